From an optimization exercise on the open Yosys and OpenROAD flow, aimed at small area and few clock cycles per item; shortcuts taken in it are not production practice. The RTL was checked by simulation tests, not by an equivalence proof against the original design. Runs are listed by start time; runs that overlapped did not see each other's results, and the first one shown may already differ from the original design. The series may have gaps, and a smaller design here may also do less where the tests do not look.

`config.mk`:
```
export PLATFORM = sky130hd
export DESIGN_NAME = rgb_to_hsi_convert
export DESIGN_NICKNAME = rgb_to_hsi_convert
export VERILOG_FILES = /design/flow/design.v
export SDC_FILE = /design/flow/constraint.sdc
export NUM_CORES = 4
export LEC_CHECK = 0
export CAP_MARGIN = 20
export CORE_MARGIN = 2
export CORE_UTILIZATION = 40
export SLEW_MARGIN = 20
```
`constraint.sdc`:
```
create_clock -name core_clock -period 12.5 [get_ports {clk}]
set_input_delay 2.5000 -clock core_clock [delete_from_list [all_inputs] [get_ports {clk}]]
set_output_delay 2.5000 -clock core_clock [all_outputs]
set_load 0.01 [all_outputs]
```
`design.v`:
```
package rhc_pkg;
  localparam int unsigned HUE_FRAC_DEF = 6;
  localparam int unsigned ANG_BITS     = 16;
  localparam int unsigned CORDIC_STEPS = 18;
  localparam int unsigned XW           = 28;
  localparam int unsigned AW           = 26;
  localparam int unsigned ZW           = 25;
  localparam logic [16:0] SQRT3_Q16    = 17'd113512;
  localparam logic [17:0] RECIP3_Q19   = 18'd174763;
  localparam logic [16:0] SAT_TWICE    = 17'd131070;
  typedef logic signed [XW-1:0] cw_t;
  typedef logic signed [AW-1:0] ang_t;
  typedef struct packed {
    logic gray;
    logic vneg;
    logic uneg;
  } side_t;
  localparam logic [18*23-1:0] ATAN_Q16 = {
    23'd29,
    23'd57,
    23'd115,
    23'd229,
    23'd458,
    23'd917,
    23'd1833,
    23'd3667,
    23'd7334,
    23'd14668,
    23'd29335,
    23'd58666,
    23'd117304,
    23'd234379,
    23'd466945,
    23'd919879,
    23'd1740967,
    23'd2949120
  };
endpackage
import rhc_pkg::*;
module rgb_to_hsi_convert #(
  parameter int unsigned HUE_FRAC_BITS = rhc_pkg::HUE_FRAC_DEF
) (
  input  logic        clk,
  input  logic        rst_n,
  input  logic        in_tvalid,
  output logic        in_tready,
  input  logic [23:0] in_tdata,    
  output logic        out_tvalid,
  input  logic        out_tready,
  output logic [47:0] out_tdata    
);
  localparam int unsigned NST  = 8;
  localparam int unsigned SH   = ANG_BITS - HUE_FRAC_BITS;
  localparam logic [ZW-1:0] HALF   = ZW'((64'd1 << SH) >> 1);
  localparam logic [ZW-1:0] GRAY   = ZW'(64'd360 << HUE_FRAC_BITS);
  localparam logic [ZW-1:0] FULL   = ZW'(64'd360 << ANG_BITS);
  localparam logic [ZW-1:0] HALFTN = ZW'(64'd180 << ANG_BITS);
  localparam rhc_pkg::ang_t RIGHT  = AW'(64'd90 << ANG_BITS);
  logic [NST-1:0] vld_r;
  logic           adv;
  assign adv        = !vld_r[NST-1] || out_tready;
  assign in_tready  = adv;
  assign out_tvalid = vld_r[NST-1];
  always_ff @(posedge clk) begin
    if (!rst_n) begin
      vld_r <= '0;
    end else if (adv) begin
      vld_r <= {vld_r[NST-2:0], in_tvalid};
    end
  end
  logic [7:0]        red, green, blue, mx, mn;
  logic [9:0]        sum;
  logic signed [10:0] vv;
  logic signed [8:0]  uu;
  logic [9:0]        av;
  logic [7:0]        au;
  logic [24:0]       yprod;
  assign red   = in_tdata[7:0];
  assign green = in_tdata[15:8];
  assign blue  = in_tdata[23:16];
  always_comb begin
    mx = red;
    mn = red;
    if (green > mx) mx = green;
    if (blue > mx)  mx = blue;
    if (green < mn) mn = green;
    if (blue < mn)  mn = blue;
    sum   = 10'(red) + 10'(green) + 10'(blue);
    vv    = $signed({2'b0, red, 1'b0}) - $signed({3'b0, green}) - $signed({3'b0, blue});
    uu    = $signed({1'b0, green}) - $signed({1'b0, blue});
    av    = vv[10] ? 10'(-vv) : 10'(vv);
    au    = uu[8] ? 8'(-uu) : 8'(uu);
    yprod = 25'(au) * 25'(SQRT3_Q16);
  end
  logic [2:0]  sb_r [0:NST-2];    
  rhc_pkg::cw_t         cx_r [0:6];
  rhc_pkg::cw_t         cy_r [0:6];
  rhc_pkg::ang_t        ca_r [0:6];
  logic [9:0]  a1_r [0:1];
  logic [9:0]  b1_r [0:1];
  logic [9:0]  a2_r [0:1];
  logic [9:0]  b2_r [0:1];
  logic [17:0] nint_r;
  logic [35:0] iprod_r;
  logic [19:0] p1_r, p2_r;
  always_ff @(posedge clk) begin
    if (adv) begin
      sb_r[0]  <= {mx == mn, vv[10], uu[8]};
      cx_r[0]  <= XW'({2'b0, av, 16'h0});
      cy_r[0]  <= XW'({3'b0, yprod});
      ca_r[0]  <= '0;
      a1_r[0]  <= 10'({mx, 1'b0}) + 10'(mx) - sum;
      b1_r[0]  <= 10'd765 - sum;
      a2_r[0]  <= sum - 10'({mn, 1'b0}) - 10'(mn);
      b2_r[0]  <= sum;
      nint_r   <= 18'(sum) * 18'd257 + 18'd1;
      for (int k = 1; k < NST - 1; k++) begin
        sb_r[k] <= sb_r[k-1];
      end
      a1_r[1]  <= a1_r[0];
      b1_r[1]  <= b1_r[0];
      a2_r[1]  <= a2_r[0];
      b2_r[1]  <= b2_r[0];
      p1_r     <= 20'(a1_r[0]) * 20'(b2_r[0]);
      p2_r     <= 20'(a2_r[0]) * 20'(b1_r[0]);
      iprod_r  <= 36'(nint_r) * 36'(RECIP3_Q19);
    end
  end
  for (genvar gs = 0; gs < 6; gs++) begin : g_cordic
    rhc_pkg::cw_t  x, y, xo;
    rhc_pkg::ang_t a;
    always_comb begin
      x = cx_r[gs];
      y = cy_r[gs];
      a = ca_r[gs];
      for (int j = 0; j < 3; j++) begin
        xo = x;
        if (!y[XW-1]) begin
          x = x + (y >>> (gs * 3 + j));
          y = y - (xo >>> (gs * 3 + j));
          a = a + AW'(ATAN_Q16[23 * (gs * 3 + j) +: 23]);
        end else begin
          x = x - (y >>> (gs * 3 + j));
          y = y + (xo >>> (gs * 3 + j));
          a = a - AW'(ATAN_Q16[23 * (gs * 3 + j) +: 23]);
        end
      end
    end
    always_ff @(posedge clk) begin
      if (adv) begin
        cx_r[gs+1] <= x;
        cy_r[gs+1] <= y;
        ca_r[gs+1] <= a;
      end
    end
  end
  logic [26:0] rm_r [0:4];
  logic [15:0] qt_r [0:4];
  logic [10:0] dd_r [0:4];
  logic        cl_r [0:4];
  logic [15:0] it_r [0:4];
  logic [9:0]  na, nb;
  always_comb begin
    if (p1_r >= p2_r) begin
      na = a1_r[1];
      nb = b1_r[1];
    end else begin
      na = a2_r[1];
      nb = b2_r[1];
    end
  end
  always_ff @(posedge clk) begin
    if (adv) begin
      rm_r[0] <= 27'(na) * 27'(SAT_TWICE) + 27'(nb);
      qt_r[0] <= '0;
      dd_r[0] <= {nb, 1'b0};
      cl_r[0] <= na >= nb;
      it_r[0] <= iprod_r[34:19];
      for (int k = 1; k < 5; k++) begin
        dd_r[k] <= dd_r[k-1];
        cl_r[k] <= cl_r[k-1];
        it_r[k] <= it_r[k-1];
      end
    end
  end
  for (genvar gd = 0; gd < 4; gd++) begin : g_div
    logic [26:0] rem;
    logic [15:0] q;
    always_comb begin
      rem = rm_r[gd];
      q   = qt_r[gd];
      for (int j = 0; j < 4; j++) begin
        if (rem >= (27'(dd_r[gd]) << (15 - (gd * 4 + j)))) begin
          rem = rem - (27'(dd_r[gd]) << (15 - (gd * 4 + j)));
          q[15 - (gd * 4 + j)] = 1'b1;
        end
      end
    end
    always_ff @(posedge clk) begin
      if (adv) begin
        rm_r[gd+1] <= rem;
        qt_r[gd+1] <= q;
      end
    end
  end
  rhc_pkg::ang_t          ac;
  logic [ZW-1:0] z, h;
  logic [14:0]   hue_r;
  logic [15:0]   sat_r, int_r;
  always_comb begin
    ac = ca_r[6];
    if (ac[AW-1]) ac = '0;
    if (ac > RIGHT) ac = RIGHT;
    if (!sb_r[6][1] && !sb_r[6][0]) begin
      z = ZW'(ac);
    end else if (sb_r[6][1] && !sb_r[6][0]) begin
      z = HALFTN - ZW'(ac);
    end else if (sb_r[6][1]) begin
      z = HALFTN + ZW'(ac);
    end else begin
      z = FULL - ZW'(ac);
    end
    if (z >= FULL) z = z - FULL;
    h = (z + HALF) >> SH;
    if (h >= GRAY) h = GRAY - ZW'(1);
  end
  always_ff @(posedge clk) begin
    if (adv) begin
      hue_r <= sb_r[6][2] ? GRAY[14:0] : h[14:0];
      sat_r <= sb_r[6][2] ? 16'd0 : (cl_r[4] ? 16'hFFFF : qt_r[4]);
      int_r <= it_r[4];
    end
  end
  assign out_tdata = {1'b0, int_r, sat_r, hue_r};
endmodule
```
`run.sh`:
```
#!/bin/bash
# synth_recipe.tcl (not shown) runs the flow's synth.tcl, then flattens the netlist and writes it again
# the make line also repeats each setting of config.mk as NAME=value (left out here)
make -C /OpenROAD-flow-scripts/flow DESIGN_CONFIG=/design/flow/config.mk WORK_HOME=/design/flow/orfs CLKGATE_MAP_FILE= SYNTH_SCRIPT=/design/flow/synth_recipe.tcl finish
```
==> impl_metrics.py, run 1 <==
metrics = {
    "yosys": {
        "syn_area_per_cell_um2": 8.65,
        "synthFlopType": "edfxtp_1",
        "ys_types": 106,
        "yosys_warnings": 14,
        "synthCells": 14700,
        "synth_area_um2": 127000,
        "yosysSeqAreaShare_pct": 22.2,
        "ys_ff_latch": 941,
        "synth_edf_count": 933,
        "async_flop_share_pct": 0,
    },
    "flow_run": {
        "maxCapViolCount": 0,
    },
    "floorplan": {
        "io_pins": 78,
        "core_area_um2": 315000,
        "die_h_um": 567,
        "dieArea_um2": 322000,
        "fp.dieW_um": 567,
        "core.rowCount": 206,
        "start_util_pct": 40.3,
    },
    "clock_tree": {
        "cts_tree": "built",
        "cts.path.max_buffers": 4,
        "cts_buffers": 118,
        "cts.reportedPaths.clkPinSlew_ns": 0.06,
        "cts.sinks": 941,
        "clkLatencyLatePin_ns": 0.91,
        "clock-root-buffer": "clkbuf_16",
        "h-tree-depth": 3,
    },
    "cells_and_area": {
        "syn_to_final_growth_pct": 9.23,
        "regArea_um2": 28200,
        "nNetsFinal": 17300,
        "layout-drive-gt1-share_pct": 5.20,
        "fillers": 31300,
        "multi_input_area_um2": 93600,
    },
    "global_route": {
        "grtUsageMet3_pct": 1.53,
        "grt_pass1_wl_um": 523000,
        "grt_busiest_layer": "met2",
        "use_met2_pct": 33.7,
        "grt_pass1_vias": 99000,
        "grt_max_degree": 151,
        "overflow": 0,
        "track_usage_pct": 19.7,
        "antenna_found_initial": 9,
        "use_met1_pct": 26.8,
    },
    "sta": {
        "finalSetupViolCount": 0,
        "period_share_pct": 94.6,
        "max_freq_mhz": 84.5,
        "finalHoldViolCount": 0,
        "slew_headroom_pct": 28.5,
        "setup_tns_ns": 0,
        "finalClockSkew_ns": 0.0938,
        "worst_pin_slew_ns": 1.07,
        "worst_slack_ns": 0.671,
        "holdWs_ns": 0.375,
        "post-route-min-period_ns": 11.83,
        "drv_slew": 0,
    },
    "routing": {
        "wl_per_cell_um": 17.0,
        "drt_pass1_iterations": 6,
        "drc": 0,
        "drt_wl_total_um": 325000,
        "dr_total_vias": 104000,
        "drtIter0Drc": 6447,
        "vias_per_cell": 5.40,
        "postRouteAntennaNets": 0,
    },
    "placed_design": {
        "post-place-ws_ns": 0.0308,
        "io_buffers": 76,
        "dp.final_hpwl_um": 268000,
        "finalWeightedCongestion": 0.937,
    },
    "min_path": {
        "min_path_type": "reg2reg",
    },
    "critical_path": {
        "crit_arrival_ns": 12.40,
        "max_stage_delay_ns": 0.44,
        "endpoint_kind": "flip-flop",
        "critPathSlowestCell": "edfxtp_1",
        "crit_top_cell": "a21oi_1",
        "required_ns": 13.07,
        "worst-setup-path-type": "reg2reg",
        "r2r_slack_ns": 0.67,
        "critPathMaxFanout": 12,
        "startpoint_type": "flip-flop",
    },
    "status": {
        "status": "timing/DRC/antenna clean",
    },
}
## sequential cells by signal, indices dropped and copies added (netlist names), 21 cells and up
register  flops
it_r         80
qt_r         40
ca_r        135
sb_r         21
cx_r        149
cy_r        161
rm_r        108
dd_r         36
## stage by stage
step | instances | util [%] | area [um^2]
floorplan | 14700 | - | 127000
global placement | 18900 | 42.5 | 134000
detailed placement | 18900 | 42.5 | 134000
CTS | 19200 | 43.7 | 138000
global route | 19200 | 44.0 | 139000
finish | 19200 | 44.0 | 139000
## final timing paths
path | startpoint | endpoint | cells past startpoint
worst max register to register | cx_r[2][7] | cy_r[3][27] | 55
worst max-delay path | cx_r[2][7] | cy_r[3][27] | 55
worst min-delay path | dd_r[1][6] | dd_r[2][6] | 0
worst min register to register | dd_r[1][6] | dd_r[2][6] | 0
## what timing repair did
action,in CTS,in global routing
setup buffers,0,21
pin swaps,0,17
endpoints found under the setup margin,1,141
gates resized for setup,1,152
hold endpoints to repair,0,0
hold buffers,0,0
## cell usage after synthesis (35+ instances only)
library cell	count	area share, %
ha_1	1913	19
nor2_1	1401	4.1
inv_1	1318	3.9
xnor2_1	1263	8.7
a21oi_1	1140	4.5
edfxtp_1	933	22
nand2_1	927	2.7
o21ai_0	792	3.1
xor2_1	545	3.8
nor3_1	420	1.7
fa_1	400	6.3
a21o_1	327	1.9
nand3_1	257	1.0
o21a_1	226	1.3
nor2b_1	219	1.1
nand2b_1	197	0.97
clkbuf_1	193	0.57
o21bai_1	177	1.0
and2_1	168	0.83
or3_1	129	0.64
a21boi_0	123	0.73
and3_1	117	0.58
nor4_1	110	0.54
a31oi_1	109	0.54
a211oi_1	101	0.60
o31ai_1	85	0.50
mux2i_1	78	0.61
or2_2	78	0.38
nand4_1	74	0.36
mux2_2	70	0.62
o41ai_1	64	0.44
o211ai_1	60	0.35
or4_1	45	0.27
nand3b_1	40	0.24
o31a_1	35	0.24
## critical path: cells and delay by family, from the launching register on
family | cells | cell delay (ns)
AOI/OAI and AO/OA | 36 | 7.64
and+or+nand+nor | 7 | 1.17
adders and majority gates | 3 | 0.84
xor gates and xnor gates | 5 | 0.78
buffers and inverters | 4 | 0.67
DFF | 1 | 0.44
## logic make-up after synthesis
group                    synth area share, %
AND/OR/NAND/NOR                         16.4
AO/OA/AOI/OAI                           17.9
adder cells (fa/ha/maj)                 25.2
XOR/XNOR                                12.5
buffers and inverters                   4.63
flip-flops                              22.2
multiplexers                            1.25
other                                0.00295
## per-layer routing
| layer | wire length [um] | vias up |
|---|---|---|
| li1 | - | 52800 |
| met1 | 153000 | 48700 |
| met2 | 153000 | 1709 |
| met3 | 12000 | 350 |
| met4 | 7560 | 0 |
| met5 | 0 | - |
## placed cells by master (no fill, tap or decap), types with 225 or more instances in the layout
| master | netlist | routed |
|---|---|---|
| nand2_1 | 927 | 926 |
| nor3_1 | 420 | 410 |
| xnor2_1 | 1263 | 1255 |
| a21oi_1 | 1140 | 1124 |
| xor2_1 | 545 | 542 |
| inv_1 | 1318 | 1314 |
| o21ai_0 | 792 | 763 |
| nand3_1 | 257 | 257 |
| o21a_1 | 226 | 225 |
| nor2_1 | 1401 | 1398 |
| edfxtp_1 | 933 | 933 |
| a21o_1 | 327 | 327 |
| fa_1 | 400 | 400 |
| buf_4 | 4 | 258 |
| ha_1 | 1913 | 1913 |
## area by class of cell
class	instances	area share, %
Timing Repair Buffer	349	2.12
Inverter	1329	3.61
Clock buffer	138	2.20
Multi-Input combinational cell	12200	67.4
Antenna cell	2	0.00361
Tap cell	4160	3.75
Sequential cell	941	20.3
Clock inverter	76	0.565
Testbench counts, summed over its fixed seeds: cycles 16,064, items 16,000.
Power of run 1 is not shown: default switching activity piles up to over one toggle a cycle in this logic, so the estimate is an artifact.
==> run 2: too many edits to list; what changed since run 1 <==
design.v: 235 -> 15068 lines; modules unchanged: 0
  rgb_to_hsi_convert: edited, 196 -> 15029 lines, shown in part
==> module rgb_to_hsi_convert, changes in run 2, first 55 of 15180 lines <==
@@ -10,187 +10,15020 @@
   input  logic        out_tready,
   output logic [47:0] out_tdata    
 );
-  localparam int unsigned NST  = 8;
-  localparam int unsigned SH   = ANG_BITS - HUE_FRAC_BITS;
-  localparam logic [ZW-1:0] HALF   = ZW'((64'd1 << SH) >> 1);
-  localparam logic [ZW-1:0] GRAY   = ZW'(64'd360 << HUE_FRAC_BITS);
-  localparam logic [ZW-1:0] FULL   = ZW'(64'd360 << ANG_BITS);
-  localparam logic [ZW-1:0] HALFTN = ZW'(64'd180 << ANG_BITS);
-  localparam rhc_pkg::ang_t RIGHT  = AW'(64'd90 << ANG_BITS);
-  logic [NST-1:0] vld_r;
-  logic           adv;
-  assign adv        = !vld_r[NST-1] || out_tready;
+  logic [4:0] vld_r;
+  logic adv;
+  assign adv        = !vld_r[4] || out_tready;
   assign in_tready  = adv;
-  assign out_tvalid = vld_r[NST-1];
+  assign out_tvalid = vld_r[4];
   always_ff @(posedge clk) begin
-    if (!rst_n) begin
-      vld_r <= '0;
-    end else if (adv) begin
-      vld_r <= {vld_r[NST-2:0], in_tvalid};
-    end
+    if (!rst_n) vld_r <= '0;
+    else if (adv) vld_r <= {vld_r[3:0], in_tvalid};
   end
-  logic [7:0]        red, green, blue, mx, mn;
-  logic [9:0]        sum;
+  logic [7:0] red, green, blue, mx, mn;
+  logic [9:0] sum;
   logic signed [10:0] vv;
-  logic signed [8:0]  uu;
-  logic [9:0]        av;
-  logic [7:0]        au;
-  logic [24:0]       yprod;
-  assign red   = in_tdata[7:0];
+  logic signed [8:0] uu;
+  logic [8:0] av;
+  logic [7:0] au;
+  logic gray, vneg, uneg;
+  assign red = in_tdata[7:0];
   assign green = in_tdata[15:8];
-  assign blue  = in_tdata[23:16];
+  assign blue = in_tdata[23:16];
   always_comb begin
-    mx = red;
-    mn = red;
+    mx = red; mn = red;
     if (green > mx) mx = green;
-    if (blue > mx)  mx = blue;
+    if (blue > mx) mx = blue;
     if (green < mn) mn = green;
--- a/config.mk
+++ b/config.mk
@@ -5,6 +5,7 @@
 export SDC_FILE = /design/flow/constraint.sdc
 export NUM_CORES = 4
 export LEC_CHECK = 0
+export ABC_AREA = 1
 export CAP_MARGIN = 20
 export CORE_MARGIN = 2
 export CORE_UTILIZATION = 40
==> run 2 against run 1 <==
  * Worst setup slack got worse by 0.0050 ns
  * Flip-flop and latch count fell by 562
  * Critical endpoint is now dr_x_4928_q2
  * Synthesized cell count fell by 60%
  * Synthesized area fell by 58%
  * Critical path depth fell by 16
  * Count of clock-buffer cells in the layout fell by 88
  * Wire length fell by 64%
  * Cell area fell by 58%
  * Clock skew fell by 0.073 ns
  * Hold slack improved by 0.034 ns
  * Sequential share of layout area fell by 0.75 points
==> impl_metrics.py, run 2 <==
metrics = {
    "yosys": {
        "synth_edf_count": 374,
        "ys_ff_latch": 379,
        "synth.most_common_cell": "inv_1",
        "synth_area_um2": 53000,
        "synth_top_area_share_pct": 21.2,
        "yosys_warnings": 1,
        "ys_types": 59,
        "synthFlopType": "edfxtp_1",
        "synthTopCellsByCount": "inv_1, nand2_1, ha_1, xor2_1, fa_1",
        "async_flop_share_pct": 0,
        "synthCells": 5886,
        "yosysTopAreaCell": "edfxtp_1",
        "syn_area_per_cell_um2": 9.01,
        "synthTopCellsByArea": "edfxtp_1, ha_1, fa_1, inv_1, xor2_1",
        "yosysSeqAreaShare_pct": 21.4,
    },
    "status": {
        "status": "timing/DRC/antenna clean",
    },
    "sta": {
        "max_freq_mhz": 84.5,
        "finalSetupViolCount": 0,
        "post-route-min-period_ns": 11.83,
        "drv_slew": 0,
        "slew_headroom_pct": 30.8,
        "worst_pin_slew_ns": 1.04,
        "finalHoldViolCount": 0,
        "period_share_pct": 94.7,
        "finalClockSkew_ns": 0.0205,
    },
    "routing": {
        "vias_per_cell": 4.84,
        "dr_total_vias": 37700,
        "wl_per_cell_um": 14.8,
        "drtIter0Drc": 1654,
        "drc": 0,
        "drt_pass1_iterations": 5,
        "postRouteAntennaNets": 0,
        "drt_wl_total_um": 116000,
    },
    "cells_and_area": {
        "postLayoutCellArea_um2": 57900,
        "final_cell_mix": "inv_1, nand2_1, ha_1, fa_1, xor2_1",
        "largest_register_ff_count": 5,
        "layout_commonest_cell": "inv_1",
        "syn_to_final_growth_pct": 9.21,
        "layout-drive-gt1-share_pct": 5.14,
        "largest_register": "vld_r",
        "nNetsFinal": 7278,
    },
    "placed_design": {
        "dpl_cell_area_um2": 55900,
        "io_buffers": 76,
        "dp.final_hpwl_um": 99200,
        "finalWeightedCongestion": 0.889,
    },
    "critical_path": {
        "startpoint_type": "flip-flop",
        "endpoint_kind": "flip-flop",
        "critPathSlowestCell": "fa_1",
        "max_stage_delay_ns": 0.75,
        "crit_top_cell": "fa_1",
        "worst-setup-path-type": "reg2reg",
        "required_ns": 12.84,
        "crit_arrival_ns": 12.17,
        "critPathMaxFanout": 21,
    },
    "clock_tree": {
        "cts.path.max_buffers": 3,
        "hold_buffers": 0,
        "cts.sinks": 379,
        "h-tree-depth": 2,
        "cts_buffers": 46,
        "cts.reportedPaths.clkPinSlew_ns": 0.06,
        "clock-root-buffer": "clkbuf_16",
        "clkLatencyLatePin_ns": 0.61,
        "cts_tree": "built",
    },
    "floorplan": {
        "core_area_um2": 131000,
        "core.rowCount": 133,
        "fp.dieW_um": 368,
        "dieArea_um2": 136000,
        "die_h_um": 368,
        "start_util_pct": 40.3,
        "io_pins": 78,
    },
    "global_route": {
        "grt_max_degree": 97,
        "grt_pass1_wl_um": 193000,
        "track_usage_pct": 17.2,
        "overflow": 0,
        "antenna_found_initial": 3,
        "grt_pass1_vias": 38400,
    },
    "flow_run": {
        "maxCapViolCount": 0,
    },
    "min_path": {
        "min_path_type": "reg2reg",
    },
}
run 2: cell count changes in the layout (fill, tap and decap cells not counted), moves of 183 or more:
cell / change
ha_1: -1132
xnor2_1: -1019
nand2b_1: -197
nor3_1: -381
a21oi_1: -844
buf_4: -183
nor2_1: -1190
o21a_1: -191
edfxtp_1: -559
nor2b_1: -218
a21o_1: -258
o21ai_0: -570
run 2: stage by stage:
step | utilization [%] | std cells | setup slack (ns) | hold slack, ns | TNS (ns)
finish | 44.1 | 7785 | 0.666 | 0.410 | 0
floorplan | - | 5892 | 0.0825 | 0.400 | 0
CTS | 43.7 | 7760 | 0.0238 | 0.409 | 0
global route | 44.1 | 7784 | -0.0534 | 0.410 | -0.235
detailed placement | 42.5 | 7677 | -0.0344 | 0.405 | -0.0703
global placement | 42.5 | 7677 | 0.0487 | 0.402 | 0
run 2: area by class of cell:
type	count	area [um^2]
Antenna cell	1	2.50
Clock buffer	50	1190
Timing Repair Buffer	155	1400
Multi-Input combinational cell	4210	36900
Inverter	1202	4530
Clock inverter	33	328
Fill cell	12800	73500
Sequential cell	379	11300
Tap cell	1755	2200
run 2: timing repair:
item / CTS / global route
endpoints found under the setup margin: 20 / 82
cloned: 0 / 1
pin swaps: 0 / 11
setup buffers: 0 / 22
resized for setup: 3 / 68
run 2: final timing paths:
path / startpoint / endpoint / slack (ns) / depth (start not counted)
min: dl_dl_x_4855_q2_q3 / dl_dl_dl_x_4855_q2_q3_q4 / 0.41 / 0
max: fe_mn_19_q1 / dr_x_4928_q2 / 0.67 / 39
max reg2reg: fe_mn_19_q1 / dr_x_4928_q2 / 0.67 / 39
min reg2reg: dl_dl_x_4855_q2_q3 / dl_dl_dl_x_4855_q2_q3_q4 / 0.41 / 0
run 2: kinds of logic after synthesis:
logic type      share of synthesized area [%]
buf+inv                                  9.53
fa+ha+maj                                36.4
other cells                           0.00707
flops                                    21.4
compound gates                           8.79
simple gates                             11.5
xor+xnor                                 12.3
mux                                     0.189
run 2: layer usage:
layer / track usage [%] / vias up / share of wire (%)
met5: 0 / - / 0
li1: - / 19100 / -
met2: 31.0 / 531 / 49
met1: 22.0 / 17900 / 45
met4: 4.59 / 0 / 2.8
met3: 1.48 / 162 / 2.8
run 2: critical path, delay by kind of cell (launching register included):
kind,cells,cell delay (ns)
adder cells (fa/ha/maj),18,7.50
AND/OR/NAND/NOR,12,1.86
AO/OA/AOI/OAI,3,0.59
flip-flops,1,0.57
buffers and inverters,4,0.55
XOR/XNOR,2,0.51
Testbench counts for the RTL of run 2, summed over its fixed seeds: cycles 16,040, items 16,000.
Power of run 2 is left out for the same reason.
## Run 3: large edit since run 2, in outline
design.v: 15068 -> 14761 lines; modules unchanged: 0
  rgb_to_hsi_convert: edited, 15029 -> 14722 lines, shown in part
==> module rgb_to_hsi_convert as of run 3, first 70 of 14722 lines <==
module rgb_to_hsi_convert #(
  parameter int unsigned HUE_FRAC_BITS = rhc_pkg::HUE_FRAC_DEF
) (
  input  logic        clk,
  input  logic        rst_n,
  input  logic        in_tvalid,
  output logic        in_tready,
  input  logic [23:0] in_tdata,    
  output logic        out_tvalid,
  input  logic        out_tready,
  output logic [47:0] out_tdata    
);
  logic [4:0] vld_r;
  logic adv;
  assign adv        = !vld_r[4] || out_tready;
  assign in_tready  = adv;
  assign out_tvalid = vld_r[4];
  always_ff @(posedge clk) begin
    if (!rst_n) vld_r <= '0;
    else if (adv) vld_r <= {vld_r[3:0], in_tvalid};
  end
  logic n_1;
  assign n_1 = ~in_tdata[16];
  logic n_2;
  assign n_2 = ~in_tdata[17];
  logic n_3;
  assign n_3 = ~in_tdata[18];
  logic n_4;
  assign n_4 = ~in_tdata[19];
  logic n_5;
  assign n_5 = ~in_tdata[20];
  logic n_6;
  assign n_6 = ~in_tdata[21];
  logic n_7;
  assign n_7 = ~in_tdata[22];
  logic n_8;
  assign n_8 = ~in_tdata[23];
  logic a_9;
  assign a_9 = in_tdata[8] & n_1;
  logic a_10;
  assign a_10 = in_tdata[9] & n_2;
  logic a_11;
  assign a_11 = in_tdata[10] & n_3;
  logic a_12;
  assign a_12 = in_tdata[11] & n_4;
  logic a_13;
  assign a_13 = in_tdata[12] & n_5;
  logic a_14;
  assign a_14 = in_tdata[13] & n_6;
  logic a_15;
  assign a_15 = in_tdata[14] & n_7;
  logic a_16;
  assign a_16 = in_tdata[15] & n_8;
  logic x_17;
  assign x_17 = in_tdata[8] ^ n_1;
  logic x_18;
  assign x_18 = in_tdata[9] ^ n_2;
  logic x_19;
  assign x_19 = in_tdata[10] ^ n_3;
  logic x_20;
  assign x_20 = in_tdata[11] ^ n_4;
  logic x_21;
  assign x_21 = in_tdata[12] ^ n_5;
  logic x_22;
  assign x_22 = in_tdata[13] ^ n_6;
  logic x_23;
  assign x_23 = in_tdata[14] ^ n_7;
  logic x_24;
  assign x_24 = in_tdata[15] ^ n_8;
  logic o_25;
--- a/config.mk
+++ b/config.mk
@@ -8,5 +8,5 @@
 export ABC_AREA = 1
 export CAP_MARGIN = 20
 export CORE_MARGIN = 2
-export CORE_UTILIZATION = 40
+export CORE_UTILIZATION = 65
 export SLEW_MARGIN = 20
==> run 3 against run 2 <==
  * Sequential share of layout area grew 0.51 points
  * Core utilization grew 27 points
  * Synthesized area fell by 1.2%
  * Maximum frequency up 0.23%
  * Via count decreased by 1.0%
  * Clock skew increased by 0.013 ns
  * First-iteration DRC count increased by 5.9%
  * Die area fell by 39%
  * Non-clock buffer count grew 34
  * Global-route usage is 9.1 points higher
  * Largest cell class unchanged
==> impl_metrics.py, run 3 <==
metrics = {
    "floorplan": {
        "io_pins": 78,
        "core_area_um2": 80200,
        "core.rowCount": 104,
        "fp.dieW_um": 288,
        "dieArea_um2": 82900,
        "die_h_um": 288,
        "start_util_pct": 65.4,
    },
    "placed_design": {
        "dpl_cell_area_um2": 54700,
        "placed_cells": 6898,
        "io_buffers": 76,
        "dp.final_hpwl_um": 90100,
        "finalWeightedCongestion": 0.896,
    },
    "yosys": {
        "synthCells": 5766,
        "yosys_warnings": 1,
        "synthFlopType": "edfxtp_1",
        "synth_edf_count": 376,
        "async_flop_share_pct": 0,
        "yosysTopAreaCell": "edfxtp_1",
        "ys_ff_latch": 381,
        "yosysSeqAreaShare_pct": 21.7,
        "synth_top_area_share_pct": 21.5,
        "ys_types": 71,
        "synthTopCellsByCount": "inv_1, nand2_1, ha_1, fa_1, edfxtp_1",
        "synthTopCellsByArea": "edfxtp_1, fa_1, ha_1, inv_1, nand2_1",
        "syn_area_per_cell_um2": 9.09,
        "synth_area_um2": 52400,
        "synth.most_common_cell": "inv_1",
    },
    "routing": {
        "postRouteAntennaNets": 0,
        "dr_total_vias": 37300,
        "drt_pass1_iterations": 5,
        "drc": 0,
        "drtIter0Drc": 1752,
        "vias_per_cell": 5.33,
        "drt_wl_total_um": 107000,
        "wl_per_cell_um": 15.2,
    },
    "sta": {
        "worst_pin_slew_ns": 1.05,
        "max_freq_mhz": 84.7,
        "finalHoldViolCount": 0,
        "period_share_pct": 94.5,
        "post-route-min-period_ns": 11.81,
        "finalClockSkew_ns": 0.0339,
        "holdWs_ns": 0.403,
        "drv_slew": 0,
        "slew_headroom_pct": 30.2,
        "finalSetupViolCount": 0,
    },
    "cells_and_area": {
        "layout.cells.non_filler": 7000,
        "layout-drive-gt1-share_pct": 5.99,
        "postLayoutCellArea_um2": 56700,
        "layout_commonest_cell": "inv_1",
        "post-route-util_pct": 70.8,
        "regArea_um2": 11400,
        "multi_input_area_um2": 36500,
        "largest_register_ff_count": 5,
        "largest_register": "vld_r",
        "insertedDiodeCount": 0,
        "fillers": 6411,
        "final_cell_mix": "inv_1, nand2_1, ha_1, fa_1, edfxtp_1",
        "nNetsFinal": 7179,
        "syn_to_final_growth_pct": 8.26,
    },
    "min_path": {
        "min_path_type": "reg2reg",
        "holdCritStartpoint": "dir_n_2540_q3",
        "min_to": "dir_dir_n_2540_q3_q4",
        "min_path_cells": 0,
    },
    "global_route": {
        "grt_pass1_wl_um": 179000,
        "overflow": 0,
        "track_usage_pct": 26.4,
        "grt_pass1_vias": 37100,
        "antenna_found_initial": 0,
        "grt_max_degree": 89,
    },
    "clock_tree": {
        "h-tree-depth": 2,
        "hold_buffers": 0,
        "cts.reportedPaths.clkPinSlew_ns": 0.07,
        "cts.sinks": 381,
        "cts_buffers": 49,
        "cts_tree": "built",
        "clkLatencyLatePin_ns": 0.60,
        "cts.path.max_buffers": 3,
        "clock-root-buffer": "clkbuf_16",
    },
    "status": {
        "status": "timing/DRC/antenna clean",
    },
    "critical_path": {
        "critPathSlowestCell": "fa_1",
        "endpoint_kind": "flip-flop",
        "crit_top_cell": "fa_1",
        "startpoint_type": "input port",
        "required_ns": 12.84,
        "critPathMaxFanout": 32,
        "crit_arrival_ns": 12.15,
        "r2r_cells": 69,
        "max_stage_delay_ns": 0.51,
        "reg2reg_to": "cu_x_3439_q3",
        "r2r_slack_ns": 0.87,
        "rr_startpoint": "cu_x_2184_q2",
        "worst-setup-path-type": "in2reg",
    },
    "flow_run": {
        "maxCapViolCount": 0,
    },
}
==> run 3: cell count changes in the layout (fill, tap and decap cells not counted), sizes merged, moves of 25 or more <==
cell	delta
o21a	-26
xor2	-117
buf	+34
nand2	+35
xnor2	+77
nand3	+36
a21oi	-38
ha	-25
inv	-81
==> run 3: how the worst max path moves through the flow <==
stage | slack (ns) | end | cells after the start | start
final | 0.69 | c1_n_4730_q1 | 45 | in_tdata[9]
after global routing | -0.06 | dq_o_6297_q5 | 73 | dn_dn_dn_n_4852_q2_q3_q4
after CTS | 0.08 | cu_x_2185_q2 | 71 | cx_x_484_q1
after detailed placement | -0.04 | cu_x_2185_q2 | 71 | cx_x_484_q1
after global placement | 0.07 | cu_x_2184_q2 | 71 | cx_x_484_q1
after floorplan | 0.04 | in_tready | 2 | out_tready
==> run 3: layout make-up <==
type / instances / share of cell area (%)
Multi-Input combinational cell: 4157 / 64.3
Sequential cell: 381 / 20.1
Inverter: 1124 / 7.47
Timing Repair Buffer: 189 / 2.99
Tap cell: 1060 / 2.34
Clock buffer: 58 / 2.30
Clock inverter: 30 / 0.538
Timing Repair inverter: 1 / 0.00882
==> run 3: cell families (layout without fill, tap and decap cells) <==
logic type / after synthesis / in the layout / synth area share, %
other: 1 / 1 / 0.00715
buffers and inverters: 1228 / 1402 / 9.18
adders and majority gates: 1248 / 1248 / 36.8
DFF: 381 / 381 / 21.7
AOI/OAI and AO/OA: 729 / 729 / 8.40
and+or+nand+nor: 1482 / 1482 / 12.1
xor gates and xnor gates: 690 / 690 / 11.6
muxes: 7 / 7 / 0.143
==> run 3: worst max-delay path: cells and delay by family <==
family / cells / cell delay, ns
adder cells (fa/ha/maj): 16 / 5.51
AO/OA/AOI/OAI: 7 / 1.10
buffers and inverters: 7 / 1.07
AND/OR/NAND/NOR: 14 / 1.80
XOR/XNOR: 1 / 0.15
==> run 3: through the flow <==
step / setup WS (ns) / TNS [ns]
2_1_floorplan: 0.0439 / 0
3_3_place_gp: 0.0655 / 0
3_5_place_dp: -0.0444 / -0.663
4_1_cts: 0.0801 / 0
5_1_grt: -0.0598 / -0.0598
6_report: 0.693 / 0
==> run 3: repair_timing <==
item                       4_1_cts  5_1_grt
setup endpoints to repair       23       85
setup buffers                    0       13
gates cloned                     0        1
pin swaps                        0        2
hold endpoints to repair         0        0
resized for setup                1       66
==> run 3: layer usage <==
metal / up-vias / share of wire (%) / routed length, um / GRT usage, %
met5: - / 0 / 0 / 0
met4: 0 / 2.2 / 2300 / 6.10
met3: 140 / 3.1 / 3350 / 2.25
met2: 569 / 50 / 53600 / 47.2
met1: 17700 / 44 / 47300 / 34.7
li1: 18900 / - / - / -
Testbench counts for the RTL of run 3, summed over its fixed seeds: cycles 16,040, items 16,000.
Power of run 3 is left out for the same reason.
--- run 4: outline of the changes from run 3 ---
design.v: 14761 -> 16393 lines; modules unchanged: 0
  rgb_to_hsi_convert: edited, 14722 -> 16354 lines, shown in part
==> module rgb_to_hsi_convert, changes in run 4, first 64 of 26006 lines <==
@@ -10,14 +10,14 @@
   input  logic        out_tready,
   output logic [47:0] out_tdata    
 );
-  logic [4:0] vld_r;
+  logic [3:0] vld_r;
   logic adv;
-  assign adv        = !vld_r[4] || out_tready;
+  assign adv        = !vld_r[3] || out_tready;
   assign in_tready  = adv;
-  assign out_tvalid = vld_r[4];
+  assign out_tvalid = vld_r[3];
   always_ff @(posedge clk) begin
     if (!rst_n) vld_r <= '0;
-    else if (adv) vld_r <= {vld_r[3:0], in_tvalid};
+    else if (adv) vld_r <= {vld_r[2:0], in_tvalid};
   end
   logic n_1;
   assign n_1 = ~in_tdata[16];
@@ -1551,12746 +1551,14436 @@
   logic a_742;
   assign a_742 = x_708 & x_707;
   logic a_743;
-  assign a_743 = a_715 & o_711;
+  assign a_743 = x_689 & o_711;
   logic o_744;
-  assign o_744 = o_714 | a_743;
+  assign o_744 = a_666 | a_743;
   logic a_745;
-  assign a_745 = a_715 & a_712;
+  assign a_745 = x_689 & a_712;
   logic a_746;
-  assign a_746 = a_721 & o_717;
+  assign a_746 = a_715 & o_711;
   logic o_747;
-  assign o_747 = o_720 | a_746;
+  assign o_747 = o_714 | a_746;
   logic a_748;
-  assign a_748 = a_721 & a_718;
+  assign a_748 = a_715 & a_712;
   logic a_749;
-  assign a_749 = a_727 & o_723;
+  assign a_749 = x_693 & o_717;
   logic o_750;
-  assign o_750 = o_726 | a_749;
+  assign o_750 = a_670 | a_749;
   logic a_751;
-  assign a_751 = a_727 & a_724;
+  assign a_751 = x_693 & a_718;
   logic a_752;
-  assign a_752 = a_733 & o_729;
+  assign a_752 = a_721 & o_717;
   logic o_753;
-  assign o_753 = o_732 | a_752;
+  assign o_753 = o_720 | a_752;
   logic a_754;
-  assign a_754 = a_733 & a_730;
+  assign a_754 = a_721 & a_718;
   logic a_755;
-  assign a_755 = a_739 & o_735;
+  assign a_755 = x_697 & o_723;
   logic o_756;
-  assign o_756 = o_738 | a_755;
+  assign o_756 = a_674 | a_755;
--- a/config.mk
+++ b/config.mk
@@ -8,5 +8,5 @@
 export ABC_AREA = 1
 export CAP_MARGIN = 20
 export CORE_MARGIN = 2
-export CORE_UTILIZATION = 65
+export CORE_UTILIZATION = 40
 export SLEW_MARGIN = 20
==> run 4 against run 3 <==
  * Critical path depth is 2 higher
  * Global-route usage shrank 8.8 points
  * Flip-flop and latch count is 51 lower
  * Count of clock-buffer cells in the layout fell by 9
  * Final cell count is 11% higher
  * Wire length rose by 4.6%
  * Sequential share of layout area down 2.3 points
  * Critical path type is now reg2out
  * Highest routed layer unchanged
  * Cell area is 2.3% lower
  * Synthesized cell count grew 3.7%
  * Synthesized area fell by 4.3%
==> impl_metrics.py, run 4 <==
metrics = {
    "critical_path": {
        "crit_arrival_ns": 9.35,
        "critPathMaxFanout": 12,
        "r2r_slack_ns": 0.69,
        "startpoint_type": "flip-flop",
        "endpoint_kind": "output port",
        "r2r_cells": 81,
        "worst-setup-path-type": "reg2out",
        "crit_end": "out_tdata[9]",
        "crit_top_cell": "nand2_1",
        "critPathSlowestCell": "clkdlybuf4s50_1",
        "reg2reg_to": "ce_x_4825_q4",
        "max_stage_delay_ns": 0.55,
        "crit_start": "ce_x_4825_q4",
        "rr_startpoint": "cx_x_3729_q3",
        "required_ns": 10.00,
    },
    "clock_tree": {
        "cts.path.max_buffers": 3,
        "hold_buffers": 0,
        "cts_tree": "built",
        "cts.sinks": 330,
        "cts.reportedPaths.clkPinSlew_ns": 0.06,
        "clkLatencyLatePin_ns": 0.61,
        "h-tree-depth": 2,
        "cts_buffers": 43,
        "clock-root-buffer": "clkbuf_16",
    },
    "placed_design": {
        "finalWeightedCongestion": 0.897,
        "post-place-ws_ns": -0.102,
        "placed_cells": 7685,
        "dp.final_hpwl_um": 95500,
        "io_buffers": 76,
        "dpl_cell_area_um2": 53200,
    },
    "sta": {
        "holdWs_ns": 0.412,
        "period_share_pct": 94.8,
        "finalSetupViolCount": 0,
        "worst_slack_ns": 0.647,
        "slew_headroom_pct": 32.2,
        "rsz0062_at_grt": "true",
        "finalHoldViolCount": 0,
        "max_freq_mhz": 84.4,
        "post-route-min-period_ns": 11.85,
        "worst_pin_slew_ns": 1.01,
        "finalClockSkew_ns": 0.0218,
        "drv_slew": 0,
    },
    "yosys": {
        "synth_area_um2": 50200,
        "yosysTopAreaCell": "edfxtp_1",
        "synth_top_area_share_pct": 19.5,
        "ys_types": 67,
        "yosysSeqAreaShare_pct": 19.7,
        "synthTopCellsByCount": "inv_1, nand2_1, ha_1, xor2_1, a21oi_1",
        "synth_edf_count": 326,
        "syn_area_per_cell_um2": 8.39,
        "yosys_warnings": 1,
        "synthFlopType": "edfxtp_1",
        "synth.most_common_cell": "inv_1",
        "synthCells": 5982,
        "async_flop_share_pct": 0,
        "ys_ff_latch": 330,
        "synthTopCellsByArea": "edfxtp_1, ha_1, fa_1, inv_1, xor2_1",
    },
    "routing": {
        "drc": 0,
        "drt_pass1_iterations": 5,
        "drtIter0Drc": 1716,
        "wl_per_cell_um": 14.3,
        "postRouteAntennaNets": 0,
        "dr_total_vias": 37700,
        "drt_wl_total_um": 112000,
        "vias_per_cell": 4.83,
    },
    "cells_and_area": {
        "syn_to_final_growth_pct": 10.5,
        "multi_input_area_um2": 36000,
        "postLayoutCellArea_um2": 55400,
        "fillers": 12200,
        "nNetsFinal": 7256,
        "largest_register": "vld_r",
        "layout-drive-gt1-share_pct": 6.38,
        "regArea_um2": 9870,
        "layout.cells.non_filler": 7802,
        "layout_commonest_cell": "inv_1",
        "final_cell_mix": "inv_1, nand2_1, ha_1, xor2_1, a21oi_1",
        "largest_register_ff_count": 4,
    },
    "global_route": {
        "antenna_found_initial": 2,
        "grt_max_degree": 155,
        "grt_pass1_vias": 37400,
        "overflow": 0,
        "grt_pass1_wl_um": 186000,
        "track_usage_pct": 17.6,
    },
    "floorplan": {
        "die_h_um": 358,
        "core_area_um2": 124000,
        "core.rowCount": 129,
        "io_pins": 78,
        "fp.dieW_um": 358,
        "dieArea_um2": 128000,
        "start_util_pct": 40.4,
    },
    "min_path": {
        "min_path_type": "reg2reg",
    },
    "status": {
        "status": "timing/DRC/antenna clean",
    },
    "flow_run": {
        "maxCapViolCount": 0,
    },
}
## run 4: cell count changes in the layout (fill, tap and decap cells not counted), moves of 50 or more
| cell | previous run | this run |
|---|---|---|
| fa_1 | 492 | 354 |
| a21oi_1 | 242 | 379 |
| xor2_1 | 365 | 463 |
| edfxtp_1 | 376 | 326 |
| nor2_1 | 232 | 294 |
| nand2_1 | 892 | 954 |
## run 4: cell type report
class	count	area share [%]
multi-input cells	4422	64.9
flip-flops and latches	330	17.8
inverters	1131	7.68
well taps	1637	3.69
repair buffers	202	3.18
clock buffers	49	1.98
clock inverters	30	0.767
diodes	1	0.00451
## run 4: metrics by stage
| step | utilization (%) | setup TNS [ns] |
|---|---|---|
| 3_5_place_dp | 42.8 | -0.102 |
| 3_3_place_gp | 42.8 | 0 |
| 4_1_cts | 44.1 | 0 |
| 6_report | 44.7 | 0 |
| 5_1_grt | 44.7 | -0.389 |
| 2_1_floorplan | - | 0 |
## run 4: critical path, delay by kind of cell, from the launching register on
family	cells	cell delay [ns]
fa+ha+maj	8	2.93
simple gates	14	1.73
compound gates	12	1.69
buf+inv	10	1.36
xor+xnor	3	0.56
flops	1	0.46
## run 4: per-layer routing
| metal | share of wire [%] | wire, um | global-route usage [%] | vias up |
|---|---|---|---|---|
| li1 | - | - | - | 19600 |
| met1 | 46 | 51700 | 22.9 | 17500 |
| met2 | 49 | 54500 | 31.3 | 486 |
| met3 | 2.6 | 2920 | 1.74 | 135 |
| met4 | 2.3 | 2520 | 4.07 | 0 |
| met5 | 0 | 0 | 0 | - |
## run 4: how the worst min path moves through the flow
stage / cells past startpoint / endpoint / start / slack, ns
finish: 0 / dl_dl_dl_x_5775_q2_q3_q4 / dl_dl_x_5775_q2_q3 / 0.41
global route: 0 / dq_dq_o_5909_q2_q3 / dq_o_5909_q2 / 0.42
floorplan: 0 / c1_c1_c1_c1_n_5494_q1_q2_q3_q4 / c1_c1_c1_n_5494_q1_q2_q3 / 0.40
detailed placement: 0 / dir_dir_dir_n_662_q2_q3_q4 / dir_dir_n_662_q2_q3 / 0.40
global placement: 0 / fl_fl_fl_n_296_q1_q2_q3 / fl_fl_n_296_q1_q2 / 0.40
CTS: 0 / dl_dl_dl_x_5775_q2_q3_q4 / dl_dl_x_5775_q2_q3 / 0.41
## run 4: timing repair
action,CTS,global route
endpoints found under the setup margin,12,62
gates cloned,0,0
endpoints found under the hold margin,0,0
pin swaps,1,57
resized for setup,9,109
setup buffers,1,36
## run 4: logic make-up (layout without fill, tap and decap cells)
kind of cell | after synthesis | count (layout) | share of synthesized area (%)
buffers and inverters | 1230 | 1412 | 9.46
AND/OR/NAND/NOR | 1619 | 1619 | 13.6
other | 1 | 2 | 0.00748
flip-flops | 330 | 330 | 19.7
adder cells (fa/ha/maj) | 1098 | 1098 | 32.7
XOR/XNOR | 817 | 817 | 14.4
multiplexers | 3 | 3 | 0.0648
AO/OA/AOI/OAI | 884 | 884 | 10.1
Testbench counts for the RTL of run 4, summed over its fixed seeds: cycles 16,032, items 16,000.
Power of run 4 is left out for the same reason.
--- run 5: outline of the changes from run 4 ---
design.v: 16393 -> 16355 lines; modules unchanged: 0
  rgb_to_hsi_convert: edited, 16354 -> 16316 lines, shown in part
==> module rgb_to_hsi_convert, changes in run 5, first 68 of 23311 lines <==
@@ -1027,44 +1027,77 @@
   assign x_503 = n_304 ^ o_482;
   logic n_504;
   assign n_504 = ~o_465;
+  logic y0_x_389_q1;
+  logic y0_x_483_q1;
+  logic y0_x_484_q1;
+  logic y0_x_485_q1;
+  logic y0_x_486_q1;
+  logic y0_x_487_q1;
+  logic y0_x_488_q1;
+  logic y0_x_489_q1;
+  logic y0_x_490_q1;
+  logic y0_x_491_q1;
+  logic y0_x_492_q1;
+  logic y0_x_493_q1;
+  logic y0_x_494_q1;
+  logic y0_x_495_q1;
+  logic y0_x_496_q1;
+  logic y0_x_497_q1;
+  logic y0_x_498_q1;
+  logic y0_x_499_q1;
+  logic y0_x_500_q1;
+  logic y0_x_501_q1;
+  logic y0_x_502_q1;
+  logic y0_x_503_q1;
+  logic y0_n_504_q1;
+  logic fe_x_144_q1;
+  logic fe_x_145_q1;
+  logic fe_x_146_q1;
+  logic fe_x_147_q1;
+  logic fe_x_148_q1;
+  logic fe_x_149_q1;
+  logic fe_x_150_q1;
+  logic fe_x_151_q1;
+  logic fe_x_152_q1;
+  logic fl_n_143_q1;
   logic a_505;
-  assign a_505 = x_495 & x_144;
+  assign a_505 = y0_x_495_q1 & fe_x_144_q1;
   logic a_506;
-  assign a_506 = x_496 & x_145;
+  assign a_506 = y0_x_496_q1 & fe_x_145_q1;
   logic a_507;
-  assign a_507 = x_497 & x_146;
+  assign a_507 = y0_x_497_q1 & fe_x_146_q1;
   logic a_508;
-  assign a_508 = x_498 & x_147;
+  assign a_508 = y0_x_498_q1 & fe_x_147_q1;
   logic a_509;
-  assign a_509 = x_499 & x_148;
+  assign a_509 = y0_x_499_q1 & fe_x_148_q1;
   logic a_510;
-  assign a_510 = x_500 & x_149;
+  assign a_510 = y0_x_500_q1 & fe_x_149_q1;
   logic a_511;
-  assign a_511 = x_501 & x_150;
+  assign a_511 = y0_x_501_q1 & fe_x_150_q1;
   logic a_512;
-  assign a_512 = x_502 & x_151;
+  assign a_512 = y0_x_502_q1 & fe_x_151_q1;
   logic a_513;
-  assign a_513 = x_503 & x_152;
+  assign a_513 = y0_x_503_q1 & fe_x_152_q1;
   logic x_514;
-  assign x_514 = x_495 ^ x_144;
+  assign x_514 = y0_x_495_q1 ^ fe_x_144_q1;
   logic x_515;
==> run 5 against run 4 <==
  * Maximum frequency fell by 1.3%
  * Synthesized area fell by 0.44%
  * Hold slack improved by 0.0012 ns
  * Synthesized cell count rose by 1.5%
  * Register-to-register slack got worse by 0.20 ns
  * Global-route usage rose by 0.11 points
  * Critical path depth rose by 45
  * Clock skew rose by 0.017 ns
==> impl_metrics.py, run 5 <==
metrics = {
    "clock_tree": {
        "h-tree-depth": 2,
        "hold_buffers": 0,
        "cts.path.max_buffers": 3,
        "clock-root-buffer": "clkbuf_16",
        "cts_buffers": 42,
        "clkLatencyLatePin_ns": 0.64,
        "cts.reportedPaths.clkPinSlew_ns": 0.08,
        "cts.sinks": 315,
        "cts_tree": "built",
    },
    "global_route": {
        "grt_pass1_wl_um": 186000,
        "grt_pass1_vias": 37900,
        "grt_max_degree": 94,
        "track_usage_pct": 17.7,
        "overflow": 0,
        "antenna_found_initial": 1,
    },
    "yosys": {
        "async_flop_share_pct": 0,
        "ys_types": 67,
        "synth_top_area_share_pct": 18.7,
        "yosys_warnings": 1,
        "synth.most_common_cell": "inv_1",
        "ys_ff_latch": 315,
        "synthTopCellsByArea": "edfxtp_1, ha_1, fa_1, inv_1, xor2_1",
        "synthTopCellsByCount": "inv_1, nand2_1, ha_1, xor2_1, a21oi_1",
        "synthCells": 6069,
        "yosysTopAreaCell": "edfxtp_1",
        "syn_area_per_cell_um2": 8.23,
        "yosysSeqAreaShare_pct": 18.9,
        "synthFlopType": "edfxtp_1",
        "synth_area_um2": 49900,
        "synth_edf_count": 311,
    },
    "critical_path": {
        "critPathSlowestCell": "fa_2",
        "worst-setup-path-type": "reg2reg",
        "startpoint_type": "flip-flop",
        "crit_family": "compound AO/OA/AOI/OAI gates",
        "critPathMaxFanout": 5,
        "crit_top_cell": "nand2_1",
        "required_ns": 12.89,
        "endpoint_kind": "flip-flop",
        "max_stage_delay_ns": 0.41,
        "crit_arrival_ns": 12.40,
        "crit_buf_inv": 10,
    },
    "routing": {
        "postRouteAntennaNets": 0,
        "dr_total_vias": 38300,
        "vias_per_cell": 4.81,
        "wl_per_cell_um": 14.2,
        "drc": 0,
        "drtIter0Drc": 1801,
        "drt_wl_total_um": 113000,
        "drt_pass1_iterations": 5,
    },
    "sta": {
        "finalClockSkew_ns": 0.0385,
        "slew_headroom_pct": 25.3,
        "finalSetupViolCount": 0,
        "post-route-min-period_ns": 12.01,
        "period_share_pct": 96.1,
        "holdWs_ns": 0.413,
        "finalHoldViolCount": 0,
        "rsz0062_at_grt": "true",
        "drv_slew": 0,
        "worst_pin_slew_ns": 1.11,
        "max_freq_mhz": 83.3,
    },
    "placed_design": {
        "dp.final_hpwl_um": 96200,
        "dpl_cell_area_um2": 53400,
        "placed_cells": 7825,
        "io_buffers": 76,
        "finalWeightedCongestion": 0.890,
    },
    "cells_and_area": {
        "nNetsFinal": 7429,
        "layout.cells.non_filler": 7976,
        "largest_register_ff_count": 4,
        "fillers": 12000,
        "syn_to_final_growth_pct": 12.7,
        "final_cell_mix": "inv_1, nand2_1, ha_1, xor2_1, a21oi_1",
        "layout-drive-gt1-share_pct": 8.17,
        "postLayoutCellArea_um2": 56300,
        "layout_commonest_cell": "inv_1",
        "largest_register": "vld_r",
    },
    "status": {
        "status": "timing/DRC/antenna clean",
    },
    "floorplan": {
        "core.rowCount": 129,
        "core_area_um2": 124000,
        "die_h_um": 357,
        "fp.dieW_um": 357,
        "io_pins": 78,
        "start_util_pct": 40.3,
        "dieArea_um2": 128000,
    },
    "min_path": {
        "min_path_type": "reg2reg",
    },
    "flow_run": {
        "maxCapViolCount": 0,
    },
}
[run 5: path summary, 6_finish.rpt]
path / slack (ns) / endpoint / from / cells past startpoint
max: 0.49 / ce_x_4821_q4 / cx_x_3725_q3 / 92
min: 0.41 / dl_dl_x_5776_q2_q3 / dl_x_5776_q2 / 0
max reg2reg: 0.49 / ce_x_4821_q4 / cx_x_3725_q3 / 92
min reg2reg: 0.41 / dl_dl_x_5776_q2_q3 / dl_x_5776_q2 / 0
[run 5: cells by family (layout without fill, tap and decap cells)]
group           Yosys count  after routing  synth area share [%]
mux                       3              3                0.0651
other cells               1              2               0.00751
buf+inv                1278           1545                  9.86
simple gates           1715           1717                  14.3
fa+ha+maj              1096           1096                  32.8
compound gates          868            868                  9.88
flops                   315            315                  18.9
xor+xnor                793            793                  14.2
[run 5: through the flow]
stage | utilization (%) | TNS, ns | setup WS (ns)
final | 45.5 | 0 | 0.491
after global routing | 45.4 | -1.03 | -0.471
after CTS | 44.3 | -0.0243 | -0.0243
after detailed placement | 43.1 | 0 | 0.0814
after global placement | 43.1 | 0 | 0.268
after floorplan | - | 0 | 0.0776
[run 5: repair_timing]
item	in CTS	in global routing
pin swaps	1	77
setup endpoints to repair	2	84
gates cloned	0	2
setup buffers	1	70
gates resized for setup	3	182
[run 5: cell type report]
type | count | area, um^2 | share of cell area (%)
multi-input combinational | 4478 | 36400 | 64.7
clock buffer | 43 | 1050 | 1.87
inverter | 1180 | 4440 | 7.90
antenna | 1 | 2.50 | 0.00445
timing repair buffer | 288 | 2490 | 4.42
sequential | 315 | 9420 | 16.7
tap | 1637 | 2050 | 3.64
clock inverter | 34 | 415 | 0.738
[run 5: layer usage]
| layer | part of all wire [%] | wire [um] | vias up | GRT usage (%) |
|---|---|---|---|---|
| li1 | - | - | 19900 | - |
| met1 | 45 | 50800 | 17800 | 22.3 |
| met2 | 49 | 55100 | 532 | 31.5 |
| met3 | 3.5 | 3950 | 167 | 2.24 |
| met4 | 3.0 | 3340 | 0 | 5.17 |
| met5 | 0 | 0 | - | 0 |
Testbench counts for the RTL of run 5, summed over its fixed seeds: cycles 16,032, items 16,000.
Power of run 5 is left out for the same reason.
==> run 6, diff against run 5 <==
--- a/config.mk
+++ b/config.mk
@@ -9,4 +9,6 @@
 export CAP_MARGIN = 20
 export CORE_MARGIN = 2
 export CORE_UTILIZATION = 40
+export CTS_CLUSTER_DIAMETER = 60
+export CTS_CLUSTER_SIZE = 30
 export SLEW_MARGIN = 20
==> run 6 against run 5 <==
  * Still clean
  * Synthesized area is the same
  * Maximum frequency grew 0.23%
  * First-iteration DRC count shrank 6.9%
  * Critical path depth is the same
  * Worst setup slack gained 0.028 ns
  * Critical path type unchanged
  * Highest routed layer unchanged
==> impl_metrics.py, run 6 <==
metrics = {
    "status": {
        "status": "timing/DRC/antenna clean",
    },
    "yosys": {
        "yosys-mux-area-fraction_pct": 0.0651,
        "synthTopCellsByCount": "inv_1, nand2_1, ha_1, xor2_1, a21oi_1",
        "synth_area_um2": 49900,
        "async_flop_share_pct": 0,
        "synthAdderAreaFrac_pct": 32.8,
        "synthCells": 6069,
        "synth_top_area_share_pct": 18.7,
        "yosysSeqAreaShare_pct": 18.9,
        "synthXorXnorAreaFrac_pct": 14.2,
        "syn_area_per_cell_um2": 8.23,
        "synth_comb_area_leader": "adder cells",
        "yosys_warnings": 1,
        "ys_ff_latch": 315,
        "synthFlopType": "edfxtp_1",
        "synth_edf_count": 311,
        "synth.most_common_cell": "inv_1",
        "yosysTopAreaCell": "edfxtp_1",
        "synthTopCellsByArea": "edfxtp_1, ha_1, fa_1, inv_1, xor2_1",
        "synth_compound_area_share_pct": 9.88,
        "ys_types": 67,
        "synth-simple-area-share_pct": 14.3,
    },
    "sta": {
        "slew_headroom_pct": 25.4,
        "drv_slew": 0,
        "finalSetupViolCount": 0,
        "period_share_pct": 95.8,
        "finalHoldViolCount": 0,
        "worst_pin_slew_ns": 1.11,
        "max_freq_mhz": 83.5,
        "rsz0062_at_grt": "true",
        "finalClockSkew_ns": 0.0755,
        "post-route-min-period_ns": 11.98,
    },
    "clock_tree": {
        "cts_tree": "built",
        "cts.sinks": 315,
        "clkLatencyLatePin_ns": 0.67,
        "cts.reportedPaths.clkPinSlew_ns": 0.10,
        "hold_buffers": 0,
        "cts.path.max_buffers": 3,
        "cts_buffers": 37,
        "clock-root-buffer": "clkbuf_16",
        "h-tree-depth": 2,
    },
    "routing": {
        "postRouteAntennaNets": 0,
        "wl_per_cell_um": 14.1,
        "dr_total_vias": 38300,
        "vias_per_cell": 4.81,
        "drt_wl_total_um": 113000,
        "drc": 0,
        "drtIter0Drc": 1676,
        "drt_pass1_iterations": 6,
    },
    "floorplan": {
        "die_h_um": 357,
        "core_area_um2": 124000,
        "start_util_pct": 40.3,
        "fp.dieW_um": 357,
        "core.rowCount": 129,
        "io_pins": 78,
        "dieArea_um2": 128000,
    },
    "critical_path": {
        "crit_start": "cu_x_3903_q3",
        "crit_top_cell": "nand2_1",
        "rr_startpoint": "cu_x_3903_q3",
        "r2r_slack_ns": 0.52,
        "max_stage_delay_ns": 0.42,
        "r2r_cells": 92,
        "endpoint_kind": "flip-flop",
        "required_ns": 12.87,
        "reg2reg_to": "ce_x_4821_q4",
        "critPathSlowestCell": "edfxtp_1",
        "startpoint_type": "flip-flop",
        "critPathMaxFanout": 4,
        "worst-setup-path-type": "reg2reg",
        "crit_arrival_ns": 12.35,
    },
    "global_route": {
        "antenna_found_initial": 1,
        "grtUsageMet3_pct": 2.11,
        "grt_max_degree": 94,
        "grt_busiest_layer": "met2",
        "grt_pass1_vias": 37900,
        "overflow": 0,
        "grt_pass1_wl_um": 185000,
        "use_met2_pct": 31.4,
        "track_usage_pct": 17.6,
        "use_met1_pct": 22.2,
    },
    "placed_design": {
        "dpl_cell_area_um2": 53400,
        "dp.final_hpwl_um": 96200,
        "io_buffers": 76,
        "finalWeightedCongestion": 0.890,
        "placed_cells": 7825,
    },
    "min_path": {
        "holdCritStartpoint": "fl_n_62_q1",
        "min_to": "fl_fl_n_62_q1_q2",
        "min_path_type": "reg2reg",
        "min_path_cells": 0,
    },
    "cells_and_area": {
        "postLayoutCellArea_um2": 56200,
        "final_cell_mix": "inv_1, nand2_1, ha_1, xor2_1, a21oi_1",
        "largest_register_ff_count": 4,
        "multi_input_area_um2": 36400,
        "nNetsFinal": 7424,
        "insertedDiodeCount": 0,
        "largest_register": "vld_r",
        "layout-drive-gt1-share_pct": 8.08,
        "regArea_um2": 9420,
        "fillers": 12000,
        "syn_to_final_growth_pct": 12.4,
        "layout_commonest_cell": "inv_1",
        "layout.cells.non_filler": 7964,
    },
    "flow_run": {
        "maxCapViolCount": 0,
    },
}
-- run 6: cell counts after synthesis --
No cell type changed its count.
-- run 6: what timing repair did --
action | 4_1_cts | 5_1_grt
setup endpoints to repair | 2 | 84
pin swaps | 1 | 96
gates cloned | 0 | 2
setup buffers | 1 | 70
resized for setup | 3 | 188
-- run 6: cells by family after synthesis --
family | Yosys count
AO/OA/AOI/OAI | 868
XOR/XNOR | 793
adder cells (fa/ha/maj) | 1096
buffers and inverters | 1278
flip-flops | 315
multiplexers | 3
other | 1
AND/OR/NAND/NOR | 1715
-- run 6: metrics by stage --
stage | hold WS, ns | TNS [ns] | utilization [%] | worst slack, ns
3_5_place_dp | 0.405 | 0 | 43.1 | 0.0814
5_1_grt | 0.424 | -1.11 | 45.4 | -0.489
2_1_floorplan | 0.400 | 0 | - | 0.0776
6_report | 0.410 | 0 | 45.4 | 0.519
3_3_place_gp | 0.401 | 0 | 43.1 | 0.268
4_1_cts | 0.411 | 0 | 44.3 | 0.000258
-- run 6: worst max path at each step --
stage / end
2_1_floorplan: ce_x_4821_q4
5_1_grt: ce_x_4821_q4
3_3_place_gp: ce_x_4821_q4
3_5_place_dp: ce_x_4821_q4
6_report: ce_x_4821_q4
4_1_cts: out_tdata[15]
-- run 6: layer usage --
metal	share of wire [%]	vias to the layer above	wire, um
met5	0	-	0
met4	3.0	0	3380
met3	3.2	162	3660
met2	49	515	55000
met1	45	17800	50500
li1	-	19800	-
-- run 6: area by class of cell --
cell class / instances / share of cell area [%]
Sequential cell: 315 / 16.8
Inverter: 1180 / 7.91
Tap cell: 1637 / 3.65
Multi-Input combinational cell: 4478 / 64.8
Clock inverter: 29 / 0.816
Timing Repair Buffer: 288 / 4.43
Clock buffer: 37 / 1.65
-- run 6: critical path, delay by kind of cell (launching register included) --
kind | cells | cell delay (ns)
AOI/OAI and AO/OA | 30 | 4.11
and+or+nand+nor | 35 | 2.45
adders and majority gates | 8 | 2.25
xor gates and xnor gates | 9 | 1.66
buffers and inverters | 10 | 0.83
DFF | 1 | 0.42
Power of run 6 is left out for the same reason.
==> run 7, diff against run 6 <==
==> design.v: back to that of run 4 <==
--- a/config.mk
+++ b/config.mk
@@ -8,7 +8,7 @@
 export ABC_AREA = 1
 export CAP_MARGIN = 20
 export CORE_MARGIN = 2
-export CORE_UTILIZATION = 40
+export CORE_UTILIZATION = 55
 export CTS_CLUSTER_DIAMETER = 60
 export CTS_CLUSTER_SIZE = 30
 export SLEW_MARGIN = 20
==> run 7 against run 6 <==
  * Wire length shrank 0.23%
  * Critical path depth decreased by 9
  * Non-clock buffer count shrank 83
  * Via count fell by 1.3%
  * Synthesized cell count decreased by 1.4%
  * Flip-flop and latch count rose by 15
  * Largest cell class unchanged
  * Register-to-register slack improved by 0.08 ns
  * Cell area down 2.3%
  * Sequential share of layout area increased by 1.2 points
  * Hold slack got worse by 0.0036 ns
  * Worst setup slack better by 0.079 ns
  * Global-route usage up 7.1 points
==> impl_metrics.py, run 7 <==
metrics = {
    "critical_path": {
        "startpoint_type": "flip-flop",
        "worstSetupPathDepth": 83,
        "crit_arrival_ns": 12.25,
        "max_stage_delay_ns": 0.40,
        "crit_end": "ce_x_4825_q4",
        "r2r_cells": 83,
        "crit_start": "cu_x_3907_q3",
        "required_ns": 12.84,
        "endpoint_kind": "flip-flop",
        "crit_buf_inv": 7,
        "worst-setup-path-type": "reg2reg",
        "reg2reg_to": "ce_x_4825_q4",
        "rr_startpoint": "cu_x_3907_q3",
        "critPathSlowestCell": "fa_1",
        "crit_family": "compound AO/OA/AOI/OAI gates",
        "critPathMaxFanout": 6,
        "crit_top_cell": "nand2_1",
        "r2r_slack_ns": 0.60,
    },
    "sta": {
        "rsz0062_at_grt": "true",
        "slew_headroom_pct": 36.3,
        "max_freq_mhz": 84.0,
        "worst_pin_slew_ns": 0.949,
        "finalSetupViolCount": 0,
        "finalClockSkew_ns": 0.0445,
        "post-route-min-period_ns": 11.90,
        "finalHoldViolCount": 0,
        "drv_slew": 0,
        "period_share_pct": 95.2,
    },
    "yosys": {
        "synth_comb_area_leader": "adder cells",
        "synth.most_common_cell": "inv_1",
        "yosys-mux-area-fraction_pct": 0.0648,
        "synth_top_area_share_pct": 19.5,
        "synthTopCellsByArea": "edfxtp_1, ha_1, fa_1, inv_1, xor2_1",
        "yosys_warnings": 1,
        "syn_area_per_cell_um2": 8.39,
        "synthFlopType": "edfxtp_1",
        "synthCells": 5982,
        "synthXorXnorAreaFrac_pct": 14.4,
        "yosysTopAreaCell": "edfxtp_1",
        "synth-simple-area-share_pct": 13.6,
        "synth_edf_count": 326,
        "ys_ff_latch": 330,
        "synthAdderAreaFrac_pct": 32.7,
        "yosysSeqAreaShare_pct": 19.7,
        "synth_area_um2": 50200,
        "synthTopCellsByCount": "inv_1, nand2_1, ha_1, xor2_1, a21oi_1",
        "async_flop_share_pct": 0,
        "ys_types": 67,
        "synth_compound_area_share_pct": 10.1,
    },
    "clock_tree": {
        "cts.path.max_buffers": 3,
        "h-tree-depth": 2,
        "cts_tree": "built",
        "cts.sinks": 330,
        "clkLatencyLatePin_ns": 0.62,
        "clock-root-buffer": "clkbuf_16",
        "cts_buffers": 42,
        "cts.reportedPaths.clkPinSlew_ns": 0.08,
        "hold_buffers": 0,
    },
    "placed_design": {
        "finalWeightedCongestion": 0.886,
        "dpl_cell_area_um2": 52800,
        "dp.final_hpwl_um": 96100,
        "io_buffers": 76,
    },
    "floorplan": {
        "dieArea_um2": 93600,
        "fp.dieW_um": 306,
        "start_util_pct": 55.6,
        "core.rowCount": 110,
        "die_h_um": 306,
        "io_pins": 78,
        "core_area_um2": 90100,
    },
    "cells_and_area": {
        "insertedDiodeCount": 0,
        "syn_to_final_growth_pct": 9.36,
        "layout-drive-gt1-share_pct": 6.37,
        "layout_commonest_cell": "inv_1",
        "fillers": 8218,
        "post-route-util_pct": 60.9,
        "largest_register_ff_count": 4,
        "largest_register": "vld_r",
        "final_cell_mix": "inv_1, nand2_1, ha_1, xor2_1, a21oi_1",
        "postLayoutCellArea_um2": 54900,
        "nNetsFinal": 7259,
    },
    "routing": {
        "dr_total_vias": 37800,
        "vias_per_cell": 5.15,
        "wl_per_cell_um": 15.3,
        "drtIter0Drc": 1674,
        "postRouteAntennaNets": 0,
        "drt_pass1_iterations": 7,
        "drc": 0,
        "drt_wl_total_um": 112000,
    },
    "flow_run": {
        "maxCapViolCount": 0,
    },
    "global_route": {
        "track_usage_pct": 24.7,
        "grt_pass1_vias": 38500,
        "grt_max_degree": 173,
        "grt_pass1_wl_um": 190000,
        "overflow": 0,
        "antenna_found_initial": 3,
    },
    "status": {
        "status": "timing/DRC/antenna clean",
    },
    "min_path": {
        "min_path_type": "reg2reg",
    },
}
[run 7: cell count changes after synthesis, sizes merged, moves of 15 or more]
| cell | delta |
|---|---|
| o21ai | -20 |
| inv | -49 |
| nor2 | +21 |
| edfxtp | +15 |
| xor2 | -19 |
| xnor2 | +43 |
| nand3 | -26 |
| nand2 | -85 |
[run 7: final cells by class]
class	count	area [um^2]	area share [%]
multi-input combinational	4423	36000	65.6
sequential	330	9870	18.0
inverter	1131	4260	7.76
timing repair buffer	205	1770	3.23
tap	1176	1470	2.68
clock buffer	46	1090	1.98
clock inverter	31	442	0.805
[run 7: repair_timing]
item,4_1_cts,5_1_grt
resized for setup,3,99
pin swaps,1,28
setup endpoints to repair,5,61
setup buffers,1,15
gates cloned,0,1
[run 7: per-layer routing]
metal	GRT usage, %	vias to the layer above	share of wire [%]
li1	-	19500	-
met5	0	-	0.012
met3	2.52	139	2.8
met2	45.5	471	51
met4	5.95	2	2.3
met1	30.9	17600	44
[run 7: stage by stage]
stage	setup TNS, ns	worst slack [ns]	std cells	hold slack [ns]
after global routing	-0.800	-0.315	7342	0.423
final	0	0.598	7342	0.406
after CTS	0	0.0449	7326	0.407
after global placement	0	0.204	7248	0.401
after detailed placement	0	0.0163	7248	0.405
after floorplan	0	0.404	5982	0.400
[run 7: cell families after synthesis]
logic type | after synthesis
flip-flops | 330
adder cells (fa/ha/maj) | 1098
AND/OR/NAND/NOR | 1619
multiplexers | 3
AO/OA/AOI/OAI | 884
buffers and inverters | 1230
XOR/XNOR | 817
other | 1
[run 7: how the worst min path moves through the flow]
stage / start / end / slack, ns / cells past startpoint
2_1_floorplan: c1_c1_c1_n_5494_q1_q2_q3 / c1_c1_c1_c1_n_5494_q1_q2_q3_q4 / 0.40 / 0
3_3_place_gp: dq_o_6413_q3 / dq_dq_o_6413_q3_q4 / 0.40 / 0
3_5_place_dp: dir_dir_n_1139_q2_q3 / dir_dir_dir_n_1139_q2_q3_q4 / 0.41 / 0
4_1_cts: dq_o_6077_q3 / dq_dq_o_6077_q3_q4 / 0.41 / 0
5_1_grt: dq_o_6077_q3 / dq_dq_o_6077_q3_q4 / 0.42 / 0
6_report: dq_o_6077_q3 / dq_dq_o_6077_q3_q4 / 0.41 / 0
Testbench counts for the RTL of run 7, summed over its fixed seeds: cycles 16,032, items 16,000.
Power of run 7 is left out for the same reason.
==> run 8, diff against run 7 <==
--- a/config.mk
+++ b/config.mk
@@ -9,6 +9,4 @@
 export CAP_MARGIN = 20
 export CORE_MARGIN = 2
 export CORE_UTILIZATION = 55
-export CTS_CLUSTER_DIAMETER = 60
-export CTS_CLUSTER_SIZE = 30
 export SLEW_MARGIN = 20
==> run 8 against run 7 <==
  * Final cell count about the same
  * Via count is 0.15% higher
  * Cell area fell by 0.30%
  * Synthesized area unchanged
  * Synthesized cell count did not move
  * Maximum frequency grew 0.73%
  * Core utilization is 0.18 points lower
  * Sequential share of layout area is 0.054 points higher
  * Clock skew down 0.022 ns
  * Critical path type is now reg2out
  * Highest routed layer unchanged
==> impl_metrics.py, run 8 <==
metrics = {
    "status": {
        "status": "timing/DRC/antenna clean",
    },
    "cells_and_area": {
        "layout.cells.non_filler": 7345,
        "syn_to_final_growth_pct": 9.03,
        "layout-drive-gt1-share_pct": 6.36,
        "largest_register_ff_count": 4,
        "largest_register": "vld_r",
        "layout_commonest_cell": "inv_1",
        "final_cell_mix": "inv_1, nand2_1, ha_1, xor2_1, a21oi_1",
        "nNetsFinal": 7260,
    },
    "critical_path": {
        "max_stage_delay_ns": 0.48,
        "crit_arrival_ns": 9.32,
        "startpoint_type": "flip-flop",
        "critPathMaxFanout": 12,
        "endpoint_kind": "output port",
        "required_ns": 10.00,
        "critPathSlowestCell": "clkdlybuf4s50_1",
        "worst-setup-path-type": "reg2out",
        "crit_top_cell": "inv_1",
    },
    "yosys": {
        "yosys-mux-area-fraction_pct": 0.0648,
        "synth_area_um2": 50200,
        "synth-simple-area-share_pct": 13.6,
        "yosysTopAreaCell": "edfxtp_1",
        "yosys_warnings": 1,
        "synthAdderAreaFrac_pct": 32.7,
        "syn_area_per_cell_um2": 8.39,
        "yosysSeqAreaShare_pct": 19.7,
        "ys_ff_latch": 330,
        "synth.most_common_cell": "inv_1",
        "synth_comb_area_leader": "adder cells",
        "synth_edf_count": 326,
        "synth_compound_area_share_pct": 10.1,
        "synth_top_area_share_pct": 19.5,
        "synthXorXnorAreaFrac_pct": 14.4,
        "synthTopCellsByCount": "inv_1, nand2_1, ha_1, xor2_1, a21oi_1",
        "synthTopCellsByArea": "edfxtp_1, ha_1, fa_1, inv_1, xor2_1",
        "ys_types": 67,
        "synthCells": 5982,
        "async_flop_share_pct": 0,
        "synthFlopType": "edfxtp_1",
    },
    "placed_design": {
        "dp.final_hpwl_um": 96100,
        "io_buffers": 76,
        "placed_cells": 7248,
        "finalWeightedCongestion": 0.886,
    },
    "sta": {
        "slew_headroom_pct": 35.0,
        "period_share_pct": 94.5,
        "finalSetupViolCount": 0,
        "finalClockSkew_ns": 0.0221,
        "post-route-min-period_ns": 11.82,
        "finalHoldViolCount": 0,
        "drv_slew": 0,
        "worst_pin_slew_ns": 0.969,
        "rsz0062_at_grt": "true",
        "max_freq_mhz": 84.6,
    },
    "clock_tree": {
        "cts.path.max_buffers": 3,
        "clkLatencyLatePin_ns": 0.61,
        "cts_tree": "built",
        "h-tree-depth": 2,
        "cts_buffers": 42,
        "cts.sinks": 330,
        "hold_buffers": 0,
        "cts.reportedPaths.clkPinSlew_ns": 0.05,
        "clock-root-buffer": "clkbuf_16",
    },
    "routing": {
        "dr_total_vias": 37900,
        "wl_per_cell_um": 15.3,
        "vias_per_cell": 5.15,
        "postRouteAntennaNets": 0,
        "drt_pass1_iterations": 6,
        "drtIter0Drc": 1590,
        "drc": 0,
        "drt_wl_total_um": 113000,
    },
    "floorplan": {
        "fp.dieW_um": 306,
        "start_util_pct": 55.6,
        "io_pins": 78,
        "die_h_um": 306,
        "core_area_um2": 90100,
        "core.rowCount": 110,
        "dieArea_um2": 93600,
    },
    "global_route": {
        "antenna_found_initial": 3,
        "grt_pass1_wl_um": 190000,
        "grt_max_degree": 173,
        "track_usage_pct": 24.8,
        "grt_pass1_vias": 38500,
        "overflow": 0,
    },
    "min_path": {
        "min_path_type": "reg2reg",
    },
    "flow_run": {
        "maxCapViolCount": 0,
    },
}
[run 8: repair_timing]
action,4_1_cts,5_1_grt
pin swaps,1,33
gates cloned,0,1
endpoints found under the hold margin,0,0
resized for setup,1,106
setup buffers,1,16
endpoints found under the setup margin,5,62
[run 8: cell families after synthesis]
logic type | count (synthesis)
fa+ha+maj | 1098
compound gates | 884
flops | 330
simple gates | 1619
buf+inv | 1230
xor+xnor | 817
mux | 3
other cells | 1
[run 8: area by class of cell]
type | count | area [um^2]
inverter | 1131 | 4260
tap | 1176 | 1470
antenna | 1 | 2.50
multi-input combinational | 4423 | 36000
timing repair buffer | 206 | 1780
sequential | 330 | 9870
clock inverter | 29 | 246
clock buffer | 49 | 1090
fill | 8265 | 35500
[run 8: critical path: cells and delay by family (launching register included)]
| family | cells | cell delay [ns] |
|---|---|---|
| DFF | 1 | 0.44 |
| adders and majority gates | 8 | 2.98 |
| xor gates and xnor gates | 3 | 0.52 |
| and+or+nand+nor | 14 | 1.86 |
| AOI/OAI and AO/OA | 13 | 1.69 |
| buffers and inverters | 9 | 1.19 |
[run 8: worst paths after layout]
path                      from                  to  slack (ns)  cells after the start
hold / removal    dq_o_6077_q3  dq_dq_o_6077_q3_q4        0.42                      0
setup / recovery  ce_x_4825_q4       out_tdata[11]        0.68                     47
hold reg to reg   dq_o_6077_q3  dq_dq_o_6077_q3_q4        0.42                      0
setup reg to reg  cu_x_3907_q3        ce_x_4825_q4        0.74                     83
[run 8: stage by stage]
| stage | setup slack, ns | instance area (um^2) | TNS, ns | utilization [%] | hold WS, ns |
|---|---|---|---|---|---|
| 6_report | 0.684 | 54700 | 0 | 60.7 | 0.416 |
| 5_1_grt | -0.206 | 54700 | -0.407 | 60.7 | 0.425 |
| 4_1_cts | 0.00468 | 54100 | 0 | 60.0 | 0.417 |
| 3_5_place_dp | 0.0163 | 52800 | 0 | 58.6 | 0.405 |
| 3_3_place_gp | 0.204 | 52800 | 0 | 58.6 | 0.401 |
| 2_1_floorplan | 0.404 | 50200 | 0 | - | 0.400 |
[run 8: routing by layer]
layer | GRT usage, % | vias up | routed length [um]
li1 | - | 19500 | -
met1 | 30.9 | 17700 | 49700
met2 | 45.5 | 480 | 56900
met3 | 2.23 | 140 | 3160
met4 | 6.80 | 2 | 2860
met5 | 0 | - | 13
Power of run 8 is left out for the same reason.
==> run 9, diff against run 8 <==
--- a/config.mk
+++ b/config.mk
@@ -9,4 +9,5 @@
 export CAP_MARGIN = 20
 export CORE_MARGIN = 2
 export CORE_UTILIZATION = 55
+export CTS_BUF_LIST = sky130_fd_sc_hd__clkbuf_8
 export SLEW_MARGIN = 20
==> run 9 against run 8 <==
  * Synthesized cell count is the same
  * Count of clock-buffer cells in the layout grew 17
  * Core utilization is essentially flat
  * Global-route usage grew 0.12 points
  * Clock skew grew 0.015 ns
  * Synthesized area is the same
  * Register-to-register slack lost 0.15 ns
  * Die area is the same
  * Via count grew 0.35%
  * Wire length grew 0.32%
  * Critical path type is now reg2reg
  * Highest routed layer unchanged
==> impl_metrics.py, run 9 <==
metrics = {
    "status": {
        "status": "timing/DRC/antenna clean",
    },
    "cells_and_area": {
        "final_cell_mix": "inv_1, nand2_1, ha_1, xor2_1, a21oi_1",
        "largest_register": "vld_r",
        "largest_register_ff_count": 4,
        "nNetsFinal": 7285,
        "syn_to_final_growth_pct": 9.03,
        "layout-drive-gt1-share_pct": 6.67,
        "layout_commonest_cell": "inv_1",
        "layout.cells.non_filler": 7387,
    },
    "global_route": {
        "overflow": 0,
        "grt_pass1_wl_um": 190000,
        "grt_pass1_vias": 38700,
        "track_usage_pct": 24.9,
        "grt_max_degree": 173,
        "antenna_found_initial": 5,
    },
    "clock_tree": {
        "hold_buffers": 0,
        "cts_tree": "built",
        "cts.reportedPaths.clkPinSlew_ns": 0.06,
        "h-tree-depth": 3,
        "cts.sinks": 330,
        "clkLatencyLatePin_ns": 0.70,
        "clock-root-buffer": "clkbuf_8",
        "cts_buffers": 66,
        "cts.path.max_buffers": 3,
    },
    "critical_path": {
        "required_ns": 12.91,
        "critPathMaxFanout": 6,
        "crit_end": "ce_x_4825_q4",
        "r2r_cells": 83,
        "r2r_slack_ns": 0.59,
        "max_stage_delay_ns": 0.40,
        "critPathSlowestCell": "fa_1",
        "crit_arrival_ns": 12.33,
        "startpoint_type": "flip-flop",
        "endpoint_kind": "flip-flop",
        "rr_startpoint": "cu_x_3907_q3",
        "reg2reg_to": "ce_x_4825_q4",
        "crit_top_cell": "nand2_1",
        "worst-setup-path-type": "reg2reg",
        "crit_start": "cu_x_3907_q3",
    },
    "routing": {
        "vias_per_cell": 5.14,
        "dr_total_vias": 38000,
        "wl_per_cell_um": 15.3,
        "postRouteAntennaNets": 0,
        "drt_wl_total_um": 113000,
        "wl_met1_um": 49800,
        "wl_met3_um": 3390,
        "met2_length_um": 56800,
        "topRoutingLayerUsed": "met5",
        "drc": 0,
        "drtIter0Drc": 1643,
        "drt_pass1_iterations": 5,
    },
    "floorplan": {
        "io_pins": 78,
        "fp.dieW_um": 306,
        "core_area_um2": 90100,
        "start_util_pct": 55.6,
        "dieArea_um2": 93600,
        "die_h_um": 306,
        "core.rowCount": 110,
    },
    "sta": {
        "period_share_pct": 95.3,
        "finalSetupViolCount": 0,
        "max_freq_mhz": 83.9,
        "finalHoldViolCount": 0,
        "rsz0062_at_grt": "true",
        "holdWs_ns": 0.404,
        "post-route-min-period_ns": 11.91,
        "finalClockSkew_ns": 0.0375,
        "worst_pin_slew_ns": 0.947,
        "drv_slew": 0,
        "slew_headroom_pct": 36.4,
    },
    "yosys": {
        "ys_ff_latch": 330,
        "yosysTopAreaCell": "edfxtp_1",
        "synth_edf_count": 326,
        "synthTopCellsByArea": "edfxtp_1, ha_1, fa_1, inv_1, xor2_1",
        "synth.most_common_cell": "inv_1",
        "syn_area_per_cell_um2": 8.39,
        "async_flop_share_pct": 0,
        "synthCells": 5982,
        "yosys_warnings": 1,
        "synthFlopType": "edfxtp_1",
        "synthTopCellsByCount": "inv_1, nand2_1, ha_1, xor2_1, a21oi_1",
        "synth_area_um2": 50200,
        "ys_types": 67,
        "yosysSeqAreaShare_pct": 19.7,
        "synth_top_area_share_pct": 19.5,
    },
    "placed_design": {
        "io_buffers": 76,
        "dp.final_hpwl_um": 96100,
        "finalWeightedCongestion": 0.886,
        "placed_cells": 7248,
    },
    "min_path": {
        "min_path_cells": 0,
        "min_path_type": "reg2reg",
    },
    "flow_run": {
        "maxCapViolCount": 0,
    },
}
==> run 9: cell type report <==
type / count / area (um^2)
Sequential cell: 330 / 9870
Antenna cell: 2 / 5.00
Clock buffer: 66 / 908
Timing Repair Buffer: 207 / 1790
Inverter: 1131 / 4260
Multi-Input combinational cell: 4423 / 36000
Tap cell: 1176 / 1470
Clock inverter: 52 / 418
Fill cell: 8282 / 35500
==> run 9: worst min path at each step <==
stage | from | endpoint | slack, ns
3_5_place_dp | dir_dir_n_1139_q2_q3 | dir_dir_dir_n_1139_q2_q3_q4 | 0.41
3_3_place_gp | dq_o_6413_q3 | dq_dq_o_6413_q3_q4 | 0.40
5_1_grt | dir_n_3501_q3 | dir_dir_n_3501_q3_q4 | 0.42
4_1_cts | fl_fl_n_296_q1_q2 | fl_fl_fl_n_296_q1_q2_q3 | 0.41
2_1_floorplan | c1_c1_c1_n_5494_q1_q2_q3 | c1_c1_c1_c1_n_5494_q1_q2_q3_q4 | 0.40
6_report | fl_fl_n_296_q1_q2 | fl_fl_fl_n_296_q1_q2_q3 | 0.40
==> run 9: timing repair <==
action | CTS | global route
pin swaps | 1 | 31
setup buffers | 1 | 17
setup endpoints to repair | 8 | 60
gates resized for setup | 4 | 102
cloned | 0 | 1
==> run 9: cell families after synthesis <==
group | count (synthesis) | share of synthesized area, %
AO/OA/AOI/OAI | 884 | 10.1
buffers and inverters | 1230 | 9.46
adder cells (fa/ha/maj) | 1098 | 32.7
XOR/XNOR | 817 | 14.4
other | 1 | 0.00748
flip-flops | 330 | 19.7
multiplexers | 3 | 0.0648
AND/OR/NAND/NOR | 1619 | 13.6
==> run 9: per-stage QoR <==
step / setup WS (ns) / setup TNS, ns / instance area, um^2 / util (%)
after floorplan: 0.404 / 0 / 50200 / -
after global placement: 0.204 / 0 / 52800 / 58.6
after detailed placement: 0.0163 / 0 / 52800 / 58.6
after CTS: 0.00108 / 0 / 54100 / 60.1
after global routing: -0.323 / -0.399 / 54700 / 60.7
final: 0.587 / 0 / 54700 / 60.7
==> run 9: layer usage <==
metal,global-route usage (%),vias to the layer above
li1,-,19600
met1,30.9,17700
met2,45.5,488
met3,2.92,165
met4,6.75,2
met5,0,-
==> run 9: worst max-delay path: cells and delay by family, from the launching register on <==
family | cells | cell delay, ns
XOR/XNOR | 10 | 1.50
flip-flops | 1 | 0.37
adder cells (fa/ha/maj) | 7 | 2.21
buffers and inverters | 7 | 0.62
AND/OR/NAND/NOR | 27 | 2.51
AO/OA/AOI/OAI | 32 | 4.36
Power of run 9 is left out for the same reason.
==> run 10, diff against run 9 <==
--- a/config.mk
+++ b/config.mk
@@ -9,5 +9,5 @@
 export CAP_MARGIN = 20
 export CORE_MARGIN = 2
 export CORE_UTILIZATION = 55
-export CTS_BUF_LIST = sky130_fd_sc_hd__clkbuf_8
+export CTS_BUF_LIST = sky130_fd_sc_hd__clkbuf_4 sky130_fd_sc_hd__clkbuf_8
 export SLEW_MARGIN = 20
==> run 10 against run 9 <==
  * Cell area rose by 0.12%
  * Critical endpoint unchanged
  * Flip-flop and latch count is the same
  * Non-clock buffer count unchanged
  * Largest cell class unchanged
==> impl_metrics.py, run 10 <==
metrics = {
    "status": {
        "status": "timing/DRC/antenna clean",
    },
    "global_route": {
        "grt_max_degree": 173,
        "grt_pass1_vias": 38700,
        "grt_pass1_wl_um": 190000,
        "overflow": 0,
        "track_usage_pct": 24.9,
        "antenna_found_initial": 5,
    },
    "yosys": {
        "synth.most_common_cell": "inv_1",
        "synthTopCellsByCount": "inv_1, nand2_1, ha_1, xor2_1, a21oi_1",
        "async_flop_share_pct": 0,
        "ys_ff_latch": 330,
        "yosys_warnings": 1,
        "synthFlopType": "edfxtp_1",
        "synthCells": 5982,
        "synth_top_area_share_pct": 19.5,
        "synth_area_um2": 50200,
        "yosysTopAreaCell": "edfxtp_1",
        "ys_types": 67,
        "syn_area_per_cell_um2": 8.39,
        "yosysSeqAreaShare_pct": 19.7,
        "synthTopCellsByArea": "edfxtp_1, ha_1, fa_1, inv_1, xor2_1",
        "synth_edf_count": 326,
    },
    "cells_and_area": {
        "largest_register": "vld_r",
        "layout.cells.non_filler": 7387,
        "largest_register_ff_count": 4,
        "layout-drive-gt1-share_pct": 6.94,
        "post-route-util_pct": 60.7,
        "syn_to_final_growth_pct": 9.15,
        "final_cell_mix": "inv_1, nand2_1, ha_1, xor2_1, a21oi_1",
        "layout_commonest_cell": "inv_1",
        "nNetsFinal": 7285,
    },
    "routing": {
        "drt_wl_total_um": 113000,
        "drt_pass1_iterations": 5,
        "postRouteAntennaNets": 0,
        "drc": 0,
        "dr_total_vias": 38000,
        "wl_per_cell_um": 15.3,
        "drtIter0Drc": 1719,
        "vias_per_cell": 5.15,
    },
    "critical_path": {
        "startpoint_type": "flip-flop",
        "endpoint_kind": "flip-flop",
        "crit_top_cell": "nand2_1",
        "crit_arrival_ns": 12.34,
        "critPathMaxFanout": 6,
        "worst-setup-path-type": "reg2reg",
        "crit_family": "compound AO/OA/AOI/OAI gates",
        "required_ns": 12.91,
        "crit_buf_inv": 7,
        "critPathSlowestCell": "fa_1",
        "max_stage_delay_ns": 0.40,
    },
    "floorplan": {
        "core_area_um2": 90100,
        "core.rowCount": 110,
        "io_pins": 78,
        "start_util_pct": 55.6,
        "fp.dieW_um": 306,
        "die_h_um": 306,
        "dieArea_um2": 93600,
    },
    "clock_tree": {
        "h-tree-depth": 3,
        "cts_buffers": 66,
        "clkLatencyLatePin_ns": 0.70,
        "cts.path.max_buffers": 3,
        "clock-root-buffer": "clkbuf_8",
        "cts_tree": "built",
        "cts.sinks": 330,
        "cts.reportedPaths.clkPinSlew_ns": 0.06,
    },
    "sta": {
        "worst_pin_slew_ns": 0.951,
        "period_share_pct": 95.4,
        "holdWs_ns": 0.405,
        "max_freq_mhz": 83.9,
        "finalSetupViolCount": 0,
        "slew_headroom_pct": 36.1,
        "post-route-min-period_ns": 11.92,
        "finalHoldViolCount": 0,
        "drv_slew": 0,
        "rsz0062_at_grt": "true",
        "finalClockSkew_ns": 0.0375,
    },
    "min_path": {
        "min_path_type": "reg2reg",
    },
    "placed_design": {
        "dp.final_hpwl_um": 96100,
        "placed_cells": 7248,
        "io_buffers": 76,
        "finalWeightedCongestion": 0.886,
    },
    "flow_run": {
        "maxCapViolCount": 0,
    },
}
## run 10: per-layer routing
layer	share of wire, %	up-vias	global-route usage [%]
met5	0.011	-	0
met4	2.6	2	6.75
met3	3.1	166	2.92
met2	50	544	45.5
met1	44	17700	30.9
li1	-	19600	-
## run 10: final cells by class
type / count / area (um^2)
multi-input cells: 4423 / 36000
fillers: 8278 / 35400
flip-flops and latches: 330 / 9870
inverters: 1131 / 4260
repair buffers: 207 / 1790
well taps: 1176 / 1470
clock buffers: 83 / 1040
clock inverters: 35 / 354
diodes: 2 / 5.00
## run 10: path summary, 6_finish.rpt
path / start / endpoint / slack (ns) / cells after the start
setup / recovery: cu_x_3907_q3 / ce_x_4825_q4 / 0.58 / 83
hold reg to reg: fl_fl_n_296_q1_q2 / fl_fl_fl_n_296_q1_q2_q3 / 0.41 / 0
setup reg to reg: cu_x_3907_q3 / ce_x_4825_q4 / 0.58 / 83
hold / removal: fl_fl_n_296_q1_q2 / fl_fl_fl_n_296_q1_q2_q3 / 0.41 / 0
## run 10: timing repair
action / in CTS / in global routing
endpoints found under the setup margin: 8 / 60
resized for setup: 4 / 102
setup buffers: 1 / 17
pin swaps: 1 / 31
cloned: 0 / 1
hold buffers: 0 / 0
hold endpoints to repair: 0 / 0
## run 10: logic make-up (layout without fill, tap and decap cells)
logic type	after synthesis	after routing	synth area share, %
adders and majority gates	1098	1098	32.7
muxes	3	3	0.0648
DFF	330	330	19.7
buffers and inverters	1230	1456	9.46
xor gates and xnor gates	817	817	14.4
AOI/OAI and AO/OA	884	884	10.1
other	1	3	0.00748
and+or+nand+nor	1619	1620	13.6
## run 10: per-stage QoR
| step | instance area (um^2) | setup slack, ns | setup TNS [ns] |
|---|---|---|---|
| floorplan | 50200 | 0.404 | 0 |
| global placement | 52800 | 0.204 | 0 |
| detailed placement | 52800 | 0.0163 | 0 |
| CTS | 54200 | 0.00142 | 0 |
| global route | 54800 | -0.323 | -0.401 |
| finish | 54800 | 0.577 | 0 |
Power of run 10 is left out for the same reason.
==> run 11: too many edits to list; what changed since run 10 <==
design.v: 16393 -> 15567 lines; modules unchanged: 0
  rgb_to_hsi_convert: edited, 16354 -> 15528 lines, shown in part
==> module rgb_to_hsi_convert, changes in run 11, first 66 of 26614 lines <==
@@ -1551,10141 +1551,10173 @@
   logic a_742;
   assign a_742 = x_708 & x_707;
   logic a_743;
-  assign a_743 = x_689 & o_711;
+  assign a_743 = a_715 & o_711;
   logic o_744;
-  assign o_744 = a_666 | a_743;
+  assign o_744 = o_714 | a_743;
   logic a_745;
-  assign a_745 = x_689 & a_712;
+  assign a_745 = a_715 & a_712;
   logic a_746;
-  assign a_746 = a_715 & o_711;
+  assign a_746 = a_721 & o_717;
   logic o_747;
-  assign o_747 = o_714 | a_746;
+  assign o_747 = o_720 | a_746;
   logic a_748;
-  assign a_748 = a_715 & a_712;
+  assign a_748 = a_721 & a_718;
   logic a_749;
-  assign a_749 = x_693 & o_717;
+  assign a_749 = a_727 & o_723;
   logic o_750;
-  assign o_750 = a_670 | a_749;
+  assign o_750 = o_726 | a_749;
   logic a_751;
-  assign a_751 = x_693 & a_718;
+  assign a_751 = a_727 & a_724;
   logic a_752;
-  assign a_752 = a_721 & o_717;
+  assign a_752 = a_733 & o_729;
   logic o_753;
-  assign o_753 = o_720 | a_752;
+  assign o_753 = o_732 | a_752;
   logic a_754;
-  assign a_754 = a_721 & a_718;
+  assign a_754 = a_733 & a_730;
   logic a_755;
-  assign a_755 = x_697 & o_723;
+  assign a_755 = a_739 & o_735;
   logic o_756;
-  assign o_756 = a_674 | a_755;
+  assign o_756 = o_738 | a_755;
   logic a_757;
-  assign a_757 = x_697 & a_724;
+  assign a_757 = a_739 & a_736;
   logic a_758;
-  assign a_758 = a_727 & o_723;
+  assign a_758 = a_745 & a_663;
   logic o_759;
-  assign o_759 = o_726 | a_758;
+  assign o_759 = o_744 | a_758;
   logic a_760;
-  assign a_760 = a_727 & a_724;
-  logic a_761;
-  assign a_761 = x_701 & o_729;
-  logic o_762;
-  assign o_762 = a_678 | a_761;
+  assign a_760 = a_751 & o_747;
+  logic o_761;
+  assign o_761 = o_750 | a_760;
+  logic a_762;
+  assign a_762 = a_751 & a_748;
   logic a_763;
--- a/config.mk
+++ b/config.mk
@@ -9,5 +9,5 @@
 export CAP_MARGIN = 20
 export CORE_MARGIN = 2
 export CORE_UTILIZATION = 55
-export CTS_BUF_LIST = sky130_fd_sc_hd__clkbuf_4 sky130_fd_sc_hd__clkbuf_8
+export CTS_BUF_LIST = sky130_fd_sc_hd__clkbuf_8
 export SLEW_MARGIN = 20
==> run 11 against run 10 <==
  * Critical endpoint is now ce_x_4512_q4
  * First-iteration DRC count down 11%
  * Still clean
  * Maximum frequency up 0.14%
  * Count of clock-buffer cells in the layout down 15
  * Critical path depth up 5
  * Synthesized cell count down 3.5%
==> impl_metrics.py, run 11 <==
metrics = {
    "status": {
        "status": "timing/DRC/antenna clean",
    },
    "clock_tree": {
        "hold_buffers": 0,
        "cts.sinks": 330,
        "clock-root-buffer": "clkbuf_8",
        "cts_tree": "built",
        "cts.reportedPaths.clkPinSlew_ns": 0.06,
        "h-tree-depth": 3,
        "cts_buffers": 67,
        "cts.path.max_buffers": 3,
        "clkLatencyLatePin_ns": 0.71,
    },
    "critical_path": {
        "worst-setup-path-type": "reg2reg",
        "max_stage_delay_ns": 0.41,
        "r2r_cells": 88,
        "critPathSlowestCell": "fa_2",
        "required_ns": 12.92,
        "rr_startpoint": "cx_x_3416_q3",
        "critPathMaxFanout": 8,
        "endpoint_kind": "flip-flop",
        "crit_top_cell": "a21oi_2",
        "reg2reg_to": "ce_x_4512_q4",
        "crit_start": "cx_x_3416_q3",
        "r2r_slack_ns": 0.59,
        "crit_arrival_ns": 12.32,
        "startpoint_type": "flip-flop",
    },
    "yosys": {
        "yosysTopAreaCell": "edfxtp_1",
        "async_flop_share_pct": 0,
        "ys_types": 73,
        "ys_ff_latch": 330,
        "synth_area_um2": 50300,
        "synthTopCellsByCount": "inv_1, nand2_1, ha_1, xor2_1, fa_1",
        "syn_area_per_cell_um2": 8.70,
        "synth_edf_count": 326,
        "synthTopCellsByArea": "edfxtp_1, ha_1, fa_1, inv_1, xor2_1",
        "synthCells": 5774,
        "synth.most_common_cell": "inv_1",
        "synth_top_area_share_pct": 19.5,
        "synthFlopType": "edfxtp_1",
        "yosysSeqAreaShare_pct": 19.6,
        "yosys_warnings": 1,
    },
    "min_path": {
        "min_path_type": "reg2reg",
        "holdCritStartpoint": "dir_n_1452_q2",
        "min_path_cells": 0,
        "min_to": "dir_dir_n_1452_q2_q3",
    },
    "routing": {
        "drt_wl_total_um": 117000,
        "vias_per_cell": 5.09,
        "drt_pass1_iterations": 5,
        "postRouteAntennaNets": 0,
        "dr_total_vias": 37000,
        "wl_per_cell_um": 16.0,
        "drc": 0,
        "drtIter0Drc": 1522,
    },
    "floorplan": {
        "core.rowCount": 110,
        "io_pins": 78,
        "fp.dieW_um": 306,
        "start_util_pct": 55.7,
        "die_h_um": 306,
        "core_area_um2": 90300,
        "dieArea_um2": 93800,
    },
    "sta": {
        "finalSetupViolCount": 0,
        "finalHoldViolCount": 0,
        "drv_slew": 0,
        "rsz0062_at_grt": "true",
        "post-route-min-period_ns": 11.91,
        "worst_pin_slew_ns": 0.970,
        "finalClockSkew_ns": 0.0619,
        "slew_headroom_pct": 34.9,
        "period_share_pct": 95.3,
        "max_freq_mhz": 84.0,
    },
    "cells_and_area": {
        "largest_register": "vld_r",
        "layout_commonest_cell": "inv_1",
        "largest_register_ff_count": 4,
        "final_cell_mix": "inv_1, nand2_1, ha_1, fa_1, xor2_1",
        "syn_to_final_growth_pct": 11.8,
        "fillers": 7991,
        "nNetsFinal": 7228,
        "post-route-util_pct": 62.2,
        "layout-drive-gt1-share_pct": 10.9,
    },
    "global_route": {
        "overflow": 0,
        "grt_pass1_vias": 37300,
        "track_usage_pct": 25.0,
        "antenna_found_initial": 1,
        "grt_max_degree": 174,
        "grt_pass1_wl_um": 189000,
    },
    "flow_run": {
        "maxCapViolCount": 0,
    },
    "placed_design": {
        "io_buffers": 76,
        "finalWeightedCongestion": 0.895,
        "dp.final_hpwl_um": 98200,
    },
}
run 11: cell count changes after synthesis, sizes merged, moves of 13 or more:
cell and delta:
nand2 -82, a21oi -69, fa +65, xor2 -44, o21ai +39, nor2 -24
inv -18, ha -14, nand3 -13, o21bai -13
run 11: metrics by stage:
stage | hold slack [ns] | TNS (ns) | setup slack (ns) | area (um^2) | std cells
after floorplan | 0.400 | 0 | 0.307 | 50300 | 5774
after global placement | 0.402 | 0 | 0.125 | 53200 | 7082
after detailed placement | 0.405 | -0.0929 | -0.0929 | 53200 | 7082
after CTS | 0.385 | 0 | 0.0380 | 54600 | 7200
after global routing | 0.414 | -2.58 | -0.414 | 56200 | 7273
final | 0.397 | 0 | 0.594 | 56200 | 7273
run 11: critical path, delay by kind of cell, from the launching register on:
family | cells | cell delay (ns)
flip-flops | 1 | 0.39
AO/OA/AOI/OAI | 31 | 3.91
adder cells (fa/ha/maj) | 8 | 2.41
buffers and inverters | 10 | 0.72
XOR/XNOR | 9 | 1.37
AND/OR/NAND/NOR | 30 | 2.85
run 11: routing by layer:
| metal | track usage, % | wire length (um) | vias up |
|---|---|---|---|
| met2 | 46.7 | 60300 | 443 |
| met4 | 7.16 | 3220 | 0 |
| met5 | 0 | 0 | - |
| li1 | - | - | 19100 |
| met3 | 2.35 | 3010 | 153 |
| met1 | 30.3 | 50000 | 17300 |
run 11: cell families (layout without fill, tap and decap cells):
group / after synthesis / count (layout) / synth area share [%]
AO/OA/AOI/OAI: 830 / 830 / 9.56
XOR/XNOR: 761 / 761 / 13.3
adder cells (fa/ha/maj): 1149 / 1149 / 34.9
buffers and inverters: 1209 / 1530 / 9.34
flip-flops: 330 / 330 / 19.6
multiplexers: 3 / 3 / 0.0647
other: 1 / 2 / 0.00746
AND/OR/NAND/NOR: 1491 / 1492 / 13.1
run 11: final cells by class:
class	count	area [um^2]	share of cell area (%)
Sequential cell	330	9870	17.6
Antenna cell	1	2.50	0.00445
Clock buffer	68	936	1.67
Multi-Input combinational cell	4236	36700	65.4
Timing Repair Buffer	303	2580	4.60
Clock inverter	46	399	0.710
Inverter	1113	4190	7.45
Tap cell	1176	1470	2.62
run 11: worst max-delay path by stage:
stage	endpoint	slack, ns	cells past startpoint
6_report	ce_x_4512_q4	0.59	88
3_5_place_dp	ce_x_4512_q4	-0.09	87
5_1_grt	ce_x_4512_q4	-0.41	87
4_1_cts	ce_x_4512_q4	0.04	86
3_3_place_gp	ce_x_4512_q4	0.13	87
2_1_floorplan	ce_x_4512_q4	0.31	87
run 11: what timing repair did:
item | CTS | global route
hold endpoints to repair | 0 | 0
gates resized for setup | 9 | 229
pin swaps | 2 | 82
setup buffers | 4 | 69
setup endpoints to repair | 8 | 83
gates cloned | 0 | 3
Testbench counts for the RTL of run 11, summed over its fixed seeds: cycles 16,032, items 16,000.
Power of run 11 is left out for the same reason.
==> run 12, diff against run 11 <==
==> design.v: back to that of run 4 <==
--- a/config.mk
+++ b/config.mk
@@ -8,6 +8,6 @@
 export ABC_AREA = 1
 export CAP_MARGIN = 20
 export CORE_MARGIN = 2
-export CORE_UTILIZATION = 55
+export CORE_UTILIZATION = 80
 export CTS_BUF_LIST = sky130_fd_sc_hd__clkbuf_8
 export SLEW_MARGIN = 20
==> run 12 against run 11 <==
  * The layout now fails its checks (negative setup slack)
  * Count of clock-buffer cells in the layout is 10 lower
  * Hold slack lost 0.0030 ns
  * Core utilization rose by 25 points
  * Worst setup slack worse by 2.7 ns
  * Critical endpoint is now ce_x_4825_q4
  * Highest routed layer is now met5
==> impl_metrics.py, run 12 <==
metrics = {
    "status": {
        "status": "failed layout checks",
        "so_faults": "negative setup slack",
    },
    "critical_path": {
        "worst-setup-path-type": "reg2reg",
        "crit_top_cell": "nand2_1",
        "max_stage_delay_ns": 0.43,
        "crit_arrival_ns": 15.05,
        "critPathSlowestCell": "edfxtp_1",
        "endpoint_kind": "flip-flop",
        "startpoint_type": "flip-flop",
        "required_ns": 12.94,
        "critPathMaxFanout": 8,
    },
    "cells_and_area": {
        "final_cell_mix": "inv_1, nand2_1, ha_1, xor2_1, a21oi_1",
        "fillers": 3225,
        "layout-drive-gt1-share_pct": 6.80,
        "largest_register": "vld_r",
        "syn_to_final_growth_pct": 8.11,
        "post-route-util_pct": 87.7,
        "largest_register_ff_count": 4,
        "layout_commonest_cell": "inv_1",
        "nNetsFinal": 7261,
    },
    "routing": {
        "postRouteAntennaNets": 0,
        "drt_pass1_iterations": 9,
        "drc": 0,
        "vias_per_cell": 5.99,
        "dr_total_vias": 42100,
        "drt_wl_total_um": 131000,
        "wl_per_cell_um": 18.6,
        "drtIter0Drc": 3580,
    },
    "sta": {
        "worst_pin_slew_ns": 1.22,
        "slew_headroom_pct": 18.6,
        "drv_slew": 0,
        "post-route-min-period_ns": 14.61,
        "finalHoldViolCount": 0,
        "period_share_pct": 117,
        "finalClockSkew_ns": 0.0457,
        "rsz0062_at_grt": "true",
        "finalSetupViolCount": 24,
        "max_freq_mhz": 68.5,
        "worst_slack_ns": -2.11,
    },
    "yosys": {
        "synth.most_common_cell": "inv_1",
        "synthCells": 5982,
        "syn_area_per_cell_um2": 8.39,
        "yosysSeqAreaShare_pct": 19.7,
        "synth_area_um2": 50200,
        "synthTopCellsByArea": "edfxtp_1, ha_1, fa_1, inv_1, xor2_1",
        "synth_top_area_share_pct": 19.5,
        "synthFlopType": "edfxtp_1",
        "synthTopCellsByCount": "inv_1, nand2_1, ha_1, xor2_1, a21oi_1",
        "yosys_warnings": 1,
        "async_flop_share_pct": 0,
        "ys_ff_latch": 330,
        "yosysTopAreaCell": "edfxtp_1",
        "synth_edf_count": 326,
        "ys_types": 67,
    },
    "placed_design": {
        "dp.final_hpwl_um": 94100,
        "finalWeightedCongestion": 0.934,
        "io_buffers": 76,
        "post-place-ws_ns": -0.358,
    },
    "floorplan": {
        "io_pins": 78,
        "dieArea_um2": 64700,
        "core_area_um2": 61800,
        "die_h_um": 254,
        "fp.dieW_um": 254,
        "start_util_pct": 81.1,
        "core.rowCount": 91,
    },
    "clock_tree": {
        "cts.sinks": 330,
        "hold_buffers": 0,
        "clkLatencyLatePin_ns": 0.70,
        "h-tree-depth": 2,
        "cts.reportedPaths.clkPinSlew_ns": 0.08,
        "cts_buffers": 58,
        "cts.path.max_buffers": 3,
        "clock-root-buffer": "clkbuf_8",
        "cts_tree": "built",
    },
    "min_path": {
        "min_path_type": "reg2reg",
    },
    "global_route": {
        "antenna_found_initial": 5,
        "track_usage_pct": 36.0,
        "grt_pass1_wl_um": 189000,
        "grt_pass1_vias": 40500,
        "overflow": 0,
        "grt_max_degree": 186,
    },
    "flow_run": {
        "maxCapViolCount": 0,
    },
}
## run 12: logic make-up after synthesis
family	synth area share [%]
xor+xnor	14.4
fa+ha+maj	32.7
mux	0.0648
buf+inv	9.46
other cells	0.00748
flops	19.7
compound gates	10.1
simple gates	13.6
## run 12: per-stage QoR
stage | instance area [um^2] | TNS (ns) | std cells | hold WS [ns]
2_1_floorplan | 50200 | 0 | 5982 | 0.400
3_3_place_gp | 51900 | 0 | 6853 | 0.401
3_5_place_dp | 51900 | -0.358 | 6853 | 0.405
4_1_cts | 53300 | 0 | 6967 | 0.408
5_1_grt | 54200 | -41.89 | 7021 | 0.417
6_report | 54200 | -17.80 | 7024 | 0.394
## run 12: layout make-up
cell class	count	area [um^2]	area share [%]
diodes	6	15.0	0.0277
clock buffers	58	798	1.47
clock inverters	48	394	0.727
inverters	1131	4260	7.86
multi-input cells	4422	36100	66.6
flip-flops and latches	330	9870	18.2
well taps	837	1050	1.93
repair buffers	192	1710	3.16
## run 12: routing by layer
metal | global-route usage (%) | wire (um)
met5 | 0 | 192
met4 | 18.3 | 9170
met1 | 41.0 | 47000
met3 | 4.61 | 10600
met2 | 66.2 | 63800
## run 12: repair_timing
action                     4_1_cts  5_1_grt
setup buffers                    8       50
setup endpoints to repair       13       68
pin swaps                        8       61
gates resized for setup         21      137
## run 12: path summary, 6_finish.rpt
path / startpoint / endpoint / slack, ns / depth (start not counted)
hold reg to reg: dir_n_3501_q3 / dir_dir_n_3501_q3_q4 / 0.39 / 0
setup reg to reg: cx_x_3733_q3 / ce_x_4825_q4 / -2.11 / 82
hold / removal: dir_n_3501_q3 / dir_dir_n_3501_q3_q4 / 0.39 / 0
setup / recovery: cx_x_3733_q3 / ce_x_4825_q4 / -2.11 / 82
## run 12: worst max-delay path: cells and delay by family, from the launching register on
kind                     cells  cell delay (ns)
adder cells (fa/ha/maj)      5             1.74
AO/OA/AOI/OAI               29             5.22
XOR/XNOR                    10             1.85
AND/OR/NAND/NOR             28             3.77
flip-flops                   1             0.43
buffers and inverters       10             1.33
Testbench counts for the RTL of run 12, summed over its fixed seeds: cycles 16,032, items 16,000.
Power of run 12 is left out for the same reason.
==> run 13, diff against run 12 <==
--- a/config.mk
+++ b/config.mk
@@ -8,6 +8,6 @@
 export ABC_AREA = 1
 export CAP_MARGIN = 20
 export CORE_MARGIN = 2
-export CORE_UTILIZATION = 80
+export CORE_UTILIZATION = 70
 export CTS_BUF_LIST = sky130_fd_sc_hd__clkbuf_8
 export SLEW_MARGIN = 20
==> run 13 against run 12 <==
  * Via count down 8.5%
  * Global-route usage shrank 6.6 points
  * Highest routed layer unchanged
  * Now clean on timing, DRC and antenna
  * Core utilization fell by 12 points
  * Worst setup slack gained 2.6 ns
  * Sequential share of layout area increased by 0.091 points
  * First-iteration DRC count down 47%
  * Die area rose by 14%
  * Hold slack improved by 0.016 ns
  * Critical path depth decreased by 34
  * Non-clock buffer count shrank 29
  * Final cell count rose by 1.1%
  * Critical endpoint is now out_tdata[11]
==> impl_metrics.py, run 13 <==
metrics = {
    "status": {
        "status": "timing/DRC/antenna clean",
    },
    "cells_and_area": {
        "syn_to_final_growth_pct": 7.57,
        "largest_register": "vld_r",
        "fillers": 5426,
        "regArea_um2": 9870,
        "layout-drive-gt1-share_pct": 5.88,
        "layout_commonest_cell": "inv_1",
        "layout.cells.non_filler": 7104,
        "final_cell_mix": "inv_1, nand2_1, ha_1, xor2_1, a21oi_1",
        "largest_register_ff_count": 4,
        "nNetsFinal": 7234,
        "postLayoutCellArea_um2": 54000,
        "multi_input_area_um2": 36000,
    },
    "critical_path": {
        "max_stage_delay_ns": 0.49,
        "worst-setup-path-type": "reg2out",
        "rr_startpoint": "cu_x_3907_q3",
        "endpoint_kind": "output port",
        "critPathSlowestCell": "edfxtp_1",
        "critPathMaxFanout": 5,
        "crit_top_cell": "inv_1",
        "crit_buf_inv": 9,
        "crit_start": "ce_x_4825_q4",
        "required_ns": 10.00,
        "crit_family": "adder cells",
        "startpoint_type": "flip-flop",
        "crit_arrival_ns": 9.49,
    },
    "floorplan": {
        "core_area_um2": 71200,
        "fp.dieW_um": 272,
        "core.rowCount": 98,
        "io_pins": 78,
        "start_util_pct": 70.4,
        "die_h_um": 272,
        "dieArea_um2": 73800,
    },
    "global_route": {
        "antenna_found_initial": 2,
        "grt_pass1_vias": 38100,
        "overflow": 0,
        "grt_pass1_wl_um": 179000,
        "track_usage_pct": 29.4,
        "grt_max_degree": 79,
    },
    "routing": {
        "drtIter0Drc": 1899,
        "drt_pass1_iterations": 5,
        "postRouteAntennaNets": 0,
        "drt_wl_total_um": 109000,
        "wl_per_cell_um": 15.3,
        "vias_per_cell": 5.42,
        "drc": 0,
        "dr_total_vias": 38500,
    },
    "yosys": {
        "synth_top_area_share_pct": 19.5,
        "synthFlopType": "edfxtp_1",
        "ys_types": 67,
        "ys_ff_latch": 330,
        "synth_edf_count": 326,
        "yosysTopAreaCell": "edfxtp_1",
        "synth_area_um2": 50200,
        "synthTopCellsByCount": "inv_1, nand2_1, ha_1, xor2_1, a21oi_1",
        "yosysSeqAreaShare_pct": 19.7,
        "yosys_warnings": 1,
        "synthTopCellsByArea": "edfxtp_1, ha_1, fa_1, inv_1, xor2_1",
        "synthCells": 5982,
        "synth.most_common_cell": "inv_1",
        "syn_area_per_cell_um2": 8.39,
        "async_flop_share_pct": 0,
    },
    "placed_design": {
        "dpl_cell_area_um2": 52100,
        "io_buffers": 76,
        "dp.final_hpwl_um": 91300,
        "placed_cells": 6971,
        "finalWeightedCongestion": 0.912,
    },
    "min_path": {
        "holdCritStartpoint": "dq_o_6413_q3",
        "min_path_type": "reg2reg",
    },
    "clock_tree": {
        "cts.reportedPaths.clkPinSlew_ns": 0.06,
        "cts_tree": "built",
        "cts.path.max_buffers": 3,
        "clock-root-buffer": "clkbuf_8",
        "cts.sinks": 330,
        "hold_buffers": 0,
        "clkLatencyLatePin_ns": 0.71,
        "h-tree-depth": 2,
        "cts_buffers": 59,
    },
    "flow_run": {
        "maxCapViolCount": 0,
    },
    "sta": {
        "rsz0062_at_grt": "true",
        "slew_headroom_pct": 22.6,
        "drv_slew": 0,
        "finalSetupViolCount": 0,
        "finalClockSkew_ns": 0.0505,
        "finalHoldViolCount": 0,
        "worst_pin_slew_ns": 1.16,
        "post-route-min-period_ns": 11.99,
        "period_share_pct": 95.9,
        "max_freq_mhz": 83.4,
    },
}
==> run 13: cell count changes in the layout (fill, tap and decap cells not counted), sizes merged <==
cell,previous run,this run
nand2,1001,1002
clkbuf,58,59
diode,6,1
inv,1144,1146
clkinvlp,5,1
clkinv,24,25
buf,116,87
==> run 13: cell type report <==
type	count	area share, %
multi-input combinational	4423	66.7
sequential	330	18.3
inverter	1131	7.89
timing repair buffer	163	2.70
tap	950	2.20
clock buffer	59	1.50
clock inverter	47	0.730
antenna	1	0.00464
==> run 13: worst paths after layout <==
kind / slack, ns / cells after the start / end
min: 0.41 / 0 / dq_dq_o_6413_q3_q4
min reg2reg: 0.41 / 0 / dq_dq_o_6413_q3_q4
max reg2reg: 0.62 / 83 / ce_x_4825_q4
max: 0.51 / 48 / out_tdata[11]
==> run 13: cells by family after synthesis <==
group / synth area share (%)
simple gates: 13.6
buf+inv: 9.46
fa+ha+maj: 32.7
compound gates: 10.1
xor+xnor: 14.4
flops: 19.7
mux: 0.0648
other cells: 0.00748
==> run 13: repair_timing <==
action                                  in CTS  in global routing
pin swaps                                    1                 39
cloned                                       0                  1
setup buffers                                1                 25
endpoints found under the setup margin      10                 61
resized for setup                           10                108
==> run 13: metrics by stage <==
step / setup WS (ns) / TNS [ns] / util, % / hold WS, ns
floorplan: 0.404 / 0 / - / 0.400
global placement: 0.379 / 0 / 73.1 / 0.401
detailed placement: -0.111 / -0.111 / 73.1 / 0.405
CTS: 0.0325 / 0 / 74.9 / 0.410
global route: -0.496 / -0.820 / 75.8 / 0.413
finish: 0.514 / 0 / 75.8 / 0.410
==> run 13: layer usage <==
metal	routed length, um	global-route usage (%)	vias to the layer above
met5	13	0	-
met4	3330	8.99	2
met3	4520	3.46	212
met2	54100	53.0	749
met1	46700	37.0	18100
li1	-	-	19500
Power of run 13 is left out for the same reason.
==> run 14: too many edits to list; what changed since run 13 <==
design.v: 16393 -> 15767 lines; modules unchanged: 0
  rgb_to_hsi_convert: edited, 16354 -> 15728 lines, shown in part
==> module rgb_to_hsi_convert, changes in run 14, first 66 of 26813 lines <==
@@ -1551,10141 +1551,10173 @@
   logic a_742;
   assign a_742 = x_708 & x_707;
   logic a_743;
-  assign a_743 = x_689 & o_711;
+  assign a_743 = a_715 & o_711;
   logic o_744;
-  assign o_744 = a_666 | a_743;
+  assign o_744 = o_714 | a_743;
   logic a_745;
-  assign a_745 = x_689 & a_712;
+  assign a_745 = a_715 & a_712;
   logic a_746;
-  assign a_746 = a_715 & o_711;
+  assign a_746 = a_721 & o_717;
   logic o_747;
-  assign o_747 = o_714 | a_746;
+  assign o_747 = o_720 | a_746;
   logic a_748;
-  assign a_748 = a_715 & a_712;
+  assign a_748 = a_721 & a_718;
   logic a_749;
-  assign a_749 = x_693 & o_717;
+  assign a_749 = a_727 & o_723;
   logic o_750;
-  assign o_750 = a_670 | a_749;
+  assign o_750 = o_726 | a_749;
   logic a_751;
-  assign a_751 = x_693 & a_718;
+  assign a_751 = a_727 & a_724;
   logic a_752;
-  assign a_752 = a_721 & o_717;
+  assign a_752 = a_733 & o_729;
   logic o_753;
-  assign o_753 = o_720 | a_752;
+  assign o_753 = o_732 | a_752;
   logic a_754;
-  assign a_754 = a_721 & a_718;
+  assign a_754 = a_733 & a_730;
   logic a_755;
-  assign a_755 = x_697 & o_723;
+  assign a_755 = a_739 & o_735;
   logic o_756;
-  assign o_756 = a_674 | a_755;
+  assign o_756 = o_738 | a_755;
   logic a_757;
-  assign a_757 = x_697 & a_724;
+  assign a_757 = a_739 & a_736;
   logic a_758;
-  assign a_758 = a_727 & o_723;
+  assign a_758 = a_745 & a_663;
   logic o_759;
-  assign o_759 = o_726 | a_758;
+  assign o_759 = o_744 | a_758;
   logic a_760;
-  assign a_760 = a_727 & a_724;
-  logic a_761;
-  assign a_761 = x_701 & o_729;
-  logic o_762;
-  assign o_762 = a_678 | a_761;
+  assign a_760 = a_751 & o_747;
+  logic o_761;
+  assign o_761 = o_750 | a_760;
+  logic a_762;
+  assign a_762 = a_751 & a_748;
   logic a_763;
==> run 14 against run 13 <==
  * Highest routed layer is now met4
  * Die area rose by 0.90%
  * Count of clock-buffer cells in the layout shrank 4
  * Hold slack worse by 0.0082 ns
  * Register-to-register slack got worse by 0.20 ns
==> impl_metrics.py, run 14 <==
metrics = {
    "yosys": {
        "yosysSeqAreaShare_pct": 19.5,
        "synth_compound_area_share_pct": 9.50,
        "synth_area_um2": 50600,
        "synthFlopType": "edfxtp_1",
        "synth_comb_area_leader": "adder cells",
        "synth.most_common_cell": "inv_1",
        "synth-simple-area-share_pct": 13.3,
        "synthXorXnorAreaFrac_pct": 13.4,
        "synthAdderAreaFrac_pct": 34.7,
        "synthCells": 5879,
        "async_flop_share_pct": 0,
        "synthTopCellsByCount": "inv_1, nand2_1, ha_1, fa_1, xor2_1",
        "ys_types": 74,
        "synthTopCellsByArea": "edfxtp_1, ha_1, fa_1, inv_1, nand2_1",
        "yosys-mux-area-fraction_pct": 0.0643,
        "ys_ff_latch": 330,
        "yosys_warnings": 1,
        "synth_top_area_share_pct": 19.3,
        "yosysTopAreaCell": "edfxtp_1",
        "syn_area_per_cell_um2": 8.61,
        "synth_edf_count": 326,
    },
    "cells_and_area": {
        "fillers": 5176,
        "nNetsFinal": 7285,
        "post-route-util_pct": 77.7,
        "final_cell_mix": "inv_1, nand2_1, ha_1, fa_1, xor2_1",
        "largest_register": "vld_r",
        "layout_commonest_cell": "inv_1",
        "layout.cells.non_filler": 7095,
        "syn_to_final_growth_pct": 9.79,
        "largest_register_ff_count": 4,
        "layout-drive-gt1-share_pct": 8.84,
    },
    "clock_tree": {
        "clock-root-buffer": "clkbuf_8",
        "cts_tree": "built",
        "cts.reportedPaths.clkPinSlew_ns": 0.07,
        "cts_buffers": 55,
        "h-tree-depth": 2,
        "cts.path.max_buffers": 3,
        "cts.sinks": 330,
        "hold_buffers": 0,
        "clkLatencyLatePin_ns": 0.71,
    },
    "critical_path": {
        "crit_buf_inv": 8,
        "endpoint_kind": "output port",
        "crit_arrival_ns": 9.64,
        "reg2reg_to": "ce_x_4512_q4",
        "r2r_slack_ns": 0.42,
        "crit_top_cell": "nand2_1",
        "crit_family": "adder cells",
        "critPathSlowestCell": "fa_1",
        "worst-setup-path-type": "reg2out",
        "max_stage_delay_ns": 0.59,
        "required_ns": 10.00,
        "rr_startpoint": "cx_x_3416_q3",
        "critPathMaxFanout": 7,
        "r2r_cells": 89,
        "startpoint_type": "flip-flop",
    },
    "min_path": {
        "min_to": "dir_dir_n_2550_q3_q4",
        "min_path_type": "reg2reg",
        "min_path_cells": 0,
        "holdCritStartpoint": "dir_n_2550_q3",
    },
    "floorplan": {
        "fp.dieW_um": 273,
        "core_area_um2": 71500,
        "core.rowCount": 98,
        "start_util_pct": 70.8,
        "io_pins": 78,
        "die_h_um": 273,
        "dieArea_um2": 74500,
    },
    "placed_design": {
        "finalWeightedCongestion": 0.949,
        "dp.final_hpwl_um": 96500,
        "post-place-ws_ns": -0.0319,
        "io_buffers": 76,
        "placed_cells": 6936,
    },
    "sta": {
        "drv_slew": 0,
        "holdWs_ns": 0.402,
        "worst_pin_slew_ns": 0.933,
        "finalSetupViolCount": 0,
        "worst_slack_ns": 0.360,
        "post-route-min-period_ns": 12.14,
        "finalHoldViolCount": 0,
        "slew_headroom_pct": 37.3,
        "rsz0062_at_grt": "true",
        "finalClockSkew_ns": 0.0435,
        "period_share_pct": 97.1,
        "max_freq_mhz": 82.4,
    },
    "routing": {
        "dr_total_vias": 39100,
        "drc": 0,
        "drtIter0Drc": 1955,
        "vias_per_cell": 5.51,
        "wl_per_cell_um": 16.5,
        "drt_wl_total_um": 117000,
        "drt_pass1_iterations": 6,
        "postRouteAntennaNets": 0,
    },
    "flow_run": {
        "maxCapViolCount": 0,
    },
    "global_route": {
        "grt_pass1_vias": 39000,
        "grt_pass1_wl_um": 188000,
        "antenna_found_initial": 2,
        "track_usage_pct": 30.9,
        "overflow": 0,
        "grt_max_degree": 160,
    },
    "status": {
        "status": "timing/DRC/antenna clean",
    },
}
==> run 14: cell types whose count changed after synthesis, moves of 9 or more <==
| cell | delta |
|---|---|
| xor2_1 | -74 |
| a21oi_1 | -63 |
| fa_1 | +55 |
| nand3_1 | -26 |
| nor2_1 | -24 |
| nand2_1 | -12 |
| nand3b_1 | +12 |
| nor3_1 | -12 |
| inv_1 | +11 |
| o21a_1 | -11 |
| a221oi_1 | +9 |
| o21bai_1 | -9 |
==> run 14: kinds of logic after synthesis <==
| group | count (synthesis) |
|---|---|
| buf+inv | 1239 |
| compound gates | 825 |
| fa+ha+maj | 1157 |
| flops | 330 |
| mux | 3 |
| other cells | 1 |
| simple gates | 1569 |
| xor+xnor | 755 |
==> run 14: metal layers <==
layer / vias to the layer above / GRT usage (%) / share of wire, %
li1: 19300 / - / -
met1: 18600 / 36.4 / 40
met2: 877 / 57.6 / 52
met3: 256 / 3.30 / 4.0
met4: 0 / 12.0 / 4.4
met5: - / 0 / 0
==> run 14: worst register-to-register path, delay by kind of cell, from the launching register on <==
kind            cells  cell delay, ns
simple gates       27            2.41
flops               1            0.37
compound gates     34            4.48
buf+inv            11            0.77
xor+xnor            9            1.49
fa+ha+maj           8            2.35
==> run 14: stage by stage <==
stage	cell area [um^2]	setup TNS (ns)
6_report	55600	0
5_1_grt	55600	-3.71
4_1_cts	54300	0
3_5_place_dp	53000	-0.0319
3_3_place_gp	53000	0
2_1_floorplan	50600	0
==> run 14: cell type report <==
class                   instances  area, um^2  area share [%]
multi-input cells            4315       36900            66.3
flip-flops and latches        330        9870            17.8
clock buffers                  55         757            1.36
inverters                    1143        4300            7.74
clock inverters                45         417           0.750
well taps                     950        1190            2.14
repair buffers                255        2170            3.90
diodes                          2        5.00         0.00900
==> run 14: how the worst max path moves through the flow <==
stage	startpoint	endpoint	slack (ns)	cells after the start
2_1_floorplan	cu_x_3594_q3	ce_x_4512_q4	0.23	89
3_3_place_gp	in_tdata[17]	c1_n_5181_q1	0.24	40
3_5_place_dp	cu_x_3594_q3	ce_x_4512_q4	-0.03	88
4_1_cts	ce_x_4512_q4	out_tdata[12]	0.05	50
5_1_grt	cx_x_3416_q3	ce_x_4512_q4	-0.55	89
6_report	ce_x_4512_q4	out_tdata[9]	0.36	46
==> run 14: what timing repair did <==
| item | CTS | global route |
|---|---|---|
| cloned | 0 | 5 |
| setup endpoints to repair | 12 | 82 |
| hold endpoints to repair | 0 | 0 |
| setup buffers | 6 | 46 |
| pin swaps | 1 | 76 |
| resized for setup | 9 | 185 |
Testbench counts for the RTL of run 14, summed over its fixed seeds: cycles 16,032, items 16,000.
Power of run 14 is left out for the same reason.
==> run 15, diff against run 14 <==
==> design.v: back to that of run 4 <==
==> flow/run.sh (new file) <==
#!/bin/bash
# The standard layout (standard.sh, standard synthesis unchanged), with ORFS's power
# recovery step enabled after global routing: repair_timing -recover_power downsizes gates
# on paths that keep positive slack. Each step's full output goes to its own log file here.
set -euo pipefail
export RECOVER_POWER=100
bash standard.sh synth > run_synth.log 2>&1
bash standard.sh finish > run_layout.log 2>&1
==> standard.sh (new file) <==
#!/bin/bash
# synth_recipe.tcl (not shown) runs the flow's synth.tcl, then flattens the netlist and writes it again
# the make line also repeats each setting of config.mk as NAME=value (left out here)
make -C /OpenROAD-flow-scripts/flow DESIGN_CONFIG=/design/flow/config.mk WORK_HOME=/design/flow/orfs CLKGATE_MAP_FILE= SYNTH_SCRIPT=/design/flow/synth_recipe.tcl "${@:-finish}"
removed: run.sh
==> run 15 against run 14 <==
  * Synthesized cell count up 1.8%
  * Register-to-register slack better by 0.19 ns
  * Sequential share of layout area up 0.53 points
  * Wire length down 7.1%
  * Final cell count up 0.13%
  * Cell area down 2.9%
  * Synthesized area down 0.90%
  * Critical path depth up 2
  * Clock skew up 0.0069 ns
  * Critical endpoint is now out_tdata[11]
  * Largest cell class unchanged
==> impl_metrics.py, run 15 <==
metrics = {
    "status": {
        "status": "timing/DRC/antenna clean",
    },
    "sta": {
        "post-route-min-period_ns": 11.99,
        "drv_slew": 0,
        "worst_pin_slew_ns": 1.16,
        "finalClockSkew_ns": 0.0504,
        "slew_headroom_pct": 22.8,
        "finalSetupViolCount": 0,
        "max_freq_mhz": 83.4,
        "period_share_pct": 95.9,
        "holdWs_ns": 0.410,
        "finalHoldViolCount": 0,
        "rsz0062_at_grt": "true",
    },
    "min_path": {
        "min_path_cells": 0,
        "min_path_type": "reg2reg",
    },
    "routing": {
        "vias_per_cell": 5.42,
        "dr_total_vias": 38500,
        "drt_pass1_iterations": 6,
        "drc": 0,
        "drtIter0Drc": 1981,
        "postRouteAntennaNets": 0,
        "wl_per_cell_um": 15.3,
        "drt_wl_total_um": 109000,
    },
    "yosys": {
        "synth.most_common_cell": "inv_1",
        "synth_top_area_share_pct": 19.5,
        "synth_edf_count": 326,
        "synthTopCellsByCount": "inv_1, nand2_1, ha_1, xor2_1, a21oi_1",
        "ys_ff_latch": 330,
        "yosysSeqAreaShare_pct": 19.7,
        "ys_types": 67,
        "yosysTopAreaCell": "edfxtp_1",
        "syn_area_per_cell_um2": 8.39,
        "yosys_warnings": 1,
        "synth_area_um2": 50200,
        "synthFlopType": "edfxtp_1",
        "async_flop_share_pct": 0,
        "synthTopCellsByArea": "edfxtp_1, ha_1, fa_1, inv_1, xor2_1",
        "synthCells": 5982,
    },
    "critical_path": {
        "required_ns": 10.00,
        "startpoint_type": "flip-flop",
        "worst-setup-path-type": "reg2out",
        "critPathMaxFanout": 5,
        "endpoint_kind": "output port",
        "crit_top_cell": "inv_1",
        "critPathSlowestCell": "edfxtp_1",
        "crit_arrival_ns": 9.49,
        "max_stage_delay_ns": 0.49,
        "r2r_cells": 83,
    },
    "global_route": {
        "grt_pass1_wl_um": 179000,
        "grt_pass1_vias": 38100,
        "track_usage_pct": 29.4,
        "antenna_found_initial": 2,
        "overflow": 0,
        "grt_max_degree": 79,
    },
    "clock_tree": {
        "cts.sinks": 330,
        "hold_buffers": 0,
        "cts_tree": "built",
        "clkLatencyLatePin_ns": 0.71,
        "cts.path.max_buffers": 3,
        "clock-root-buffer": "clkbuf_8",
        "cts.reportedPaths.clkPinSlew_ns": 0.06,
        "h-tree-depth": 2,
        "cts_buffers": 59,
    },
    "cells_and_area": {
        "final_cell_mix": "inv_1, nand2_1, ha_1, xor2_1, a21oi_1",
        "layout_commonest_cell": "inv_1",
        "largest_register_ff_count": 4,
        "nNetsFinal": 7234,
        "layout-drive-gt1-share_pct": 5.83,
        "fillers": 5430,
        "largest_register": "vld_r",
        "syn_to_final_growth_pct": 7.55,
    },
    "floorplan": {
        "start_util_pct": 70.4,
        "dieArea_um2": 73800,
        "fp.dieW_um": 272,
        "core_area_um2": 71200,
        "core.rowCount": 98,
        "die_h_um": 272,
        "io_pins": 78,
    },
    "flow_run": {
        "maxCapViolCount": 0,
    },
    "placed_design": {
        "io_buffers": 76,
        "finalWeightedCongestion": 0.912,
        "dp.final_hpwl_um": 91300,
    },
}
run 15: cell families (layout without fill, tap and decap cells):
kind of cell,count (synthesis),after routing,share of synthesized area [%]
AND/OR/NAND/NOR,1619,1620,13.6
buffers and inverters,1230,1400,9.46
adder cells (fa/ha/maj),1098,1098,32.7
AO/OA/AOI/OAI,884,884,10.1
XOR/XNOR,817,817,14.4
flip-flops,330,330,19.7
multiplexers,3,3,0.0648
other,1,2,0.00748
run 15: area by class of cell:
cell class / instances / area, um^2 / area share (%)
Timing Repair Buffer: 163 / 1450 / 2.68
Tap cell: 950 / 1190 / 2.20
Sequential cell: 330 / 9870 / 18.3
Antenna cell: 1 / 2.50 / 0.00464
Clock inverter: 47 / 394 / 0.730
Clock buffer: 59 / 812 / 1.51
Multi-Input combinational cell: 4423 / 36000 / 66.7
Inverter: 1131 / 4260 / 7.89
run 15: critical path: cells and delay by family (launching register included):
family                   cells  cell delay, ns
adder cells (fa/ha/maj)      8            2.98
AO/OA/AOI/OAI               15            2.27
AND/OR/NAND/NOR             13            1.57
buffers and inverters        9            0.87
XOR/XNOR                     3            0.59
flip-flops                   1            0.49
run 15: path summary, 6_finish.rpt:
path	to	startpoint	slack [ns]
setup / recovery	out_tdata[11]	ce_x_4825_q4	0.51
hold / removal	dq_dq_o_6413_q3_q4	dq_o_6413_q3	0.41
setup reg to reg	ce_x_4825_q4	cu_x_3907_q3	0.61
hold reg to reg	dq_dq_o_6413_q3_q4	dq_o_6413_q3	0.41
run 15: routing by layer:
| metal | GRT usage, % | wire, um | share of wire [%] | vias to the layer above |
|---|---|---|---|---|
| met3 | 3.46 | 4370 | 4.0 | 208 |
| met5 | 0 | 13 | 0.012 | - |
| met2 | 53.0 | 54200 | 50 | 754 |
| met1 | 37.0 | 46900 | 43 | 18100 |
| li1 | - | - | - | 19500 |
| met4 | 8.99 | 3320 | 3.1 | 2 |
run 15: what timing repair did:
action / CTS / global route
resized for setup: 10 / 108
gates cloned: 0 / 1
pin swaps: 1 / 39
setup buffers: 1 / 25
setup endpoints to repair: 10 / 61
run 15: metrics by stage:
| step | TNS [ns] | setup slack, ns | std cells | util, % | area [um^2] |
|---|---|---|---|---|---|
| 3_3_place_gp | 0 | 0.379 | 6971 | 73.1 | 52100 |
| 4_1_cts | 0 | 0.0325 | 7078 | 74.9 | 53400 |
| 3_5_place_dp | -0.111 | -0.111 | 6971 | 73.1 | 52100 |
| 2_1_floorplan | 0 | 0.404 | 5982 | - | 50200 |
| 6_report | 0 | 0.515 | 7104 | 75.7 | 54000 |
| 5_1_grt | -2.00 | -0.498 | 7104 | 75.7 | 54000 |
Testbench counts for the RTL of run 15, summed over its fixed seeds: cycles 16,032, items 16,000.
Power of run 15 is left out for the same reason.
==> run 16, diff against run 15 <==
==> run.sh (new file) <==
#!/bin/bash
# synth_recipe.tcl (not shown) runs the flow's synth.tcl, then flattens the netlist and writes it again
# the make line also repeats each setting of config.mk as NAME=value (left out here)
make -C /OpenROAD-flow-scripts/flow DESIGN_CONFIG=/design/flow/config.mk WORK_HOME=/design/flow/orfs CLKGATE_MAP_FILE= SYNTH_SCRIPT=/design/flow/synth_recipe.tcl finish
--- a/config.mk
+++ b/config.mk
@@ -8,6 +8,6 @@
 export ABC_AREA = 1
 export CAP_MARGIN = 20
 export CORE_MARGIN = 2
-export CORE_UTILIZATION = 70
+export CORE_UTILIZATION = 65
 export CTS_BUF_LIST = sky130_fd_sc_hd__clkbuf_8
 export SLEW_MARGIN = 20
removed: flow/run.sh
removed: standard.sh
==> run 16 against run 15 <==
  * Still clean
  * Wire length increased by 1.8%
  * Synthesized cell count unchanged
  * Hold slack got worse by 0.0037 ns
  * Critical path depth grew 1
  * Flip-flop and latch count unchanged
  * Maximum frequency hardly changed
  * Die area is 7.6% higher
  * Cell area grew 0.36%
  * Core utilization decreased by 4.7 points
  * Worst setup slack is essentially flat
  * Critical path type unchanged
==> impl_metrics.py, run 16 <==
metrics = {
    "sta": {
        "worst_slack_ns": 0.515,
        "slew_headroom_pct": 29.0,
        "finalHoldViolCount": 0,
        "rsz0062_at_grt": "true",
        "finalClockSkew_ns": 0.0294,
        "drv_slew": 0,
        "post-route-min-period_ns": 11.99,
        "period_share_pct": 95.9,
        "worst_pin_slew_ns": 1.06,
        "finalSetupViolCount": 0,
        "max_freq_mhz": 83.4,
    },
    "global_route": {
        "overflow": 0,
        "grt_pass1_wl_um": 183000,
        "grt_pass1_vias": 37700,
        "grt_max_degree": 157,
        "antenna_found_initial": 1,
        "track_usage_pct": 28.2,
    },
    "cells_and_area": {
        "postLayoutCellArea_um2": 54100,
        "largest_register_ff_count": 4,
        "syn_to_final_growth_pct": 7.94,
        "layout-drive-gt1-share_pct": 6.15,
        "nNetsFinal": 7250,
        "final_cell_mix": "inv_1, nand2_1, ha_1, xor2_1, a21oi_1",
        "layout_commonest_cell": "inv_1",
        "layout.cells.non_filler": 7206,
        "largest_register": "vld_r",
    },
    "floorplan": {
        "fp.dieW_um": 282,
        "start_util_pct": 65.8,
        "dieArea_um2": 79400,
        "core_area_um2": 76200,
        "core.rowCount": 101,
        "die_h_um": 282,
        "io_pins": 78,
    },
    "yosys": {
        "ys_types": 67,
        "synthFlopType": "edfxtp_1",
        "async_flop_share_pct": 0,
        "synthCells": 5982,
        "synthTopCellsByCount": "inv_1, nand2_1, ha_1, xor2_1, a21oi_1",
        "yosysTopAreaCell": "edfxtp_1",
        "yosys_warnings": 1,
        "yosysSeqAreaShare_pct": 19.7,
        "ys_ff_latch": 330,
        "syn_area_per_cell_um2": 8.39,
        "synth_area_um2": 50200,
        "synth_top_area_share_pct": 19.5,
        "synthTopCellsByArea": "edfxtp_1, ha_1, fa_1, inv_1, xor2_1",
        "synth_edf_count": 326,
        "synth.most_common_cell": "inv_1",
    },
    "routing": {
        "drc": 0,
        "drt_pass1_iterations": 6,
        "wl_per_cell_um": 15.4,
        "dr_total_vias": 38300,
        "postRouteAntennaNets": 0,
        "drtIter0Drc": 1762,
        "drt_wl_total_um": 111000,
        "vias_per_cell": 5.31,
    },
    "min_path": {
        "min_path_type": "reg2reg",
    },
    "critical_path": {
        "critPathSlowestCell": "clkdlybuf4s50_1",
        "critPathMaxFanout": 12,
        "startpoint_type": "flip-flop",
        "worst-setup-path-type": "reg2out",
        "required_ns": 10.00,
        "endpoint_kind": "output port",
        "crit_arrival_ns": 9.49,
        "max_stage_delay_ns": 0.53,
        "crit_top_cell": "nand2_1",
    },
    "status": {
        "status": "timing/DRC/antenna clean",
    },
    "clock_tree": {
        "cts.sinks": 330,
        "clkLatencyLatePin_ns": 0.69,
        "cts_buffers": 61,
        "clock-root-buffer": "clkbuf_8",
        "hold_buffers": 0,
        "cts.reportedPaths.clkPinSlew_ns": 0.06,
        "h-tree-depth": 2,
        "cts.path.max_buffers": 3,
        "cts_tree": "built",
    },
    "placed_design": {
        "io_buffers": 76,
        "placed_cells": 7066,
        "finalWeightedCongestion": 0.932,
        "post-place-ws_ns": -0.113,
        "dp.final_hpwl_um": 93000,
        "dpl_cell_area_um2": 52300,
    },
    "flow_run": {
        "maxCapViolCount": 0,
    },
}
run 16: cell counts after synthesis:
Identical to the previous run, type by type.
run 16: logic make-up (layout without fill, tap and decap cells):
logic type,count (synthesis),count (layout),synth area share [%]
multiplexers,3,3,0.0648
AND/OR/NAND/NOR,1619,1619,13.6
buffers and inverters,1230,1423,9.46
adder cells (fa/ha/maj),1098,1098,32.7
XOR/XNOR,817,817,14.4
AO/OA/AOI/OAI,884,884,10.1
other,1,2,0.00748
flip-flops,330,330,19.7
run 16: what timing repair did:
action	in CTS	in global routing
endpoints found under the setup margin	6	79
pin swaps	0	45
setup buffers	0	24
resized for setup	9	103
run 16: layout make-up:
type	instances	area, um^2
Sequential cell	330	9870
Inverter	1131	4260
Clock inverter	53	307
Fill cell	6282	22100
Tap cell	1030	1290
Antenna cell	1	2.50
Timing Repair Buffer	178	1590
Clock buffer	61	840
Multi-Input combinational cell	4422	36000
run 16: through the flow:
step	setup TNS (ns)	utilization [%]	hold slack, ns
after global routing	-1.12	71.1	0.410
after detailed placement	-0.113	68.7	0.405
after global placement	0	68.7	0.401
after CTS	0	70.2	0.399
after floorplan	0	-	0.400
final	0	71.1	0.406
run 16: worst paths after layout:
path                                   start                 end  slack, ns  cells past startpoint
worst max-delay path            ce_x_4825_q4       out_tdata[12]       0.51                     49
worst min-delay path            dl_x_5776_q2  dl_dl_x_5776_q2_q3       0.41                      0
worst max register to register  cu_x_3907_q3        ce_x_4825_q4       0.62                     81
worst min register to register  dl_x_5776_q2  dl_dl_x_5776_q2_q3       0.41                      0
run 16: worst max-delay path, delay by kind of cell (launching register included):
family / cells / cell delay (ns)
DFF: 1 / 0.49
adders and majority gates: 8 / 2.88
AOI/OAI and AO/OA: 13 / 1.94
and+or+nand+nor: 15 / 1.44
buffers and inverters: 9 / 1.33
xor gates and xnor gates: 4 / 0.74
run 16: per-layer routing:
layer	up-vias	wire length (um)	track usage (%)
met3	174	3730	2.76
met1	18000	48300	35.4
li1	19500	-	-
met4	0	2720	7.26
met5	-	0	0
met2	624	55900	51.7
Power of run 16 is left out for the same reason.
==> run 17, diff against run 16 <==
--- a/config.mk
+++ b/config.mk
@@ -8,6 +8,7 @@
 export ABC_AREA = 1
 export CAP_MARGIN = 20
 export CORE_MARGIN = 2
-export CORE_UTILIZATION = 65
+export CORE_UTILIZATION = 70
 export CTS_BUF_LIST = sky130_fd_sc_hd__clkbuf_8
+export GPL_TIMING_DRIVEN = 0
 export SLEW_MARGIN = 20
==> run 17 against run 16 <==
  * The layout now fails its checks (negative setup slack)
  * Critical path type is now reg2reg
  * Clock skew grew 0.026 ns
  * Count of clock-buffer cells in the layout is 2 lower
  * Non-clock buffer count grew 116
  * Final cell count rose by 0.40%
  * Register-to-register slack got worse by 0.63 ns
  * Highest routed layer unchanged
  * Core utilization up 6.7 points
==> impl_metrics.py, run 17 <==
metrics = {
    "critical_path": {
        "worst-setup-path-type": "reg2reg",
        "endpoint_kind": "flip-flop",
        "crit_top_cell": "a21oi_2",
        "crit_buf_inv": 8,
        "startpoint_type": "flip-flop",
        "critPathMaxFanout": 6,
        "critPathSlowestCell": "fa_2",
        "crit_arrival_ns": 12.89,
        "max_stage_delay_ns": 0.41,
        "crit_family": "compound AO/OA/AOI/OAI gates",
        "required_ns": 12.88,
    },
    "status": {
        "status": "failed layout checks",
        "so_faults": "negative setup slack",
    },
    "clock_tree": {
        "cts.reportedPaths.clkPinSlew_ns": 0.06,
        "hold_buffers": 0,
        "h-tree-depth": 2,
        "clkLatencyLatePin_ns": 0.68,
        "cts.path.max_buffers": 3,
        "cts_tree": "built",
        "cts.sinks": 330,
        "cts_buffers": 58,
        "clock-root-buffer": "clkbuf_8",
    },
    "routing": {
        "dr_total_vias": 39200,
        "drtIter0Drc": 1910,
        "drt_pass1_iterations": 5,
        "wl_per_cell_um": 15.5,
        "vias_per_cell": 5.42,
        "drc": 0,
        "drt_wl_total_um": 112000,
        "postRouteAntennaNets": 0,
    },
    "yosys": {
        "synth.most_common_cell": "inv_1",
        "synthTopCellsByCount": "inv_1, nand2_1, ha_1, xor2_1, a21oi_1",
        "async_flop_share_pct": 0,
        "synth-simple-area-share_pct": 13.6,
        "yosysTopAreaCell": "edfxtp_1",
        "yosys_warnings": 1,
        "synth_comb_area_leader": "adder cells",
        "yosysSeqAreaShare_pct": 19.7,
        "synthCells": 5982,
        "synth_edf_count": 326,
        "synth_compound_area_share_pct": 10.1,
        "syn_area_per_cell_um2": 8.39,
        "synthXorXnorAreaFrac_pct": 14.4,
        "yosys-mux-area-fraction_pct": 0.0648,
        "ys_types": 67,
        "synth_top_area_share_pct": 19.5,
        "synthTopCellsByArea": "edfxtp_1, ha_1, fa_1, inv_1, xor2_1",
        "synthFlopType": "edfxtp_1",
        "ys_ff_latch": 330,
        "synth_area_um2": 50200,
        "synthAdderAreaFrac_pct": 32.7,
    },
    "placed_design": {
        "dp.final_hpwl_um": 90800,
        "placed_cells": 7014,
        "finalWeightedCongestion": 0.908,
        "io_buffers": 76,
    },
    "sta": {
        "worst_pin_slew_ns": 1.00,
        "post-route-min-period_ns": 12.51,
        "finalClockSkew_ns": 0.0554,
        "max_freq_mhz": 79.9,
        "worst_slack_ns": -0.00881,
        "drv_slew": 0,
        "finalSetupViolCount": 1,
        "finalHoldViolCount": 0,
        "period_share_pct": 100,
        "slew_headroom_pct": 32.8,
        "rsz0062_at_grt": "true",
    },
    "global_route": {
        "overflow": 0,
        "grt_pass1_vias": 38400,
        "track_usage_pct": 29.4,
        "grt_pass1_wl_um": 179000,
        "antenna_found_initial": 2,
        "grt_max_degree": 117,
    },
    "floorplan": {
        "core_area_um2": 71200,
        "die_h_um": 272,
        "dieArea_um2": 73800,
        "start_util_pct": 70.4,
        "io_pins": 78,
        "core.rowCount": 98,
        "fp.dieW_um": 272,
    },
    "flow_run": {
        "maxCapViolCount": 0,
    },
    "cells_and_area": {
        "layout-drive-gt1-share_pct": 8.53,
        "layout.cells.non_filler": 7235,
        "final_cell_mix": "inv_1, nand2_1, ha_1, xor2_1, a21oi_1",
        "largest_register": "vld_r",
        "layout_commonest_cell": "inv_1",
        "syn_to_final_growth_pct": 10.4,
        "fillers": 5221,
        "nNetsFinal": 7364,
        "largest_register_ff_count": 4,
    },
    "min_path": {
        "min_path_type": "reg2reg",
    },
}
-- run 17: cell counts after synthesis --
Identical to the previous run, type by type.
-- run 17: logic make-up after synthesis --
logic type	Yosys count
simple gates	1619
buf+inv	1230
fa+ha+maj	1098
compound gates	884
xor+xnor	817
flops	330
mux	3
other cells	1
-- run 17: layout make-up --
| cell class | instances | area, um^2 | share of cell area [%] |
|---|---|---|---|
| sequential | 330 | 9870 | 17.8 |
| clock buffer | 59 | 812 | 1.47 |
| timing repair buffer | 200 | 1800 | 3.25 |
| antenna | 2 | 5.00 | 0.00903 |
| tap | 950 | 1190 | 2.15 |
| buffer | 94 | 593 | 1.07 |
| multi-input combinational | 4423 | 36400 | 65.7 |
| inverter | 1131 | 4270 | 7.70 |
| clock inverter | 46 | 479 | 0.865 |
-- run 17: per-stage QoR --
step / hold slack (ns) / setup TNS [ns] / instance area [um^2] / utilization [%] / worst slack, ns
finish: 0.402 / -0.00881 / 55400 / 77.8 / -0.00881
detailed placement: 0.405 / -55.49 / 52200 / 73.3 / -2.30
floorplan: 0.400 / 0 / 50200 / - / 0.404
global placement: 0.401 / -46.13 / 52100 / 73.2 / -3.32
global route: 0.421 / -3.50 / 55400 / 77.8 / -0.827
CTS: 0.404 / -0.108 / 54000 / 75.8 / -0.108
-- run 17: worst paths after layout --
path	start	to	slack [ns]	depth (start not counted)
setup / recovery	cx_x_3729_q3	ce_x_4825_q4	-0.009	85
hold / removal	dq_dq_o_5909_q2_q3	dq_dq_dq_o_5909_q2_q3_q4	0.40	0
setup reg to reg	cx_x_3729_q3	ce_x_4825_q4	-0.009	85
hold reg to reg	dq_dq_o_5909_q2_q3	dq_dq_dq_o_5909_q2_q3_q4	0.40	0
-- run 17: layer usage --
| layer | global-route usage, % | part of all wire [%] | wire [um] |
|---|---|---|---|
| met4 | 10.5 | 3.8 | 4270 |
| met1 | 34.8 | 40 | 45100 |
| met2 | 55.1 | 52 | 58300 |
| met3 | 2.97 | 3.9 | 4330 |
| met5 | 0 | 0 | 0 |
-- run 17: timing repair --
action	4_1_cts	5_1_grt
pin swaps	21	90
hold endpoints to repair	0	0
setup buffers	30	86
endpoints found under the setup margin	49	73
gates cloned	0	3
resized for setup	72	192
Power of run 17 is left out for the same reason.
==> run 18, diff against run 17 <==
==> design.v: back to that of run 5 <==
--- a/config.mk
+++ b/config.mk
@@ -10,5 +10,4 @@
 export CORE_MARGIN = 2
 export CORE_UTILIZATION = 70
 export CTS_BUF_LIST = sky130_fd_sc_hd__clkbuf_8
-export GPL_TIMING_DRIVEN = 0
 export SLEW_MARGIN = 20
==> run 18 against run 17 <==
  * The run now finishes clean
  * Synthesized area decreased by 0.44%
  * Hold slack worse by 0.0062 ns
  * Worst setup slack better by 0.52 ns
  * Clock skew fell by 0.017 ns
  * Wire length shrank 0.31%
  * Sequential share of layout area down 0.60 points
  * Global-route usage is 0.86 points higher
  * Critical endpoint is now out_tdata[14]
==> impl_metrics.py, run 18 <==
metrics = {
    "placed_design": {
        "dpl_cell_area_um2": 52100,
        "placed_cells": 7074,
        "finalWeightedCongestion": 0.931,
        "dp.final_hpwl_um": 91400,
        "io_buffers": 76,
    },
    "sta": {
        "drv_slew": 0,
        "finalClockSkew_ns": 0.0382,
        "max_freq_mhz": 83.4,
        "post-route-min-period_ns": 11.99,
        "setup_tns_ns": 0,
        "holdWs_ns": 0.395,
        "finalSetupViolCount": 0,
        "period_share_pct": 95.9,
        "rsz0062_at_grt": "true",
        "slew_headroom_pct": 28.8,
        "worst_pin_slew_ns": 1.06,
        "finalHoldViolCount": 0,
    },
    "min_path": {
        "min_path_type": "reg2reg",
        "holdCritStartpoint": "fl_fl_fl_n_62_q1_q2_q3",
    },
    "yosys": {
        "yosysTopAreaCell": "edfxtp_1",
        "synth.most_common_cell": "inv_1",
        "synth_top_area_share_pct": 18.7,
        "syn_area_per_cell_um2": 8.23,
        "synthCells": 6069,
        "async_flop_share_pct": 0,
        "synthFlopType": "edfxtp_1",
        "synth_area_um2": 49900,
        "yosys_warnings": 1,
        "ys_types": 67,
        "ys_ff_latch": 315,
        "yosysSeqAreaShare_pct": 18.9,
        "synth_edf_count": 311,
        "synthTopCellsByArea": "edfxtp_1, ha_1, fa_1, inv_1, xor2_1",
        "synthTopCellsByCount": "inv_1, nand2_1, ha_1, xor2_1, a21oi_1",
    },
    "global_route": {
        "overflow": 0,
        "grt_max_degree": 82,
        "antenna_found_initial": 2,
        "grt_pass1_wl_um": 184000,
        "grt_pass1_vias": 38700,
        "track_usage_pct": 30.3,
    },
    "critical_path": {
        "crit_top_cell": "nand2_1",
        "rr_startpoint": "cx_x_3725_q3",
        "critPathSlowestCell": "fa_1",
        "crit_arrival_ns": 9.49,
        "max_stage_delay_ns": 0.55,
        "critPathMaxFanout": 10,
        "startpoint_type": "flip-flop",
        "endpoint_kind": "output port",
        "required_ns": 10.00,
        "crit_start": "ce_x_4821_q4",
        "worst-setup-path-type": "reg2out",
    },
    "cells_and_area": {
        "largest_register": "vld_r",
        "layout_commonest_cell": "inv_1",
        "postLayoutCellArea_um2": 54700,
        "layout-drive-gt1-share_pct": 7.69,
        "syn_to_final_growth_pct": 9.56,
        "nNetsFinal": 7389,
        "layout.cells.non_filler": 7250,
        "final_cell_mix": "inv_1, nand2_1, ha_1, xor2_1",
        "largest_register_ff_count": 4,
    },
    "floorplan": {
        "die_h_um": 271,
        "io_pins": 78,
        "core.rowCount": 97,
        "start_util_pct": 71.0,
        "fp.dieW_um": 271,
        "dieArea_um2": 73500,
        "core_area_um2": 70400,
    },
    "clock_tree": {
        "hold_buffers": 0,
        "clkLatencyLatePin_ns": 0.70,
        "clock-root-buffer": "clkbuf_8",
        "cts.path.max_buffers": 3,
        "cts_tree": "built",
        "cts_buffers": 58,
        "cts.sinks": 315,
        "h-tree-depth": 2,
        "cts.reportedPaths.clkPinSlew_ns": 0.06,
    },
    "routing": {
        "drc": 0,
        "wl_per_cell_um": 15.4,
        "vias_per_cell": 5.44,
        "drtIter0Drc": 2254,
        "drt_pass1_iterations": 6,
        "drt_wl_total_um": 112000,
        "dr_total_vias": 39500,
        "postRouteAntennaNets": 0,
    },
    "status": {
        "status": "timing/DRC/antenna clean",
    },
    "flow_run": {
        "maxCapViolCount": 0,
    },
}
==> run 18: cell count changes after synthesis, moves of 10 or more <==
cell      change
a21oi_1      -10
edfxtp_1     -15
inv_1        +55
nand2_1      +88
nand3_1      +29
nor2_1       -14
o21ai_0      +20
xnor2_1      -45
xor2_1       +22
==> run 18: final cells by class <==
cell class	count	area, um^2
clock buffer	61	840
timing repair buffer	231	1990
fill	5193	15700
antenna	1	2.50
multi-input combinational	4479	36400
tap	940	1180
clock inverter	43	395
sequential	315	9420
inverter	1180	4450
==> run 18: per-stage QoR <==
stage               worst slack, ns  util (%)
floorplan                    0.0776         -
global placement              0.190      74.0
detailed placement          -0.0288      74.0
CTS                         0.00114      75.8
global route                 -0.290      77.7
finish                        0.508      77.7
==> run 18: metal layers <==
metal	GRT usage [%]	routed length, um	vias to the layer above
li1	-	-	19800
met1	41.1	50000	18500
met2	51.7	53300	926
met3	3.99	6070	175
met4	6.93	2370	0
met5	0	0	-
==> run 18: path summary, 6_finish.rpt <==
kind | to | slack (ns) | cells past startpoint
setup / recovery | out_tdata[14] | 0.51 | 46
hold / removal | fl_fl_fl_fl_n_62_q1_q2_q3_q4 | 0.40 | 0
setup reg to reg | ce_x_4821_q4 | 0.60 | 91
hold reg to reg | fl_fl_fl_fl_n_62_q1_q2_q3_q4 | 0.40 | 0
==> run 18: what timing repair did <==
action	4_1_cts	5_1_grt
pin swaps	2	66
setup buffers	2	66
setup endpoints to repair	11	86
cloned	0	3
gates resized for setup	10	185
==> run 18: cells by family after synthesis <==
| family | count (synthesis) | share of synthesized area [%] |
|---|---|---|
| simple gates | 1715 | 14.3 |
| buf+inv | 1278 | 9.86 |
| fa+ha+maj | 1096 | 32.8 |
| compound gates | 868 | 9.88 |
| xor+xnor | 793 | 14.2 |
| flops | 315 | 18.9 |
| mux | 3 | 0.0651 |
| other cells | 1 | 0.00751 |
==> run 18: worst max-delay path: cells and delay by family, from the launching register on <==
family / cells / cell delay (ns)
flip-flops: 1 / 0.50
AND/OR/NAND/NOR: 14 / 1.37
adder cells (fa/ha/maj): 7 / 2.63
buffers and inverters: 8 / 1.46
XOR/XNOR: 4 / 0.66
AO/OA/AOI/OAI: 13 / 2.18
Testbench counts for the RTL of run 18, summed over its fixed seeds: cycles 16,032, items 16,000.
Power of run 18 is left out for the same reason.
==> run 19, diff against run 18 <==
==> design.v: back to that of run 4 <==
--- a/config.mk
+++ b/config.mk
@@ -6,8 +6,8 @@
 export NUM_CORES = 4
 export LEC_CHECK = 0
 export ABC_AREA = 1
-export CAP_MARGIN = 20
+export CAP_MARGIN = 10
 export CORE_MARGIN = 2
 export CORE_UTILIZATION = 70
 export CTS_BUF_LIST = sky130_fd_sc_hd__clkbuf_8
-export SLEW_MARGIN = 20
+export SLEW_MARGIN = 10
==> run 19 against run 18 <==
  * Synthesized cell count is 1.4% lower
  * Still clean
  * Sequential share of layout area up 1.1 points
  * Clock skew is 0.012 ns higher
  * Final cell count fell by 2.0%
  * Synthesized area rose by 0.44%
  * Count of clock-buffer cells in the layout is 2 lower
  * Non-clock buffer count down 68
  * Maximum frequency about the same
  * Via count is 2.4% lower
  * Global-route usage decreased by 0.84 points
  * Wire length is 2.7% lower
==> impl_metrics.py, run 19 <==
metrics = {
    "cells_and_area": {
        "postLayoutCellArea_um2": 54000,
        "largest_register": "vld_r",
        "final_cell_mix": "inv_1, nand2_1, ha_1, xor2_1, a21oi_1",
        "fillers": 5426,
        "regArea_um2": 9870,
        "layout_commonest_cell": "inv_1",
        "layout-drive-gt1-share_pct": 5.88,
        "syn_to_final_growth_pct": 7.57,
        "nNetsFinal": 7234,
        "multi_input_area_um2": 36000,
        "largest_register_ff_count": 4,
    },
    "sta": {
        "rsz0062_at_grt": "true",
        "post-route-min-period_ns": 11.99,
        "worst_pin_slew_ns": 1.16,
        "period_share_pct": 95.9,
        "slew_headroom_pct": 22.6,
        "max_freq_mhz": 83.4,
        "finalClockSkew_ns": 0.0505,
        "finalSetupViolCount": 0,
        "finalHoldViolCount": 0,
        "drv_slew": 0,
    },
    "placed_design": {
        "finalWeightedCongestion": 0.912,
        "io_buffers": 76,
        "dp.final_hpwl_um": 91300,
        "dpl_cell_area_um2": 52100,
    },
    "floorplan": {
        "start_util_pct": 70.4,
        "die_h_um": 272,
        "fp.dieW_um": 272,
        "io_pins": 78,
        "core_area_um2": 71200,
        "dieArea_um2": 73800,
        "core.rowCount": 98,
    },
    "global_route": {
        "track_usage_pct": 29.4,
        "grt_pass1_vias": 38100,
        "overflow": 0,
        "grt_pass1_wl_um": 179000,
        "grt_max_degree": 79,
        "antenna_found_initial": 2,
    },
    "routing": {
        "wl_per_cell_um": 15.3,
        "drtIter0Drc": 1899,
        "postRouteAntennaNets": 0,
        "drt_wl_total_um": 109000,
        "vias_per_cell": 5.42,
        "dr_total_vias": 38500,
        "drt_pass1_iterations": 5,
        "drc": 0,
    },
    "yosys": {
        "synthTopCellsByArea": "edfxtp_1, ha_1, fa_1, inv_1, xor2_1",
        "synth.most_common_cell": "inv_1",
        "synthTopCellsByCount": "inv_1, nand2_1, ha_1, xor2_1, a21oi_1",
        "synthCells": 5982,
        "ys_types": 67,
        "yosysSeqAreaShare_pct": 19.7,
        "async_flop_share_pct": 0,
        "ys_ff_latch": 330,
        "yosysTopAreaCell": "edfxtp_1",
        "synth_edf_count": 326,
        "yosys_warnings": 1,
        "synth_top_area_share_pct": 19.5,
        "synthFlopType": "edfxtp_1",
        "syn_area_per_cell_um2": 8.39,
        "synth_area_um2": 50200,
    },
    "clock_tree": {
        "clkLatencyLatePin_ns": 0.71,
        "cts.sinks": 330,
        "cts_buffers": 59,
        "hold_buffers": 0,
        "cts.reportedPaths.clkPinSlew_ns": 0.06,
        "h-tree-depth": 2,
        "clock-root-buffer": "clkbuf_8",
        "cts.path.max_buffers": 3,
        "cts_tree": "built",
    },
    "critical_path": {
        "startpoint_type": "flip-flop",
        "critPathSlowestCell": "edfxtp_1",
        "worst-setup-path-type": "reg2out",
        "crit_arrival_ns": 9.49,
        "critPathMaxFanout": 5,
        "endpoint_kind": "output port",
        "max_stage_delay_ns": 0.49,
        "required_ns": 10.00,
        "crit_top_cell": "inv_1",
    },
    "min_path": {
        "min_path_type": "reg2reg",
    },
    "flow_run": {
        "maxCapViolCount": 0,
    },
    "status": {
        "status": "timing/DRC/antenna clean",
    },
}
-- run 19: logic make-up after synthesis --
logic type	count (synthesis)	share of synthesized area (%)
compound gates	884	10.1
xor+xnor	817	14.4
fa+ha+maj	1098	32.7
buf+inv	1230	9.46
flops	330	19.7
mux	3	0.0648
other cells	1	0.00748
simple gates	1619	13.6
-- run 19: cell type report --
class	count	share of cell area [%]
antenna	1	0.00464
clock inverter	47	0.730
tap	950	2.20
clock buffer	59	1.50
inverter	1131	7.89
multi-input combinational	4423	66.7
sequential	330	18.3
timing repair buffer	163	2.70
-- run 19: repair_timing --
item,4_1_cts,5_1_grt
gates cloned,0,1
endpoints found under the setup margin,10,61
setup buffers,1,25
pin swaps,1,39
resized for setup,10,108
-- run 19: critical path, delay by kind of cell (launching register included) --
kind	cells	cell delay [ns]
xor gates and xnor gates	3	0.59
buffers and inverters	9	0.87
DFF	1	0.49
and+or+nand+nor	13	1.57
adders and majority gates	8	2.98
AOI/OAI and AO/OA	15	2.27
-- run 19: metal layers --
layer,global-route usage (%),share of wire [%],up-vias
met5,0,0.012,-
met4,8.99,3.1,2
met3,3.46,4.2,212
met2,53.0,50,749
met1,37.0,43,18100
li1,-,-,19500
-- run 19: stage by stage --
stage               std cells  util [%]  setup slack [ns]  hold WS, ns  setup TNS (ns)
finish                   7104      75.8             0.514        0.410               0
global route             7104      75.8            -0.496        0.413          -0.820
CTS                      7078      74.9            0.0325        0.410               0
detailed placement       6971      73.1            -0.111        0.405          -0.111
global placement         6971      73.1             0.379        0.401               0
floorplan                5982         -             0.404        0.400               0
-- run 19: worst paths after layout --
kind         slack [ns]            endpoint          from  depth (start not counted)
max                0.51       out_tdata[11]  ce_x_4825_q4                         48
min                0.41  dq_dq_o_6413_q3_q4  dq_o_6413_q3                          0
max reg2reg        0.62        ce_x_4825_q4  cu_x_3907_q3                         83
min reg2reg        0.41  dq_dq_o_6413_q3_q4  dq_o_6413_q3                          0
Testbench counts for the RTL of run 19, summed over its fixed seeds: cycles 16,032, items 16,000.
Power of run 19 is left out for the same reason.
==> run 20, diff against run 19 <==
--- a/config.mk
+++ b/config.mk
@@ -6,8 +6,8 @@
 export NUM_CORES = 4
 export LEC_CHECK = 0
 export ABC_AREA = 1
-export CAP_MARGIN = 10
+export CAP_MARGIN = 0
 export CORE_MARGIN = 2
 export CORE_UTILIZATION = 70
 export CTS_BUF_LIST = sky130_fd_sc_hd__clkbuf_8
-export SLEW_MARGIN = 10
+export SLEW_MARGIN = 0
==> run 20 against run 19 <==
  * Wire length stayed put
  * Via count unchanged
  * Global-route usage did not move
  * Core utilization unchanged
  * Highest routed layer unchanged
==> impl_metrics.py, run 20 <==
metrics = {
    "yosys": {
        "synthTopCellsByArea": "edfxtp_1, ha_1, fa_1, inv_1, xor2_1",
        "synthFlopType": "edfxtp_1",
        "synth_area_um2": 50200,
        "yosys_warnings": 1,
        "async_flop_share_pct": 0,
        "synthTopCellsByCount": "inv_1, nand2_1, ha_1, xor2_1, a21oi_1",
        "synth.most_common_cell": "inv_1",
        "ys_ff_latch": 330,
        "yosysSeqAreaShare_pct": 19.7,
        "syn_area_per_cell_um2": 8.39,
        "synthCells": 5982,
        "yosysTopAreaCell": "edfxtp_1",
        "synth_edf_count": 326,
        "synth_top_area_share_pct": 19.5,
        "ys_types": 67,
    },
    "clock_tree": {
        "cts_tree": "built",
        "clkLatencyLatePin_ns": 0.71,
        "clock-root-buffer": "clkbuf_8",
        "cts.sinks": 330,
        "h-tree-depth": 2,
        "cts.reportedPaths.clkPinSlew_ns": 0.06,
        "cts.path.max_buffers": 3,
        "cts_buffers": 59,
    },
    "routing": {
        "drtIter0Drc": 1899,
        "wl_per_cell_um": 15.3,
        "postRouteAntennaNets": 0,
        "vias_per_cell": 5.42,
        "drt_pass1_iterations": 5,
        "drc": 0,
        "drt_wl_total_um": 109000,
        "dr_total_vias": 38500,
    },
    "global_route": {
        "use_met2_pct": 53.0,
        "grt_busiest_layer": "met2",
        "grt_pass1_wl_um": 179000,
        "grt_pass1_vias": 38100,
        "grt_max_degree": 79,
        "track_usage_pct": 29.4,
        "overflow": 0,
        "use_met1_pct": 37.0,
        "antenna_found_initial": 2,
        "grtUsageMet3_pct": 3.46,
    },
    "sta": {
        "drv_slew": 0,
        "max_freq_mhz": 83.4,
        "post-route-min-period_ns": 11.99,
        "rsz0062_at_grt": "true",
        "slew_headroom_pct": 22.6,
        "worst_pin_slew_ns": 1.16,
        "finalSetupViolCount": 0,
        "finalClockSkew_ns": 0.0505,
        "finalHoldViolCount": 0,
        "period_share_pct": 95.9,
    },
    "floorplan": {
        "dieArea_um2": 73800,
        "core.rowCount": 98,
        "io_pins": 78,
        "core_area_um2": 71200,
        "start_util_pct": 70.4,
        "die_h_um": 272,
        "fp.dieW_um": 272,
    },
    "critical_path": {
        "required_ns": 10.00,
        "critPathMaxFanout": 5,
        "r2r_cells": 83,
        "endpoint_kind": "output port",
        "crit_family": "adder cells",
        "crit_buf_inv": 9,
        "critPathSlowestCell": "edfxtp_1",
        "worst-setup-path-type": "reg2out",
        "crit_arrival_ns": 9.49,
        "rr_startpoint": "cu_x_3907_q3",
        "reg2reg_to": "ce_x_4825_q4",
        "crit_top_cell": "inv_1",
        "max_stage_delay_ns": 0.49,
        "startpoint_type": "flip-flop",
        "r2r_slack_ns": 0.62,
    },
    "cells_and_area": {
        "largest_register_ff_count": 4,
        "nNetsFinal": 7234,
        "layout-drive-gt1-share_pct": 5.88,
        "fillers": 5426,
        "final_cell_mix": "inv_1, nand2_1, ha_1, xor2_1, a21oi_1",
        "syn_to_final_growth_pct": 7.57,
        "layout.cells.non_filler": 7104,
        "postLayoutCellArea_um2": 54000,
        "largest_register": "vld_r",
        "layout_commonest_cell": "inv_1",
    },
    "placed_design": {
        "dpl_cell_area_um2": 52100,
        "io_buffers": 76,
        "dp.final_hpwl_um": 91300,
        "placed_cells": 6971,
        "finalWeightedCongestion": 0.912,
    },
    "min_path": {
        "holdCritStartpoint": "dq_o_6413_q3",
        "min_to": "dq_dq_o_6413_q3_q4",
        "min_path_cells": 0,
        "min_path_type": "reg2reg",
    },
    "flow_run": {
        "maxCapViolCount": 0,
    },
    "status": {
        "status": "timing/DRC/antenna clean",
    },
}
## run 20: metrics by stage
| stage | utilization (%) | setup TNS, ns | hold slack (ns) | setup WS (ns) |
|---|---|---|---|---|
| final | 75.8 | 0 | 0.410 | 0.514 |
| after global routing | 75.8 | -0.820 | 0.413 | -0.496 |
| after CTS | 74.9 | 0 | 0.410 | 0.0325 |
| after detailed placement | 73.1 | -0.111 | 0.405 | -0.111 |
| after global placement | 73.1 | 0 | 0.401 | 0.379 |
| after floorplan | - | 0 | 0.400 | 0.404 |
## run 20: worst reg2reg max path: cells and delay by family, from the launching register on
family	cells	cell delay, ns
compound gates	33	4.68
simple gates	27	2.38
fa+ha+maj	8	2.35
xor+xnor	10	1.48
buf+inv	5	0.38
flops	1	0.37
## run 20: cell families (layout without fill, tap and decap cells)
| family | Yosys count | count (layout) | share of synthesized area (%) |
|---|---|---|---|
| fa+ha+maj | 1098 | 1098 | 32.7 |
| compound gates | 884 | 884 | 10.1 |
| simple gates | 1619 | 1620 | 13.6 |
| flops | 330 | 330 | 19.7 |
| xor+xnor | 817 | 817 | 14.4 |
| mux | 3 | 3 | 0.0648 |
| other cells | 1 | 2 | 0.00748 |
| buf+inv | 1230 | 1400 | 9.46 |
## run 20: final cells by class
class                      count  area [um^2]  share of cell area [%]
tap                          950         1190                    2.20
clock buffer                  59          812                    1.50
multi-input combinational   4423        36000                    66.7
sequential                   330         9870                    18.3
antenna                        1         2.50                 0.00464
clock inverter                47          394                   0.730
inverter                    1131         4260                    7.89
timing repair buffer         163         1460                    2.70
## run 20: repair_timing
action,4_1_cts,5_1_grt
gates resized for setup,10,108
cloned,0,1
setup endpoints to repair,10,61
setup buffers,1,25
pin swaps,1,39
hold buffers,0,0
## run 20: metal layers
layer  share of wire, %  vias to the layer above
li1                   -                    19500
met1                 43                    18100
met2                 50                      749
met3                4.2                      212
met4                3.1                        2
met5              0.012                        -
## run 20: worst max-delay path by stage
stage                 start  depth (start not counted)  slack (ns)       endpoint
5_1_grt        cx_x_3731_q3                         80       -0.50   ce_x_4825_q4
3_5_place_dp   cu_x_3907_q3                         79       -0.11   ce_x_4825_q4
3_3_place_gp   in_tdata[17]                         41        0.38   c1_n_5494_q1
4_1_cts        ce_x_4825_q4                         47        0.03  out_tdata[11]
6_report       ce_x_4825_q4                         48        0.51  out_tdata[11]
2_1_floorplan  cu_x_3907_q3                         82        0.40   ce_x_4825_q4
Power of run 20 is left out for the same reason.

## static timing again, ports no longer ideal
The flow's constraints put no driver on any port. The routed layouts listed below were extracted and timed again, unchanged, in two steps.
Step 1: set_driving_cell puts a clkbuf_16 on clk and a buf_2 on each other input, an assumption about the parent block.
Step 2 also shifts input and output timing later by t, the mid clock arrival at the registers, as if the neighbouring blocks saw the same clock.
a / b / c = no drivers / after step 1 / after step 2; a / b = the first two.
run	shift t [ns]	setup WS [ns]	worst hold slack (ns)	worst setup path after step 2
run 1	0.966	0.671 / 0.671 / 0.671	0.375 / 0.375 / 0.375	register to register
run 2	0.662	0.666 / 0.666 / 0.666	0.410 / 0.410 / 0.410	register to register
run 3	0.653	0.693 / 0.731 / 0.078	0.403 / 0.403 / 0.403	input to register
run 4	0.677	0.647 / 0.571 / 0.103	0.412 / 0.412 / 0.412	input to register
run 5	0.686	0.491 / 0.491 / 0.194	0.413 / 0.413 / 0.413	input to register
run 6	0.698	0.519 / 0.519 / 0.192	0.410 / 0.410 / 0.410	input to register
run 7	0.661	0.598 / 0.598 / 0.079	0.406 / 0.406 / 0.406	input to register
run 8	0.663	0.684 / 0.620 / 0.097	0.416 / 0.416 / 0.416	input to register
run 9	0.744	0.587 / 0.587 / 0.002	0.404 / 0.404 / 0.404	input to register
run 10	0.746	0.577 / 0.577 / 0.002	0.405 / 0.405 / 0.405	input to register
run 11	0.742	0.594 / 0.569 / 0.140	0.397 / 0.397 / 0.397	input to register
run 12	0.736	-2.107 / -2.107 / -2.107	0.394 / 0.394 / 0.394	register to register
run 13	0.752	0.514 / 0.445 / 0.202	0.410 / 0.410 / 0.410	input to register
run 14	0.758	0.360 / 0.293 / 0.117	0.402 / 0.402 / 0.402	input to register
run 15	0.752	0.515 / 0.446 / 0.203	0.410 / 0.410 / 0.410	input to register
run 16	0.747	0.515 / 0.446 / 0.168	0.406 / 0.406 / 0.406	input to register
run 17	0.716	-0.009 / -0.009 / -0.162	0.402 / 0.402 / 0.402	input to register
run 18	0.745	0.508 / 0.443 / 0.277	0.395 / 0.395 / 0.395	input to register
run 19	0.752	0.514 / 0.445 / 0.202	0.410 / 0.410 / 0.410	input to register
run 20	0.752	0.514 / 0.445 / 0.202	0.410 / 0.410 / 0.410	input to register
The setup slack of run 3, which loses most, moves by +0.038 ns with the drivers and by -0.615 ns with both steps.
